What follows belongs to an exercise in optimizing a design on an open flow for small area and a short achievable clock period; a production flow would make more cautious choices. Where RTL was checked, it was by simulation tests only, not by an equivalence proof against the original. Order is by start time. A run may have started before the one above it ended, and the first run may already hold edits. Some runs may be left out. An edit can pass the tests and still lose a function that they never use. No functional check of the RTL was part of runs 12 to 14 and 20. Power figures rest on the tool's default switching activity, not on a simulated workload.

==> flow/design.v <==
package robEntryPkg;
    typedef logic [4-1:0]   robIdxT;
    typedef logic [32-1:0]        pcT;
    typedef logic [5-1:0]  archRegT;
    typedef logic [6-1:0]  physRegT;
    typedef logic [7-1:0] trapCodeT;
    typedef logic [3-1:0]   bufIdxT;
    typedef enum logic [1:0] {
        opAlu     = 2'b00,
        opLoad    = 2'b01,
        opStore   = 2'b10,
        opSyscall = 2'b11
    } microOpE;
    typedef struct packed {
        logic     valid;
        logic     done;
        microOpE  op;
        logic     rdValid;
        archRegT  archRd;
        physRegT  physRd;
        pcT       pc;
        logic     trap;
        trapCodeT trapCode;
        pcT       faultAddr;
        bufIdxT   bufIdx;
    } robEntryT;
endpackage
package robCtrlPkg;
    typedef enum logic {
        stateRun      = 1'b0,
        stateTrapHold = 1'b1
    } retireStateE;
    typedef logic [1:0] retireCountT;
    typedef logic [4:0] occupancyT;
endpackage
`timescale 1ns/1ps
module robControl (
    input  logic                    Clk,
    input  logic                    arstN,
    input  logic                    stall,
    input  logic                    flush,
    input  logic                    dispatchValid0,
    input  logic                    dispatchValid1,
    input  robCtrlPkg::retireCountT retireCount,
    input  logic                    trapTaken,
    output robEntryPkg::robIdxT     headIdx,
    output robEntryPkg::robIdxT     tailIdx,
    output logic                    retireEnable,
    output logic                    robFull,
    output logic                    allocWrite0,
    output logic                    allocWrite1
);
    robCtrlPkg::retireStateE retireState;
    robCtrlPkg::occupancyT   occupancy;
    robCtrlPkg::retireCountT allocCount;
    assign robFull = occupancy > robCtrlPkg::occupancyT'(16 - 2);
    assign allocWrite0 = dispatchValid0 && !robFull && !stall && !flush;
    assign allocWrite1 = allocWrite0 && dispatchValid1;
    assign allocCount  = allocWrite1 ? robCtrlPkg::retireCountT'(2) : robCtrlPkg::retireCountT'({1'b0, allocWrite0});
    assign retireEnable = !stall && !flush && (retireState == robCtrlPkg::stateRun);
    always_ff @(posedge Clk or negedge arstN) begin
        if (!arstN) begin
            headIdx     <= '0;
            tailIdx     <= '0;
            occupancy   <= '0;
            retireState <= robCtrlPkg::stateRun;
        end else if (flush) begin
            headIdx     <= '0;
            tailIdx     <= '0;
            occupancy   <= '0;
            retireState <= robCtrlPkg::stateRun;
        end else if (!stall) begin
            headIdx   <= headIdx + robEntryPkg::robIdxT'(retireCount);
            tailIdx   <= tailIdx + robEntryPkg::robIdxT'(allocCount);
            occupancy <= occupancy + robCtrlPkg::occupancyT'(allocCount) - robCtrlPkg::occupancyT'(retireCount);
            if (trapTaken) begin
                retireState <= robCtrlPkg::stateTrapHold;
            end
        end
    end
endmodule
`timescale 1ns/1ps
module robEntryStore (
    input  logic                   Clk,
    input  logic                   arstN,
    input  logic                   stall,
    input  logic                   flush,
    input  robEntryPkg::robIdxT    headIdx,
    input  robEntryPkg::robIdxT    tailIdx,
    input  logic                   allocWrite0,
    input  logic                   allocWrite1,
    input  robEntryPkg::pcT        dispatchPc0,
    input  robEntryPkg::microOpE   dispatchOp0,
    input  logic                   dispatchRdValid0,
    input  robEntryPkg::archRegT   dispatchArchRd0,
    input  robEntryPkg::physRegT   dispatchPhysRd0,
    input  robEntryPkg::pcT        dispatchPc1,
    input  robEntryPkg::microOpE   dispatchOp1,
    input  logic                   dispatchRdValid1,
    input  robEntryPkg::archRegT   dispatchArchRd1,
    input  robEntryPkg::physRegT   dispatchPhysRd1,
    input  logic                   aluDone0,
    input  logic                   aluDone1,
    input  robEntryPkg::robIdxT    aluDoneIdx0,
    input  robEntryPkg::robIdxT    aluDoneIdx1,
    input  logic                   memDone,
    input  robEntryPkg::robIdxT    memDoneIdx,
    input  logic                   memTrap,
    input  robEntryPkg::trapCodeT  memTrapCode,
    input  robEntryPkg::pcT        memFaultAddr,
    input  robEntryPkg::bufIdxT    memBufIdx,
    input  robEntryPkg::robIdxT    pcReadIdx,
    output robEntryPkg::pcT        pcReadData,
    output robEntryPkg::robEntryT  head0Entry,
    output robEntryPkg::robEntryT  head1Entry
);
    robEntryPkg::microOpE  entOp        [16];
    logic                  entRdValid   [16];
    robEntryPkg::archRegT  entArchRd    [16];
    robEntryPkg::physRegT  entPhysRd    [16];
    robEntryPkg::pcT       entPc        [16];
    logic                  entTrap      [16];
    robEntryPkg::trapCodeT entTrapCode  [16];
    robEntryPkg::pcT       entFaultAddr [16];
    robEntryPkg::bufIdxT   entBufIdx    [16];
    logic [16-1:0] entryValid;
    logic [16-1:0] entryDone;
    robEntryPkg::robIdxT                tailNext;
    robEntryPkg::robIdxT                headNext;
    robEntryPkg::robIdxT                prevHead;
    robEntryPkg::robIdxT                prevHeadNext;
    logic                  compWrite;
    assign tailNext     = tailIdx + 1'b1;
    assign headNext     = headIdx + 1'b1;
    assign prevHeadNext = prevHead + 1'b1;
    assign compWrite = !stall && !flush;
    always_ff @(posedge Clk) begin
        if (allocWrite0) begin
            entOp[tailIdx]        <= dispatchOp0;
            entRdValid[tailIdx]   <= dispatchRdValid0;
            entArchRd[tailIdx]    <= dispatchArchRd0;
            entPhysRd[tailIdx]    <= dispatchPhysRd0;
            entPc[tailIdx]        <= dispatchPc0;
            entTrap[tailIdx]      <= 1'b0;
            entTrapCode[tailIdx]  <= '0;
            entFaultAddr[tailIdx] <= '0;
            entBufIdx[tailIdx]    <= '0;
        end
        if (allocWrite1) begin
            entOp[tailNext]        <= dispatchOp1;
            entRdValid[tailNext]   <= dispatchRdValid1;
            entArchRd[tailNext]    <= dispatchArchRd1;
            entPhysRd[tailNext]    <= dispatchPhysRd1;
            entPc[tailNext]        <= dispatchPc1;
            entTrap[tailNext]      <= 1'b0;
            entTrapCode[tailNext]  <= '0;
            entFaultAddr[tailNext] <= '0;
            entBufIdx[tailNext]    <= '0;
        end
        if (compWrite && memDone) begin
            entTrap[memDoneIdx]      <= memTrap;
            entTrapCode[memDoneIdx]  <= memTrapCode;
            entFaultAddr[memDoneIdx] <= memFaultAddr;
            entBufIdx[memDoneIdx]    <= memBufIdx;
        end
    end
    always_ff @(posedge Clk or negedge arstN) begin
        if (!arstN) begin
            entryValid <= '0;
            entryDone  <= '0;
            prevHead   <= '0;
        end else if (flush) begin
            entryValid <= '0;
            entryDone  <= '0;
            prevHead   <= '0;
        end else begin
            prevHead <= headIdx;
            if (headIdx != prevHead) begin
                entryValid[prevHead] <= 1'b0;
            end
            if (headIdx == prevHead + robEntryPkg::robIdxT'(2)) begin
                entryValid[prevHeadNext] <= 1'b0;
            end
            if (allocWrite0) begin
                entryValid[tailIdx] <= 1'b1;
                entryDone[tailIdx]  <= 1'b0;
            end
            if (allocWrite1) begin
                entryValid[tailNext] <= 1'b1;
                entryDone[tailNext]  <= 1'b0;
            end
            if (compWrite && aluDone0) begin
                entryDone[aluDoneIdx0] <= 1'b1;
            end
            if (compWrite && aluDone1) begin
                entryDone[aluDoneIdx1] <= 1'b1;
            end
            if (compWrite && memDone) begin
                entryDone[memDoneIdx] <= 1'b1;
            end
        end
    end
    assign pcReadData = entPc[pcReadIdx];
    always_comb begin
        head0Entry.valid     = entryValid[headIdx];
        head0Entry.done      = entryDone[headIdx];
        head0Entry.op        = entOp[headIdx];
        head0Entry.rdValid   = entRdValid[headIdx];
        head0Entry.archRd    = entArchRd[headIdx];
        head0Entry.physRd    = entPhysRd[headIdx];
        head0Entry.pc        = entPc[headIdx];
        head0Entry.trap      = entTrap[headIdx];
        head0Entry.trapCode  = entTrapCode[headIdx];
        head0Entry.faultAddr = entFaultAddr[headIdx];
        head0Entry.bufIdx    = entBufIdx[headIdx];
        head1Entry.valid     = entryValid[headNext];
        head1Entry.done      = entryDone[headNext];
        head1Entry.op        = entOp[headNext];
        head1Entry.rdValid   = entRdValid[headNext];
        head1Entry.archRd    = entArchRd[headNext];
        head1Entry.physRd    = entPhysRd[headNext];
        head1Entry.pc        = entPc[headNext];
        head1Entry.trap      = entTrap[headNext];
        head1Entry.trapCode  = entTrapCode[headNext];
        head1Entry.faultAddr = entFaultAddr[headNext];
        head1Entry.bufIdx    = entBufIdx[headNext];
    end
endmodule
`timescale 1ns/1ps
module robRetireSelect (
    input  robEntryPkg::robEntryT   head0Entry,
    input  robEntryPkg::robEntryT   head1Entry,
    input  logic                    retireEnable,
    input  logic                    extInterrupt,
    output robCtrlPkg::retireCountT retireCount,
    output logic                    trapTaken,
    output logic                    commitMap0,
    output logic                    commitMap1,
    output robEntryPkg::archRegT    commitArchRd0,
    output robEntryPkg::archRegT    commitArchRd1,
    output robEntryPkg::physRegT    commitPhysRd0,
    output robEntryPkg::physRegT    commitPhysRd1,
    output logic                    memRetire,
    output logic                    memRetireStore,
    output robEntryPkg::bufIdxT     memRetireBufIdx,
    output logic                    trapValid,
    output robEntryPkg::pcT         trapPc,
    output robEntryPkg::pcT         trapAddr,
    output robEntryPkg::trapCodeT   trapCode
);
    logic head0Ready;
    logic head1Ready;
    logic head0Mem;
    logic head1Mem;
    logic interruptTake;
    logic faultTake;
    logic syscallTake;
    logic retire0;
    logic retire1;
    logic memRetire0;
    logic memRetire1;
    assign head0Ready = retireEnable && head0Entry.valid && head0Entry.done;
    assign head1Ready = head1Entry.valid && head1Entry.done;
    assign head0Mem   = (head0Entry.op == robEntryPkg::opLoad) || (head0Entry.op == robEntryPkg::opStore);
    assign head1Mem   = (head1Entry.op == robEntryPkg::opLoad) || (head1Entry.op == robEntryPkg::opStore);
    assign interruptTake = retireEnable && extInterrupt && head0Entry.valid;
    assign faultTake     = head0Ready && !extInterrupt && head0Entry.trap;
    assign syscallTake   = head0Ready && !extInterrupt && !head0Entry.trap &&
                           (head0Entry.op == robEntryPkg::opSyscall);
    assign trapTaken     = interruptTake || faultTake || syscallTake;
    assign retire0 = head0Ready && !trapTaken;
    assign retire1 = retire0 && head1Ready && !head1Entry.trap &&
                     (head1Entry.op != robEntryPkg::opSyscall) && !(head0Mem && head1Mem);
    assign retireCount = retire1 ? robCtrlPkg::retireCountT'(2) : robCtrlPkg::retireCountT'({1'b0, retire0});
    assign commitMap0    = retire0 && head0Entry.rdValid;
    assign commitMap1    = retire1 && head1Entry.rdValid;
    assign commitArchRd0 = commitMap0 ? head0Entry.archRd : '0;
    assign commitArchRd1 = commitMap1 ? head1Entry.archRd : '0;
    assign commitPhysRd0 = commitMap0 ? head0Entry.physRd : '0;
    assign commitPhysRd1 = commitMap1 ? head1Entry.physRd : '0;
    assign memRetire0      = retire0 && head0Mem;
    assign memRetire1      = retire1 && head1Mem;
    assign memRetire       = memRetire0 || memRetire1;
    assign memRetireStore  = memRetire0 ? (head0Entry.op == robEntryPkg::opStore) :
                             memRetire1 ? (head1Entry.op == robEntryPkg::opStore) : 1'b0;
    assign memRetireBufIdx = memRetire0 ? head0Entry.bufIdx :
                             memRetire1 ? head1Entry.bufIdx : '0;
    assign trapValid = trapTaken;
    assign trapPc    = trapTaken ? head0Entry.pc : '0;
    assign trapAddr  = faultTake ? head0Entry.faultAddr : '0;
    assign trapCode  = interruptTake ? robEntryPkg::trapCodeT'(0) :
                       faultTake     ? head0Entry.trapCode :
                       syscallTake   ? robEntryPkg::trapCodeT'(10) : '0;
endmodule
`timescale 1ns/1ps
module robTop (
    input  logic                   Clk,
    input  logic                   arstN,
    input  logic                   stall,
    input  logic                   flush,
    input  logic                   extInterrupt,
    input  logic                   dispatchValid0,
    input  robEntryPkg::pcT        dispatchPc0,
    input  robEntryPkg::microOpE   dispatchOp0,
    input  logic                   dispatchRdValid0,
    input  robEntryPkg::archRegT   dispatchArchRd0,
    input  robEntryPkg::physRegT   dispatchPhysRd0,
    input  logic                   dispatchValid1,
    input  robEntryPkg::pcT        dispatchPc1,
    input  robEntryPkg::microOpE   dispatchOp1,
    input  logic                   dispatchRdValid1,
    input  robEntryPkg::archRegT   dispatchArchRd1,
    input  robEntryPkg::physRegT   dispatchPhysRd1,
    output robEntryPkg::robIdxT    allocIdx0,
    output robEntryPkg::robIdxT    allocIdx1,
    output logic                   robFull,
    input  logic                   aluDone0,
    input  logic                   aluDone1,
    input  robEntryPkg::robIdxT    aluDoneIdx0,
    input  robEntryPkg::robIdxT    aluDoneIdx1,
    input  logic                   memDone,
    input  robEntryPkg::robIdxT    memDoneIdx,
    input  logic                   memTrap,
    input  robEntryPkg::trapCodeT  memTrapCode,
    input  robEntryPkg::pcT        memFaultAddr,
    input  robEntryPkg::bufIdxT    memBufIdx,
    input  robEntryPkg::robIdxT    pcReadIdx,
    output robEntryPkg::pcT        pcReadData,
    output logic                   commitMap0,
    output logic                   commitMap1,
    output robEntryPkg::archRegT   commitArchRd0,
    output robEntryPkg::archRegT   commitArchRd1,
    output robEntryPkg::physRegT   commitPhysRd0,
    output robEntryPkg::physRegT   commitPhysRd1,
    output logic                   memRetire,
    output logic                   memRetireStore,
    output robEntryPkg::bufIdxT    memRetireBufIdx,
    output logic                   trapValid,
    output robEntryPkg::pcT        trapPc,
    output robEntryPkg::pcT        trapAddr,
    output robEntryPkg::trapCodeT  trapCode
);
    robEntryPkg::robIdxT      headIdx;
    robEntryPkg::robIdxT      tailIdx;
    logic        retireEnable;
    logic        allocWrite0;
    logic        allocWrite1;
    robEntryPkg::robEntryT    head0Entry;
    robEntryPkg::robEntryT    head1Entry;
    robCtrlPkg::retireCountT retireCount;
    logic        trapTaken;
    assign allocIdx0 = tailIdx;
    assign allocIdx1 = tailIdx + 1'b1;
    robControl u_control (.*);
    robEntryStore u_store (.*);
    robRetireSelect u_retire (.*);
endmodule
==> flow/run.sh <==
#!/bin/bash
# synth_recipe.tcl (not shown) runs the flow's synth.tcl, then flattens the netlist and writes it again
# the make line also repeats each setting of config.mk as NAME=value (left out here)
make -C /OpenROAD-flow-scripts/flow DESIGN_CONFIG=/design/flow/config.mk WORK_HOME=/design/flow/orfs CLKGATE_MAP_FILE= SYNTH_SCRIPT=/design/flow/synth_recipe.tcl finish
==> flow/config.mk <==
export PLATFORM = sky130hd
export DESIGN_NAME = robTop
export DESIGN_NICKNAME = robTop
export VERILOG_FILES = /design/flow/design.v
export SDC_FILE = /design/flow/constraint.sdc
export NUM_CORES = 4
export LEC_CHECK = 0
export CAP_MARGIN = 20
export CORE_MARGIN = 2
export CORE_UTILIZATION = 40
export SLEW_MARGIN = 20
==> flow/constraint.sdc <==
create_clock -name core_clock -period 6.5 [get_ports {Clk}]
set_input_delay 1.3000 -clock core_clock [delete_from_list [all_inputs] [get_ports {Clk}]]
set_output_delay 1.3000 -clock core_clock [all_outputs]
set_load 0.01 [all_outputs]
==> results of run 1 <==
path summary, 6_finish.rpt:
check / start / endpoint / slack (ns) / cells past startpoint
hold reg to reg: u_control.occupancy[4] / u_control.occupancy[4] / 0.51 / 2
hold / removal: u_control.occupancy[4] / u_control.occupancy[4] / 0.51 / 2
setup reg to reg: u_control.headIdx[0] / u_control.occupancy[3] / 1.30 / 20
max in group asynchronous: arstN / u_control.headIdx[0] / 5.36 / 2
min in group asynchronous: arstN / u_store.prevHead[1] / 0.61 / 2
setup / recovery: u_control.headIdx[1] / trapCode[5] / 0.16 / 10
stage by stage:
step | total power, uW | hold WS (ns)
6_report | 21120 | 0.5133
2_1_floorplan | 11450 | 0.4802
4_1_cts | 21250 | 0.5180
3_5_place_dp | 12020 | 0.5046
5_1_grt | 21690 | 0.5792
3_3_place_gp | 12000 | 0.5006
state kept, by name (all words and copies together) (netlist names):
signal and cells:
u_control.headIdx 4, u_store.entBufIdx 48, u_store.prevHead 4, u_store.entRdValid 16
u_control.retireState 1, u_store.entPhysRd 96, u_store.entArchRd 80, u_store.entryDone 16
u_store.entPc 512, u_store.entTrap 16, u_store.entFaultAddr 512, u_store.entTrapCode 112
u_control.tailIdx 4, u_control.occupancy 5, u_store.entryValid 16, u_store.entOp 32
placed cells by master, fill, tap and decap left out, types with 34 or more instances in the layout:
cell             Yosys  layout
clkbuf_1           321      47
mux2i_1             75      75
clkinv_1             0      40
buf_4               37     115
dfrtp_1             50      47
mux4_2             636     636
nand2_1            133     129
edfxtp_1          1424    1424
clkdlybuf4s50_1      0     293
nand3_1             38      34
ha_1                45      44
inv_1               45      45
and2_1             524     524
clkbuf_16            0     167
nor2b_1             52      51
and3_1             211     209
nor2_1              86      69
mux2_2             720     720
worst max-delay path, delay by kind of cell (launching register included):
| family | cells | cell delay [ns] |
|---|---|---|
| compound gates | 3 | 0.98 |
| simple gates | 3 | 0.82 |
| flops | 1 | 0.46 |
| buf+inv | 4 | 1.90 |
power by group through the flow:
stage / clock, uW / combinational [uW] / sequential, uW
floorplan: 0 / 790 / 10700
global placement: 0 / 1330 / 10700
detailed placement: 0 / 1340 / 10700
CTS: 9430 / 1340 / 10500
global route: 9790 / 1430 / 10500
finish: 9310 / 1340 / 10500
area by class of cell:
| cell class | instances | area, sq um |
|---|---|---|
| antenna | 15 | 37.54 |
| clock buffer | 215 | 4369 |
| clock inverter | 89 | 938.4 |
| fill | 17070 | 106400 |
| inverter | 48 | 187.7 |
| multi-input combinational | 2888 | 33160 |
| sequential | 1474 | 44020 |
| tap | 2640 | 3303 |
| timing repair buffer | 450 | 4554 |
cells by family after synthesis:
family	after synthesis	synth area share
AND/OR/NAND/NOR	1131	0.08315
AO/OA/AOI/OAI	221	0.02146
XOR/XNOR	37	0.004286
adder cells (fa/ha/maj)	49	0.008130
buffers and inverters	548	0.03083
multiplexers	1450	0.2958
flip-flops	1474	0.5564
repair_timing:
action | CTS | global route
setup buffers | 5 | 8
hold buffers | 0 | 0
pin swaps | 0 | 1
gates cloned | 2 | 0
endpoints found under the setup margin | 53 | 20
gates resized for setup | 11 | 3
per-layer routing:
layer,track usage,part of all wire,vias to the layer above
met5,0,0.00069,-
met4,0.08449,0.034,26
met3,0.04477,0.074,489
met2,0.4217,0.49,2235
met1,0.3367,0.40,25723
li1,-,-,19724
==> results_dict.tcl, run 1 <==
set metrics [dict create \
    outcome "no timing/DRC/antenna violations" \
    min_path_type "flip-flop to flip-flop" \
    pre_cts_ws_ns 0.3587 \
    worst_slack_ns 0.1589 \
    synth_nets 5120 \
    areaGrowthSynthToFinish_pct 14.50 \
    worst_ep_arrival_time_ns 5.04 \
    clk_latency_ns 0.82 \
    route.vias.total 48197 \
    layout.nets 5239 \
    cts_tree "done" \
    async_flop_share 0.03392 \
    hold_violations 0 \
    synth.largest_area_cell "edfxtp_1" \
    intPower_uw 16240 \
    dp.final_hpwl_um 142200 \
    timing.fmax_mhz 157.7 \
    firstDrtPassIters 6 \
    grt_usage 0.2536 \
    swShare 0.2313 \
    synth_cell_types 84 \
    first_global_vias 48917 \
    syn_area_per_cell_sq_um 16.11 \
    cpPeakStageDelay_ns 0.64 \
    clockRootBuffer "clkbuf_16" \
    period_needed_ns 6.341 \
    irDropWorstVdd_uv 226.9 \
    die_w_um 448.7 \
    cp_max_fo 58 \
    timing.final.crit_share 0.9756 \
    tightest_slew_ns 1.147 \
    grt_max_degree 116 \
    setup_viol 0 \
    htree_levels 4 \
    finalMaxSlewViolations 0 \
    cts_buffers 167 \
    power.density_nw_per_um2 233.2 \
    rows 163 \
    placed_cell_area_sq_um 84970 \
    p_leak_uw 0.02804 \
    initial_utilization 0.4015 \
    yosysTopAreaCellShare 0.5406 \
    drv_cap 0 \
    clkPwrFrac 0.440 \
    ant_nets 0 \
    worst_path_max_delay_cell "clkdlybuf4s50_1" \
    synthTopCellsByArea "edfxtp_1 (54%), mux4_2 (18%), mux2_2 (10%)" \
    crit_top_cell "buf_4" \
    ys_seq_area_frac 0.5564 \
    tns_ns 0 \
    path_clk_slew_ns 0.06 \
    pwr-share-comb 0.063 \
    synth-seq-cells 1474 \
    syn-cell-area_sq_um 79100 \
    antenna_found_initial 44 \
    clock-skew-final_ns 0.04422 \
    start_kind "flip-flop" \
    grt_pass1_wl_um 369200 \
    totalWireLength_um 259400 \
    drc_errors 0 \
    clock_path_buffers 3 \
    wl_per_cell_um 33.18 \
    fin_area_sq_um 90570 \
    die_h_um 448.7 \
    core_area_sq_um 197000 \
    synthFlopType "edfxtp_1" \
    cp_data_required_time_ns 5.20 \
    pwr-share-seq 0.496 \
    path_cells "buf_4, buf_6, nor2_1, a22oi_2, nand4_1, a211oi_4, buf_4, nand2_1, a211oi_1, clkdlybuf4s50_1" \
    cts_sinks 1474 \
    routed_via_density 6.164 \
    slew_headroom 0.2353 \
    synth-edff-count 1424 \
    die_area_sq_um 201300 \
    ioPinCount 303 \
    endpoint_kind "primary output" \
    gp_congestion 0.8692 \
    drive_gt1_frac 0.3532 \
    port_buffers 302 \
    dp_cells 7485 \
    p_switching_uw 4886 \
    ys_warn_count 2 \
    overflow 0 \
    critical_path_class "flip-flop to primary output" \
    netlist_instances 4910 \
    synthTopCellsByCount "edfxtp_1 (1,424), mux2_2 (720), mux4_2 (636)" \
    final_cells 7819 \
    drt_iter0_drc 5379 \
    utilization 0.4597 \
    yosysMostFrequentCell "edfxtp_1" \
]
==> inputs of run 2 (changes only) <==
==> flow/design.v (replaced) <==
package robEntryPkg;
    typedef logic [4-1:0]   robIdxT;
    typedef logic [32-1:0]        pcT;
    typedef logic [5-1:0]  archRegT;
    typedef logic [6-1:0]  physRegT;
    typedef logic [7-1:0] trapCodeT;
    typedef logic [3-1:0]   bufIdxT;
    typedef enum logic [1:0] {
        opAlu     = 2'b00,
        opLoad    = 2'b01,
        opStore   = 2'b10,
        opSyscall = 2'b11
    } microOpE;
    typedef struct packed {
        logic     valid;
        logic     done;
        microOpE  op;
        logic     rdValid;
        archRegT  archRd;
        physRegT  physRd;
        pcT       pc;
        logic     trap;
        trapCodeT trapCode;
        pcT       faultAddr;
        bufIdxT   bufIdx;
    } robEntryT;
endpackage
package robCtrlPkg;
    typedef enum logic {
        stateRun      = 1'b0,
        stateTrapHold = 1'b1
    } retireStateE;
    typedef logic [1:0] retireCountT;
    typedef logic [4:0] occupancyT;
endpackage
`timescale 1ns/1ps
module robTop (
    input  logic                   Clk,
    input  logic                   arstN,
    input  logic                   stall,
    input  logic                   flush,
    input  logic                   extInterrupt,
    input  logic                   dispatchValid0,
    input  robEntryPkg::pcT        dispatchPc0,
    input  robEntryPkg::microOpE   dispatchOp0,
    input  logic                   dispatchRdValid0,
    input  robEntryPkg::archRegT   dispatchArchRd0,
    input  robEntryPkg::physRegT   dispatchPhysRd0,
    input  logic                   dispatchValid1,
    input  robEntryPkg::pcT        dispatchPc1,
    input  robEntryPkg::microOpE   dispatchOp1,
    input  logic                   dispatchRdValid1,
    input  robEntryPkg::archRegT   dispatchArchRd1,
    input  robEntryPkg::physRegT   dispatchPhysRd1,
    output robEntryPkg::robIdxT    allocIdx0,
    output robEntryPkg::robIdxT    allocIdx1,
    output logic                   robFull,
    input  logic                   aluDone0,
    input  logic                   aluDone1,
    input  robEntryPkg::robIdxT    aluDoneIdx0,
    input  robEntryPkg::robIdxT    aluDoneIdx1,
    input  logic                   memDone,
    input  robEntryPkg::robIdxT    memDoneIdx,
    input  logic                   memTrap,
    input  robEntryPkg::trapCodeT  memTrapCode,
    input  robEntryPkg::pcT        memFaultAddr,
    input  robEntryPkg::bufIdxT    memBufIdx,
    input  robEntryPkg::robIdxT    pcReadIdx,
    output robEntryPkg::pcT        pcReadData,
    output logic                   commitMap0,
    output logic                   commitMap1,
    output robEntryPkg::archRegT   commitArchRd0,
    output robEntryPkg::archRegT   commitArchRd1,
    output robEntryPkg::physRegT   commitPhysRd0,
    output robEntryPkg::physRegT   commitPhysRd1,
    output logic                   memRetire,
    output logic                   memRetireStore,
    output robEntryPkg::bufIdxT    memRetireBufIdx,
    output logic                   trapValid,
    output robEntryPkg::pcT        trapPc,
    output robEntryPkg::pcT        trapAddr,
    output robEntryPkg::trapCodeT  trapCode
);
    localparam int PW = 32;
    localparam int FW = 2 + 1 + 5 + 6;
    logic [3:0] headIdx, tailIdx;
    logic [4:0] occupancy;
    logic       trapHold;
    logic [1:0] retireCount;
    logic [1:0] allocCount;
    logic       trapTaken;
    logic       allocWrite0, allocWrite1;
    logic       active;
    assign active      = !stall && !flush;
    assign robFull     = occupancy[4] || (occupancy[3:0] == 4'd15);
    assign allocWrite0 = dispatchValid0 && !robFull && active;
    assign allocWrite1 = allocWrite0 && dispatchValid1;
    assign allocCount  = {allocWrite1, allocWrite0 && !allocWrite1};
    assign allocIdx0 = tailIdx;
    assign allocIdx1 = tailIdx + 4'd1;
    always_ff @(posedge Clk or negedge arstN) begin
        if (!arstN) begin
            headIdx   <= '0;
            tailIdx   <= '0;
            occupancy <= '0;
            trapHold  <= 1'b0;
        end else if (flush) begin
            headIdx   <= '0;
            tailIdx   <= '0;
            occupancy <= '0;
            trapHold  <= 1'b0;
        end else if (!stall) begin
            headIdx   <= headIdx + {2'b0, retireCount};
            tailIdx   <= tailIdx + {2'b0, allocCount};
            occupancy <= occupancy + {3'b0, allocCount} - {3'b0, retireCount};
            if (trapTaken) trapHold <= 1'b1;
        end
    end
    logic [FW-1:0] entF  [2][8];
    logic [PW-1:0] entPc [2][8];
    logic [2:0]    entBuf[2][8];
    logic [15:0]   entryDone;
    logic [FW-1:0] wrF  [2];
    logic [PW-1:0] wrPc [2];
    logic [1:0]    bankWe;
    logic [2:0]    bankRow [2];
    logic [FW-1:0] d0F, d1F;
    assign d0F = {dispatchOp0, dispatchRdValid0, dispatchArchRd0, dispatchPhysRd0};
    assign d1F = {dispatchOp1, dispatchRdValid1, dispatchArchRd1, dispatchPhysRd1};
    always_comb begin
        for (int b = 0; b < 2; b++) begin
            if (tailIdx[0] == b[0]) begin
                wrF[b]     = d0F;
                wrPc[b]    = dispatchPc0;
                bankWe[b]  = allocWrite0;
                bankRow[b] = tailIdx[3:1];
            end else begin
                wrF[b]     = d1F;
                wrPc[b]    = dispatchPc1;
                bankWe[b]  = allocWrite1;
                bankRow[b] = tailIdx[3:1] + {2'b0, tailIdx[0]};
            end
        end
    end
    always_ff @(posedge Clk) begin
        for (int b = 0; b < 2; b++) begin
            for (int r = 0; r < 8; r++) begin
                if (bankWe[b] && bankRow[b] == r[2:0]) begin
                    entF[b][r]  <= wrF[b];
                    entPc[b][r] <= wrPc[b];
                end
                if (active && memDone && memDoneIdx == {r[2:0], b[0]}) begin
                    entBuf[b][r] <= memBufIdx;
                end
            end
        end
    end
    always_ff @(posedge Clk) begin
        for (int i = 0; i < 16; i++) begin
            if ((allocWrite0 && tailIdx == i[3:0]) || (allocWrite1 && allocIdx1 == i[3:0])) begin
                entryDone[i] <= 1'b0;
            end else if (active && ((aluDone0 && aluDoneIdx0 == i[3:0]) ||
                                    (aluDone1 && aluDoneIdx1 == i[3:0]) ||
                                    (memDone  && memDoneIdx  == i[3:0]))) begin
                entryDone[i] <= 1'b1;
            end
        end
    end
    logic                        faultValid;
    logic [3:0]                  faultIdx;
    logic [7-1:0]     faultCode;
    logic [PW-1:0]               faultAddr;
    logic                        faultNew;
    logic [3:0]                  newAge, oldAge;
    assign newAge   = memDoneIdx - headIdx;
    assign oldAge   = faultIdx - headIdx;
    assign faultNew = active && memDone && memTrap && (!faultValid || newAge < oldAge);
    always_ff @(posedge Clk or negedge arstN) begin
        if (!arstN) begin
            faultValid <= 1'b0;
        end else if (flush) begin
            faultValid <= 1'b0;
        end else if (faultNew) begin
            faultValid <= 1'b1;
        end
    end
    always_ff @(posedge Clk) begin
        if (faultNew) begin
            faultIdx  <= memDoneIdx;
            faultCode <= memTrapCode;
            faultAddr <= memFaultAddr;
        end
    end
    logic [3:0]    head1Idx;
    logic [2:0]    rowOdd, rowEven;
    logic [FW-1:0] bankF  [2];
    logic [2:0]    bankBuf[2];
    logic [FW-1:0] h0F, h1F;
    logic [2:0]    h0Buf, h1Buf;
    logic          h0Done, h1Done;
    assign head1Idx = headIdx + 4'd1;
    assign rowOdd   = headIdx[3:1];
    assign rowEven  = head1Idx[3:1];    
    assign bankF[0]   = entF[0][rowEven];
    assign bankF[1]   = entF[1][rowOdd];
    assign bankBuf[0] = entBuf[0][rowEven];
    assign bankBuf[1] = entBuf[1][rowOdd];
    assign h0F   = headIdx[0] ? bankF[1]   : bankF[0];
    assign h1F   = headIdx[0] ? bankF[0]   : bankF[1];
    assign h0Buf = headIdx[0] ? bankBuf[1] : bankBuf[0];
    assign h1Buf = headIdx[0] ? bankBuf[0] : bankBuf[1];
    assign h0Done = entryDone[headIdx];
    assign h1Done = entryDone[head1Idx];
    assign trapPc     = entPc[headIdx[0]][headIdx[3:1]];
    assign pcReadData = entPc[pcReadIdx[0]][pcReadIdx[3:1]];
    logic [1:0] h0Op, h1Op;
    logic       h0Rdv, h1Rdv;
    logic       h0Valid, h1Valid;
    logic       h0Trap, h1Trap;
    logic       h0Mem, h1Mem;
    logic       retireEnable, h0Ready;
    logic       interruptTake, faultTake, syscallTake;
    logic       retire0, retire1;
    assign h0Op  = h0F[FW-1 -: 2];
    assign h1Op  = h1F[FW-1 -: 2];
    assign h0Rdv = h0F[FW-3];
    assign h1Rdv = h1F[FW-3];
    assign h0Valid = occupancy != 5'd0;
    assign h1Valid = occupancy[4:1] != 4'd0;
    assign h0Trap  = faultValid && (faultIdx == headIdx);
    assign h1Trap  = faultValid && (faultIdx == head1Idx);
    assign h0Mem   = h0Op[0] ^ h0Op[1];
    assign h1Mem   = h1Op[0] ^ h1Op[1];
    assign retireEnable  = active && !trapHold;
    assign h0Ready       = retireEnable && h0Valid && h0Done;
    assign interruptTake = retireEnable && extInterrupt && h0Valid;
    assign faultTake     = h0Ready && !extInterrupt && h0Trap;
    assign syscallTake   = h0Ready && !extInterrupt && !h0Trap && (h0Op == 2'd3);
    assign trapTaken     = interruptTake || faultTake || syscallTake;
    assign retire0 = h0Ready && !extInterrupt && !h0Trap && (h0Op != 2'd3);
    assign retire1 = retire0 && h1Valid && h1Done && !h1Trap && (h1Op != 2'd3) && !(h0Mem && h1Mem);
    assign retireCount = {retire1, retire0 && !retire1};
    assign commitMap0    = retire0 && h0Rdv;
    assign commitMap1    = retire1 && h1Rdv;
    assign commitArchRd0 = h0F[5+6-1 -: 5];
    assign commitArchRd1 = h1F[5+6-1 -: 5];
    assign commitPhysRd0 = h0F[6-1:0];
    assign commitPhysRd1 = h1F[6-1:0];
    assign memRetire       = (retire0 && h0Mem) || (retire1 && h1Mem);
    assign memRetireStore  = h0Mem ? h0Op[1] : h1Op[1];
    assign memRetireBufIdx = h0Mem ? h0Buf : h1Buf;
    assign trapValid = trapTaken;
    assign trapCode  = extInterrupt ? 7'(0) :
                       h0Trap       ? faultCode : 7'(10);
    assign trapAddr  = (!extInterrupt && h0Trap) ? faultAddr : '0;
endmodule
==> results_dict.tcl, run 2 <==
set metrics [dict create \
    outcome "no timing/DRC/antenna violations" \
    synth-edff-count 827 \
    final_cells 4557 \
    ys_seq_area_frac 0.6531 \
    yosysMostFrequentCell "edfxtp_1" \
    drive_gt1_frac 0.1646 \
    min_path_type "flip-flop to flip-flop" \
    synthTopCellsByCount "edfxtp_1 (827), a22oi_1 (223), nor2_1 (207)" \
    rows 114 \
    core_area_sq_um 96710 \
    cp_data_required_time_ns 5.20 \
    clk_latency_ns 0.71 \
    hold_depth 2 \
    timing.final.crit_share 0.9546 \
    firstDrtPassIters 7 \
    period_needed_ns 6.205 \
    ioPinCount 303 \
    dp_cells 4384 \
    synth_cell_types 77 \
    worst_ep_arrival_time_ns 4.90 \
    route.vias.total 30705 \
    timing.fmax_mhz 161.2 \
    endpoint_kind "primary output" \
    tightest_slew_ns 1.238 \
    path_clk_slew_ns 0.06 \
    areaGrowthSynthToFinish_pct 21.87 \
    synth-seq-cells 858 \
    first_global_vias 29932 \
    critical_path_class "flip-flop to primary output" \
    cp_max_fo 25 \
    initial_utilization 0.4042 \
    final_cell_mix "edfxtp_1 (827), clkdlybuf4s50_1 (298), a22oi_1 (223)" \
    overflow 0 \
    layout.nets 3400 \
    rsz0062_at_grt "false" \
    antenna_found_initial 4 \
    hold_violations 0 \
    rr_worst_depth 22 \
    netlist_instances 2841 \
    grt_usage 0.3110 \
    drv_cap 0 \
    rrSetupSlack_ns 0.90 \
    start_kind "flip-flop" \
    crit_buf_inv 3 \
    die_h_um 316.6 \
    totalWireLength_um 159500 \
    slew_headroom 0.1746 \
    r2r_end "occupancy[4]" \
    cts_buffers 90 \
    async_flop_share 0.01748 \
    p_leak_uw 0.01535 \
    crit_family "compound AO/OA/AOI/OAI gates" \
    yosysTopAreaCellShare 0.6353 \
    die_area_sq_um 100200 \
    grt_pass1_wl_um 221200 \
    hold_end "trapHold" \
    largest_registers "entPc: 512 flops, entF: 224 flops, entBuf: 48 flops" \
    top_register "entPc" \
    dp.final_hpwl_um 98560 \
    cts_sinks 858 \
    setup_viol 0 \
    synth_nets 3036 \
    layout.cells.most_common "edfxtp_1" \
    ys_warn_count 9 \
    power.density_nw_per_um2 263.0 \
    wl_per_cell_um 35.00 \
    clock-skew-final_ns 0.04872 \
    port_buffers 302 \
    synthTopCellsByArea "edfxtp_1 (64%), a22oi_1 (4.3%), mux2_2 (4.1%)" \
    grt_max_degree 75 \
    drc_errors 0 \
    largest_reg_flops 512 \
    cpPeakStageDelay_ns 0.57 \
    gp_congestion 0.9623 \
    fill_cells 8255 \
    cts_tree "done" \
    r2r-start "headIdx[0]" \
    syn_area_per_cell_sq_um 13.76 \
    irDropWorstVdd_uv 189.9 \
    tns_ns 0 \
    die_w_um 316.6 \
    clockRootBuffer "clkbuf_16" \
    syn-cell-area_sq_um 39090 \
    ant_nets 0 \
    clock_path_buffers 3 \
    finalMaxSlewViolations 0 \
    drt_iter0_drc 5334 \
    holdCritStartpoint "trapHold" \
    worst_path_max_delay_cell "clkdlybuf4s50_1" \
    htree_levels 3 \
    synth.largest_area_cell "edfxtp_1" \
    path_cells "ha_1, buf_4, xnor2_2, buf_4, nor2_1, a22oi_1, a31o_2, o31ai_1, ha_1, a221oi_1, o31ai_1, a21o_1, nor3b_1, o21a_1, clkdlybuf4s50_1" \
    routed_via_density 6.738 \
    synthFlopType "edfxtp_1" \
]
==> run 2: changes by cell type after synthesis, moves of 38 or more <==
cell / before / now
clkbuf_1: 321 / 108
a22oi_1: 14 / 223
mux4_2: 636 / 15
a22o_1: 7 / 45
a221oi_1: 18 / 79
buf_2: 98 / 57
nor2_1: 86 / 207
mux2_2: 720 / 144
and3_1: 211 / 23
edfxtp_1: 1424 / 827
and2_1: 524 / 43
a21oi_1: 31 / 135
o21ai_0: 16 / 83
==> run 2: worst register-to-register path: cells and delay by family (launching register included) <==
family / cells / cell delay, ns
adder cells (fa/ha/maj): 4 / 1.52
buffers and inverters: 3 / 0.55
XOR/XNOR: 2 / 0.29
flip-flops: 1 / 0.55
AO/OA/AOI/OAI: 9 / 1.64
AND/OR/NAND/NOR: 4 / 0.92
==> run 2: per-stage QoR <==
step	cell area [sq um]	total power, uW	hold slack, ns	util	setup slack [ns]
6_report	47640	12530	0.5374	0.4926	0.2950
5_1_grt	47620	12830	0.5578	0.4924	0.004144
4_1_cts	47560	12540	0.5341	0.4918	0.08755
3_5_place_dp	44490	7216	0.5246	0.4600	0.5809
3_3_place_gp	44490	7209	0.5211	0.4600	0.8060
2_1_floorplan	39090	6712	0.5051	-	0.5675
==> run 2: kinds of logic (layout without fill, tap and decap cells) <==
kind of cell | Yosys count | count (layout) | share of synthesized area
flip-flops | 858 | 858 | 0.6531
buffers and inverters | 235 | 669 | 0.02564
multiplexers | 236 | 236 | 0.07026
XOR/XNOR | 23 | 23 | 0.005346
adder cells (fa/ha/maj) | 34 | 34 | 0.01204
AND/OR/NAND/NOR | 605 | 605 | 0.07375
other | 0 | 6 | 0
AO/OA/AOI/OAI | 850 | 850 | 0.1598
==> run 2: final cells by class <==
type,count,area [sq um],area share
clock buffer,97,2278,0.04783
sequential,858,25550,0.5363
clock inverter,65,788.3,0.01655
tap,1276,1597,0.03352
timing repair buffer,463,4415,0.09269
multi-input combinational,1748,12830,0.2693
inverter,44,165.2,0.003467
antenna,6,15.01,0.0003152
==> run 2: worst max-delay path by stage <==
stage                           from      endpoint  slack [ns]  cells after the start
final                     headIdx[0]     memRetire        0.30                     15
after global placement    headIdx[0]  occupancy[4]        0.81                     21
after CTS                 headIdx[0]     memRetire        0.09                     16
after floorplan                flush    entF[0][0]        0.57                      6
after global routing      headIdx[0]     memRetire       0.004                     16
after detailed placement  headIdx[0]  occupancy[4]        0.58                     21
==> run 2: repair_timing <==
item	in CTS	in global routing
resized for setup	1	7
pin swaps	0	1
hold buffers	0	0
setup endpoints to repair	1	2
setup buffers	0	5
==> run 2: per-layer routing <==
metal  track usage  vias to the layer above  wire length (um)
li1              -                    12239                 -
met1        0.4106                    15256             58670
met2        0.4694                     2614             70310
met3       0.09267                      594             21580
met4        0.1508                        2              8900
met5             0                        -                14
==> run 2: power by group <==
part,switching [uW],internal [uW]
Combinational,554,393
Sequential,49.5,6140
Clock,2280,3110
Total,2890,9640
==> inputs of run 3 (changes only) <==
--- a/flow/config.mk
+++ b/flow/config.mk
@@ -9,3 +9,4 @@
 export CORE_MARGIN = 2
 export CORE_UTILIZATION = 40
+export SETUP_SLACK_MARGIN = 3.0
 export SLEW_MARGIN = 20
==> results_dict.tcl, run 3 <==
set metrics [dict create \
    outcome "no timing/DRC/antenna violations" \
    finalMaxSlewViolations 0 \
    grt_usage 0.3246 \
    slew_headroom 0.3578 \
    path_cells "ha_4, and2_4, a21oi_4, mux2i_4, a32o_2, a211oi_4, o31ai_4, ha_4, a221oi_2, o31ai_1, a21o_1, nor2_1, o2111a_1, buf_2" \
    endpoint "commitMap1" \
    rrSetupSlack_ns 1.40 \
    die_w_um 316.6 \
    cts_sinks 858 \
    dp.final_hpwl_um 101400 \
    synth.largest_area_cell "edfxtp_1" \
    hold_violations 0 \
    timing.fmax_mhz 189.2 \
    worst_ep_arrival_time_ns 3.99 \
    worst_path_max_delay_cell "dfrtp_4" \
    first_global_vias 30649 \
    critical_path_class "flip-flop to primary output" \
    cpPeakStageDelay_ns 0.52 \
    drc_errors 0 \
    syn_area_per_cell_sq_um 13.76 \
    crit_top_cell "ha_4" \
    rr_worst_depth 23 \
    htree_levels 3 \
    netlist_instances 2841 \
    p_leak_uw 0.01850 \
    drive_gt1_frac 0.3521 \
    grt_max_degree 58 \
    totalWireLength_um 173200 \
    initial_utilization 0.4042 \
    largest_reg_flops 512 \
    r2r_end "occupancy[4]" \
    ys_warn_count 9 \
    start_kind "flip-flop" \
    cp_data_required_time_ns 5.20 \
    ant_nets 0 \
    cp_max_fo 6 \
    final_cells 4914 \
    rows 114 \
    tns_ns 0 \
    layout.nets 3757 \
    route.vias.total 33026 \
    async_flop_share 0.01748 \
    clockRootBuffer "clkbuf_16" \
    clock-skew-final_ns 0.02174 \
    yosysMostFrequentCell "edfxtp_1" \
    period_needed_ns 5.286 \
    irDropWorstVdd_uv 238.1 \
    drv_cap 0 \
    overflow 0 \
    synthTopCellsByCount "edfxtp_1 (827), a22oi_1 (223), nor2_1 (207)" \
    yosysTopAreaCellShare 0.6353 \
    r2r-start "headIdx[1]" \
    syn-cell-area_sq_um 39090 \
    fill_cells 7785 \
    ys_seq_area_frac 0.6531 \
    largest_registers "entPc: 512 flops, entF: 224 flops, entBuf: 48 flops" \
    areaGrowthSynthToFinish_pct 37.35 \
    port_buffers 302 \
    register_area_sq_um 25550 \
    layout.cells.most_common "edfxtp_1" \
    wl_per_cell_um 35.26 \
    firstDrtPassIters 7 \
    clock_path_buffers 3 \
    hold_buffers 0 \
    drt_iter0_drc 5896 \
    core_area_sq_um 96710 \
    synthFlopType "edfxtp_1" \
    die_area_sq_um 100200 \
    routed_via_density 6.721 \
    synth_cell_types 77 \
    synth_nets 3036 \
    min_path_type "flip-flop to flip-flop" \
    multi_input_area_sq_um 14820 \
    rsz0062_at_grt "true" \
    critPathLaunch "headIdx[1]" \
    cts_buffers 91 \
    final_cell_mix "edfxtp_1 (827), buf_4 (321), a22oi_1 (176)" \
    synth-edff-count 827 \
    timing.final.crit_share 0.8132 \
    cts_tree "done" \
    tightest_slew_ns 0.9602 \
    gp_congestion 0.9897 \
    power.density_nw_per_um2 235.6 \
    path_clk_slew_ns 0.06 \
    setup_viol 0 \
    ioPinCount 303 \
    clk_latency_ns 0.68 \
    synthTopCellsByArea "edfxtp_1 (64%), a22oi_1 (4.3%), mux2_2 (4.1%)" \
    die_h_um 316.6 \
    endpoint_kind "primary output" \
    synth-seq-cells 858 \
    top_register "entPc" \
    grt_pass1_wl_um 229400 \
    antenna_found_initial 4 \
    dp_cells 4381 \
]
run 3: per-layer routing:
metal	part of all wire	global-route usage
met1	0.37	0.4319
met2	0.44	0.4902
met3	0.14	0.08705
met4	0.061	0.1641
met5	0.000063	0
run 3: final cells by class:
cell class | instances | share of cell area
diodes | 6 | 0.0002797
inverters | 44 | 0.003333
clock inverters | 56 | 0.01191
repair buffers | 818 | 0.1584
flip-flops and latches | 858 | 0.4760
clock buffers | 107 | 0.04433
well taps | 1276 | 0.02974
multi-input cells | 1749 | 0.2761
run 3: worst max-delay path, delay by kind of cell, from the launching register on:
family,cells,cell delay (ns)
compound gates,8,1.73
fa+ha+maj,2,0.49
buf+inv,1,0.15
flops,1,0.52
mux,1,0.13
simple gates,2,0.29
run 3: metrics by stage:
step / util / hold slack, ns / setup WS [ns] / power, uW / cell area [sq um]
detailed placement: 0.4662 / 0.5225 / 0.6799 / 7238 / 45090
global placement: 0.4660 / 0.5197 / 0.7855 / 7229 / 45060
global route: 0.5550 / 0.5765 / 1.057 / 12920 / 53680
floorplan: - / 0.5051 / 1.933 / 6754 / 40180
finish: 0.5552 / 0.5343 / 1.214 / 12650 / 53690
CTS: 0.5197 / 0.5306 / 1.270 / 12540 / 50260
run 3: worst min-delay path by stage:
stage                     cells past startpoint      from  slack, ns  endpoint
after floorplan                               2  trapHold       0.51  trapHold
after global placement                        2  trapHold       0.52  trapHold
after detailed placement                      2  trapHold       0.52  trapHold
after CTS                                     2  trapHold       0.53  trapHold
after global routing                          2  trapHold       0.58  trapHold
final                                         2  trapHold       0.53  trapHold
run 3: what timing repair did:
item                       4_1_cts  5_1_grt
cloned                           9       13
setup endpoints to repair      689      906
pin swaps                       55      176
resized for setup              291      596
setup buffers                  114      228
run 3: cell families (layout without fill, tap and decap cells):
kind of cell    count (synthesis)  in the layout  synth area share
xor+xnor                       23             23          0.005346
compound gates                850            850            0.1598
flops                         858            858            0.6531
mux                           236            236           0.07026
buf+inv                       235           1025           0.02564
fa+ha+maj                      34             34           0.01204
other cells                     0              6                 0
simple gates                  605            606           0.07375
run 3: power breakdown:
| part | switching, uW | internal, uW |
|---|---|---|
| clock | 2220 | 3130 |
| sequential | 48.0 | 6140 |
| combinational | 634 | 474 |
==> inputs of run 4 (changes only) <==
--- a/flow/design.v
+++ b/flow/design.v
@@ -83,5 +83,7 @@
 );
     localparam int PW = 32;
-    localparam int FW = 2 + 1 + 5 + 6;
+    localparam int AW = 5;
+    localparam int RW = 6;
+    localparam int FW = 2 + 1 + AW + RW;
     logic [3:0] headIdx, tailIdx;
     logic [4:0] occupancy;
@@ -92,4 +94,7 @@
     logic       allocWrite0, allocWrite1;
     logic       active;
+    logic [3:0] headNext;
+    logic [3:0] head1Next;
+    logic [7:0] rowOddSel, rowEvenSel;
     assign active      = !stall && !flush;
     assign robFull     = occupancy[4] || (occupancy[3:0] == 4'd15);
@@ -99,33 +104,42 @@
     assign allocIdx0 = tailIdx;
     assign allocIdx1 = tailIdx + 4'd1;
+    assign headNext  = flush ? 4'd0 : stall ? headIdx : headIdx + {2'b0, retireCount};
+    assign head1Next = headNext + 4'd1;
     always_ff @(posedge Clk or negedge arstN) begin
         if (!arstN) begin
-            headIdx   <= '0;
-            tailIdx   <= '0;
-            occupancy <= '0;
-            trapHold  <= 1'b0;
-        end else if (flush) begin
-            headIdx   <= '0;
-            tailIdx   <= '0;
-            occupancy <= '0;
-            trapHold  <= 1'b0;
-        end else if (!stall) begin
-            headIdx   <= headIdx + {2'b0, retireCount};
-            tailIdx   <= tailIdx + {2'b0, allocCount};
-            occupancy <= occupancy + {3'b0, allocCount} - {3'b0, retireCount};
-            if (trapTaken) trapHold <= 1'b1;
-        end
-    end
-    logic [FW-1:0] entF  [2][8];
-    logic [PW-1:0] entPc [2][8];
-    logic [2:0]    entBuf[2][8];
-    logic [15:0]   entryDone;
-    logic [FW-1:0] wrF  [2];
-    logic [PW-1:0] wrPc [2];
+            headIdx    <= '0;
+            rowOddSel  <= 8'd1;
+            rowEvenSel <= 8'd1;
+            tailIdx    <= '0;
+            occupancy  <= '0;
+            trapHold   <= 1'b0;
+        end else begin
+            headIdx    <= headNext;
+            rowOddSel  <= 8'd1 << headNext[3:1];
+            rowEvenSel <= 8'd1 << head1Next[3:1];
+            if (flush) begin
+                tailIdx   <= '0;
+                occupancy <= '0;
+                trapHold  <= 1'b0;
+            end else if (!stall) begin
+                tailIdx   <= tailIdx + {2'b0, allocCount};
+                occupancy <= occupancy + {3'b0, allocCount} - {3'b0, retireCount};
+                if (trapTaken) trapHold <= 1'b1;
+            end
+        end
+    end
+    logic [FW-1:0] entF   [2][8];
+    logic [PW-1:0] entPc  [2][8];
+    logic [2:0]    entBuf [2][8];
+    logic          entDone[2][8];
+    logic [FW-1:0] wrF    [2];
+    logic [PW-1:0] wrPc   [2];
     logic [1:0]    bankWe;
-    logic [2:0]    bankRow [2];
+    logic [2:0]    bankRow[2];
     logic [FW-1:0] d0F, d1F;
-    assign d0F = {dispatchOp0, dispatchRdValid0, dispatchArchRd0, dispatchPhysRd0};
-    assign d1F = {dispatchOp1, dispatchRdValid1, dispatchArchRd1, dispatchPhysRd1};
+    assign d0F = {dispatchOp0[0] ^ dispatchOp0[1], dispatchOp0[1], dispatchRdValid0,
+                  dispatchArchRd0, dispatchPhysRd0};
+    assign d1F = {dispatchOp1[0] ^ dispatchOp1[1], dispatchOp1[1], dispatchRdValid1,
+                  dispatchArchRd1, dispatchPhysRd1};
     always_comb begin
         for (int b = 0; b < 2; b++) begin
@@ -153,24 +167,20 @@
                     entBuf[b][r] <= memBufIdx;
                 end
-            end
-        end
-    end
-    always_ff @(posedge Clk) begin
-        for (int i = 0; i < 16; i++) begin
-            if ((allocWrite0 && tailIdx == i[3:0]) || (allocWrite1 && allocIdx1 == i[3:0])) begin
-                entryDone[i] <= 1'b0;
-            end else if (active && ((aluDone0 && aluDoneIdx0 == i[3:0]) ||
-                                    (aluDone1 && aluDoneIdx1 == i[3:0]) ||
-                                    (memDone  && memDoneIdx  == i[3:0]))) begin
-                entryDone[i] <= 1'b1;
-            end
-        end
-    end
-    logic                        faultValid;
-    logic [3:0]                  faultIdx;
-    logic [7-1:0]     faultCode;
-    logic [PW-1:0]               faultAddr;
-    logic                        faultNew;
-    logic [3:0]                  newAge, oldAge;
+                if (bankWe[b] && bankRow[b] == r[2:0]) begin
+                    entDone[b][r] <= 1'b0;
+                end else if (active && ((aluDone0 && aluDoneIdx0 == {r[2:0], b[0]}) ||
+                                        (aluDone1 && aluDoneIdx1 == {r[2:0], b[0]}) ||
+                                        (memDone  && memDoneIdx  == {r[2:0], b[0]}))) begin
+                    entDone[b][r] <= 1'b1;
+                end
+            end
+        end
+    end
+    logic                    faultValid;
+    logic [3:0]              faultIdx;
+    logic [7-1:0] faultCode;
+    logic [PW-1:0]           faultAddr;
+    logic                    faultNew;
+    logic [3:0]              newAge, oldAge;
     assign newAge   = memDoneIdx - headIdx;
     assign oldAge   = faultIdx - headIdx;
@@ -192,62 +202,73 @@
         end
     end
-    logic [3:0]    head1Idx;
-    logic [2:0]    rowOdd, rowEven;
-    logic [FW-1:0] bankF  [2];
-    logic [2:0]    bankBuf[2];
+    logic [FW-1:0] bankF   [2];
+    logic [2:0]    bankBuf [2];
+    logic [PW-1:0] bankPc  [2];
+    logic          bankDone[2];
+    always_comb begin
+        for (int b = 0; b < 2; b++) begin
+            bankF[b]    = '0;
+            bankBuf[b]  = '0;
+            bankPc[b]   = '0;
+            bankDone[b] = 1'b0;
+            for (int r = 0; r < 8; r++) begin
+                if (b == 0 ? rowEvenSel[r] : rowOddSel[r]) begin
+                    bankF[b]    = bankF[b]    | entF[b][r];
+                    bankBuf[b]  = bankBuf[b]  | entBuf[b][r];
+                    bankPc[b]   = bankPc[b]   | entPc[b][r];
+                    bankDone[b] = bankDone[b] | entDone[b][r];
+                end
+            end
+        end
+    end
     logic [FW-1:0] h0F, h1F;
     logic [2:0]    h0Buf, h1Buf;
     logic          h0Done, h1Done;
-    assign head1Idx = headIdx + 4'd1;
-    assign rowOdd   = headIdx[3:1];
-    assign rowEven  = head1Idx[3:1];    
-    assign bankF[0]   = entF[0][rowEven];
-    assign bankF[1]   = entF[1][rowOdd];
-    assign bankBuf[0] = entBuf[0][rowEven];
-    assign bankBuf[1] = entBuf[1][rowOdd];
-    assign h0F   = headIdx[0] ? bankF[1]   : bankF[0];
-    assign h1F   = headIdx[0] ? bankF[0]   : bankF[1];
-    assign h0Buf = headIdx[0] ? bankBuf[1] : bankBuf[0];
-    assign h1Buf = headIdx[0] ? bankBuf[0] : bankBuf[1];
-    assign h0Done = entryDone[headIdx];
-    assign h1Done = entryDone[head1Idx];
-    assign trapPc     = entPc[headIdx[0]][headIdx[3:1]];
+    assign h0F    = headIdx[0] ? bankF[1]    : bankF[0];
+    assign h1F    = headIdx[0] ? bankF[0]    : bankF[1];
+    assign h0Buf  = headIdx[0] ? bankBuf[1]  : bankBuf[0];
+    assign h1Buf  = headIdx[0] ? bankBuf[0]  : bankBuf[1];
+    assign h0Done = headIdx[0] ? bankDone[1] : bankDone[0];
+    assign h1Done = headIdx[0] ? bankDone[0] : bankDone[1];
+    assign trapPc = headIdx[0] ? bankPc[1]   : bankPc[0];
     assign pcReadData = entPc[pcReadIdx[0]][pcReadIdx[3:1]];
-    logic [1:0] h0Op, h1Op;
+    logic       h0M, h1M, h0S, h1S;
     logic       h0Rdv, h1Rdv;
     logic       h0Valid, h1Valid;
     logic       h0Trap, h1Trap;
-    logic       h0Mem, h1Mem;
+    logic       h0Sys, h1Sys;
     logic       retireEnable, h0Ready;
     logic       interruptTake, faultTake, syscallTake;
     logic       retire0, retire1;
-    assign h0Op  = h0F[FW-1 -: 2];
-    assign h1Op  = h1F[FW-1 -: 2];
+    assign h0M   = h0F[FW-1];
+    assign h1M   = h1F[FW-1];
+    assign h0S   = h0F[FW-2];
+    assign h1S   = h1F[FW-2];
     assign h0Rdv = h0F[FW-3];
     assign h1Rdv = h1F[FW-3];
+    assign h0Sys = !h0M && h0S;
+    assign h1Sys = !h1M && h1S;
     assign h0Valid = occupancy != 5'd0;
     assign h1Valid = occupancy[4:1] != 4'd0;
     assign h0Trap  = faultValid && (faultIdx == headIdx);
-    assign h1Trap  = faultValid && (faultIdx == head1Idx);
-    assign h0Mem   = h0Op[0] ^ h0Op[1];
-    assign h1Mem   = h1Op[0] ^ h1Op[1];
+    assign h1Trap  = faultValid && (faultIdx == headIdx + 4'd1);
     assign retireEnable  = active && !trapHold;
     assign h0Ready       = retireEnable && h0Valid && h0Done;
     assign interruptTake = retireEnable && extInterrupt && h0Valid;
     assign faultTake     = h0Ready && !extInterrupt && h0Trap;
-    assign syscallTake   = h0Ready && !extInterrupt && !h0Trap && (h0Op == 2'd3);
+    assign syscallTake   = h0Ready && !extInterrupt && !h0Trap && h0Sys;
     assign trapTaken     = interruptTake || faultTake || syscallTake;
-    assign retire0 = h0Ready && !extInterrupt && !h0Trap && (h0Op != 2'd3);
-    assign retire1 = retire0 && h1Valid && h1Done && !h1Trap && (h1Op != 2'd3) && !(h0Mem && h1Mem);
+    assign retire0 = h0Ready && !extInterrupt && !h0Trap && !h0Sys;
+    assign retire1 = retire0 && h1Valid && h1Done && !h1Trap && !h1Sys && !(h0M && h1M);
     assign retireCount = {retire1, retire0 && !retire1};
     assign commitMap0    = retire0 && h0Rdv;
     assign commitMap1    = retire1 && h1Rdv;
-    assign commitArchRd0 = h0F[5+6-1 -: 5];
-    assign commitArchRd1 = h1F[5+6-1 -: 5];
-    assign commitPhysRd0 = h0F[6-1:0];
-    assign commitPhysRd1 = h1F[6-1:0];
-    assign memRetire       = (retire0 && h0Mem) || (retire1 && h1Mem);
-    assign memRetireStore  = h0Mem ? h0Op[1] : h1Op[1];
-    assign memRetireBufIdx = h0Mem ? h0Buf : h1Buf;
+    assign commitArchRd0 = h0F[AW+RW-1 -: AW];
+    assign commitArchRd1 = h1F[AW+RW-1 -: AW];
+    assign commitPhysRd0 = h0F[RW-1:0];
+    assign commitPhysRd1 = h1F[RW-1:0];
+    assign memRetire       = (retire0 && h0M) || (retire1 && h1M);
+    assign memRetireStore  = h0M ? h0S : h1S;
+    assign memRetireBufIdx = h0M ? h0Buf : h1Buf;
     assign trapValid = trapTaken;
     assign trapCode  = extInterrupt ? 7'(0) :
--- a/flow/config.mk
+++ b/flow/config.mk
@@ -9,4 +9,5 @@
 export CORE_MARGIN = 2
 export CORE_UTILIZATION = 40
-export SETUP_SLACK_MARGIN = 3.0
+export SETUP_SLACK_MARGIN = 2.0
 export SLEW_MARGIN = 20
+export TNS_END_PERCENT = 0
==> results_dict.tcl, run 4 <==
set metrics [dict create \
    syn_area_per_cell_sq_um 14.74 \
    firstDrtPassIters 9 \
    num_antenna_cells 0 \
    core_area_sq_um 93050 \
    die_h_um 310.1 \
    ys_warn_count 12 \
    power.density_nw_per_um2 269.7 \
    cts_buffers 92 \
    min_path_type "flip-flop to flip-flop" \
    cp_data_required_time_ns 5.20 \
    clockRootBuffer "clkbuf_16" \
    drv_cap 0 \
    rows 112 \
    grt_max_degree 71 \
    start_kind "primary input" \
    clk_latency_ns 0.68 \
    dp.final_hpwl_um 81200 \
    clock_path_buffers 3 \
    totalWireLength_um 142900 \
    yosysMostFrequentCell "edfxtp_1" \
    clkPwrFrac 0.431 \
    worst_path_max_delay_cell "clkdlybuf4s50_1" \
    outcome "no timing/DRC/antenna violations" \
    worst_ep_arrival_time_ns 3.52 \
    wl_per_cell_um 33.88 \
    yosysTopAreaCellShare 0.6627 \
    path_cells "buf_6, nand2b_1, nor2_2, a32o_1, a21oi_1, a21oi_2, clkdlybuf4s50_1" \
    crit_buf_inv 2 \
    antenna_found_initial 1 \
    crit_family "simple AND/OR/NAND/NOR gates" \
    critical_path_class "primary input to primary output" \
    hold_buffers 0 \
    initial_utilization 0.4027 \
    die_w_um 310.1 \
    route.vias.total 28238 \
    first_global_vias 28031 \
    cts_sinks 874 \
    final_cells 4217 \
    areaGrowthSynthToFinish_pct 23.37 \
    layout.nets 3084 \
    p_leak_uw 0.01494 \
    syn-cell-area_sq_um 37470 \
    synthTopCellsByCount "edfxtp_1 (827), a22oi_1 (363), clkbuf_1 (125)" \
    port_buffers 302 \
    tightest_slew_ns 1.186 \
    setup_viol 0 \
    largest_registers "entPc: 512 flops, entF: 224 flops, entBuf: 48 flops" \
    synthTopCellsByArea "edfxtp_1 (66%), a22oi_1 (7.3%), mux2_2 (3.1%)" \
    grt_pass1_wl_um 199100 \
    async_flop_share 0.03547 \
    synth-seq-cells 874 \
    intPower_uw 9741 \
    synth_cell_types 74 \
    rsz0062_at_grt "true" \
    cp_max_fo 28 \
    fill_cells 7895 \
    synth.largest_area_cell "edfxtp_1" \
    largest_reg_flops 512 \
    hold_violations 0 \
    ys_seq_area_frac 0.6920 \
    grt_usage 0.2907 \
    irDropWorstVdd_uv 244.2 \
    synth-edff-count 827 \
    finalMaxSlewViolations 0 \
    synthFlopType "edfxtp_1" \
    path_clk_slew_ns 0.06 \
    p_switching_uw 2726 \
    synth_nets 2734 \
    overflow 0 \
    gp_congestion 0.9141 \
    swShare 0.2187 \
    pwr-share-seq 0.503 \
    cpPeakStageDelay_ns 0.61 \
    drt_iter0_drc 4681 \
    routed_via_density 6.696 \
    clock-skew-final_ns 0.02834 \
    timing.final.crit_share 0.7410 \
    dp_cells 4000 \
    slew_headroom 0.2096 \
    drive_gt1_frac 0.1569 \
    timing.fmax_mhz 207.6 \
    ant_nets 0 \
    final_cell_mix "edfxtp_1 (827), a22oi_1 (363), clkdlybuf4s50_1 (286)" \
    htree_levels 3 \
    layout.cells.most_common "edfxtp_1" \
    top_register "entPc" \
    endpoint_kind "primary output" \
    netlist_instances 2542 \
    tns_ns 0 \
    period_needed_ns 4.816 \
    ioPinCount 303 \
    cts_tree "done" \
    drc_errors 0 \
    pwr-share-comb 0.066 \
    die_area_sq_um 96150 \
]
==> run 4: cell count changes after synthesis, sizes merged, moves of 48 or more <==
cell,delta
nand2,-63
mux2i,-60
o21ai,-65
nand3,+48
a222oi,+49
a22oi,+140
nor2,-114
==> run 4: cell type report <==
type,instances,area [sq um],area share
Clock inverter,55,625.6,0.01353
Clock buffer,110,2412,0.05218
Sequential cell,874,25990,0.5623
Tap cell,1254,1569,0.03394
Multi-Input combinational cell,1444,10960,0.2371
Timing Repair Buffer,449,4552,0.09846
Inverter,31,116.4,0.002517
==> run 4: what timing repair did <==
| item | 4_1_cts | 5_1_grt |
|---|---|---|
| resized for setup | 104 | 2 |
| pin swaps | 10 | 0 |
| endpoints found under the setup margin | 131 | 115 |
| cloned | 1 | 1 |
| hold endpoints to repair | 0 | 0 |
| setup buffers | 50 | 0 |
==> run 4: worst register-to-register path, delay by kind of cell, from the launching register on <==
kind / cells / cell delay (ns)
adder cells (fa/ha/maj): 1 / 0.22
AO/OA/AOI/OAI: 3 / 1.04
flip-flops: 1 / 0.65
AND/OR/NAND/NOR: 5 / 1.71
XOR/XNOR: 1 / 0.35
multiplexers: 1 / 0.20
==> run 4: power by group through the flow <==
| stage | sequential [uW] | combinational, uW | clock, uW |
|---|---|---|---|
| CTS | 6270 | 802 | 5400 |
| global route | 6280 | 859 | 5620 |
| global placement | 6390 | 764 | 0 |
| floorplan | 6380 | 371 | 0 |
| detailed placement | 6390 | 779 | 0 |
| finish | 6280 | 817 | 5370 |
==> run 4: routing by layer <==
metal  vias to the layer above  track usage  part of all wire
li1                      11313            -                 -
met1                     13967       0.3784              0.36
met2                      2415       0.4545              0.45
met3                       543      0.07989              0.14
met4                         0       0.1317             0.055
met5                         -            0                 0
==> run 4: worst paths after layout <==
path	startpoint	endpoint	slack [ns]	depth (start not counted)
setup reg to reg	rowEvenSel[5]	rowEvenSel[5]	2.27	11
min in group asynchronous	arstN	tailIdx[2]	1.03	2
hold reg to reg	entDone[13]	entDone[13]	0.50	2
hold / removal	entDone[13]	entDone[13]	0.50	2
setup / recovery	pcReadIdx[1]	pcReadData[13]	1.68	7
max in group asynchronous	arstN	rowEvenSel[3]	5.09	2
==> run 4: cell families (layout without fill, tap and decap cells) <==
| group | count (synthesis) | count (layout) | synth area share |
|---|---|---|---|
| AO/OA/AOI/OAI | 791 | 791 | 0.1607 |
| XOR/XNOR | 22 | 22 | 0.005509 |
| flip-flops | 874 | 874 | 0.6920 |
| buffers and inverters | 224 | 645 | 0.02441 |
| AND/OR/NAND/NOR | 480 | 480 | 0.07032 |
| multiplexers | 120 | 120 | 0.03553 |
| adder cells (fa/ha/maj) | 31 | 31 | 0.01155 |
==> run 4: through the flow <==
step / utilization / worst slack [ns] / cell area [sq um] / total power, uW / hold slack [ns]
after floorplan: - / 0.5471 / 37480 / 6750 / 0.4418
after global placement: 0.4541 / 1.014 / 42250 / 7156 / 0.4635
after detailed placement: 0.4541 / 0.9256 / 42250 / 7173 / 0.4716
after CTS: 0.4965 / 1.755 / 46190 / 12470 / 0.4854
after global routing: 0.4968 / 1.675 / 46230 / 12760 / 0.5109
final: 0.4968 / 1.684 / 46230 / 12470 / 0.5010
==> inputs of run 5 (changes only) <==
--- a/flow/config.mk
+++ b/flow/config.mk
@@ -9,5 +9,5 @@
 export CORE_MARGIN = 2
 export CORE_UTILIZATION = 40
-export SETUP_SLACK_MARGIN = 2.0
+export SETUP_SLACK_MARGIN = 3.0
 export SLEW_MARGIN = 20
 export TNS_END_PERCENT = 0
==> results_dict.tcl, run 5 <==
set metrics [dict create \
    antenna_found_initial 3 \
    ant_nets 0 \
    worst_path_max_delay_cell "clkdlybuf4s50_1" \
    syn-cell-area_sq_um 37470 \
    top_register "entPc" \
    synthFlopType "edfxtp_1" \
    start_kind "flip-flop" \
    firstDrtPassIters 11 \
    synth_cell_types 74 \
    clk_latency_ns 0.67 \
    route.vias.total 28200 \
    cts_tree "done" \
    cpPeakStageDelay_ns 0.66 \
    routed_via_density 6.604 \
    areaGrowthSynthToFinish_pct 25.05 \
    layout.nets 3134 \
    rsz0062_at_grt "true" \
    wl_per_cell_um 33.64 \
    total_power_uw 12290 \
    timing.fmax_mhz 220.5 \
    r2r-start "rowOddSel[0]" \
    drive_gt1_frac 0.1754 \
    holdCritStartpoint "entDone[5]" \
    tightest_slew_ns 1.199 \
    clock_path_buffers 3 \
    largest_reg_flops 512 \
    yosysTopAreaCellShare 0.6627 \
    ioPinCount 303 \
    worst_ep_arrival_time_ns 3.23 \
    die_w_um 310.1 \
    multi_input_area_sq_um 11060 \
    grt_usage 0.2923 \
    hold_buffers 0 \
    die_area_sq_um 96150 \
    drt_iter0_drc 4349 \
    power.density_nw_per_um2 262.3 \
    p_leak_uw 0.01526 \
    initial_utilization 0.4027 \
    period_needed_ns 4.535 \
    crit_family "buffers and inverters" \
    slew_headroom 0.2009 \
    min_path_type "flip-flop to flip-flop" \
    finalMaxSlewViolations 0 \
    synthTopCellsByArea "edfxtp_1 (66%), a22oi_1 (7.3%), mux2_2 (3.1%)" \
    clock-skew-final_ns 0.02920 \
    drv_cap 0 \
    yosysMostFrequentCell "edfxtp_1" \
    critical_path_class "flip-flop to primary output" \
    core_area_sq_um 93050 \
    register_area_sq_um 26000 \
    grt_max_degree 65 \
    layout.cells.most_common "edfxtp_1" \
    clockRootBuffer "clkbuf_16" \
    synthTopCellsByCount "edfxtp_1 (827), a22oi_1 (363), clkbuf_1 (125)" \
    synth_nets 2734 \
    critPathLaunch "rowEvenSel[5]" \
    tns_ns 0 \
    cp_max_fo 25 \
    synth.largest_area_cell "edfxtp_1" \
    totalWireLength_um 143700 \
    cts_buffers 92 \
    synth-seq-cells 874 \
    async_flop_share 0.03547 \
    ys_warn_count 12 \
    netlist_instances 2542 \
    num_antenna_cells 0 \
    setup_viol 0 \
    path_cells "buf_4, a22oi_1, nand3_1, a211oi_1, a21oi_1, clkdlybuf4s50_1" \
    dp.final_hpwl_um 81400 \
    final_cell_mix "edfxtp_1 (827), a22oi_1 (360), clkdlybuf4s50_1 (261)" \
    endpoint_kind "primary output" \
    cp_data_required_time_ns 5.20 \
    path_clk_slew_ns 0.06 \
    largest_registers "entPc: 512 flops, entF: 224 flops, entBuf: 48 flops" \
    fill_cells 7830 \
    timing.final.crit_share 0.6977 \
    synth-edff-count 827 \
    die_h_um 310.1 \
    gp_congestion 0.9477 \
    htree_levels 3 \
    grt_pass1_wl_um 200200 \
    irDropWorstVdd_uv 216.9 \
    rows 112 \
    syn_area_per_cell_sq_um 14.74 \
    port_buffers 302 \
    overflow 0 \
    drc_errors 0 \
    crit_buf_inv 2 \
    hold_violations 0 \
    cts_sinks 874 \
    ys_seq_area_frac 0.6920 \
    outcome "no timing/DRC/antenna violations" \
    first_global_vias 27972 \
]
-- run 5: cell counts after synthesis --
No cell type changed its count.
-- run 5: layout make-up --
class                   count  share of cell area
clock buffers             114             0.05244
clock inverters            54            0.009799
inverters                  31            0.002483
multi-input cells        1444              0.2360
flip-flops and latches    874              0.5548
well taps                1254             0.03348
repair buffers            499              0.1110
-- run 5: cell families after synthesis --
kind of cell	share of synthesized area
buf+inv	0.02441
simple gates	0.07032
mux	0.03553
fa+ha+maj	0.01155
flops	0.6920
xor+xnor	0.005509
compound gates	0.1607
-- run 5: worst paths after layout --
path / end / slack [ns] / cells after the start
hold / removal: entDone[5] / 0.49 / 2
setup / recovery: trapPc[29] / 1.97 / 6
setup reg to reg: rowEvenSel[7] / 2.36 / 13
hold reg to reg: entDone[5] / 0.49 / 2
max in group asynchronous: rowEvenSel[5] / 5.08 / 2
min in group asynchronous: tailIdx[3] / 1.04 / 2
-- run 5: timing repair --
action | 4_1_cts | 5_1_grt
pin swaps | 27 | 7
gates resized for setup | 208 | 7
setup buffers | 75 | 21
gates cloned | 7 | 0
setup endpoints to repair | 820 | 846
-- run 5: per-layer routing --
layer / global-route usage / part of all wire / vias to the layer above
met3: 0.07976 / 0.12 / 481
met4: 0.1296 / 0.051 / 4
li1: - / - / 11413
met1: 0.3647 / 0.35 / 14083
met2: 0.4767 / 0.47 / 2219
met5: 0 / 0.00025 / -
-- run 5: power by group --
| group | leakage [uW] | internal, uW | switching [uW] |
|---|---|---|---|
| sequential | 0.00797 | 6240 | 36.8 |
| clock | 0.00142 | 2960 | 2210 |
| combinational | 0.00588 | 372 | 484 |
-- run 5: metrics by stage --
step / area (sq um) / utilization / std cells / hold slack, ns / setup WS [ns]
after global routing: 46860 / 0.5036 / 4270 / 0.5313 / 1.965
final: 46860 / 0.5036 / 4270 / 0.4877 / 1.965
after global placement: 42260 / 0.4541 / 3999 / 0.4644 / 1.016
after detailed placement: 42260 / 0.4541 / 3999 / 0.4728 / 0.9510
after CTS: 46680 / 0.5017 / 4249 / 0.4893 / 2.060
after floorplan: 37650 / - / 2542 / 0.4418 / 2.522
-- run 5: worst reg2reg max path: stages (launching register included) --
cell and delay, ns:
dfstp_2 0.59, buf_12 0.38, a22oi_1 0.17, and4_2 0.32
nand2b_1 0.18, o311ai_0 0.12, a21oi_1 0.21, ha_1 0.26
fa_1 0.52, mux2i_2 0.10, nor2_1 0.40, ha_1 0.30
xor2_1 0.28, and3_1 0.22
==> inputs of run 6 (changes only) <==
--- a/flow/config.mk
+++ b/flow/config.mk
@@ -8,5 +8,5 @@
 export CAP_MARGIN = 20
 export CORE_MARGIN = 2
-export CORE_UTILIZATION = 40
+export CORE_UTILIZATION = 75
 export SETUP_SLACK_MARGIN = 3.0
 export SLEW_MARGIN = 20
==> results_dict.tcl, run 6 <==
set metrics [dict create \
    die_h_um 227.5 \
    yosysMostFrequentCell "edfxtp_1" \
    grt_usage 0.8203 \
    synthFlopType "edfxtp_1" \
    port_buffers 302 \
    async_flop_share 0.03547 \
    syn-cell-area_sq_um 37470 \
    gp_congestion 1.044 \
    synth_nets 2734 \
    synth_cell_types 74 \
    worstEndpointGrtRepair "commitMap1" \
    grt_max_degree 70 \
    outcome "aborted with a tool error" \
    placed_cell_area_sq_um 41410 \
    die_w_um 227.5 \
    dp.final_hpwl_um 72110 \
    clock_path_buffers 3 \
    synth-seq-cells 874 \
    dp_cells 3384 \
    ioPinCount 303 \
    stop_stage "global routing" \
    htree_levels 3 \
    clockRootBuffer "clkbuf_16" \
    syn_area_per_cell_sq_um 14.74 \
    error "[ERROR GRT-0232] Routing congestion too high. Check the congestion heatmap in the GUI." \
    synthTopCellsByCount "edfxtp_1 (827), a22oi_1 (363), clkbuf_1 (125)" \
    synth.largest_area_cell "edfxtp_1" \
    initial_utilization 0.7624 \
    overflow 184 \
    pre_cts_ws_ns 0.8065 \
    ys_seq_area_frac 0.6920 \
    netlist_instances 2542 \
    cts_sinks 874 \
    synth-edff-count 827 \
    cts_buffers 85 \
    endpoint_type "top-level output" \
    synthTopCellsByArea "edfxtp_1 (66%), a22oi_1 (7.3%), mux2_2 (3.1%)" \
    rows 81 \
    ys_warn_count 12 \
    yosysTopAreaCellShare 0.6627 \
]
[run 6: cell counts after synthesis]
No cell type changed its count.
[run 6: per-layer routing]
metal,overflow,global-route usage
met5,1,0.4526
met4,81,0.7936
met3,6,0.7283
met2,91,0.9391
met1,5,0.8222
[run 6: per-stage QoR]
step | hold slack, ns | power, uW
global placement | 0.4557 | 7102
floorplan | 0.4418 | 6754
CTS | 0.4849 | 11950
detailed placement | 0.4719 | 7135
[run 6: what timing repair did]
| action | CTS |
|---|---|
| pin swaps | 35 |
| resized for setup | 209 |
| hold buffers | 0 |
| setup buffers | 108 |
| cloned | 11 |
| setup endpoints to repair | 786 |
[run 6: logic make-up after synthesis]
group	share of synthesized area
muxes	0.03553
and+or+nand+nor	0.07032
xor gates and xnor gates	0.005509
AOI/OAI and AO/OA	0.1607
buffers and inverters	0.02441
adders and majority gates	0.01155
DFF	0.6920
[run 6: worst max-delay path by stage]
stage	from	end	slack, ns	depth (start not counted)
floorplan	pcReadIdx[3]	pcReadData[9]	2.52	8
global placement	pcReadIdx[2]	pcReadData[20]	0.93	7
detailed placement	pcReadIdx[2]	pcReadData[20]	0.81	7
CTS	rowEvenSel[0]	memRetire	2.15	7
[run 6: power groups by stage]
stage / clock network [uW] / registers (uW) / logic, uW
after floorplan: 0 / 6380 / 377
after global placement: 0 / 6390 / 710
after detailed placement: 0 / 6400 / 739
after CTS: 4860 / 6280 / 807
==> inputs of run 7 (changes only) <==
--- a/flow/config.mk
+++ b/flow/config.mk
@@ -8,5 +8,5 @@
 export CAP_MARGIN = 20
 export CORE_MARGIN = 2
-export CORE_UTILIZATION = 75
+export CORE_UTILIZATION = 60
 export SETUP_SLACK_MARGIN = 3.0
 export SLEW_MARGIN = 20
==> results_dict.tcl, run 7 <==
set metrics [dict create \
    synthAdderAreaFrac 0.01155 \
    top_register "entPc" \
    irDropWorstVdd_uv 215.5 \
    cts_sinks 874 \
    hold_violations 0 \
    worst_path_max_delay_cell "nor4b_4" \
    grt_usage 0.4366 \
    drv_cap 0 \
    die_w_um 253.9 \
    min_path_type "flip-flop to flip-flop" \
    slew_headroom 0.1880 \
    drc_errors 0 \
    timing.fmax_mhz 224.8 \
    cp_data_required_time_ns 5.20 \
    htree_levels 3 \
    period_needed_ns 4.447 \
    hold_buffers 0 \
    core_area_sq_um 61710 \
    clock_path_buffers 3 \
    path_clk_slew_ns 0.06 \
    worst_ep_arrival_time_ns 3.15 \
    rsz0062_at_grt "true" \
    outcome "no timing/DRC/antenna violations" \
    async_flop_share 0.03547 \
    ant_nets 0 \
    timing.final.crit_share 0.6842 \
    syn_area_per_cell_sq_um 14.74 \
    grt_max_degree 65 \
    clockRootBuffer "clkbuf_16" \
    drt_iter0_drc 5752 \
    synth-edff-count 827 \
    setup_viol 0 \
    synth_cell_types 74 \
    yosysTopAreaCellShare 0.6627 \
    muxShareOfSynthArea 0.03553 \
    routed_via_density 7.560 \
    yosysMostFrequentCell "edfxtp_1" \
    start_kind "primary input" \
    dp.final_hpwl_um 78520 \
    synth-compound-area-share 0.1607 \
    total_power_uw 12000 \
    largest_registers "entPc: 512 flops, entF: 224 flops, entBuf: 48 flops" \
    synthTopCellsByArea "edfxtp_1 (66%), a22oi_1 (7.3%), mux2_2 (3.1%)" \
    cpPeakStageDelay_ns 0.31 \
    cts_buffers 88 \
    die_h_um 253.9 \
    power.density_nw_per_um2 254.2 \
    tns_ns 0 \
    initial_utilization 0.6072 \
    ys_warn_count 12 \
    clk_latency_ns 0.66 \
    crit_family "buffers and inverters" \
    tightest_slew_ns 1.214 \
    utilization 0.7653 \
    layout.cells.most_common "edfxtp_1" \
    layout.nets 3191 \
    route.vias.total 29537 \
    synth.largest_area_cell "edfxtp_1" \
    synth_nets 2734 \
    cp_max_fo 8 \
    synthFlopType "edfxtp_1" \
    die_area_sq_um 64470 \
    gp_congestion 0.9492 \
    grt_pass1_wl_um 198800 \
    ys_seq_area_frac 0.6920 \
    syn-cell-area_sq_um 37470 \
    finalMaxSlewViolations 0 \
    totalWireLength_um 144500 \
    first_global_vias 28903 \
    rows 91 \
    wl_per_cell_um 36.99 \
    synth_xor_area_frac 0.005509 \
    port_buffers 302 \
    endpoint_kind "primary output" \
    netlist_instances 2542 \
    ioPinCount 303 \
    crit_buf_inv 6 \
    antenna_found_initial 3 \
    drive_gt1_frac 0.2074 \
    areaGrowthSynthToFinish_pct 26.02 \
    overflow 0 \
    synthSimpleGateAreaFrac 0.07032 \
    synth-seq-cells 874 \
    largest_reg_flops 512 \
    cts_tree "done" \
    p_leak_uw 0.01569 \
    synth_comb_area_leader "compound AO/OA/AOI/OAI gates" \
    final_cell_mix "edfxtp_1 (827), a22oi_1 (354), clkdlybuf4s50_1 (251)" \
    clock-skew-final_ns 0.02117 \
    whs_ns 0.4798 \
    path_cells "buf_16, buf_16, buf_12, nor4b_4, buf_4, buf_4, a22oi_1, o2111ai_1, o22a_2, clkbuf_2" \
    synthTopCellsByCount "edfxtp_1 (827), a22oi_1 (363), clkbuf_1 (125)" \
    critical_path_class "primary input to primary output" \
    firstDrtPassIters 10 \
]
## run 7: cell counts after synthesis
No cell type changed its count.
## run 7: worst paths after layout
path	from	end	slack (ns)	cells after the start
hold reg to reg	entDone[13]	entDone[13]	0.48	2
max in group asynchronous	arstN	rowEvenSel[2]	5.08	2
setup / recovery	pcReadIdx[1]	pcReadData[18]	2.05	10
setup reg to reg	headIdx[0]	rowEvenSel[7]	2.28	14
min in group asynchronous	arstN	rowEvenSel[6]	1.07	2
hold / removal	entDone[13]	entDone[13]	0.48	2
## run 7: per-layer routing
layer,up-vias,wire length [um],GRT usage
met5,-,26,0
met4,4,11810,0.3020
met3,823,21980,0.1288
met2,3062,64260,0.6601
met1,14101,46450,0.5446
li1,11547,-,-
## run 7: kinds of logic after synthesis
logic type / count (synthesis)
adder cells (fa/ha/maj): 31
AND/OR/NAND/NOR: 480
AO/OA/AOI/OAI: 791
multiplexers: 120
buffers and inverters: 224
XOR/XNOR: 22
flip-flops: 874
## run 7: cell type report
type	instances	area, sq um
fill	3700	14490
tap	837	1047
clock inverter	50	385.4
clock buffer	107	2283
multi-input combinational	1448	11360
timing repair buffer	556	6020
antenna	4	10.01
sequential	874	26000
inverter	31	117.6
## run 7: power by group
part	total (uW)	internal [uW]	leakage [uW]	switching, uW
clock network	4830	2690	0.00130	2130
logic	900	393	0.00643	507
registers	6280	6240	0.00797	38.3
## run 7: through the flow
step	std cells	setup slack, ns	area, sq um
floorplan	2542	2.522	37650
global placement	3585	1.096	41790
detailed placement	3585	1.071	41790
CTS	3871	2.139	46620
global route	3903	2.086	47220
finish	3907	2.053	47230
## run 7: worst min-delay path, stage by stage, from the launching register on
cell and delay [ns]:
dfxtp_1 0.33, a211oi_1 0.05, nor2_1 0.07
## run 7: what timing repair did
item,CTS,global route
pin swaps,59,43
gates cloned,18,5
setup endpoints to repair,683,690
gates resized for setup,311,76
endpoints found under the hold margin,0,0
setup buffers,111,26
==> inputs of run 8 (changes only) <==
==> flow/flow/run.sh (new file) <==
#!/bin/bash
# The standard layout (standard.sh, unchanged synthesis) with two changes:
# port buffers are sky130 buf_2 cells, and clock tree synthesis gets its own
# arguments. Each tool's full output stays in orfs/logs; make's output goes
# to standard.log in this folder.
set -euo pipefail
export BUFFER_PORTS_ARGS="-buffer_cell sky130_fd_sc_hd__buf_2"
export CTS_ARGS="-sink_clustering_enable -repair_clock_nets -dont_use_dummy_load"
bash standard.sh > standard.log 2>&1
==> flow/standard.sh (new file) <==
#!/bin/bash
# synth_recipe.tcl (not shown) runs the flow's synth.tcl, then flattens the netlist and writes it again
# the make line also repeats each setting of config.mk as NAME=value (left out here)
make -C /OpenROAD-flow-scripts/flow DESIGN_CONFIG=/design/flow/config.mk WORK_HOME=/design/flow/orfs CLKGATE_MAP_FILE= SYNTH_SCRIPT=/design/flow/synth_recipe.tcl "${@:-finish}"
--- a/flow/config.mk
+++ b/flow/config.mk
@@ -8,5 +8,5 @@
 export CAP_MARGIN = 20
 export CORE_MARGIN = 2
-export CORE_UTILIZATION = 60
+export CORE_UTILIZATION = 40
 export SETUP_SLACK_MARGIN = 3.0
 export SLEW_MARGIN = 20
removed: flow/run.sh
==> results_dict.tcl, run 8 <==
set metrics [dict create \
    clockRootBuffer "clkbuf_16" \
    utilization 0.4834 \
    routed.top_layer "met5" \
    syn_area_per_cell_sq_um 14.74 \
    synthTopCellsByArea "edfxtp_1 (66%), a22oi_1 (7.3%), mux2_2 (3.1%)" \
    clock-skew-final_ns 0.03982 \
    crit_family "compound AO/OA/AOI/OAI gates" \
    synth-seq-cells 874 \
    die_w_um 310.1 \
    areaGrowthSynthToFinish_pct 20.02 \
    tns_ns 0 \
    antenna_found_initial 5 \
    ant_nets 0 \
    ys_seq_area_frac 0.6920 \
    largest_reg_flops 512 \
    die_area_sq_um 96150 \
    ioPinCount 303 \
    yosysTopAreaCellShare 0.6627 \
    hold_violations 0 \
    async_flop_share 0.03547 \
    hold_end "entDone[9]" \
    core_area_sq_um 93050 \
    worst_ep_arrival_time_ns 3.10 \
    wl_met2_um 66110 \
    dp.final_hpwl_um 81250 \
    drt_iter0_drc 5151 \
    endpoint_kind "primary output" \
    setup_viol 0 \
    totalWireLength_um 144900 \
    p_switching_uw 2510 \
    grt_max_degree 58 \
    total_power_uw 11540 \
    first_global_vias 27714 \
    outcome "no timing/DRC/antenna violations" \
    die_h_um 310.1 \
    cts_tree "done" \
    synthTopCellsByCount "edfxtp_1 (827), a22oi_1 (363), clkbuf_1 (125)" \
    htree_levels 3 \
    cts_sinks 874 \
    crit_buf_inv 3 \
    holdCritStartpoint "entDone[9]" \
    timing.fmax_mhz 227.3 \
    synth-edff-count 827 \
    timing.final.crit_share 0.6769 \
    period_needed_ns 4.400 \
    routed_via_density 6.763 \
    rsz0062_at_grt "true" \
    layout.nets 3126 \
    synth_cell_types 74 \
    whs_ns 0.4790 \
    route.vias.total 28317 \
    hold_depth 2 \
    rr_worst_depth 13 \
    clkPwrFrac 0.389 \
    routedLengthMet1_um 50380 \
    met3WireLength_um 20640 \
    slew_headroom 0.1946 \
    gp_congestion 0.9517 \
    firstDrtPassIters 8 \
    intPower_uw 9026 \
    syn-cell-area_sq_um 37470 \
    r2r-start "rowOddSel[1]" \
    path_cells "buf_16, and4b_1, buf_6, a222oi_1, nand3_1, o32a_1, buf_2" \
    finalMaxSlewViolations 0 \
    pwr-share-seq 0.544 \
    placed_cell_area_sq_um 40750 \
    tightest_slew_ns 1.208 \
    start_kind "primary input" \
    overflow 0 \
    cp_max_fo 43 \
    grt_usage 0.2919 \
    netlist_instances 2542 \
    drv_cap 0 \
    cts_buffers 93 \
    r2r_end "rowEvenSel[7]" \
    min_path_type "flip-flop to flip-flop" \
    largest_registers "entPc: 512 flops, entF: 224 flops, entBuf: 48 flops" \
    yosysMostFrequentCell "edfxtp_1" \
    top_register "entPc" \
    pwr-share-comb 0.066 \
    power.density_nw_per_um2 256.5 \
    worst_path_max_delay_cell "o32a_1" \
    wl_per_cell_um 34.61 \
    synth.largest_area_cell "edfxtp_1" \
    synthFlopType "edfxtp_1" \
    port_buffers 302 \
    cpPeakStageDelay_ns 0.47 \
    grt_pass1_wl_um 199300 \
    drive_gt1_frac 0.2684 \
    rows 112 \
    irDropWorstVdd_uv 178.9 \
    clk_latency_ns 0.65 \
    critical_path_class "primary input to primary output" \
    p_leak_uw 0.01505 \
    clock_path_buffers 3 \
    final_cell_mix "edfxtp_1 (827), a22oi_1 (356), buf_2 (298)" \
    cp_data_required_time_ns 5.20 \
    fin_area_sq_um 44980 \
    initial_utilization 0.4027 \
    synth_nets 2734 \
    ys_warn_count 12 \
    drc_errors 0 \
    swShare 0.2176 \
    path_clk_slew_ns 0.06 \
    rrSetupSlack_ns 2.30 \
    layout.cells.most_common "edfxtp_1" \
]
## run 8: layout make-up
type	count	area (sq um)
Sequential cell	874	26000
Timing Repair Buffer	490	3812
Multi-Input combinational cell	1444	11150
Tap cell	1254	1569
Antenna cell	1	2.502
Inverter	31	120.1
Clock buffer	93	2327
Fill cell	7951	48070
## run 8: cell families (layout without fill, tap and decap cells)
group	Yosys count	count (layout)	share of synthesized area
multiplexers	120	120	0.03553
AO/OA/AOI/OAI	791	791	0.1607
buffers and inverters	224	614	0.02441
XOR/XNOR	22	22	0.005509
adder cells (fa/ha/maj)	31	31	0.01155
other	0	1	0
flip-flops	874	874	0.6920
AND/OR/NAND/NOR	480	480	0.07032
## run 8: repair_timing
item / in CTS / in global routing
pin swaps: 15 / 10
resized for setup: 128 / 20
endpoints found under the setup margin: 723 / 803
setup buffers: 75 / 14
hold buffers: 0 / 0
cloned: 8 / 4
## run 8: worst reg2reg max path, cell delays in order (launching register included)
cell	delay, ns
dfrtp_2	0.46
buf_16	0.24
a22oi_1	0.37
a41oi_2	0.20
o211a_1	0.29
nand2_1	0.30
a21oi_1	0.17
ha_1	0.26
fa_1	0.52
mux2i_2	0.10
nor2_1	0.44
ha_1	0.31
xor2_1	0.26
and3_1	0.20
## run 8: worst max path at each step
stage | cells after the start | start | slack, ns | end
final | 7 | pcReadIdx[0] | 2.10 | pcReadData[29]
after detailed placement | 7 | pcReadIdx[2] | 1.08 | pcReadData[17]
after global routing | 6 | stall | 2.08 | commitMap1
after CTS | 8 | headIdx[0] | 2.13 | commitMap1
after global placement | 7 | pcReadIdx[2] | 1.13 | pcReadData[17]
after floorplan | 8 | pcReadIdx[3] | 2.52 | pcReadData[9]
## run 8: power groups by stage
stage                     Sequential [uW]  Clock, uW  Combinational [uW]
final                                6280       4490                 766
after global routing                 6280       4720                 810
after CTS                            6280       4510                 735
after detailed placement             6390          0                 681
after global placement               6390          0                 664
after floorplan                      6380          0                 377
## run 8: per-stage QoR
stage	setup slack, ns	std cells
after floorplan	2.522	2542
after global placement	1.127	3990
after detailed placement	1.076	3991
after CTS	2.134	4167
after global routing	2.082	4186
final	2.100	4187
## run 8: routing by layer
layer	vias up	global-route usage
li1	11346	-
met1	14116	0.3673
met2	2336	0.4669
met3	515	0.08820
met4	4	0.1277
met5	-	0
==> inputs of run 9 (changes only) <==
--- a/flow/flow/run.sh
+++ b/flow/flow/run.sh
@@ -6,4 +6,4 @@
 set -euo pipefail
 export BUFFER_PORTS_ARGS="-buffer_cell sky130_fd_sc_hd__buf_2"
-export CTS_ARGS="-sink_clustering_enable -repair_clock_nets -dont_use_dummy_load"
+export CTS_ARGS="-sink_clustering_enable -repair_clock_nets -dont_use_dummy_load -buf_list sky130_fd_sc_hd__clkbuf_16 -sink_clustering_size 30 -sink_clustering_max_diameter 100"
 bash standard.sh > standard.log 2>&1
==> results_dict.tcl, run 9 <==
set metrics [dict create \
    die_h_um 310.1 \
    critical_path_class "primary input to primary output" \
    netlist_instances 2542 \
    r2r-start "rowOddSel[1]" \
    synth_nets 2734 \
    num_antenna_cells 0 \
    tightest_slew_ns 1.205 \
    clk_latency_ns 0.62 \
    drv_cap 0 \
    holdCritStartpoint "entDone[9]" \
    totalWireLength_um 143700 \
    firstDrtPassIters 13 \
    outcome "no timing/DRC/antenna violations" \
    clock_path_buffers 3 \
    finalMaxSlewViolations 0 \
    drive_gt1_frac 0.2528 \
    grt_usage 0.2878 \
    route.vias.total 27849 \
    period_needed_ns 4.421 \
    synthTopCellsByArea "edfxtp_1 (66%), a22oi_1 (7.3%), mux2_2 (3.1%)" \
    multi_input_area_sq_um 11140 \
    clock-skew-final_ns 0.05889 \
    routed_via_density 6.750 \
    synth.largest_area_cell "edfxtp_1" \
    htree_levels 2 \
    ys_warn_count 12 \
    cp_max_fo 18 \
    rrSetupSlack_ns 2.44 \
    register_area_sq_um 26000 \
    cpPeakStageDelay_ns 0.56 \
    path_clk_slew_ns 0.12 \
    hold_violations 0 \
    hold_end "entDone[9]" \
    initial_utilization 0.4027 \
    rsz0062_at_grt "true" \
    cp_data_required_time_ns 5.20 \
    cts_sinks 874 \
    final_cell_mix "edfxtp_1 (827), a22oi_1 (357), buf_2 (298)" \
    ys_seq_area_frac 0.6920 \
    path_cells "buf_16, nor2b_1, and2_1, a22oi_1, o2111a_1, a41oi_1, buf_2" \
    setup_viol 0 \
    first_global_vias 27230 \
    min_path_type "flip-flop to flip-flop" \
    layout.nets 3066 \
    largest_registers "entPc: 512 flops, entF: 224 flops, entBuf: 48 flops" \
    overflow 0 \
    wl_per_cell_um 34.83 \
    utilization 0.4674 \
    layout.cells.most_common "edfxtp_1" \
    dp.final_hpwl_um 81250 \
    clockRootBuffer "clkbuf_16" \
    die_area_sq_um 96150 \
    placed_cell_area_sq_um 40750 \
    cts_tree "done" \
    grt_pass1_wl_um 197300 \
    slew_headroom 0.1965 \
    power.density_nw_per_um2 223.7 \
    worst_path_max_delay_cell "nor2b_1" \
    syn-cell-area_sq_um 37470 \
    r2r_end "rowEvenSel[7]" \
    async_flop_share 0.03547 \
    irDropWorstVdd_uv 154.9 \
    fill_cells 8103 \
    grt_max_degree 58 \
    ant_nets 0 \
    p_leak_uw 0.01434 \
    synth-seq-cells 874 \
    drt_iter0_drc 5276 \
    tns_ns 0 \
    cts_buffers 37 \
    synth-edff-count 827 \
    synth_cell_types 74 \
    hold_buffers 0 \
    hold_depth 2 \
    worst_ep_arrival_time_ns 3.12 \
    whs_ns 0.4916 \
    timing.fmax_mhz 226.2 \
    top_register "entPc" \
    gp_congestion 0.9517 \
    rows 112 \
    rr_worst_depth 12 \
    synthFlopType "edfxtp_1" \
    areaGrowthSynthToFinish_pct 16.06 \
    yosysMostFrequentCell "edfxtp_1" \
    crit_family "simple AND/OR/NAND/NOR gates" \
    port_buffers 302 \
    yosysTopAreaCellShare 0.6627 \
    endpoint_kind "primary output" \
    die_w_um 310.1 \
    fin_area_sq_um 43490 \
    drc_errors 0 \
    antenna_found_initial 3 \
    start_kind "primary input" \
    largest_reg_flops 512 \
    timing.final.crit_share 0.6801 \
    core_area_sq_um 93050 \
    synthTopCellsByCount "edfxtp_1 (827), a22oi_1 (363), clkbuf_1 (125)" \
    ioPinCount 303 \
    crit_buf_inv 2 \
    syn_area_per_cell_sq_um 14.74 \
]
[run 9: cell type report]
cell class                      instances  area share
Multi-Input combinational cell       1444      0.2561
Timing Repair Buffer                  486     0.08599
Tap cell                             1254     0.03608
Sequential cell                       874      0.5977
Inverter                               31    0.002762
Clock buffer                           37     0.02129
[run 9: kinds of logic (layout without fill, tap and decap cells)]
kind of cell               count (synthesis)  count (layout)  synth area share
AOI/OAI and AO/OA                        791             791            0.1607
xor gates and xnor gates                  22              22          0.005509
adders and majority gates                 31              31           0.01155
buffers and inverters                    224             554           0.02441
DFF                                      874             874            0.6920
muxes                                    120             120           0.03553
and+or+nand+nor                          480             480           0.07032
[run 9: metal layers]
metal  GRT usage  vias to the layer above  wire, um
met5           0                        -        20
met4      0.1183                        4      7313
met3     0.07049                      444     19210
met2      0.4646                     2233     66090
li1            -                    11195         -
met1      0.3724                    13973     51100
[run 9: repair_timing]
action | 4_1_cts | 5_1_grt
pin swaps | 18 | 6
cloned | 8 | 4
setup buffers | 80 | 5
hold endpoints to repair | 0 | 0
resized for setup | 134 | 15
endpoints found under the setup margin | 745 | 803
[run 9: worst register-to-register path, cell delays in order, from the launching register on]
cell and delay, ns:
dfrtp_2 0.47, buf_4 0.15, a22oi_2 0.19, and4_4 0.32
mux2i_1 0.12, or4b_4 0.60, nor2_1 0.32, ha_1 0.21
a21oi_1 0.05, or3_1 0.31, a21oi_1 0.67, xor2_1 0.35
and3_1 0.23
[run 9: worst max-delay path by stage]
stage | startpoint | slack (ns) | cells past startpoint | endpoint
3_3_place_gp | pcReadIdx[2] | 1.13 | 7 | pcReadData[17]
5_1_grt | pcReadIdx[3] | 2.10 | 8 | pcReadData[29]
4_1_cts | headIdx[0] | 2.15 | 8 | commitMap1
2_1_floorplan | pcReadIdx[3] | 2.52 | 8 | pcReadData[9]
3_5_place_dp | pcReadIdx[2] | 1.08 | 7 | pcReadData[17]
6_report | pcReadIdx[3] | 2.08 | 7 | pcReadData[17]
[run 9: metrics by stage]
stage | power, uW | setup slack, ns | std cells
floorplan | 6754 | 2.522 | 2542
global placement | 7056 | 1.127 | 3990
detailed placement | 7074 | 1.076 | 3991
CTS | 9714 | 2.153 | 4116
global route | 9972 | 2.105 | 4126
finish | 9731 | 2.079 | 4126
[run 9: where the power goes]
part / leakage, uW / total, uW / internal (uW) / switching (uW)
logic: 0.00591 / 762 / 286 / 476
clock network: 0.000456 / 2700 / 1030 / 1670
registers: 0.00797 / 6270 / 6230 / 36.6
==> inputs of run 10 (changes only) <==
--- a/flow/flow/run.sh
+++ b/flow/flow/run.sh
@@ -6,4 +6,4 @@
 set -euo pipefail
 export BUFFER_PORTS_ARGS="-buffer_cell sky130_fd_sc_hd__buf_2"
-export CTS_ARGS="-sink_clustering_enable -repair_clock_nets -dont_use_dummy_load -buf_list sky130_fd_sc_hd__clkbuf_16 -sink_clustering_size 30 -sink_clustering_max_diameter 100"
+export CTS_ARGS="-sink_clustering_enable -repair_clock_nets -dont_use_dummy_load -buf_list sky130_fd_sc_hd__clkbuf_8 -sink_clustering_size 16 -sink_clustering_max_diameter 60"
 bash standard.sh > standard.log 2>&1
==> results_dict.tcl, run 10 <==
set metrics [dict create \
    drc_errors 0 \
    routed_via_density 6.752 \
    endpoint_kind "primary output" \
    setup_viol 0 \
    whs_ns 0.4805 \
    synthTopCellsByCount "edfxtp_1 (827), a22oi_1 (363), clkbuf_1 (125)" \
    wl_per_cell_um 34.82 \
    clock-skew-final_ns 0.1107 \
    htree_levels 3 \
    synth-edff-count 827 \
    netlist_instances 2542 \
    cts_buffers 81 \
    hold_violations 0 \
    pwr-share-seq 0.631 \
    ys_seq_area_frac 0.6920 \
    antenna_found_initial 4 \
    critical_path_class "primary input to primary output" \
    cp_data_required_time_ns 5.20 \
    async_flop_share 0.03547 \
    ys_warn_count 12 \
    firstDrtPassIters 13 \
    power.density_nw_per_um2 227.2 \
    multi_input_area_sq_um 11180 \
    timing.final.crit_share 0.6809 \
    synth.largest_area_cell "edfxtp_1" \
    cpPeakStageDelay_ns 0.56 \
    slew_headroom 0.1851 \
    path_cells "buf_16, nor2b_1, and2_1, a22oi_1, o2111a_1, a41oi_1, buf_2" \
    crit_buf_inv 2 \
    layout.nets 3108 \
    placed_cell_area_sq_um 40750 \
    p_leak_uw 0.01444 \
    yosysTopAreaCellShare 0.6627 \
    die_area_sq_um 96150 \
    hold_buffers 0 \
    outcome "no timing/DRC/antenna violations" \
    drive_gt1_frac 0.2646 \
    worst_path_max_delay_cell "nor2b_1" \
    die_w_um 310.1 \
    utilization 0.4698 \
    final_cell_mix "edfxtp_1 (827), a22oi_1 (355), buf_2 (298)" \
    tns_ns 0 \
    pwr-share-comb 0.077 \
    areaGrowthSynthToFinish_pct 16.66 \
    top_register "entPc" \
    layout.cells.most_common "edfxtp_1" \
    rows 112 \
    synthFlopType "edfxtp_1" \
    synthTopCellsByArea "edfxtp_1 (66%), a22oi_1 (7.3%), mux2_2 (3.1%)" \
    initial_utilization 0.4027 \
    grt_pass1_wl_um 196500 \
    port_buffers 302 \
    synth_cell_types 74 \
    crit_family "simple AND/OR/NAND/NOR gates" \
    drv_cap 0 \
    largest_reg_flops 512 \
    syn-cell-area_sq_um 37470 \
    clockRootBuffer "clkbuf_8" \
    p_switching_uw 2307 \
    ioPinCount 303 \
    drt_iter0_drc 4928 \
    fin_area_sq_um 43720 \
    grt_max_degree 58 \
    irDropWorstVdd_uv 127.0 \
    register_area_sq_um 26000 \
    tightest_slew_ns 1.222 \
    die_h_um 310.1 \
    finalMaxSlewViolations 0 \
    synth_nets 2734 \
    swShare 0.2322 \
    grt_usage 0.2874 \
    largest_registers "entPc: 512 flops, entF: 224 flops, entBuf: 48 flops" \
    cts_sinks 874 \
    clock_path_buffers 3 \
    yosysMostFrequentCell "edfxtp_1" \
    core_area_sq_um 93050 \
    gp_congestion 0.9517 \
    worst_ep_arrival_time_ns 3.13 \
    intPower_uw 7627 \
    totalWireLength_um 145200 \
    clk_latency_ns 0.77 \
    route.vias.total 28150 \
    period_needed_ns 4.426 \
    overflow 0 \
    cp_max_fo 18 \
    synth-seq-cells 874 \
    path_clk_slew_ns 0.06 \
    timing.fmax_mhz 226.0 \
    rsz0062_at_grt "true" \
    syn_area_per_cell_sq_um 14.74 \
    fill_cells 8106 \
    clkPwrFrac 0.292 \
    min_path_type "flip-flop to flip-flop" \
    start_kind "primary input" \
    first_global_vias 27370 \
    cts_tree "done" \
    ant_nets 0 \
    dp.final_hpwl_um 81250 \
]
==> run 10: path summary, 6_finish.rpt <==
| check | endpoint | depth (start not counted) | slack [ns] | from |
|---|---|---|---|---|
| setup / recovery | pcReadData[17] | 7 | 2.07 | pcReadIdx[3] |
| hold / removal | entDone[9] | 2 | 0.48 | entDone[9] |
| setup reg to reg | rowEvenSel[7] | 15 | 2.48 | headIdx[0] |
| hold reg to reg | entDone[9] | 2 | 0.48 | entDone[9] |
| max in group asynchronous | rowOddSel[5] | 1 | 5.30 | arstN |
| min in group asynchronous | tailIdx[0] | 1 | 0.62 | arstN |
==> run 10: logic make-up (layout without fill, tap and decap cells) <==
logic type               after synthesis  in the layout  synth area share
adder cells (fa/ha/maj)               31             31           0.01155
other                                  0              1                 0
XOR/XNOR                              22             22          0.005509
multiplexers                         120            120           0.03553
AND/OR/NAND/NOR                      480            480           0.07032
AO/OA/AOI/OAI                        791            791            0.1607
buffers and inverters                224            596           0.02441
flip-flops                           874            874            0.6920
==> run 10: area by class of cell <==
cell class,count,area share
multi-input combinational,1444,0.2557
sequential,874,0.5946
tap,1254,0.03589
inverter,31,0.002748
clock buffer,81,0.02550
timing repair buffer,484,0.08543
antenna,1,0.00005724
==> run 10: timing repair <==
item | in CTS | in global routing
endpoints found under the setup margin | 708 | 798
resized for setup | 105 | 51
gates cloned | 1 | 9
pin swaps | 11 | 17
setup buffers | 68 | 17
==> run 10: metal layers <==
metal  up-vias  share of wire  track usage
li1      11268              -            -
met3       496           0.14      0.08201
met5         -       0.000090            0
met4         2          0.052       0.1217
met1     14029           0.35       0.3661
met2      2355           0.45       0.4604
==> run 10: power groups by stage <==
stage,Combinational [uW],Clock (uW),Sequential [uW]
6_report,763,2900,6270
5_1_grt,803,3110,6270
4_1_cts,713,2920,6270
3_5_place_dp,681,0,6390
3_3_place_gp,664,0,6390
2_1_floorplan,377,0,6380
==> run 10: stage by stage <==
step / worst slack (ns) / power (uW) / cells
after floorplan: 2.522 / 6754 / 2542
after global placement: 1.127 / 7056 / 3990
after detailed placement: 1.076 / 7074 / 3991
after CTS: 2.052 / 9899 / 4141
after global routing: 2.096 / 10190 / 4169
final: 2.074 / 9934 / 4169
==> run 10: worst min-delay path: stages (launching register included) <==
cell,delay (ns)
dfxtp_1,0.33
a211oi_1,0.05
nor2_1,0.07
==> inputs of run 11 (changes only) <==
--- a/flow/design.v
+++ b/flow/design.v
@@ -238,5 +238,5 @@
     logic       h0Trap, h1Trap;
     logic       h0Sys, h1Sys;
-    logic       retireEnable, h0Ready;
+    logic       retireEnable;
     logic       interruptTake, faultTake, syscallTake;
     logic       retire0, retire1;
@@ -253,20 +253,25 @@
     assign h0Trap  = faultValid && (faultIdx == headIdx);
     assign h1Trap  = faultValid && (faultIdx == headIdx + 4'd1);
+    logic run, go;
+    logic p0, p1;
+    assign run = !trapHold && h0Valid;
+    assign go  = !stall && !flush && !extInterrupt;
+    assign p0  = run && h0Done && !h0Trap && !h0Sys;
+    assign p1  = p0 && h1Valid && h1Done && !h1Trap && !h1Sys && !(h0M && h1M);
     assign retireEnable  = active && !trapHold;
-    assign h0Ready       = retireEnable && h0Valid && h0Done;
-    assign interruptTake = retireEnable && extInterrupt && h0Valid;
-    assign faultTake     = h0Ready && !extInterrupt && h0Trap;
-    assign syscallTake   = h0Ready && !extInterrupt && !h0Trap && h0Sys;
-    assign trapTaken     = interruptTake || faultTake || syscallTake;
-    assign retire0 = h0Ready && !extInterrupt && !h0Trap && !h0Sys;
-    assign retire1 = retire0 && h1Valid && h1Done && !h1Trap && !h1Sys && !(h0M && h1M);
+    assign interruptTake = active && extInterrupt && run;
+    assign faultTake     = go && run && h0Done && h0Trap;
+    assign syscallTake   = go && run && h0Done && !h0Trap && h0Sys;
+    assign trapTaken     = active && run && (extInterrupt || (h0Done && (h0Trap || h0Sys)));
+    assign retire0 = go && p0;
+    assign retire1 = go && p1;
     assign retireCount = {retire1, retire0 && !retire1};
-    assign commitMap0    = retire0 && h0Rdv;
-    assign commitMap1    = retire1 && h1Rdv;
+    assign commitMap0    = go && (p0 && h0Rdv);
+    assign commitMap1    = go && (p1 && h1Rdv);
     assign commitArchRd0 = h0F[AW+RW-1 -: AW];
     assign commitArchRd1 = h1F[AW+RW-1 -: AW];
     assign commitPhysRd0 = h0F[RW-1:0];
     assign commitPhysRd1 = h1F[RW-1:0];
-    assign memRetire       = (retire0 && h0M) || (retire1 && h1M);
+    assign memRetire       = go && ((p0 && h0M) || (p1 && h1M));
     assign memRetireStore  = h0M ? h0S : h1S;
     assign memRetireBufIdx = h0M ? h0Buf : h1Buf;
--- a/flow/config.mk
+++ b/flow/config.mk
@@ -9,5 +9,5 @@
 export CORE_MARGIN = 2
 export CORE_UTILIZATION = 40
-export SETUP_SLACK_MARGIN = 3.0
+export SETUP_SLACK_MARGIN = 3.5
 export SLEW_MARGIN = 20
 export TNS_END_PERCENT = 0
==> results_dict.tcl, run 11 <==
set metrics [dict create \
    outcome "no timing/DRC/antenna violations" \
    synth-compound-area-share 0.1629 \
    grt_pass1_wl_um 196300 \
    synthTopCellsByArea "edfxtp_1 (67%), a22oi_1 (8.2%), mux2_2 (2.9%)" \
    synth.largest_area_cell "edfxtp_1" \
    layout.nets 3052 \
    synthFlopType "edfxtp_1" \
    wl_per_cell_um 35.24 \
    ioPinCount 303 \
    die_area_sq_um 95050 \
    netlist_instances 2474 \
    clock_path_buffers 3 \
    firstDrtPassIters 9 \
    die_w_um 308.3 \
    slew_headroom 0.2591 \
    synth-seq-cells 874 \
    synthAdderAreaFrac 0.01203 \
    gp_congestion 0.8705 \
    port_buffers 302 \
    final_cell_mix "edfxtp_1 (827), a22oi_1 (399), buf_2 (296)" \
    overflow 0 \
    synth_nets 2667 \
    ys_warn_count 12 \
    worst_slack_ns 2.266 \
    timing.fmax_mhz 236.2 \
    drt_iter0_drc 4419 \
    totalWireLength_um 142700 \
    grt_max_degree 60 \
    r2r-start "rowEvenSel[4]" \
    rsz0062_at_grt "true" \
    yosysTopAreaCellShare 0.6705 \
    layout.cells.most_common "edfxtp_1" \
    synthSimpleGateAreaFrac 0.06439 \
    synth_cell_types 67 \
    ys_seq_area_frac 0.7002 \
    areaGrowthSynthToFinish_pct 17.32 \
    syn_area_per_cell_sq_um 14.97 \
    htree_levels 3 \
    routed_via_density 6.813 \
    tightest_slew_ns 1.111 \
    syn-cell-area_sq_um 37040 \
    initial_utilization 0.4041 \
    multi_input_area_sq_um 10830 \
    hold_end "entDone[7]" \
    drc_errors 0 \
    antenna_found_initial 9 \
    cts_tree "done" \
    clk_latency_ns 0.75 \
    cp_data_required_time_ns 5.20 \
    placed_cell_area_sq_um 40320 \
    period_needed_ns 4.234 \
    cts_buffers 78 \
    whs_ns 0.4992 \
    async_flop_share 0.03547 \
    critical_path_class "primary input to primary output" \
    p_leak_uw 0.01420 \
    drive_gt1_frac 0.2681 \
    synth_comb_area_leader "compound AO/OA/AOI/OAI gates" \
    endpoint_kind "primary output" \
    hold_violations 0 \
    pre_cts_ws_ns 1.481 \
    tns_ns 0 \
    dp.final_hpwl_um 76420 \
    largest_reg_flops 512 \
    cp_max_fo 5 \
    timing.final.crit_share 0.6514 \
    synth-edff-count 827 \
    r2r_end "rowEvenSel[5]" \
    min_path_type "flip-flop to flip-flop" \
    synthTopCellsByCount "edfxtp_1 (827), a22oi_1 (403), clkbuf_1 (106)" \
    fill_cells 7840 \
    yosysMostFrequentCell "edfxtp_1" \
    rows 111 \
    worst_ep_arrival_time_ns 2.93 \
    first_global_vias 26970 \
    cts_sinks 874 \
    holdCritStartpoint "entDone[7]" \
    grt_usage 0.2917 \
    rr_worst_depth 14 \
    muxShareOfSynthArea 0.03105 \
    register_area_sq_um 25990 \
    irDropWorstVdd_uv 178.8 \
    finalMaxSlewViolations 0 \
    utilization 0.4741 \
    setup_viol 0 \
    die_h_um 308.3 \
    synth_xor_area_frac 0.006081 \
    core_area_sq_um 91660 \
    drv_cap 0 \
    route.vias.total 27586 \
    top_register "entPc" \
    power.density_nw_per_um2 225.8 \
    clockRootBuffer "clkbuf_8" \
    start_kind "primary input" \
    path_clk_slew_ns 0.09 \
    largest_registers "entPc: 512 flops, entF: 224 flops, entBuf: 48 flops" \
    rrSetupSlack_ns 2.50 \
    clock-skew-final_ns 0.08320 \
    hold_depth 2 \
    fin_area_sq_um 43450 \
    ant_nets 0 \
]
run 11: layout make-up:
| cell class | count | share of cell area |
|---|---|---|
| flip-flops and latches | 874 | 0.5982 |
| repair buffers | 488 | 0.09076 |
| clock buffers | 78 | 0.02470 |
| inverters | 27 | 0.002620 |
| diodes | 6 | 0.0003455 |
| well taps | 1186 | 0.03415 |
| multi-input cells | 1390 | 0.2492 |
run 11: where the power goes:
group          leakage, uW  internal, uW  total [uW]  switching (uW)
clock             0.000561          1070        2830            1760
sequential         0.00797          6230        6270            35.7
combinational      0.00567           270         716             446
run 11: critical path: stages:
cell	delay (ns)
buf_16	0.11
or3_4	0.40
a2111oi_4	0.23
nand4_1	0.17
buf_6	0.18
nor4_4	0.34
buf_2	0.20
run 11: per-layer routing:
metal / vias to the layer above / wire length [um] / GRT usage
li1: 11030 / - / -
met1: 13702 / 52140 / 0.3857
met2: 2360 / 63460 / 0.4461
met3: 484 / 19890 / 0.08582
met4: 10 / 7021 / 0.1280
met5: - / 161 / 0
run 11: kinds of logic after synthesis:
kind of cell,after synthesis
AO/OA/AOI/OAI,797
XOR/XNOR,24
adder cells (fa/ha/maj),32
buffers and inverters,211
flip-flops,874
multiplexers,103
AND/OR/NAND/NOR,433
run 11: repair_timing:
item | in CTS | in global routing
gates resized for setup | 144 | 19
hold buffers | 0 | 0
setup buffers | 81 | 15
pin swaps | 25 | 11
gates cloned | 9 | 3
endpoints found under the setup margin | 867 | 902
run 11: worst max path at each step:
stage | startpoint | to | slack, ns | cells past startpoint
global route | rowEvenSel[4] | memRetire | 2.20 | 9
CTS | flush | commitMap0 | 2.34 | 7
detailed placement | pcReadIdx[2] | pcReadData[2] | 1.48 | 7
global placement | pcReadIdx[2] | pcReadData[2] | 1.51 | 7
floorplan | stall | rowEvenSel[3] | 2.43 | 12
finish | flush | commitMap1 | 2.27 | 7
run 11: per-stage QoR:
stage                     cells  total power (uW)
after detailed placement   3855              7033
after global routing       4047             10060
final                      4049              9812
after global placement     3851              7014
after CTS                  4023              9791
after floorplan            2474              6730
==> inputs of run 12 (changes only) <==
--- a/flow/design.v
+++ b/flow/design.v
@@ -95,6 +95,5 @@
     logic       active;
     logic [3:0] headNext;
-    logic [3:0] head1Next;
-    logic [7:0] rowOddSel, rowEvenSel;
+    logic [15:0] headSel;
     assign active      = !stall && !flush;
     assign robFull     = occupancy[4] || (occupancy[3:0] == 4'd15);
@@ -105,10 +104,8 @@
     assign allocIdx1 = tailIdx + 4'd1;
     assign headNext  = flush ? 4'd0 : stall ? headIdx : headIdx + {2'b0, retireCount};
-    assign head1Next = headNext + 4'd1;
     always_ff @(posedge Clk or negedge arstN) begin
         if (!arstN) begin
             headIdx    <= '0;
-            rowOddSel  <= 8'd1;
-            rowEvenSel <= 8'd1;
+            headSel    <= 16'd1;
             tailIdx    <= '0;
             occupancy  <= '0;
@@ -116,6 +113,5 @@
         end else begin
             headIdx    <= headNext;
-            rowOddSel  <= 8'd1 << headNext[3:1];
-            rowEvenSel <= 8'd1 << head1Next[3:1];
+            headSel    <= 16'd1 << headNext;
             if (flush) begin
                 tailIdx   <= '0;
@@ -202,34 +198,33 @@
         end
     end
-    logic [FW-1:0] bankF   [2];
-    logic [2:0]    bankBuf [2];
-    logic [PW-1:0] bankPc  [2];
-    logic          bankDone[2];
-    always_comb begin
-        for (int b = 0; b < 2; b++) begin
-            bankF[b]    = '0;
-            bankBuf[b]  = '0;
-            bankPc[b]   = '0;
-            bankDone[b] = 1'b0;
-            for (int r = 0; r < 8; r++) begin
-                if (b == 0 ? rowEvenSel[r] : rowOddSel[r]) begin
-                    bankF[b]    = bankF[b]    | entF[b][r];
-                    bankBuf[b]  = bankBuf[b]  | entBuf[b][r];
-                    bankPc[b]   = bankPc[b]   | entPc[b][r];
-                    bankDone[b] = bankDone[b] | entDone[b][r];
-                end
-            end
-        end
-    end
+    logic [15:0]   head1Sel;
     logic [FW-1:0] h0F, h1F;
     logic [2:0]    h0Buf, h1Buf;
     logic          h0Done, h1Done;
-    assign h0F    = headIdx[0] ? bankF[1]    : bankF[0];
-    assign h1F    = headIdx[0] ? bankF[0]    : bankF[1];
-    assign h0Buf  = headIdx[0] ? bankBuf[1]  : bankBuf[0];
-    assign h1Buf  = headIdx[0] ? bankBuf[0]  : bankBuf[1];
-    assign h0Done = headIdx[0] ? bankDone[1] : bankDone[0];
-    assign h1Done = headIdx[0] ? bankDone[0] : bankDone[1];
-    assign trapPc = headIdx[0] ? bankPc[1]   : bankPc[0];
+    logic [PW-1:0] h0Pc;
+    assign head1Sel = {headSel[14:0], headSel[15]};
+    always_comb begin
+        h0F    = '0;
+        h1F    = '0;
+        h0Buf  = '0;
+        h1Buf  = '0;
+        h0Done = 1'b0;
+        h1Done = 1'b0;
+        h0Pc   = '0;
+        for (int i = 0; i < 16; i++) begin
+            if (headSel[i]) begin
+                h0F    = h0F    | entF[i%2][i/2];
+                h0Buf  = h0Buf  | entBuf[i%2][i/2];
+                h0Done = h0Done | entDone[i%2][i/2];
+                h0Pc   = h0Pc   | entPc[i%2][i/2];
+            end
+            if (head1Sel[i]) begin
+                h1F    = h1F    | entF[i%2][i/2];
+                h1Buf  = h1Buf  | entBuf[i%2][i/2];
+                h1Done = h1Done | entDone[i%2][i/2];
+            end
+        end
+    end
+    assign trapPc     = h0Pc;
     assign pcReadData = entPc[pcReadIdx[0]][pcReadIdx[3:1]];
     logic       h0M, h1M, h0S, h1S;
--- a/flow/config.mk
+++ b/flow/config.mk
@@ -9,5 +9,5 @@
 export CORE_MARGIN = 2
 export CORE_UTILIZATION = 40
-export SETUP_SLACK_MARGIN = 3.5
+export SETUP_SLACK_MARGIN = 3.0
 export SLEW_MARGIN = 20
 export TNS_END_PERCENT = 0
==> results_dict.tcl, run 12 <==
set metrics [dict create \
    critical_path_class "primary input to primary output" \
    async_flop_share 0.03547 \
    largest_registers "entPc: 512 flops, entF: 224 flops, entBuf: 48 flops" \
    route.vias.total 30228 \
    timing.final.crit_share 0.6783 \
    clock_path_buffers 3 \
    routed_via_density 7.086 \
    ys_seq_area_frac 0.6741 \
    power.density_nw_per_um2 221.7 \
    cp_max_fo 36 \
    core_area_sq_um 95150 \
    path_clk_slew_ns 0.09 \
    synthFlopType "edfxtp_1" \
    synth.largest_area_cell "edfxtp_1" \
    synth-edff-count 827 \
    clk_latency_ns 0.81 \
    hold_violations 0 \
    finalMaxSlewViolations 0 \
    cts_tree "done" \
    total_power_uw 9967 \
    dp.final_hpwl_um 87290 \
    synthTopCellsByArea "edfxtp_1 (65%), a221oi_1 (6.1%), a22o_1 (6.0%)" \
    ioPinCount 303 \
    cp_data_required_time_ns 5.20 \
    die_w_um 314.1 \
    cts_buffers 81 \
    first_global_vias 29966 \
    largest_reg_flops 512 \
    netlist_instances 2603 \
    synth_comb_area_leader "compound AO/OA/AOI/OAI gates" \
    syn-cell-area_sq_um 38470 \
    utilization 0.4726 \
    gp_congestion 0.9623 \
    fill_cells 8115 \
    period_needed_ns 4.409 \
    synth_xor_area_frac 0.004521 \
    muxShareOfSynthArea 0.03204 \
    synthAdderAreaFrac 0.01125 \
    synth_cell_types 74 \
    clockRootBuffer "clkbuf_8" \
    timing.fmax_mhz 226.8 \
    totalWireLength_um 156600 \
    layout.cells.most_common "edfxtp_1" \
    die_h_um 314.1 \
    drt_iter0_drc 5280 \
    die_area_sq_um 98660 \
    htree_levels 3 \
    yosysTopAreaCellShare 0.6456 \
    drc_errors 0 \
    grt_max_degree 59 \
    grt_usage 0.3081 \
    tightest_slew_ns 1.197 \
    synth-compound-area-share 0.1932 \
    yosysMostFrequentCell "edfxtp_1" \
    cts_sinks 874 \
    hold_buffers 0 \
    rsz0062_at_grt "true" \
    layout.nets 3187 \
    firstDrtPassIters 9 \
    synthSimpleGateAreaFrac 0.06021 \
    synthTopCellsByCount "edfxtp_1 (827), a221oi_1 (266), a22o_1 (263)" \
    initial_utilization 0.4043 \
    synth_nets 2795 \
    start_kind "primary input" \
    overflow 0 \
    setup_viol 0 \
    wl_per_cell_um 36.70 \
    clock-skew-final_ns 0.1672 \
    pre_cts_ws_ns 1.214 \
    tns_ns 0 \
    outcome "no timing/DRC/antenna violations" \
    worst_slack_ns 2.091 \
    synth-seq-cells 874 \
    min_path_type "flip-flop to flip-flop" \
    areaGrowthSynthToFinish_pct 16.89 \
    final_cell_mix "edfxtp_1 (827), buf_2 (298), a22o_1 (263)" \
    endpoint_kind "primary output" \
    ant_nets 0 \
    port_buffers 302 \
    syn_area_per_cell_sq_um 14.78 \
    p_leak_uw 0.01496 \
    slew_headroom 0.2018 \
    placed_cell_area_sq_um 41800 \
    fin_area_sq_um 44960 \
    drive_gt1_frac 0.2653 \
    grt_pass1_wl_um 217100 \
    irDropWorstVdd_uv 166.4 \
    rows 113 \
    top_register "entPc" \
    worst_ep_arrival_time_ns 3.11 \
    drv_cap 0 \
    ys_warn_count 8 \
    antenna_found_initial 14 \
]
[run 12: cell count changes after synthesis, sizes merged, moves of 29 or more]
cell	change
nand3	-58
a211oi	-29
a221oi	+202
a21oi	-71
a22o	+227
a222oi	-43
a22oi	-223
[run 12: what timing repair did]
action                                  4_1_cts  5_1_grt
setup buffers                                86       15
pin swaps                                    27       24
hold endpoints to repair                      0        0
resized for setup                           184       23
endpoints found under the setup margin      628      439
gates cloned                                  8        1
[run 12: area by class of cell]
cell class | instances | area, sq um | area share
multi-input cells | 1494 | 12070 | 0.2685
clock buffers | 81 | 1115 | 0.02479
well taps | 1265 | 1583 | 0.03520
diodes | 8 | 20.02 | 0.0004452
inverters | 34 | 135.1 | 0.003005
repair buffers | 510 | 4048 | 0.09002
flip-flops and latches | 874 | 25990 | 0.5780
[run 12: path summary, 6_finish.rpt]
path | startpoint | cells after the start | slack (ns) | to
worst max-delay path | pcReadIdx[3] | 7 | 2.09 | pcReadData[30]
max in group asynchronous | arstN | 1 | 5.23 | tailIdx[0]
worst min register to register | entDone[9] | 2 | 0.54 | entDone[9]
worst max register to register | headSel[14] | 16 | 2.47 | occupancy[4]
worst min-delay path | entDone[9] | 2 | 0.54 | entDone[9]
min in group asynchronous | arstN | 1 | 0.61 | headSel[10]
[run 12: critical path, stage by stage]
cell,delay (ns)
buf_12,0.15
nor2_2,0.39
nand2_4,0.33
buf_4,0.31
nand3_1,0.10
o32a_1,0.29
buf_2,0.20
[run 12: stage by stage]
stage	hold WS [ns]	cells
5_1_grt	0.5748	4264
3_3_place_gp	0.5050	4066
3_5_place_dp	0.5023	4067
2_1_floorplan	0.4636	2603
4_1_cts	0.5389	4242
6_report	0.5391	4266
[run 12: cells by family (layout without fill, tap and decap cells)]
kind of cell,count (synthesis),count (layout)
AOI/OAI and AO/OA,906,906
muxes,110,110
other,0,8
DFF,874,874
adders and majority gates,31,31
and+or+nand+nor,428,428
xor gates and xnor gates,19,19
buffers and inverters,235,625
[run 12: metal layers]
layer  vias to the layer above  track usage  share of wire  wire, um
li1                      11784            -              -         -
met1                     14824       0.4021           0.36     55600
met2                      2945       0.4673           0.43     67950
met3                       665      0.09855           0.15     23890
met4                        10       0.1450          0.058      9051
met5                         -            0        0.00034        54
[run 12: power by group]
part / leakage [uW] / total, uW / internal (uW) / switching (uW)
combinational: 0.00641 / 780 / 294 / 485
clock: 0.000582 / 2910 / 1110 / 1800
sequential: 0.00797 / 6280 / 6230 / 49.5
==> inputs of run 13 (changes only) <==
--- a/flow/design.v
+++ b/flow/design.v
@@ -35,4 +35,56 @@
 endpackage
 `timescale 1ns/1ps
+module robMux4 #(parameter int W = 1) (
+    input  logic [1:0]   sel,
+    input  logic [W-1:0] d0,
+    input  logic [W-1:0] d1,
+    input  logic [W-1:0] d2,
+    input  logic [W-1:0] d3,
+    output logic [W-1:0] y
+);
+    always_comb begin
+        case (sel)
+            2'd0:    y = d0;
+            2'd1:    y = d1;
+            2'd2:    y = d2;
+            default: y = d3;
+        endcase
+    end
+endmodule
+module robRetireGate (
+    input  logic                    stall,
+    input  logic                    flush,
+    input  logic                    extInterrupt,
+    input  logic                    run,         
+    input  logic                    p0,          
+    input  logic                    p1,          
+    input  logic                    c0,          
+    input  logic                    c1,          
+    input  logic                    m,           
+    input  logic                    t,           
+    input  logic [7-1:0] faultTrapCode,   
+    input  logic [32-1:0]        faultTrapAddr,   
+    output logic                    retire0,
+    output logic                    retire1,
+    output logic                    commitMap0,
+    output logic                    commitMap1,
+    output logic                    memRetire,
+    output logic                    trapValid,
+    output logic [7-1:0] trapCode,
+    output logic [32-1:0]        trapAddr
+);
+    logic go, active;
+    assign active     = !stall && !flush;
+    assign go         = active && !extInterrupt;
+    assign retire0    = go && p0;
+    assign retire1    = go && p1;
+    assign commitMap0 = go && c0;
+    assign commitMap1 = go && c1;
+    assign memRetire  = go && m;
+    assign trapValid  = active && ((extInterrupt && run) || t);
+    assign trapCode   = extInterrupt ? 7'(0) : faultTrapCode;
+    assign trapAddr   = extInterrupt ? '0 : faultTrapAddr;
+endmodule
+`timescale 1ns/1ps
 module robTop (
     input  logic                   Clk,
@@ -95,5 +147,6 @@
     logic       active;
     logic [3:0] headNext;
-    logic [15:0] headSel;
+    logic [3:0] head1Next;
+    logic [7:0] rowOddSel, rowEvenSel;
     assign active      = !stall && !flush;
     assign robFull     = occupancy[4] || (occupancy[3:0] == 4'd15);
@@ -104,8 +157,10 @@
     assign allocIdx1 = tailIdx + 4'd1;
     assign headNext  = flush ? 4'd0 : stall ? headIdx : headIdx + {2'b0, retireCount};
+    assign head1Next = headNext + 4'd1;
     always_ff @(posedge Clk or negedge arstN) begin
         if (!arstN) begin
             headIdx    <= '0;
-            headSel    <= 16'd1;
+            rowOddSel  <= 8'd1;
+            rowEvenSel <= 8'd1;
             tailIdx    <= '0;
             occupancy  <= '0;
@@ -113,5 +168,6 @@
         end else begin
             headIdx    <= headNext;
-            headSel    <= 16'd1 << headNext;
+            rowOddSel  <= 8'd1 << headNext[3:1];
+            rowEvenSel <= 8'd1 << head1Next[3:1];
             if (flush) begin
                 tailIdx   <= '0;
@@ -198,34 +254,47 @@
         end
     end
-    logic [15:0]   head1Sel;
-    logic [FW-1:0] h0F, h1F;
-    logic [2:0]    h0Buf, h1Buf;
-    logic          h0Done, h1Done;
-    logic [PW-1:0] h0Pc;
-    assign head1Sel = {headSel[14:0], headSel[15]};
+    logic [FW-1:0] bankF   [2];
+    logic [2:0]    bankBuf [2];
+    logic [PW-1:0] bankPc  [2];
+    logic          bankDone[2];
     always_comb begin
-        h0F    = '0;
-        h1F    = '0;
-        h0Buf  = '0;
-        h1Buf  = '0;
-        h0Done = 1'b0;
-        h1Done = 1'b0;
-        h0Pc   = '0;
-        for (int i = 0; i < 16; i++) begin
-            if (headSel[i]) begin
-                h0F    = h0F    | entF[i%2][i/2];
-                h0Buf  = h0Buf  | entBuf[i%2][i/2];
-                h0Done = h0Done | entDone[i%2][i/2];
-                h0Pc   = h0Pc   | entPc[i%2][i/2];
-            end
-            if (head1Sel[i]) begin
-                h1F    = h1F    | entF[i%2][i/2];
-                h1Buf  = h1Buf  | entBuf[i%2][i/2];
-                h1Done = h1Done | entDone[i%2][i/2];
+        for (int b = 0; b < 2; b++) begin
+            bankF[b]    = '0;
+            bankBuf[b]  = '0;
+            bankPc[b]   = '0;
+            bankDone[b] = 1'b0;
+            for (int r = 0; r < 8; r++) begin
+                if (b == 0 ? rowEvenSel[r] : rowOddSel[r]) begin
+                    bankF[b]    = bankF[b]    | entF[b][r];
+                    bankBuf[b]  = bankBuf[b]  | entBuf[b][r];
+                    bankPc[b]   = bankPc[b]   | entPc[b][r];
+                    bankDone[b] = bankDone[b] | entDone[b][r];
+                end
             end
         end
     end
-    assign trapPc     = h0Pc;
-    assign pcReadData = entPc[pcReadIdx[0]][pcReadIdx[3:1]];
+    logic [FW-1:0] h0F, h1F;
+    logic [2:0]    h0Buf, h1Buf;
+    logic          h0Done, h1Done;
+    assign h0F    = headIdx[0] ? bankF[1]    : bankF[0];
+    assign h1F    = headIdx[0] ? bankF[0]    : bankF[1];
+    assign h0Buf  = headIdx[0] ? bankBuf[1]  : bankBuf[0];
+    assign h1Buf  = headIdx[0] ? bankBuf[0]  : bankBuf[1];
+    assign h0Done = headIdx[0] ? bankDone[1] : bankDone[0];
+    assign h1Done = headIdx[0] ? bankDone[0] : bankDone[1];
+    assign trapPc = headIdx[0] ? bankPc[1]   : bankPc[0];
+    logic [PW-1:0] pcQuad [4];
+    for (genvar q = 0; q < 4; q++) begin : g_pcQuad
+        robMux4 #(.W(PW)) u_mux (
+            .sel(pcReadIdx[1:0]),
+            .d0(entPc[0][2*q]), .d1(entPc[1][2*q]), .d2(entPc[0][2*q+1]), .d3(entPc[1][2*q+1]),
+            .y(pcQuad[q])
+        );
+    end
+    robMux4 #(.W(PW)) u_pcMux (
+        .sel(pcReadIdx[3:2]),
+        .d0(pcQuad[0]), .d1(pcQuad[1]), .d2(pcQuad[2]), .d3(pcQuad[3]),
+        .y(pcReadData)
+    );
     logic       h0M, h1M, h0S, h1S;
     logic       h0Rdv, h1Rdv;
@@ -233,6 +302,4 @@
     logic       h0Trap, h1Trap;
     logic       h0Sys, h1Sys;
-    logic       retireEnable;
-    logic       interruptTake, faultTake, syscallTake;
     logic       retire0, retire1;
     assign h0M   = h0F[FW-1];
@@ -248,30 +315,38 @@
     assign h0Trap  = faultValid && (faultIdx == headIdx);
     assign h1Trap  = faultValid && (faultIdx == headIdx + 4'd1);
-    logic run, go;
+    logic run;
     logic p0, p1;
     assign run = !trapHold && h0Valid;
-    assign go  = !stall && !flush && !extInterrupt;
     assign p0  = run && h0Done && !h0Trap && !h0Sys;
     assign p1  = p0 && h1Valid && h1Done && !h1Trap && !h1Sys && !(h0M && h1M);
-    assign retireEnable  = active && !trapHold;
-    assign interruptTake = active && extInterrupt && run;
-    assign faultTake     = go && run && h0Done && h0Trap;
-    assign syscallTake   = go && run && h0Done && !h0Trap && h0Sys;
-    assign trapTaken     = active && run && (extInterrupt || (h0Done && (h0Trap || h0Sys)));
-    assign retire0 = go && p0;
-    assign retire1 = go && p1;
+    robRetireGate u_gate (
+        .stall        (stall),
+        .flush        (flush),
+        .extInterrupt (extInterrupt),
+        .run          (run),
+        .p0           (p0),
+        .p1           (p1),
+        .c0           (p0 && h0Rdv),
+        .c1           (p1 && h1Rdv),
+        .m            ((p0 && h0M) || (p1 && h1M)),
+        .t            (run && h0Done && (h0Trap || h0Sys)),
+        .faultTrapCode(h0Trap ? faultCode : 7'(10)),
+        .faultTrapAddr(h0Trap ? faultAddr : '0),
+        .retire0      (retire0),
+        .retire1      (retire1),
+        .commitMap0   (commitMap0),
+        .commitMap1   (commitMap1),
+        .memRetire    (memRetire),
+        .trapValid    (trapValid),
+        .trapCode     (trapCode),
+        .trapAddr     (trapAddr)
+    );
+    assign trapTaken   = trapValid;
     assign retireCount = {retire1, retire0 && !retire1};
-    assign commitMap0    = go && (p0 && h0Rdv);
-    assign commitMap1    = go && (p1 && h1Rdv);
     assign commitArchRd0 = h0F[AW+RW-1 -: AW];
     assign commitArchRd1 = h1F[AW+RW-1 -: AW];
     assign commitPhysRd0 = h0F[RW-1:0];
     assign commitPhysRd1 = h1F[RW-1:0];
-    assign memRetire       = go && ((p0 && h0M) || (p1 && h1M));
     assign memRetireStore  = h0M ? h0S : h1S;
     assign memRetireBufIdx = h0M ? h0Buf : h1Buf;
-    assign trapValid = trapTaken;
-    assign trapCode  = extInterrupt ? 7'(0) :
-                       h0Trap       ? faultCode : 7'(10);
-    assign trapAddr  = (!extInterrupt && h0Trap) ? faultAddr : '0;
 endmodule
--- a/flow/config.mk
+++ b/flow/config.mk
@@ -11,3 +11,4 @@
 export SETUP_SLACK_MARGIN = 3.0
 export SLEW_MARGIN = 20
+export SYNTH_HIERARCHICAL = 1
 export TNS_END_PERCENT = 0
==> results_dict.tcl, run 13 <==
set metrics [dict create \
    path_clk_slew_ns 0.10 \
    start_kind "primary input" \
    tightest_slew_ns 1.115 \
    clkPwrFrac 0.284 \
    synth.largest_area_cell "edfxtp_1" \
    grt_usage 0.2615 \
    cts_buffers 80 \
    swShare 0.2309 \
    routed_via_density 6.461 \
    port_buffers 302 \
    rrSetupSlack_ns 2.39 \
    route.vias.total 25244 \
    ys_seq_area_frac 0.6761 \
    drv_cap 0 \
    worst_ep_arrival_time_ns 2.99 \
    final_cell_mix "edfxtp_1 (827), buf_2 (293), a22oi_1 (229)" \
    cp_max_fo 8 \
    rsz0062_at_grt "true" \
    critPathLaunch "pcReadIdx[0]" \
    core_area_sq_um 95010 \
    r2r_end "rowEvenSel[3]" \
    grt_max_degree 53 \
    worst_path_max_delay_cell "mux4_2" \
    timing.final.crit_share 0.6601 \
    hold_depth 2 \
    outcome "no timing/DRC/antenna violations" \
    timing.fmax_mhz 233.1 \
    drt_iter0_drc 3984 \
    period_needed_ns 4.291 \
    areaGrowthSynthToFinish_pct 14.34 \
    die_h_um 313.7 \
    pwr-share-comb 0.090 \
    placed_cell_area_sq_um 41200 \
    largest_registers "entPc: 512 flops, entF: 224 flops, entBuf: 48 flops" \
    clock_path_buffers 3 \
    cpPeakStageDelay_ns 0.52 \
    ant_nets 0 \
    slew_headroom 0.2569 \
    clock-skew-final_ns 0.06672 \
    cts_sinks 874 \
    intPower_uw 7709 \
    first_global_vias 25484 \
    path_cells "clkbuf_16, buf_12, clkbuf_16, mux4_2, mux4_2, buf_2" \
    firstDrtPassIters 8 \
    hold_buffers 0 \
    netlist_instances 2273 \
    min_path_type "flip-flop to flip-flop" \
    ioPinCount 303 \
    holdCritStartpoint "entDone[12]" \
    top_register "entPc" \
    hold_violations 0 \
    cts_tree "done" \
    yosysTopAreaCellShare 0.6475 \
    gp_congestion 0.8862 \
    largest_reg_flops 512 \
    dp.final_hpwl_um 72200 \
    synthTopCellsByCount "edfxtp_1 (827), a22oi_1 (231), mux4_2 (150)" \
    async_flop_share 0.03547 \
    endpoint_kind "primary output" \
    pwr-share-seq 0.626 \
    finalMaxSlewViolations 0 \
    drc_errors 0 \
    fin_area_sq_um 43850 \
    setup_viol 0 \
    htree_levels 3 \
    totalWireLength_um 131300 \
    critical_path_class "primary input to primary output" \
    synthTopCellsByArea "edfxtp_1 (65%), mux4_2 (8.8%), a22oi_1 (4.5%)" \
    synth_cell_types 64 \
    initial_utilization 0.4037 \
    synth-seq-cells 874 \
    clockRootBuffer "clkbuf_8" \
    antenna_found_initial 12 \
    grt_pass1_wl_um 184100 \
    rows 113 \
    die_area_sq_um 98380 \
    rr_worst_depth 15 \
    synth-edff-count 827 \
    layout.nets 2835 \
    synth_nets 2466 \
    yosysMostFrequentCell "edfxtp_1" \
    drive_gt1_frac 0.3182 \
    p_switching_uw 2314 \
    crit_buf_inv 4 \
    overflow 0 \
    hold_end "entDone[12]" \
    p_leak_uw 0.01429 \
    syn_area_per_cell_sq_um 16.87 \
    wl_per_cell_um 33.60 \
    power.density_nw_per_um2 228.6 \
    die_w_um 313.7 \
    irDropWorstVdd_uv 165.2 \
    ys_warn_count 31 \
    clk_latency_ns 0.74 \
    synthFlopType "edfxtp_1" \
    cp_data_required_time_ns 5.20 \
    tns_ns 0 \
    layout.cells.most_common "edfxtp_1" \
    r2r-start "rowOddSel[7]" \
    syn-cell-area_sq_um 38350 \
    crit_family "multiplexers" \
]
==> run 13: changes by cell type after synthesis, sizes merged, moves of 35 or more <==
cell / before / now
a221oi: 266 / 34
a222oi: 21 / 64
a22o: 263 / 9
a22oi: 180 / 231
mux4: 1 / 160
nand4: 86 / 29
nor2b: 9 / 44
==> run 13: routing by layer <==
| layer | wire length [um] | up-vias | global-route usage |
|---|---|---|---|
| li1 | - | 10171 | - |
| met5 | 83 | - | 0 |
| met1 | 49400 | 12879 | 0.3404 |
| met3 | 13570 | 377 | 0.05185 |
| met4 | 5992 | 18 | 0.1140 |
| met2 | 62250 | 1799 | 0.4274 |
==> run 13: how the worst max path moves through the flow <==
| stage | end | depth (start not counted) | slack, ns |
|---|---|---|---|
| final | pcReadData[13] | 6 | 2.21 |
| after global routing | rowEvenSel[3] | 16 | 2.18 |
| after CTS | pcReadData[3] | 6 | 2.22 |
| after detailed placement | pcReadData[6] | 5 | 1.57 |
| after global placement | pcReadData[6] | 5 | 1.65 |
| after floorplan | faultAddr[0] | 9 | 2.61 |
==> run 13: worst reg2reg max path, delay by kind of cell (launching register included) <==
kind	cells	cell delay, ns
AOI/OAI and AO/OA	3	0.84
xor gates and xnor gates	1	0.22
adders and majority gates	3	1.01
buffers and inverters	2	0.23
DFF	1	0.54
and+or+nand+nor	6	1.22
==> run 13: what timing repair did <==
item	4_1_cts	5_1_grt
setup endpoints to repair	729	551
pin swaps	1	8
setup buffers	56	20
cloned	10	3
resized for setup	55	15
hold endpoints to repair	0	0
==> run 13: Yosys stat by module (local to each module, per instance), excerpt <==
module         cells inside  area (sq um)  flops+latches  times used
robTop                 2027         33950            874           1
robRetireGate            51         327.8              0           1
==> run 13: power by group through the flow <==
| stage | combinational (uW) | clock [uW] | sequential [uW] |
|---|---|---|---|
| after global routing | 959 | 3080 | 6280 |
| final | 901 | 2850 | 6270 |
| after floorplan | 511 | 0 | 6380 |
| after global placement | 766 | 0 | 6420 |
| after CTS | 880 | 2880 | 6270 |
| after detailed placement | 789 | 0 | 6420 |
==> run 13: cell type report <==
cell class	instances	area, sq um
fill	8192	51160
sequential	874	26000
multi-input combinational	1215	11630
timing repair buffer	445	3418
tap	1265	1583
clock buffer	80	1101
inverter	25	110.1
timing repair inverter	1	5.005
antenna	2	5.005
==> run 13: cells by family (layout without fill, tap and decap cells) <==
group	Yosys count	count (layout)	synth area share
adders and majority gates	32	32	0.01161
AOI/OAI and AO/OA	513	513	0.1018
DFF	874	874	0.6761
buffers and inverters	184	551	0.02688
muxes	263	263	0.1249
other	0	2	0
xor gates and xnor gates	21	21	0.004992
and+or+nand+nor	386	386	0.05357
==> run 13: through the flow <==
step / hold WS [ns] / utilization / instances / worst slack (ns) / total power, uW
6_report: 0.5007 / 0.4615 / 3907 / 2.209 / 10020
5_1_grt: 0.5400 / 0.4615 / 3906 / 2.180 / 10320
4_1_cts: 0.4998 / 0.4582 / 3881 / 2.224 / 10030
3_5_place_dp: 0.4766 / 0.4337 / 3735 / 1.574 / 7211
3_3_place_gp: 0.4555 / 0.4336 / 3735 / 1.648 / 7186
2_1_floorplan: 0.4418 / - / 2273 / 2.614 / 6891
==> inputs of run 14 (changes only) <==
--- a/flow/config.mk
+++ b/flow/config.mk
@@ -11,4 +11,3 @@
 export SETUP_SLACK_MARGIN = 3.0
 export SLEW_MARGIN = 20
-export SYNTH_HIERARCHICAL = 1
 export TNS_END_PERCENT = 0
==> results_dict.tcl, run 14 <==
set metrics [dict create \
    outcome "no timing/DRC/antenna violations" \
    placed_cell_area_sq_um 41120 \
    clock_path_buffers 3 \
    netlist_instances 2328 \
    clk_latency_ns 0.71 \
    overflow 0 \
    rows 112 \
    p_leak_uw 0.01426 \
    timing.final.crit_share 0.6722 \
    intPower_uw 7606 \
    crit_buf_inv 2 \
    synth-seq-cells 874 \
    firstDrtPassIters 6 \
    synthTopCellsByArea "edfxtp_1 (66%), mux4_2 (7.8%), a22oi_1 (4.5%)" \
    worst_ep_arrival_time_ns 3.07 \
    syn_area_per_cell_sq_um 16.28 \
    antenna_found_initial 15 \
    cts_buffers 78 \
    drv_cap 0 \
    die_area_sq_um 97220 \
    r2r_end "rowEvenSel[5]" \
    ioPinCount 303 \
    synthFlopType "edfxtp_1" \
    drc_errors 0 \
    min_path_type "flip-flop to flip-flop" \
    ys_seq_area_frac 0.6843 \
    hold_buffers 0 \
    cp_data_required_time_ns 5.20 \
    wl_per_cell_um 31.83 \
    initial_utilization 0.4048 \
    utilization 0.4643 \
    setup_viol 0 \
    holdCritStartpoint "entDone[1]" \
    core_area_sq_um 93610 \
    layout.nets 2875 \
    largest_reg_flops 512 \
    hold_violations 0 \
    ys_warn_count 25 \
    route.vias.total 25230 \
    top_register "entPc" \
    slew_headroom 0.2612 \
    timing.fmax_mhz 228.9 \
    period_needed_ns 4.369 \
    path_cells "buf_12, or3_1, a2111o_1, or4_4, a211oi_4, buf_6" \
    total_power_uw 9780 \
    gp_congestion 0.8696 \
    cpPeakStageDelay_ns 0.48 \
    synth_cell_types 63 \
    ant_nets 0 \
    p_switching_uw 2173 \
    hold_end "entDone[1]" \
    synth.largest_area_cell "edfxtp_1" \
    rr_worst_depth 15 \
    critPathLaunch "flush" \
    clockRootBuffer "clkbuf_8" \
    dp.final_hpwl_um 71180 \
    register_area_sq_um 25990 \
    multi_input_area_sq_um 11590 \
    grt_max_degree 62 \
    synth-edff-count 827 \
    syn-cell-area_sq_um 37900 \
    yosysMostFrequentCell "edfxtp_1" \
    async_flop_share 0.03547 \
    htree_levels 3 \
    tns_ns 0 \
    routed_via_density 6.407 \
    tightest_slew_ns 1.108 \
    rsz0062_at_grt "true" \
    start_kind "primary input" \
    first_global_vias 25466 \
    yosysTopAreaCellShare 0.6553 \
    drive_gt1_frac 0.3063 \
    grt_usage 0.2521 \
    grt_pass1_wl_um 177600 \
    swShare 0.2222 \
    pwr-share-seq 0.641 \
    fin_area_sq_um 43460 \
    hold_depth 2 \
    layout.cells.most_common "edfxtp_1" \
    cts_tree "done" \
    worst_path_max_delay_cell "or4_4" \
    die_w_um 311.8 \
    pwr-share-comb 0.074 \
    largest_registers "entPc: 512 flops, entF: 224 flops, entBuf: 48 flops" \
    path_clk_slew_ns 0.10 \
    drt_iter0_drc 4028 \
    endpoint_kind "primary output" \
    finalMaxSlewViolations 0 \
    pre_cts_ws_ns 1.444 \
    cts_sinks 874 \
    clock-skew-final_ns 0.09138 \
    port_buffers 302 \
    die_h_um 311.8 \
    crit_family "simple AND/OR/NAND/NOR gates" \
    irDropWorstVdd_uv 150.0 \
    r2r-start "rowOddSel[5]" \
    synthTopCellsByCount "edfxtp_1 (827), a22oi_1 (228), mux4_2 (132)" \
    synth_nets 2521 \
    rrSetupSlack_ns 2.40 \
    critical_path_class "primary input to primary output" \
    power.density_nw_per_um2 225.0 \
    cp_max_fo 21 \
    totalWireLength_um 125300 \
    worst_slack_ns 2.131 \
    clkPwrFrac 0.286 \
    fill_cells 8127 \
    areaGrowthSynthToFinish_pct 14.69 \
    final_cell_mix "edfxtp_1 (827), buf_2 (294), a22oi_1 (225)" \
]
-- run 14: kinds of logic after synthesis --
| family | share of synthesized area |
|---|---|
| compound gates | 0.1136 |
| fa+ha+maj | 0.01175 |
| mux | 0.1149 |
| xor+xnor | 0.005316 |
| flops | 0.6843 |
| simple gates | 0.05045 |
| buf+inv | 0.01965 |
-- run 14: what timing repair did --
item                                    4_1_cts  5_1_grt
pin swaps                                    10        7
cloned                                        3        3
resized for setup                            56       37
endpoints found under the setup margin      370      483
setup buffers                                48       23
-- run 14: worst reg2reg max path, stage by stage (launching register included) --
cell and delay, ns:
dfrtp_4 0.54, buf_16 0.22, a22oi_2 0.18, nand4_1 0.10, buf_4 0.18, buf_4 0.14, a32oi_2 0.23, nand3_2 0.18
buf_4 0.19, nor3_2 0.29, ha_1 0.21, a21oi_1 0.05, or3_1 0.30, a21oi_1 0.68, xor2_1 0.33, and3_1 0.21
-- run 14: final cells by class --
cell class / count / share of cell area
flip-flops and latches: 874 / 0.5980
diodes: 4 / 0.0002303
clock buffers: 78 / 0.02470
multi-input cells: 1265 / 0.2667
well taps: 1254 / 0.03610
inverters: 24 / 0.002159
repair buffers: 439 / 0.07208
-- run 14: per-stage QoR --
| step | hold slack, ns | std cells |
|---|---|---|
| detailed placement | 0.4761 | 3779 |
| CTS | 0.5157 | 3908 |
| global placement | 0.4604 | 3778 |
| floorplan | 0.4423 | 2328 |
| finish | 0.5275 | 3938 |
| global route | 0.5458 | 3938 |
-- run 14: power groups by stage --
stage | Clock (uW) | Sequential, uW | Combinational (uW)
after CTS | 2840 | 6270 | 704
after detailed placement | 0 | 6390 | 676
after global routing | 3040 | 6270 | 774
after floorplan | 0 | 6380 | 416
after global placement | 0 | 6390 | 657
final | 2790 | 6270 | 720
-- run 14: routing by layer --
metal  track usage  share of wire  vias up
li1              -              -    10345
met1        0.3290           0.37    12812
met2        0.4149           0.47     1735
met3       0.05624           0.11      320
met4       0.08971          0.041       18
met5             0        0.00080        -
-- run 14: worst max-delay path by stage --
| stage | to | slack [ns] | cells past startpoint |
|---|---|---|---|
| after global placement | commitMap0 | 1.44 | 6 |
| after detailed placement | commitMap0 | 1.44 | 6 |
| after CTS | commitMap0 | 1.93 | 7 |
| after global routing | memRetire | 2.08 | 9 |
| after floorplan | rowEvenSel[3] | 2.10 | 12 |
| final | commitMap0 | 2.13 | 6 |
==> inputs of run 15 (changes only) <==
==> flow/design.v: back to that of run 11 <==
==> results_dict.tcl, run 15 <==
set metrics [dict create \
    min_path_type "flip-flop to flip-flop" \
    cts_sinks 874 \
    ys_seq_area_frac 0.7002 \
    endpoint_kind "primary output" \
    synthTopCellsByArea "edfxtp_1 (67%), a22oi_1 (8.2%), mux2_2 (2.9%)" \
    drc_errors 0 \
    r2r_end "rowEvenSel[5]" \
    crit_family "simple AND/OR/NAND/NOR gates" \
    outcome "no timing/DRC/antenna violations" \
    hold_depth 2 \
    yosysTopAreaCellShare 0.6705 \
    route.vias.total 27586 \
    cp_max_fo 5 \
    synth_cell_types 67 \
    synth-compound-area-share 0.1629 \
    clock_path_buffers 3 \
    async_flop_share 0.03547 \
    core_area_sq_um 91660 \
    synth-edff-count 827 \
    timing.fmax_mhz 236.2 \
    worst_ep_arrival_time_ns 2.93 \
    rows 111 \
    clock-skew-final_ns 0.08320 \
    clk_latency_ns 0.75 \
    routed_via_density 6.813 \
    totalWireLength_um 142700 \
    holdCritStartpoint "entDone[7]" \
    hold_violations 0 \
    muxShareOfSynthArea 0.03105 \
    hold_end "entDone[7]" \
    netlist_instances 2474 \
    die_w_um 308.3 \
    die_h_um 308.3 \
    synthFlopType "edfxtp_1" \
    rrSetupSlack_ns 2.50 \
    largest_reg_flops 512 \
    syn-cell-area_sq_um 37040 \
    areaGrowthSynthToFinish_pct 17.32 \
    rr_worst_depth 14 \
    drive_gt1_frac 0.2681 \
    grt_pass1_wl_um 196300 \
    synth.largest_area_cell "edfxtp_1" \
    layout.cells.most_common "edfxtp_1" \
    synthSimpleGateAreaFrac 0.06439 \
    cts_buffers 78 \
    port_buffers 302 \
    p_leak_uw 0.01420 \
    die_area_sq_um 95050 \
    top_register "entPc" \
    grt_usage 0.2917 \
    ant_nets 0 \
    tns_ns 0 \
    layout.nets 3052 \
    syn_area_per_cell_sq_um 14.97 \
    synth_nets 2667 \
    final_cell_mix "edfxtp_1 (827), a22oi_1 (399), buf_2 (296)" \
    period_needed_ns 4.234 \
    irDropWorstVdd_uv 178.8 \
    cpPeakStageDelay_ns 0.40 \
    ioPinCount 303 \
    start_kind "primary input" \
    gp_congestion 0.8705 \
    critical_path_class "primary input to primary output" \
    worst_path_max_delay_cell "or3_4" \
    r2r-start "rowEvenSel[4]" \
    setup_viol 0 \
    drv_cap 0 \
    rsz0062_at_grt "true" \
    grt_max_degree 60 \
    wl_per_cell_um 35.24 \
    slew_headroom 0.2591 \
    path_clk_slew_ns 0.09 \
    drt_iter0_drc 4419 \
    timing.final.crit_share 0.6514 \
    synthAdderAreaFrac 0.01203 \
    first_global_vias 26970 \
    utilization 0.4741 \
    yosysMostFrequentCell "edfxtp_1" \
    clockRootBuffer "clkbuf_8" \
    dp.final_hpwl_um 76420 \
    synth_comb_area_leader "compound AO/OA/AOI/OAI gates" \
    crit_buf_inv 3 \
    largest_registers "entPc: 512 flops, entF: 224 flops, entBuf: 48 flops" \
    synthTopCellsByCount "edfxtp_1 (827), a22oi_1 (403), clkbuf_1 (106)" \
    initial_utilization 0.4041 \
    antenna_found_initial 9 \
    ys_warn_count 12 \
    synth_xor_area_frac 0.006081 \
    synth-seq-cells 874 \
    htree_levels 3 \
    overflow 0 \
    finalMaxSlewViolations 0 \
    power.density_nw_per_um2 225.8 \
    firstDrtPassIters 9 \
    tightest_slew_ns 1.111 \
    cp_data_required_time_ns 5.20 \
    path_cells "buf_16, or3_4, a2111oi_4, nand4_1, buf_6, nor4_4, buf_2" \
    cts_tree "done" \
]
==> run 15: layout make-up <==
type | count | area (sq um)
clock buffers | 78 | 1074
diodes | 6 | 15.01
multi-input cells | 1390 | 10830
fillers | 7840 | 48210
well taps | 1186 | 1484
repair buffers | 488 | 3944
flip-flops and latches | 874 | 25990
inverters | 27 | 113.9
==> run 15: logic make-up after synthesis <==
kind of cell | Yosys count
AOI/OAI and AO/OA | 797
buffers and inverters | 211
xor gates and xnor gates | 24
DFF | 874
adders and majority gates | 32
muxes | 103
and+or+nand+nor | 433
==> run 15: stage by stage <==
stage	instances	worst slack [ns]	hold WS, ns	cell area (sq um)	total power [uW]
2_1_floorplan	2474	2.426	0.4418	37160	6730
3_3_place_gp	3851	1.510	0.4550	40220	7014
6_report	4049	2.266	0.4992	43450	9812
4_1_cts	4023	2.337	0.4964	43060	9791
3_5_place_dp	3855	1.481	0.4732	40320	7033
5_1_grt	4047	2.200	0.5129	43450	10060
==> run 15: worst max-delay path by stage <==
stage / startpoint / to / slack (ns) / cells past startpoint
final: flush / commitMap1 / 2.27 / 7
after global routing: rowEvenSel[4] / memRetire / 2.20 / 9
after CTS: flush / commitMap0 / 2.34 / 7
after detailed placement: pcReadIdx[2] / pcReadData[2] / 1.48 / 7
after global placement: pcReadIdx[2] / pcReadData[2] / 1.51 / 7
after floorplan: stall / rowEvenSel[3] / 2.43 / 12
==> run 15: timing repair <==
action / in CTS / in global routing
gates cloned: 9 / 3
hold buffers: 0 / 0
endpoints found under the hold margin: 0 / 0
setup buffers: 81 / 15
resized for setup: 144 / 19
setup endpoints to repair: 354 / 284
pin swaps: 25 / 11
==> run 15: where the power goes <==
group / internal (uW) / switching, uW
Combinational: 270 / 446
Sequential: 6230 / 35.7
Clock: 1070 / 1760
Total: 7570 / 2240
==> run 15: worst register-to-register path: stages, from the launching register on <==
cell and delay (ns):
dfrtp_2 0.47, buf_4 0.16, a22o_1 0.25, o41ai_2 0.50
a2111oi_4 0.15, nand4_1 0.14, buf_6 0.15, buf_4 0.13
o21ba_4 0.16, ha_4 0.16, fa_1 0.55, mux2i_2 0.12
nor4_2 0.43, xor2_1 0.32, and3_1 0.21
==> run 15: per-layer routing <==
metal	part of all wire	track usage	wire length, um	up-vias
li1	-	-	-	11030
met1	0.37	0.3857	52140	13702
met2	0.44	0.4461	63460	2360
met3	0.14	0.08582	19890	484
met4	0.049	0.1280	7021	10
met5	0.0011	0	161	-
==> inputs of run 16 (changes only) <==
==> flow/flow/run.sh (replaced) <==
#!/bin/bash
# The standard layout (standard.sh, unchanged synthesis) with two changes:
# port buffers are sky130 buf_1 cells, and clock tree synthesis gets its own
# arguments. Each tool's full output stays in orfs/logs; make's output goes
# to standard.log in this folder.
set -euo pipefail
export BUFFER_PORTS_ARGS="-buffer_cell sky130_fd_sc_hd__buf_1"
export CTS_ARGS="-sink_clustering_enable -repair_clock_nets -dont_use_dummy_load -buf_list sky130_fd_sc_hd__clkbuf_16 -sink_clustering_size 24 -sink_clustering_max_diameter 80"
bash standard.sh > standard.log 2>&1
--- a/flow/config.mk
+++ b/flow/config.mk
@@ -8,5 +8,5 @@
 export CAP_MARGIN = 20
 export CORE_MARGIN = 2
-export CORE_UTILIZATION = 40
+export CORE_UTILIZATION = 50
 export SETUP_SLACK_MARGIN = 3.0
 export SLEW_MARGIN = 20
==> results_dict.tcl, run 16 <==
set metrics [dict create \
    gp_congestion 0.9047 \
    clock-skew-final_ns 0.05182 \
    cp_data_required_time_ns 5.20 \
    yosysMostFrequentCell "edfxtp_1" \
    tns_ns 0 \
    critical_path_class "primary input to primary output" \
    p_leak_uw 0.01319 \
    ys_seq_area_frac 0.7002 \
    rsz0062_at_grt "true" \
    first_global_vias 26832 \
    hold_depth 2 \
    p_switching_uw 2166 \
    yosysTopAreaCellShare 0.6705 \
    wl_per_cell_um 35.04 \
    synth_nets 2667 \
    total_power_uw 9878 \
    grt_pass1_wl_um 187100 \
    swShare 0.2192 \
    holdCritStartpoint "entDone[1]" \
    syn_area_per_cell_sq_um 14.97 \
    ant_nets 0 \
    cp_max_fo 8 \
    htree_levels 2 \
    hold_end "entDone[1]" \
    synthTopCellsByArea "edfxtp_1 (67%), a22oi_1 (8.2%), mux2_2 (2.9%)" \
    finalMaxSlewViolations 0 \
    final_cell_mix "edfxtp_1 (827), a22oi_1 (395), buf_1 (276)" \
    timing.final.crit_share 0.6610 \
    grt_usage 0.3387 \
    cts_tree "done" \
    worst_slack_ns 2.203 \
    port_buffers 302 \
    path_clk_slew_ns 0.09 \
    drv_cap 0 \
    worst_ep_arrival_time_ns 3.00 \
    largest_registers "entPc: 512 flops, entF: 224 flops, entBuf: 48 flops" \
    die_h_um 276.2 \
    synth.largest_area_cell "edfxtp_1" \
    rows 99 \
    endpoint_kind "primary output" \
    initial_utilization 0.5059 \
    setup_viol 0 \
    layout.nets 3009 \
    route.vias.total 27141 \
    slew_headroom 0.2305 \
    clock_path_buffers 3 \
    hold_violations 0 \
    routed_via_density 7.188 \
    syn-cell-area_sq_um 37040 \
    drt_iter0_drc 4714 \
    outcome "no timing/DRC/antenna violations" \
    layout.cells.most_common "edfxtp_1" \
    r2r_end "entPc[12][27]" \
    path_cells "buf_4, buf_6, buf_4, nor4bb_4, buf_6, buf_12, a22oi_1, nand4_1, o22a_1, buf_2" \
    pwr-share-comb 0.069 \
    synth-seq-cells 874 \
    cpPeakStageDelay_ns 0.30 \
    period_needed_ns 4.297 \
    pre_cts_ws_ns 1.311 \
    overflow 0 \
    clk_latency_ns 0.64 \
    netlist_instances 2474 \
    drc_errors 0 \
    grt_max_degree 63 \
    pwr-share-seq 0.634 \
    synth_cell_types 67 \
    cts_buffers 45 \
    firstDrtPassIters 9 \
    die_area_sq_um 76270 \
    rr_worst_depth 7 \
    die_w_um 276.2 \
    min_path_type "flip-flop to flip-flop" \
    largest_reg_flops 512 \
    ioPinCount 303 \
    whs_ns 0.4938 \
    tightest_slew_ns 1.154 \
    dp.final_hpwl_um 68720 \
    top_register "entPc" \
    antenna_found_initial 2 \
    synthTopCellsByCount "edfxtp_1 (827), a22oi_1 (403), clkbuf_1 (106)" \
    power.density_nw_per_um2 233.2 \
    utilization 0.5786 \
    timing.fmax_mhz 232.7 \
    intPower_uw 7713 \
    synthFlopType "edfxtp_1" \
    totalWireLength_um 132300 \
    synth-edff-count 827 \
    areaGrowthSynthToFinish_pct 14.37 \
    worst_path_max_delay_cell "nor4bb_4" \
    async_flop_share 0.03547 \
    rrSetupSlack_ns 2.46 \
    clkPwrFrac 0.297 \
    irDropWorstVdd_uv 179.5 \
    start_kind "primary input" \
    core_area_sq_um 73210 \
    ys_warn_count 12 \
    cts_sinks 874 \
    clockRootBuffer "clkbuf_16" \
    drive_gt1_frac 0.1578 \
    r2r-start "tailIdx[0]" \
]
==> run 16: cell type report <==
cell class / instances / area, sq um
diodes: 3 / 7.507
clock buffers: 45 / 1126
fillers: 5610 / 30850
inverters: 27 / 106.4
multi-input cells: 1389 / 10740
flip-flops and latches: 874 / 26000
well taps: 959 / 1200
repair buffers: 479 / 3181
==> run 16: critical path, delay by kind of cell <==
kind	cells	cell delay [ns]
compound gates	2	0.31
buf+inv	6	0.95
simple gates	2	0.42
==> run 16: how the worst max path moves through the flow <==
stage | to | startpoint | cells after the start | slack (ns)
finish | pcReadData[18] | pcReadIdx[3] | 10 | 2.20
detailed placement | pcReadData[10] | pcReadIdx[0] | 8 | 1.31
CTS | commitMap1 | stall | 8 | 2.27
floorplan | rowEvenSel[3] | stall | 12 | 2.43
global placement | pcReadData[10] | pcReadIdx[0] | 8 | 1.39
global route | memRetire | rowOddSel[3] | 7 | 2.15
==> run 16: cells by family after synthesis <==
| kind of cell | Yosys count | synth area share |
|---|---|---|
| AOI/OAI and AO/OA | 797 | 0.1629 |
| buffers and inverters | 211 | 0.02338 |
| DFF | 874 | 0.7002 |
| xor gates and xnor gates | 24 | 0.006081 |
| and+or+nand+nor | 433 | 0.06439 |
| adders and majority gates | 32 | 0.01203 |
| muxes | 103 | 0.03105 |
==> run 16: routing by layer <==
metal  GRT usage  routed length (um)  vias to the layer above
met2      0.5357               61130                     2243
li1            -                   -                    10932
met5           0                   0                        -
met4      0.1415                6011                        0
met1      0.4491               48000                    13520
met3     0.08518               17170                      446
==> run 16: stage by stage <==
stage | cells | cell area, sq um
floorplan | 2474 | 37160
global placement | 3623 | 39490
detailed placement | 3624 | 39500
CTS | 3761 | 42100
global route | 3773 | 42350
finish | 3776 | 42360
==> run 16: power groups by stage <==
stage               logic (uW)  registers [uW]  clock network (uW)
detailed placement         604            6400                   0
global placement           587            6390                   0
floorplan                  353            6380                   0
finish                     679            6270                2930
CTS                        657            6260                2950
global route               722            6270                3120
==> run 16: repair_timing <==
item / in CTS / in global routing
endpoints found under the setup margin: 872 / 904
cloned: 8 / 0
pin swaps: 26 / 15
gates resized for setup: 157 / 31
setup buffers: 84 / 12
hold buffers: 0 / 0
==> inputs of run 17 (changes only) <==
--- a/flow/config.mk
+++ b/flow/config.mk
@@ -6,8 +6,8 @@
 export NUM_CORES = 4
 export LEC_CHECK = 0
-export CAP_MARGIN = 20
+export CAP_MARGIN = 0
 export CORE_MARGIN = 2
-export CORE_UTILIZATION = 50
+export CORE_UTILIZATION = 40
 export SETUP_SLACK_MARGIN = 3.0
-export SLEW_MARGIN = 20
+export SLEW_MARGIN = 0
 export TNS_END_PERCENT = 0
==> results_dict.tcl, run 17 <==
set metrics [dict create \
    outcome "no timing/DRC/antenna violations" \
    layout.cells.most_common "edfxtp_1" \
    layout.nets 2971 \
    drive_gt1_frac 0.1358 \
    ys_warn_count 12 \
    drc_errors 0 \
    ioPinCount 303 \
    fin_area_sq_um 42300 \
    tightest_slew_ns 1.184 \
    totalWireLength_um 137100 \
    clock-skew-final_ns 0.09829 \
    die_w_um 308.3 \
    tns_ns 0 \
    die_h_um 308.3 \
    grt_pass1_wl_um 191500 \
    routed_via_density 6.798 \
    overflow 0 \
    syn_area_per_cell_sq_um 14.97 \
    synth.largest_area_cell "edfxtp_1" \
    yosysTopAreaCellShare 0.6705 \
    largest_reg_flops 512 \
    worst_ep_arrival_time_ns 3.00 \
    worst_slack_ns 2.199 \
    drt_iter0_drc 4411 \
    hold_violations 0 \
    antenna_found_initial 9 \
    clockRootBuffer "clkbuf_16" \
    synth-seq-cells 874 \
    port_buffers 302 \
    cp_data_required_time_ns 5.20 \
    syn-cell-area_sq_um 37040 \
    synth_nets 2667 \
    period_needed_ns 4.301 \
    rsz0062_at_grt "true" \
    min_path_type "flip-flop to flip-flop" \
    synthFlopType "edfxtp_1" \
    fill_cells 8001 \
    core_area_sq_um 91660 \
    synth-edff-count 827 \
    grt_max_degree 61 \
    htree_levels 2 \
    critical_path_class "flip-flop to primary output" \
    cts_sinks 874 \
    power.density_nw_per_um2 235.9 \
    synthTopCellsByArea "edfxtp_1 (67%), a22oi_1 (8.2%), mux2_2 (2.9%)" \
    yosysMostFrequentCell "edfxtp_1" \
    synth_cell_types 67 \
    die_area_sq_um 95050 \
    pre_cts_ws_ns 1.166 \
    ant_nets 0 \
    areaGrowthSynthToFinish_pct 14.22 \
    rows 111 \
    cp_max_fo 47 \
    timing.fmax_mhz 232.5 \
    timing.final.crit_share 0.6617 \
    grt_usage 0.2815 \
    endpoint_kind "primary output" \
    final_cell_mix "edfxtp_1 (827), a22oi_1 (403), buf_1 (294)" \
    dp.final_hpwl_um 75470 \
    largest_registers "entPc: 512 flops, entF: 224 flops, entBuf: 48 flops" \
    wl_per_cell_um 34.59 \
    register_area_sq_um 25990 \
    slew_headroom 0.2105 \
    route.vias.total 26942 \
    drv_cap 0 \
    hold_buffers 0 \
    top_register "entPc" \
    path_clk_slew_ns 0.09 \
    synthTopCellsByCount "edfxtp_1 (827), a22oi_1 (403), clkbuf_1 (106)" \
    netlist_instances 2474 \
    finalMaxSlewViolations 0 \
    cts_tree "done" \
    clock_path_buffers 3 \
    placed_cell_area_sq_um 39910 \
    clk_latency_ns 0.68 \
    multi_input_area_sq_um 10670 \
    irDropWorstVdd_uv 205.9 \
    ys_seq_area_frac 0.7002 \
    start_kind "flip-flop" \
    utilization 0.4615 \
    p_leak_uw 0.01293 \
    gp_congestion 0.9079 \
    initial_utilization 0.4041 \
    first_global_vias 26777 \
    firstDrtPassIters 10 \
    total_power_uw 9978 \
    setup_viol 0 \
    async_flop_share 0.03547 \
    cts_buffers 48 \
]
run 17: cell counts after synthesis:
Identical to the previous run, type by type.
run 17: worst paths after layout:
check,cells past startpoint,from,slack [ns],endpoint
worst max-delay path,5,rowEvenSel[2],2.20,commitArchRd1[3]
worst min-delay path,2,entDone[1],0.50,entDone[1]
worst max register to register,14,rowEvenSel[5],2.35,rowEvenSel[5]
worst min register to register,2,entDone[1],0.50,entDone[1]
max in group asynchronous,1,arstN,5.08,rowOddSel[7]
min in group asynchronous,1,arstN,0.78,tailIdx[2]
run 17: repair_timing:
item | in CTS | in global routing
gates resized for setup | 123 | 22
pin swaps | 11 | 8
cloned | 3 | 1
setup buffers | 52 | 2
setup endpoints to repair | 665 | 798
run 17: cells by family (layout without fill, tap and decap cells):
logic type	after synthesis	after routing	share of synthesized area
DFF	874	874	0.7002
AOI/OAI and AO/OA	797	797	0.1629
and+or+nand+nor	433	433	0.06439
buffers and inverters	211	513	0.02338
muxes	103	103	0.03105
adders and majority gates	32	32	0.01203
xor gates and xnor gates	24	24	0.006081
other	0	1	0
run 17: per-stage QoR:
step / instances / hold slack, ns
after floorplan: 2474 / 0.4418
after global placement: 3856 / 0.4664
after detailed placement: 3856 / 0.4696
after CTS: 3959 / 0.4907
after global routing: 3963 / 0.5148
final: 3963 / 0.4989
run 17: critical path, cell delays in order, from the launching register on:
cell	delay (ns)
dfrtp_4	0.45
buf_4	0.76
a22oi_1	0.19
and4_1	0.27
a21oi_1	0.48
buf_1	0.21
run 17: where the power goes:
part	total (uW)	leakage, uW	switching (uW)	internal [uW]
clock network	3040	0.000592	1730	1310
logic	666	0.00437	435	231
registers	6270	0.00797	36.6	6230
run 17: layout make-up:
type	instances	area share
flip-flops and latches	874	0.6145
multi-input cells	1389	0.2522
diodes	1	0.00005915
inverters	27	0.002514
repair buffers	438	0.06726
clock buffers	48	0.02839
well taps	1186	0.03508
run 17: layer usage:
layer  wire (um)  track usage  vias to the layer above  part of all wire
met5          81            0                        -           0.00059
met4        6524       0.1149                       12             0.048
met3       18540      0.07421                      470              0.14
met2       61810       0.4433                     2240              0.45
met1       50120       0.3704                    13358              0.37
li1            -            -                    10862                 -
==> inputs of run 18 (changes only) <==
--- a/flow/config.mk
+++ b/flow/config.mk
@@ -6,8 +6,8 @@
 export NUM_CORES = 4
 export LEC_CHECK = 0
-export CAP_MARGIN = 0
+export CAP_MARGIN = 20
 export CORE_MARGIN = 2
 export CORE_UTILIZATION = 40
 export SETUP_SLACK_MARGIN = 3.0
-export SLEW_MARGIN = 0
+export SLEW_MARGIN = 20
 export TNS_END_PERCENT = 0
==> results_dict.tcl, run 18 <==
set metrics [dict create \
    largest_reg_flops 512 \
    cts_tree "done" \
    power.density_nw_per_um2 235.9 \
    ant_nets 0 \
    synth_cell_types 67 \
    routed_via_density 6.798 \
    synth-seq-cells 874 \
    synth.largest_area_cell "edfxtp_1" \
    synthFlopType "edfxtp_1" \
    async_flop_share 0.03547 \
    antenna_found_initial 9 \
    htree_levels 2 \
    wl_per_cell_um 34.59 \
    yosysTopAreaCellShare 0.6705 \
    critical_path_class "flip-flop to primary output" \
    whs_ns 0.4989 \
    yosysMostFrequentCell "edfxtp_1" \
    drt_iter0_drc 4411 \
    hold_violations 0 \
    crit_family "buffers and inverters" \
    ys_seq_area_frac 0.7002 \
    start_kind "flip-flop" \
    overflow 0 \
    synthTopCellsByCount "edfxtp_1 (827), a22oi_1 (403), clkbuf_1 (106)" \
    layout.nets 2971 \
    path_clk_slew_ns 0.09 \
    min_path_type "flip-flop to flip-flop" \
    grt_use_met2 0.4433 \
    die_h_um 308.3 \
    tns_ns 0 \
    placed_cell_area_sq_um 39910 \
    drv_cap 0 \
    met1_usage 0.3704 \
    busiest_layer "met2" \
    dp.final_hpwl_um 75470 \
    first_global_vias 26777 \
    layout.cells.most_common "edfxtp_1" \
    grt_max_degree 61 \
    top_register "entPc" \
    initial_utilization 0.4041 \
    ys_warn_count 12 \
    worst_ep_arrival_time_ns 3.00 \
    gp_congestion 0.9079 \
    port_buffers 302 \
    rows 111 \
    netlist_instances 2474 \
    core_area_sq_um 91660 \
    cpPeakStageDelay_ns 0.76 \
    dp_cells 3856 \
    cts_buffers 48 \
    rsz0062_at_grt "true" \
    met3_usage 0.07421 \
    grt_usage 0.2815 \
    final_cell_mix "edfxtp_1 (827), a22oi_1 (403), buf_1 (294)" \
    outcome "no timing/DRC/antenna violations" \
    slew_headroom 0.2105 \
    finalMaxSlewViolations 0 \
    timing.fmax_mhz 232.5 \
    period_needed_ns 4.301 \
    ioPinCount 303 \
    firstDrtPassIters 10 \
    route.vias.total 26942 \
    cp_data_required_time_ns 5.20 \
    worst_path_max_delay_cell "buf_4" \
    areaGrowthSynthToFinish_pct 14.22 \
    clock-skew-final_ns 0.09829 \
    cts_sinks 874 \
    clock_path_buffers 3 \
    die_w_um 308.3 \
    die_area_sq_um 95050 \
    drive_gt1_frac 0.1358 \
    endpoint_kind "primary output" \
    drc_errors 0 \
    clk_latency_ns 0.68 \
    synth-edff-count 827 \
    tightest_slew_ns 1.184 \
    syn_area_per_cell_sq_um 14.97 \
    grt_pass1_wl_um 191500 \
    largest_registers "entPc: 512 flops, entF: 224 flops, entBuf: 48 flops" \
    setup_viol 0 \
    fin_area_sq_um 42300 \
    irDropWorstVdd_uv 205.9 \
    cp_max_fo 47 \
    p_leak_uw 0.01293 \
    path_cells "buf_4, a22oi_1, and4_1, a21oi_1, buf_1" \
    syn-cell-area_sq_um 37040 \
    synthTopCellsByArea "edfxtp_1 (67%), a22oi_1 (8.2%), mux2_2 (2.9%)" \
    crit_buf_inv 2 \
    clockRootBuffer "clkbuf_16" \
    synth_nets 2667 \
    totalWireLength_um 137100 \
    timing.final.crit_share 0.6617 \
    final_cells 3963 \
]
run 18: cell counts in the layout (fill, tap and decap cells not counted):
No cell type changed its count.
run 18: what timing repair did:
item                                    4_1_cts  5_1_grt
resized for setup                           122       22
setup buffers                                52        2
hold buffers                                  0        0
pin swaps                                    11        8
cloned                                        3        1
endpoints found under the setup margin      664      798
run 18: metrics by stage:
| stage | power, uW | setup slack (ns) | utilization |
|---|---|---|---|
| after floorplan | 6730 | 2.426 | - |
| after global placement | 6988 | 1.285 | 0.4354 |
| after detailed placement | 7008 | 1.166 | 0.4354 |
| after CTS | 9979 | 2.243 | 0.4600 |
| after global routing | 10230 | 2.161 | 0.4615 |
| final | 9978 | 2.199 | 0.4615 |
run 18: path summary, 6_finish.rpt:
kind	endpoint	cells past startpoint	start	slack, ns
max reg2reg	rowEvenSel[5]	14	rowEvenSel[5]	2.35
min	entDone[1]	2	entDone[1]	0.50
min in group asynchronous	tailIdx[2]	1	arstN	0.78
max in group asynchronous	rowOddSel[7]	1	arstN	5.08
min reg2reg	entDone[1]	2	entDone[1]	0.50
max	commitArchRd1[3]	5	rowEvenSel[2]	2.20
run 18: area by class of cell:
cell class                 instances  area (sq um)
multi-input combinational       1389         10670
tap                             1186          1484
fill                            8001         49360
inverter                          27         106.4
clock buffer                      48          1201
timing repair buffer             438          2845
antenna                            1         2.502
sequential                       874         25990
run 18: tightest hold or removal path, delay by kind of cell, from the launching register on:
| kind | cells | cell delay, ns |
|---|---|---|
| flops | 1 | 0.35 |
| simple gates | 1 | 0.07 |
| compound gates | 1 | 0.05 |
run 18: cells by family (layout without fill, tap and decap cells):
kind of cell             Yosys count  count (layout)  synth area share
adder cells (fa/ha/maj)           32              32           0.01203
XOR/XNOR                          24              24          0.006081
AND/OR/NAND/NOR                  433             433           0.06439
other                              0               1                 0
AO/OA/AOI/OAI                    797             797            0.1629
flip-flops                       874             874            0.7002
multiplexers                     103             103           0.03105
buffers and inverters            211             513           0.02338
run 18: power breakdown:
| group | switching [uW] | leakage [uW] | internal, uW |
|---|---|---|---|
| sequential | 36.6 | 0.00797 | 6230 |
| combinational | 435 | 0.00437 | 231 |
| clock | 1730 | 0.000592 | 1310 |
| total | 2200 | 0.0129 | 7770 |
run 18: layer usage:
layer,wire length (um),vias up
met5,81,-
met4,6524,12
met3,18540,470
met2,61810,2240
met1,50120,13358
li1,-,10862
==> inputs of run 19 (changes only) <==
--- a/flow/config.mk
+++ b/flow/config.mk
@@ -9,4 +9,5 @@
 export CORE_MARGIN = 2
 export CORE_UTILIZATION = 40
+export PLACE_DENSITY = 0.75
 export SETUP_SLACK_MARGIN = 3.0
 export SLEW_MARGIN = 20
==> results_dict.tcl, run 19 <==
set metrics [dict create \
    power.density_nw_per_um2 234.7 \
    cp_max_fo 32 \
    tightest_slew_ns 1.169 \
    hold_violations 0 \
    multi_input_area_sq_um 10700 \
    rrSetupSlack_ns 2.47 \
    synthFlopType "edfxtp_1" \
    path_clk_slew_ns 0.09 \
    clk_latency_ns 0.61 \
    first_global_vias 26847 \
    start_kind "primary input" \
    tns_ns 0 \
    period_needed_ns 4.329 \
    grt_max_degree 59 \
    cts_buffers 47 \
    netlist_instances 2474 \
    totalWireLength_um 129700 \
    drv_cap 0 \
    route.vias.total 27043 \
    layout.nets 2979 \
    final_cell_mix "edfxtp_1 (827), a22oi_1 (403), buf_1 (294)" \
    largest_registers "entPc: 512 flops, entF: 224 flops, entBuf: 48 flops" \
    routed_via_density 6.808 \
    firstDrtPassIters 8 \
    muxShareOfSynthArea 0.03105 \
    drc_errors 0 \
    synth_xor_area_frac 0.006081 \
    syn-cell-area_sq_um 37040 \
    dp.final_hpwl_um 70040 \
    layout.cells.most_common "edfxtp_1" \
    synthSimpleGateAreaFrac 0.06439 \
    cpPeakStageDelay_ns 0.46 \
    synthTopCellsByArea "edfxtp_1 (67%), a22oi_1 (8.2%), mux2_2 (2.9%)" \
    hold_depth 2 \
    die_area_sq_um 95050 \
    final_cells 3972 \
    fill_cells 7839 \
    hold_buffers 0 \
    die_w_um 308.3 \
    r2r-start "tailIdx[0]" \
    largest_reg_flops 512 \
    finalMaxSlewViolations 0 \
    worst_ep_arrival_time_ns 3.03 \
    initial_utilization 0.4041 \
    yosysTopAreaCellShare 0.6705 \
    p_leak_uw 0.01293 \
    min_path_type "flip-flop to flip-flop" \
    ant_nets 0 \
    drt_iter0_drc 5195 \
    crit_buf_inv 3 \
    die_h_um 308.3 \
    utilization 0.4607 \
    drive_gt1_frac 0.1372 \
    synth.largest_area_cell "edfxtp_1" \
    overflow 0 \
    rows 111 \
    ys_seq_area_frac 0.7002 \
    outcome "no timing/DRC/antenna violations" \
    worst_path_max_delay_cell "clkbuf_8" \
    crit_family "buffers and inverters" \
    setup_viol 0 \
    synth-edff-count 827 \
    antenna_found_initial 12 \
    irDropWorstVdd_uv 217.0 \
    core_area_sq_um 91660 \
    clock-skew-final_ns 0.09137 \
    hold_end "entDone[7]" \
    wl_per_cell_um 32.66 \
    dp_cells 3848 \
    slew_headroom 0.2206 \
    register_area_sq_um 26000 \
    timing.final.crit_share 0.6661 \
    grt_pass1_wl_um 182700 \
    pre_cts_ws_ns 1.248 \
    grt_usage 0.2656 \
    synth-seq-cells 874 \
    endpoint_kind "primary output" \
    rr_worst_depth 5 \
    yosysMostFrequentCell "edfxtp_1" \
    total_power_uw 9913 \
    async_flop_share 0.03547 \
    synth_nets 2667 \
    holdCritStartpoint "entDone[7]" \
    synth_cell_types 67 \
    gp_congestion 0.8981 \
    critical_path_class "primary input to primary output" \
    htree_levels 2 \
    synth-compound-area-share 0.1629 \
    timing.fmax_mhz 231.0 \
    ioPinCount 303 \
    syn_area_per_cell_sq_um 14.97 \
    cts_sinks 874 \
    clock_path_buffers 3 \
    path_cells "buf_8, nor4b_4, clkbuf_8, a22o_1, a221oi_1, nand3_1, o22a_1, buf_1" \
    ys_warn_count 12 \
    clockRootBuffer "clkbuf_16" \
    areaGrowthSynthToFinish_pct 14.03 \
    rsz0062_at_grt "true" \
    r2r_end "entF[11][3]" \
    synthTopCellsByCount "edfxtp_1 (827), a22oi_1 (403), clkbuf_1 (106)" \
    synth_comb_area_leader "compound AO/OA/AOI/OAI gates" \
    synthAdderAreaFrac 0.01203 \
    cp_data_required_time_ns 5.20 \
    cts_tree "done" \
    top_register "entPc" \
    port_buffers 302 \
    worst_slack_ns 2.171 \
]
run 19: cell counts after synthesis:
No cell type changed its count.
run 19: repair_timing:
item / CTS / global route
cloned: 5 / 0
resized for setup: 89 / 20
setup buffers: 57 / 13
hold endpoints to repair: 0 / 0
pin swaps: 13 / 3
setup endpoints to repair: 574 / 810
run 19: area by class of cell:
type,instances,area share
sequential,874,0.6156
multi-input combinational,1391,0.2534
timing repair buffer,445,0.06533
tap,1186,0.03514
clock buffer,47,0.02785
inverter,27,0.002518
antenna,2,0.0001185
run 19: cells by family (layout without fill, tap and decap cells):
| group | after synthesis | in the layout |
|---|---|---|
| mux | 103 | 103 |
| buf+inv | 211 | 519 |
| xor+xnor | 24 | 24 |
| other cells | 0 | 2 |
| fa+ha+maj | 32 | 32 |
| compound gates | 797 | 797 |
| simple gates | 433 | 435 |
| flops | 874 | 874 |
run 19: how the worst max path moves through the flow:
stage | from | endpoint | slack [ns] | cells past startpoint
finish | pcReadIdx[1] | pcReadData[12] | 2.17 | 8
global route | stall | commitMap1 | 2.21 | 8
CTS | flush | commitMap1 | 2.24 | 8
detailed placement | pcReadIdx[2] | pcReadData[3] | 1.25 | 8
global placement | pcReadIdx[3] | pcReadData[7] | 1.32 | 7
floorplan | stall | rowEvenSel[3] | 2.43 | 12
run 19: per-layer routing:
layer | vias up | global-route usage | part of all wire
met5 | - | 0 | 0.00097
li1 | 10891 | - | -
met4 | 22 | 0.1320 | 0.058
met2 | 2519 | 0.4197 | 0.45
met3 | 550 | 0.09091 | 0.16
met1 | 13061 | 0.3248 | 0.34
run 19: where the power goes:
group,switching (uW),total (uW),internal [uW],leakage (uW)
clock network,1710,2990,1290,0.000579
registers,34.9,6270,6230,0.00797
logic,427,656,230,0.00438
run 19: tightest hold or removal path, stage by stage (launching register included):
cell	delay, ns
dfxtp_1	0.34
a211oi_1	0.05
nor2_1	0.07
run 19: per-stage QoR:
| step | area, sq um | hold WS (ns) |
|---|---|---|
| 3_5_place_dp | 39750 | 0.4672 |
| 2_1_floorplan | 37160 | 0.4418 |
| 6_report | 42230 | 0.4878 |
| 5_1_grt | 42230 | 0.5097 |
| 3_3_place_gp | 39750 | 0.4533 |
| 4_1_cts | 42010 | 0.4890 |
==> inputs of run 20 (changes only) <==
--- a/flow/design.v
+++ b/flow/design.v
@@ -232,5 +232,18 @@
     assign h1Done = headIdx[0] ? bankDone[0] : bankDone[1];
     assign trapPc = headIdx[0] ? bankPc[1]   : bankPc[0];
-    assign pcReadData = entPc[pcReadIdx[0]][pcReadIdx[3:1]];
+    logic [3:0] pcLo, pcHi;
+    assign pcLo = 4'd1 << pcReadIdx[1:0];
+    assign pcHi = 4'd1 << pcReadIdx[3:2];
+    always_comb begin
+        logic [PW-1:0] grp;
+        pcReadData = '0;
+        for (int g = 0; g < 4; g++) begin
+            grp = '0;
+            for (int l = 0; l < 4; l++) begin
+                grp = grp | (entPc[l%2][2*g + l/2] & {PW{pcLo[l]}});
+            end
+            pcReadData = pcReadData | (grp & {PW{pcHi[g]}});
+        end
+    end
     logic       h0M, h1M, h0S, h1S;
     logic       h0Rdv, h1Rdv;
--- a/flow/config.mk
+++ b/flow/config.mk
@@ -9,5 +9,4 @@
 export CORE_MARGIN = 2
 export CORE_UTILIZATION = 40
-export PLACE_DENSITY = 0.75
 export SETUP_SLACK_MARGIN = 3.0
 export SLEW_MARGIN = 20
==> results_dict.tcl, run 20 <==
set metrics [dict create \
    path_clk_slew_ns 0.06 \
    ys_warn_count 12 \
    cts_tree "done" \
    crit_buf_inv 3 \
    grt_pass1_wl_um 174600 \
    async_flop_share 0.03547 \
    cts_sinks 874 \
    synthFlopType "edfxtp_1" \
    routed_via_density 6.418 \
    firstDrtPassIters 7 \
    placed_cell_area_sq_um 40550 \
    layout.nets 2710 \
    antenna_found_initial 7 \
    outcome "no timing/DRC/antenna violations" \
    total_power_uw 9939 \
    clockRootBuffer "clkbuf_16" \
    dp.final_hpwl_um 69670 \
    totalWireLength_um 123500 \
    drv_cap 0 \
    clock_path_buffers 3 \
    dp_cells 3679 \
    synthTopCellsByCount "edfxtp_1 (827), a22oi_1 (227), mux4_2 (160)" \
    die_area_sq_um 96760 \
    endpoint "pcReadData[26]" \
    setup_viol 0 \
    timing.fmax_mhz 229.6 \
    cp_data_required_time_ns 5.20 \
    netlist_instances 2227 \
    largest_registers "entPc: 512 flops, entF: 224 flops, entBuf: 48 flops" \
    tightest_slew_ns 1.140 \
    p_leak_uw 0.01291 \
    clock-skew-final_ns 0.09583 \
    final_cells 3769 \
    rows 112 \
    power.density_nw_per_um2 233.2 \
    worst_path_max_delay_cell "mux4_2" \
    initial_utilization 0.4041 \
    route.vias.total 24189 \
    die_w_um 311.1 \
    tns_ns 0 \
    critPathLaunch "pcReadIdx[1]" \
    yosysMostFrequentCell "edfxtp_1" \
    ioPinCount 303 \
    timing.final.crit_share 0.6701 \
    cp_max_fo 53 \
    hold_violations 0 \
    r2r-start "rowEvenSel[1]" \
    first_global_vias 24659 \
    cts_buffers 48 \
    drt_iter0_drc 3513 \
    drc_errors 0 \
    top_register "entPc" \
    hold_depth 2 \
    path_cells "clkbuf_16, buf_12, mux4_2, mux4_2, buf_1" \
    layout.cells.most_common "edfxtp_1" \
    largest_reg_flops 512 \
    rr_worst_depth 13 \
    syn-cell-area_sq_um 37710 \
    critical_path_class "primary input to primary output" \
    final_cell_mix "edfxtp_1 (827), buf_1 (293), a22oi_1 (225)" \
    ant_nets 0 \
    synth.largest_area_cell "edfxtp_1" \
    syn_area_per_cell_sq_um 16.93 \
    yosysTopAreaCellShare 0.6585 \
    drive_gt1_frac 0.1861 \
    overflow 0 \
    clk_latency_ns 0.65 \
    rsz0062_at_grt "true" \
    synth_nets 2420 \
    slew_headroom 0.2403 \
    endpoint_kind "primary output" \
    die_h_um 311.1 \
    fin_area_sq_um 42620 \
    areaGrowthSynthToFinish_pct 13.01 \
    cp_num_cells 5 \
    htree_levels 2 \
    start_kind "primary input" \
    min_path_type "flip-flop to flip-flop" \
    synthTopCellsByArea "edfxtp_1 (66%), mux4_2 (9.6%), a22oi_1 (4.5%)" \
    cpPeakStageDelay_ns 0.54 \
    wl_per_cell_um 32.76 \
    gp_congestion 0.8856 \
    synth-edff-count 827 \
    finalMaxSlewViolations 0 \
    irDropWorstVdd_uv 182.3 \
    period_needed_ns 4.355 \
    crit_family "multiplexers" \
    synth_cell_types 63 \
    num_antenna_cells 0 \
    rrSetupSlack_ns 2.28 \
    crit_top_cell "mux4_2" \
    synth-seq-cells 874 \
    grt_max_degree 71 \
    r2r_end "rowEvenSel[7]" \
    worst_ep_arrival_time_ns 3.06 \
    core_area_sq_um 93330 \
    ys_seq_area_frac 0.6876 \
    grt_usage 0.2491 \
    hold_buffers 0 \
    port_buffers 302 \
]
[run 20: changes by cell type after synthesis, sizes merged, moves of 29 or more]
| cell | previous run | this run |
|---|---|---|
| a22oi | 403 | 227 |
| mux4 | 0 | 160 |
| nand4 | 64 | 23 |
| a21oi | 106 | 66 |
| buf | 78 | 39 |
| o22a | 32 | 0 |
| a221oi | 64 | 35 |
| nand3 | 98 | 69 |
[run 20: final cells by class]
cell class / instances / area (sq um)
Sequential cell: 874 / 25990
Inverter: 25 / 96.34
Clock buffer: 48 / 1201
Fill cell: 8012 / 50710
Timing Repair Buffer: 395 / 2380
Multi-Input combinational cell: 1173 / 11380
Tap cell: 1254 / 1569
[run 20: worst min path at each step]
| stage | start | to |
|---|---|---|
| final | entDone[3] | entDone[3] |
| after global routing | entDone[3] | entDone[3] |
| after CTS | entDone[9] | entDone[9] |
| after detailed placement | entDone[9] | entDone[9] |
| after global placement | entDone[7] | entDone[7] |
| after floorplan | entDone[10] | entDone[10] |
[run 20: worst min-delay path: cells and delay by family, from the launching register on]
| family | cells | cell delay (ns) |
|---|---|---|
| flip-flops | 1 | 0.33 |
| AND/OR/NAND/NOR | 1 | 0.07 |
| AO/OA/AOI/OAI | 1 | 0.05 |
[run 20: metrics by stage]
| step | hold WS [ns] | setup WS (ns) | utilization |
|---|---|---|---|
| after floorplan | 0.4418 | 2.582 | - |
| after global placement | 0.4672 | 1.638 | 0.4345 |
| after detailed placement | 0.4673 | 1.620 | 0.4345 |
| after CTS | 0.4876 | 2.179 | 0.4555 |
| after global routing | 0.5372 | 2.081 | 0.4566 |
| final | 0.4868 | 2.145 | 0.4566 |
[run 20: timing repair]
action | in CTS | in global routing
setup buffers | 33 | 2
resized for setup | 71 | 12
cloned | 6 | 0
pin swaps | 8 | 7
setup endpoints to repair | 705 | 792
hold endpoints to repair | 0 | 0
[run 20: logic make-up (layout without fill, tap and decap cells)]
logic type               after synthesis  after routing  synth area share
AO/OA/AOI/OAI                        507            507            0.1021
adder cells (fa/ha/maj)               32             32           0.01181
AND/OR/NAND/NOR                      345            346           0.04771
multiplexers                         263            263            0.1261
buffers and inverters                181            468           0.01891
XOR/XNOR                              25             25          0.005806
flip-flops                           874            874            0.6876
[run 20: per-layer routing]
layer	track usage	vias to the layer above	wire, um	share of wire
li1	-	9899	-	-
met1	0.3326	12335	47220	0.38
met2	0.3982	1658	57530	0.47
met3	0.06585	283	14580	0.12
met4	0.07993	14	4065	0.033
met5	0	-	77	0.00062
[run 20: power breakdown]
| group | switching, uW | internal [uW] |
|---|---|---|
| clock network | 1690 | 1310 |
| registers | 37.0 | 6230 |
| logic | 396 | 280 |

re-timing with driven ports:
No port has a modelled driver above. Below, the same layouts with a new extraction and two added sets of constraints. Step 1 assumes that a clkbuf_16 drives the clock port and a buf_2 every other input. Step 2, shift: input delay + t, output delay - t, t = (earliest + latest rising clock arrival at the registers) / 2. This alone moves slack from input paths to output paths. Three values: no drivers, after step 1, after step 2; two values: the first two.
run | t, ns | setup WS [ns] | worst setup path at the end | worst data-port slew with drivers (ns) | pins driven straight from the clock port
run 1 | 0.909 | 0.159 / 0.064 / 0.506 | input to output | 0.19 | 1
run 2 | 0.744 | 0.295 / 0.230 / 0.536 | input to output | 0.12 | 1
run 3 | 0.736 | 1.214 / 1.146 / 1.325 | input to register | 0.22 | 1
run 4 | 0.734 | 1.684 / 1.584 / 1.579 | input to register | 0.12 | 1
run 5 | 0.724 | 1.965 / 1.743 / 1.497 | input to register | 0.31 | 1
run 7 | 0.710 | 2.053 / 1.837 / 1.613 | input to register | 0.26 | 1
run 8 | 0.708 | 2.100 / 1.878 / 1.614 | input to register | 0.25 | 1
run 9 | 0.663 | 2.079 / 1.912 / 1.843 | input to register | 0.21 | 1
run 10 | 0.783 | 2.074 / 1.879 / 1.747 | input to register | 0.21 | 1
run 11 | 0.768 | 2.266 / 2.154 / 1.868 | input to register | 0.17 | 1
run 12 | 0.790 | 2.091 / 1.953 / 1.953 | input to output | 0.21 | 1
run 13 | 0.755 | 2.209 / 2.011 / 1.991 | input to register | 0.19 | 1
run 14 | 0.744 | 2.131 / 2.005 / 1.675 | input to register | 0.25 | 1
run 15 | 0.768 | 2.266 / 2.154 / 1.868 | input to register | 0.17 | 1
run 16 | 0.677 | 2.203 / 2.175 / 1.836 | input to register | 0.06 | 1
run 17 | 0.682 | 2.199 / 2.134 / 1.780 | input to register | 0.14 | 1
run 18 | 0.682 | 2.199 / 2.134 / 1.780 | input to register | 0.14 | 1
run 19 | 0.653 | 2.171 / 2.124 / 1.926 | input to register | 0.15 | 1
run 20 | 0.671 | 2.145 / 2.080 / 2.007 | input to register | 0.11 | 1
After both steps setup and hold are still met in every run listed. For run 8, which loses most, drivers alone change the setup slack by -0.222 ns; drivers and shift together by -0.486 ns.
